This design comes from an exercise in tuning for a short achievable clock period and few clock cycles on the open sky130 flow, not from production work.
Only simulation tests tie the RTL to the original design; equivalence was not proved.
Order is by start time. A run may have started before the one above it ended, and the first run may already hold edits.
The series may have gaps, and a smaller design here may also do less where the tests do not look.
The clock cells of runs 4 to 15 come from the design's own scripts or RTL, not from TritonCTS.
The clock input has no modelled driver; a real chip could not lean on it and would need a root buffer or a full tree.
Power and IR drop assume default switching activity.

`config.mk`:
```
export PLATFORM = sky130hd
export DESIGN_NAME = ahbApbSystem
export DESIGN_NICKNAME = ahbApbSystem
export VERILOG_FILES = /design/flow/design.v
export SDC_FILE = /design/flow/constraint.sdc
export NUM_CORES = 4
export LEC_CHECK = 0
export CAP_MARGIN = 20
export CORE_MARGIN = 2
export CORE_UTILIZATION = 40
export SLEW_MARGIN = 20
```
`design.v`:
```
module apbBridgeFsm (
  input  logic c,
  input  logic HRESET,
  input  logic HSEL,
  input  logic HREADYIN,
  input  logic htrans1,
  output logic accept,      
  output logic setup,       
  output logic penable,     
  output logic HREADYOUT
);
  assign accept = HSEL && HREADYIN && htrans1 && !setup;
  always_ff @(posedge c)
  begin
    if (!HRESET)
    begin
      setup     <= 1'b0;
      penable   <= 1'b0;
      HREADYOUT <= 1'b1;
    end
    else
    begin
      setup     <= accept;
      penable   <= setup;
      HREADYOUT <= !accept;
    end
  end
endmodule
module apbSlaveDecode (
  input  logic                  c,
  input  logic                  HRESET,
  input  logic [32-1:0]    haddr,
  input  logic                  accept,
  input  logic                  setup,
  output logic [16-1:0] psel
);
  logic [16-1:0] pselDec;
  assign pselDec = 16'(1) << haddr[31:28];
  always_ff @(posedge c)
  begin
    if (!HRESET)
      psel <= '0;
    else if (!setup)
      psel <= accept ? pselDec : '0;
  end
endmodule
module apbTargetRegister (
  input  logic               c,
  input  logic               HRESET,
  input  logic               wrEn,     
  input  logic [32-1:0] pwdata,
  output logic [32-1:0] prdata
);
  logic [32-1:0] content;
  always_ff @(posedge c)
  begin
    if (!HRESET)
      content <= '0;
    else if (wrEn)
      content <= pwdata;
  end
  assign prdata = content;
endmodule
module apbTargetRam (
  input  logic                 c,
  input  logic [32-1:0] wrEn,    
  input  logic [32-1:0] rdSel,   
  input  logic [32-1:0]    pwdata,
  output logic [32-1:0]    prdata   
);
  logic [32-1:0] mem [0:32-1];
  always_ff @(posedge c)
  begin
    for (int i = 0; i < 32; i++)
      if (wrEn[i])
        mem[i] <= pwdata;
  end
  always_comb
  begin
    prdata = '0;
    for (int i = 0; i < 32; i++)
      prdata = prdata | (mem[i] & {32{rdSel[i]}});
  end
endmodule
module ahbApbBridge (
  input  logic                  c,
  input  logic                  HRESET,
  input  logic [32-1:0]    HADDR,
  input  logic [1:0]            HTRANS,
  input  logic                  HWRITE,
  input  logic                  HSEL,
  input  logic [32-1:0]    HWDATA,
  input  logic                  HREADYIN,
  input  logic [32-1:0]    regRdata,
  input  logic [32-1:0]    ramRdata,
  output logic                  regWrEn,
  output logic [32-1:0] ramWrEn,
  output logic [32-1:0] ramRdSel,
  output logic [32-1:0]    HRDATA,
  output logic                  HREADYOUT,
  output logic [16-1:0] PSEL,
  output logic [32-1:0]    PADDR,
  output logic                  PWRITE,
  output logic                  PENABLE,
  output logic [32-1:0]    PWDATA
);
  localparam int IDX_W = $clog2(32);
  logic                  accept;
  logic                  setup;
  logic                  regSel;
  logic [IDX_W-1:0]      hidx;
  logic [3:0]            hregion;
  apbBridgeFsm fsm (
    .c,
    .HRESET,
    .HSEL,
    .HREADYIN,
    .htrans1   (HTRANS[1]),
    .accept,
    .setup,
    .penable   (PENABLE),
    .HREADYOUT
  );
  apbSlaveDecode decode (
    .c,
    .HRESET,
    .haddr     (HADDR),
    .accept,
    .setup,
    .psel      (PSEL)
  );
  assign hregion = HADDR[31:28];
  assign hidx    = HADDR[23 +: IDX_W];
  always_ff @(posedge c)
  begin
    if (!setup)
    begin
      PADDR  <= HADDR;
      PWRITE <= HWRITE;
      regSel <= (hregion == 4'(0));
      for (int i = 0; i < 32; i++)
        ramRdSel[i] <= (hregion == 4'(1)) && (hidx == IDX_W'(i));
    end
  end
  always_ff @(posedge c)
  begin
    regWrEn <= HRESET && setup && PWRITE && regSel;
    for (int i = 0; i < 32; i++)
      ramWrEn[i] <= HRESET && setup && PWRITE && ramRdSel[i];
  end
  always_ff @(posedge c)
  begin
    HRDATA <= ramRdata | (regRdata & {32{regSel}});
  end
  assign PWDATA = HWDATA;
endmodule
module ahbApbSystem (
  input  logic                  c,
  input  logic                  HRESET,
  input  logic [32-1:0]    HADDR,
  input  logic [1:0]            HTRANS,
  input  logic                  HWRITE,
  input  logic                  HSEL,
  input  logic [32-1:0]    HWDATA,
  input  logic                  HREADYIN,
  output logic [32-1:0]    HRDATA,
  output logic                  HREADYOUT,
  output logic [16-1:0] PSEL,
  output logic [32-1:0]    PADDR,
  output logic                  PWRITE,
  output logic                  PENABLE,
  output logic [32-1:0]    PWDATA
);
  logic [32-1:0]    regRdata;
  logic [32-1:0]    ramRdata;
  logic                  regWrEn;
  logic [32-1:0] ramWrEn;
  logic [32-1:0] ramRdSel;
  ahbApbBridge bridge (
    .c,
    .HRESET,
    .HADDR,
    .HTRANS,
    .HWRITE,
    .HSEL,
    .HWDATA,
    .HREADYIN,
    .regRdata,
    .ramRdata,
    .regWrEn,
    .ramWrEn,
    .ramRdSel,
    .HRDATA,
    .HREADYOUT,
    .PSEL,
    .PADDR,
    .PWRITE,
    .PENABLE,
    .PWDATA
  );
  apbTargetRegister regTarget (
    .c,
    .HRESET,
    .wrEn    (regWrEn),
    .pwdata  (PWDATA),
    .prdata  (regRdata)
  );
  apbTargetRam ramTarget (
    .c,
    .wrEn    (ramWrEn),
    .rdSel   (ramRdSel),
    .pwdata  (PWDATA),
    .prdata  (ramRdata)
  );
endmodule
```
`run.sh`:
```
#!/bin/bash
# synth_recipe.tcl (not shown) runs the flow's synth.tcl, then flattens the netlist and writes it again
# the make line also repeats each setting of config.mk as NAME=value (left out here)
make -C /OpenROAD-flow-scripts/flow DESIGN_CONFIG=/design/flow/config.mk WORK_HOME=/design/flow/orfs CLKGATE_MAP_FILE= SYNTH_SCRIPT=/design/flow/synth_recipe.tcl finish
```
`constraint.sdc`:
```
create_clock -name core_clock -period 3.5 [get_ports {c}]
set_input_delay 0.7000 -clock core_clock [delete_from_list [all_inputs] [get_ports {c}]]
set_output_delay 0.7000 -clock core_clock [all_outputs]
set_load 0.01 [all_outputs]
```
==> results of run 1 <==
-- stage by stage --
step	hold WS [ns]	area (µm²)	setup slack (ns)	power (W)
2_1_floorplan	0.431	42100	1.45	0.0162
3_3_place_gp	0.443	46000	0.953	0.0165
3_5_place_dp	0.446	46000	0.958	0.0166
4_1_cts	0.315	49900	0.944	0.0290
5_1_grt	0.340	49900	0.922	0.0295
6_report	0.350	49900	0.950	0.0288
-- routing by layer --
metal	up-vias	global-route usage (%)
met5	-	0
met4	0	7.83
met3	251	4.87
met2	1539	37.6
met1	12500	31.7
li1	9885	-
-- synth_stat cells (8+ instances only) --
| master | n |
|---|---|
| a222oi_1 | 32 |
| buf_4 | 32 |
| nand4_1 | 96 |
| clkbuf_1 | 130 |
| and2_1 | 34 |
| edfxtp_1 | 1090 |
| nor2_1 | 35 |
| buf_2 | 10 |
| nor4_1 | 33 |
| a22o_1 | 8 |
| mux2i_1 | 32 |
| nor2b_1 | 35 |
| a22oi_1 | 480 |
| nand3_1 | 35 |
| nand2_1 | 45 |
| dfxtp_1 | 116 |
-- worst reg2reg max path, stage by stage, from the launching register on --
cell      delay (ns)
edfxtp_1        0.88
buf_4           0.45
a22oi_1         0.19
nand3_1         0.10
nor4_1          0.48
nand2_1         0.22
-- cells in the final DEF, fill, tap and decap left out, types with 32 or more instances in the layout --
cell / netlist / routed
a222oi_1: 32 / 32
a22oi_1: 480 / 480
and2_1: 34 / 34
buf_4: 32 / 134
clkbuf_16: 0 / 117
clkdlybuf4s50_1: 0 / 183
dfxtp_1: 116 / 83
edfxtp_1: 1090 / 1090
mux2i_1: 32 / 32
nand2_1: 45 / 45
nand3_1: 35 / 35
nand4_1: 96 / 96
nor2_1: 35 / 35
nor2b_1: 35 / 35
nor4_1: 33 / 33
-- state kept, by name, indices dropped and copies added (netlist names) --
name                  flops
bridge.HRDATA            32
bridge.PADDR             32
bridge.PWRITE             1
bridge.decode.psel       16
bridge.fsm.HREADYOUT      1
bridge.fsm.penable        1
bridge.fsm.setup          1
bridge.ramRdSel          32
bridge.ramWrEn           32
bridge.regSel             1
bridge.regWrEn            1
ramTarget.mem          1024
regTarget.content        32
-- power groups by stage --
stage	registers, W	clock network [W]	logic [W]
2_1_floorplan	0.0161	0	0.000101
3_3_place_gp	0.0160	0	0.000514
3_5_place_dp	0.0160	0	0.000532
4_1_cts	0.0157	0.0127	0.000533
5_1_grt	0.0157	0.0132	0.000568
6_report	0.0157	0.0126	0.000532
-- layout make-up --
cell class / instances / area [µm²]
diodes: 1 / 2.50
flip-flops and latches: 1206 / 35100
clock buffers: 166 / 3320
repair buffers: 326 / 3000
fillers: 8687 / 54000
clock inverters: 54 / 542
inverters: 4 / 15.0
multi-input cells: 885 / 6210
well taps: 1380 / 1730
-- cells by family (layout without fill, tap and decap cells) --
family	Yosys count	in the layout
AO/OA/AOI/OAI	528	528
buffers and inverters	182	550
flip-flops	1206	1206
multiplexers	32	32
other	0	1
AND/OR/NAND/NOR	325	325
-- path summary, 6_finish.rpt --
path | start | end | slack, ns
min | HRESET | bridge.fsm.setup | 0.35
max reg2reg | bridge.ramRdSel[20] | bridge.HRDATA[3] | 1.01
min reg2reg | ramTarget.mem[28][1] | bridge.HRDATA[1] | 0.47
max | HWDATA[28] | PWDATA[28] | 0.95
==> Implementation_results.wiki, run 1 <==
{| class="wikitable"
! Metric !! Value
|-
| Status || finished clean
|-
| Fraction of post-synthesis cell area in the top cell type by area || 77.8%
|-
| CP delay by family, top || buffers and inverters
|-
| # port buffers || around 180
|-
| Die Width || 328 µm
|-
| Type of element capturing the critical path || output pin
|-
| Largest family of logic cells by synthesized area || compound AO/OA/AOI/OAI gates
|-
| Wire per inst || 31.9 µm
|-
| Standard-cell rows || around 120
|-
| Clock latency reported for the late side of the worst-skew pair || 0.71 ns
|-
| RSZ-0062 raised after global routing || false
|-
| Finished Core Util || 48.0%
|-
| Cell with the largest stage delay on the worst path || clkdlybuf4s50_1
|-
| CTS Hold Bufs || 0
|-
| Setup tns final || 0 ns
|-
| WL met2 || 61100 µm
|-
| Core area || 104000 µm²
|-
| Max IR drop VDD || about 480 µV
|-
| Critical path peak fanout || 2
|-
| GRT Overall Usage || approximately a quarter
|-
| Wire length after detailed routing || 128000 µm
|-
| Largest cells by area after synthesis || edfxtp_1 78%, a22oi_1 8.6%, dfxtp_1 5.5%
|-
| Tmin final || 2.55 ns
|-
| Path type of the worst setup path || in2out
|-
| Delay of the slowest cell on the worst path || approximately 0.58 ns
|-
| Detailed route wirelength on metal3 || 13900 µm
|-
| Total internal power || 0.0232 W
|-
| CP most frequent cell || clkdlybuf4s50_1
|-
| Path length in cells of the critical path || 2
|-
| Vias in the first global route || 23900
|-
| Max Freq || 0.392 GHz
|-
| Pin count of the biggest net entering global routing || 50
|-
| Power density over cell area || 578 nW/µm²
|-
| Cells after Synth || approximately 2300
|-
| Number of endpoints with negative hold slack in the final report || 0
|-
| Complex-gate fraction of the synthesized area || 9.64%
|-
| Cell type with the highest aggregate area in the netlist || edfxtp_1
|-
| Post-CTS repair timing setup buffer count || 0
|-
| CP required || roughly 2.8 ns
|-
| Net total in the final layout || between 2000 and 3000
|-
| Yosys reg bits || about 1200
|-
| Overall die height || approximately 330 µm
|-
| Clock sink count || 1206
|-
| First-pass GRT wire length || 178000 µm
|-
| P&R area growth vs syn || 18.7%
|-
| Switching power || 0.00567 W
|-
| Post-cts gate resize count || 0
|-
| Leakage Power || roughly 16 nW
|-
| Yosys warns || 6
|-
| Share of power burned in registers || 54.5%
|-
| Effective utilization at floorplan || 40.5%
|-
| Hold path cells || 3
|-
| Combinational Power Share || 1.8%
|-
| Clk slew on worst S/H paths || around 0.060 ns
|-
| Syn avg cell area || 18.5 µm²
|-
| Final number of max-transition violations || 0
|-
| Number of max-cap violations || 0
|-
| I/O pin cnt || approximately 190
|-
| Share of flip-flops with an asynchronous set or reset || 0%
|-
| Drt pass-1 iters || 6
|-
| Number of routed nets with antenna violations || 0
|-
| Number of cells traversed by the worst register-to-register path || 5
|-
| Element type at the critical path start || input pin
|-
| Number of standard cells in the final layout excluding fillers || between 4000 and 5000
|-
| Class of the most critical hold timing path || in2reg
|-
| Worst Path Buf+Inv || 2
|-
| Fraction of power consumed by the clock network || 43.6%
|-
| Synth Net Count || roughly 2300
|-
| Area of the mapped netlist || 42100 µm²
|-
| Overflow left after global routing || 0
|-
| Violation count after the first detailed-routing iteration || 3837
|-
| Yosys cell types || 31
|-
| Clock tree from TritonCTS || built
|-
| Critical path, cell by cell || clkdlybuf4s50_1, clkdlybuf4s50_1
|-
| Root Driver || clkbuf_16
|-
| Initial antenna violation count || 1
|-
| Post-DP HPWL || approximately 71000 µm
|-
| Switching power as a share of total power || 19.7%
|-
| Vias || 24200
|-
| Period Utilization, post-route || between 70 and 80%
|-
| Area share of xor/xnor cells in the synthesized design || 0%
|-
| Max-slew headroom at the worst pin || 18.4%
|-
| Highest routed metal layer || met4
|-
| Number of synthesized flops with an enable pin || about 1100
|-
| Simple logic cell fraction of the synthesized area || ~4.4%
|-
| Setup violations, final || 0
|-
| Number of buffers between clock root and the deepest sink || 3
|-
| Metal1 wirelength || 49300 µm
|-
| Adder and majority cell fraction of the synthesized area || 0%
|-
| Fraction of layout instances using a drive strength above 1 || 13.8%
|-
| Sequential area share after synthesis || 83.3%
|-
| Post-detailed-route via-to-cell ratio || 6.02
|-
| Number of placed cells counting well taps || 3800
|-
| Share of synthesized area spent on multiplexers || 0.761%
|-
| Top flip-flop cell by instance count after synthesis || edfxtp_1
|-
| Residual DRC || 0
|-
| RePlAce Congestion || around 0.8
|-
| Tightest Pin Transition || 1.22 ns
|-
| Die Outline Area || roughly 110000 µm²
|-
| Data arrival time of the critical path || 1.85 ns
|-
| Clock buffers created by TritonCTS || 116
|-
| Clock Skew || 0.0411 ns
|-
| Number of H-tree levels || 3
|}
Testbench counts, summed over its fixed seeds: cycles 12,808.
==> run 2, diff against run 1 <==
--- a/config.mk
+++ b/config.mk
@@ -8,4 +8,5 @@
 export CAP_MARGIN = 20
 export CORE_MARGIN = 2
 export CORE_UTILIZATION = 40
+export SETUP_SLACK_MARGIN = 2.0
 export SLEW_MARGIN = 20
==> run 2 against run 1 <==
  * Wire length is 8.5% higher
  * Global-route usage rose by 1.9 points
  * Non-clock buffer count is 201 higher
  * Critical path depth shrank 1
  * Combinational power is 9.0% higher
  * Critical path type is now reg2out
  * Cell count up 4.9%
  * Clock-buffer cell count down 4
  * Worst setup slack improved by 0.59 ns
  * Utilization increased by 4.2 points
  * Largest cell class unchanged
  * Still clean
  * Clock power barely moved
==> Implementation_results.wiki, run 2 <==
{| class="wikitable"
! Metric !! Value
|-
| Number of routed nets with antenna violations || 0 (unchanged)
|-
| I/O pin cnt || 186 (unchanged)
|-
| Number of standard cells in the final layout excluding fillers || 4220 (+4.9%)
|-
| Period Utilization, post-route || 55.9% (-17 points)
|-
| Type of element capturing the critical path || output pin
|-
| Residual DRC || 0 (unchanged)
|-
| RePlAce Congestion || 0.793 (-0.51%)
|-
| WL met2 || 64800 µm (+6.1%)
|-
| Max IR drop VDD || 469 µV (-2.3%)
|-
| Effective utilization at floorplan || 40.5% (unchanged)
|-
| Status || finished clean
|-
| Worst Path Buf+Inv || 1 (-1)
|-
| CTS Hold Bufs || 0 (unchanged)
|-
| Violation count after the first detailed-routing iteration || 4221 (+10%)
|-
| Yosys warns || 6 (unchanged)
|-
| Number of synthesized flops with an enable pin || 1090 (unchanged)
|-
| # port buffers || 184 (unchanged)
|-
| Wire per inst || 33.0 µm (+3.5%)
|-
| Tightest Pin Transition || 0.878 ns (-0.346 ns)
|-
| Fraction of post-synthesis cell area in the top cell type by area || 77.8% (unchanged)
|-
| Setup tns final || 0 ns (unchanged)
|-
| Vias in the first global route || 25400 (+6.2%)
|-
| Max FFs per register || 1024 (unchanged)
|-
| Power density over cell area || 533 nW/µm² (-7.8%)
|-
| P&R area growth vs syn || 29.0%
|-
| CP required || 2.80 ns (about the same)
|-
| Metal1 wirelength || 51700 µm (+4.8%)
|-
| Core area || 104000 µm² (unchanged)
|-
| Element type at the critical path start || flip-flop
|-
| Top flip-flop cell by instance count after synthesis || edfxtp_1
|-
| Die Outline Area || 108000 µm² (unchanged)
|-
| Critical path peak fanout || 2 (unchanged)
|-
| Yosys cell types || 31 (unchanged)
|-
| Leading cell type in the layout, fill and taps excluded || edfxtp_1
|-
| Vias || 25800 (+6.4%)
|-
| Largest cells by area after synthesis || edfxtp_1 78%, a22oi_1 8.6%, dfxtp_1 5.5%
|-
| CP Launch Point || bridge.PWRITE
|-
| Highest routed metal layer || met5
|-
| Tmin final || 1.96 ns (-0.594 ns)
|-
| Top-count cell post-synth || edfxtp_1
|-
| Clock buffers created by TritonCTS || 117 (+0.86%)
|-
| Wire length after detailed routing || 139000 µm (+8.5%)
|-
| Setup violations, final || 0 (unchanged)
|-
| Clock latency reported for the late side of the worst-skew pair || 0.71 ns (about the same)
|-
| Cell with the largest stage delay on the worst path || edfxtp_1
|-
| Overall die height || 328 µm (unchanged)
|-
| Antenna diode count || 0 (-1)
|-
| Max-slew headroom at the worst pin || 41.4% (+23 points)
|-
| CP delay by family, top || flip-flops
|-
| Fraction of layout instances using a drive strength above 1 || 34.9% (+21 points)
|-
| Die Width || 328 µm (unchanged)
|-
| Post-detailed-route via-to-cell ratio || 6.10 (+1.4%)
|-
| Delay of the slowest cell on the worst path || 0.42 ns (-0.16 ns)
|-
| Number of placed cells counting well taps || 3813 (+0.34%)
|-
| Detailed route wirelength on metal3 || 16500 µm (+19%)
|-
| Max Freq || 0.511 GHz (+30%)
|-
| Share of flip-flops with an asynchronous set or reset || 0% (unchanged)
|-
| Hold Crit Start || HRESET
|-
| RSZ-0062 raised after global routing || true
|-
| Pin count of the biggest net entering global routing || 34 (-32%)
|-
| Cells after Synth || 2273 (unchanged)
|-
| GRT Overall Usage || 25.2% (+1.9 points)
|-
| Most numerous cell types in the synthesized netlist || 1090 x edfxtp_1, 480 x a22oi_1, 130 x clkbuf_1
|-
| Data arrival time of the critical path || 1.26 ns (-0.59 ns)
|-
| Final number of max-transition violations || 0 (unchanged)
|-
| Number of endpoints with negative hold slack in the final report || 0 (unchanged)
|-
| Net total in the final layout || 2813 (+7.8%)
|-
| Area of the mapped netlist || 42100 µm² (unchanged)
|-
| Number of max-cap violations || 0 (unchanged)
|-
| Sequential area share after synthesis || 83.3% (unchanged)
|-
| Standard-cell rows || 118 (unchanged)
|-
| R2R Path Start || bridge.ramRdSel[11]
|-
| Overflow left after global routing || 0 (unchanged)
|-
| Drt pass-1 iters || 6 (unchanged)
|-
| Clock tree from TritonCTS || built
|-
| Yosys reg bits || 1206 (unchanged)
|-
| Most frequent cells in the layout || 1090 x edfxtp_1, 295 x a22oi_1, 185 x a22oi_2
|-
| Root Driver || clkbuf_16
|-
| Critical path, cell by cell || buf_6
|-
| Number of H-tree levels || 3 (unchanged)
|-
| Number of fill cells || 8136 (-6.3%)
|-
| Clk slew on worst S/H paths || 0.06 ns (about the same)
|-
| Clock Skew || 0.0351 ns (-0.00599 ns)
|-
| First-pass GRT wire length || 190000 µm (+7.2%)
|-
| Clock sink count || 1206 (unchanged)
|-
| Register ranked first by flip-flop count || ramTarget.mem
|-
| Path type of the worst setup path || reg2out
|-
| Cell type with the highest aggregate area in the netlist || edfxtp_1
|-
| Synth Net Count || 2344 (unchanged)
|-
| Leakage Power || 18.0 nW (+13%)
|-
| Syn avg cell area || 18.5 µm² (unchanged)
|-
| Initial antenna violation count || 8 (+7)
|-
| Post-DP HPWL || 72600 µm (+1.7%)
|-
| Class of the most critical hold timing path || in2reg
|-
| Number of buffers between clock root and the deepest sink || 3 (unchanged)
|}
-- run 2: cell count changes in the layout (fill, tap and decap cells not counted), moves of 17 or more --
cell             before  now
nand3_1              35   13
buf_8                 0   33
nor4_1               33    2
nand3_2               0   21
dfxtp_4               5   26
buf_4               134  177
nor4_2                0   17
buf_12                8   53
buf_2                 1   48
clkdlybuf4s50_1     183   30
dfxtp_1              83   47
a22oi_1             480  295
a22oi_2               0  185
buf_6                 0  160
-- run 2: kinds of logic after synthesis --
group | count (synthesis) | synth area share (%)
AO/OA/AOI/OAI | 528 | 9.64
buffers and inverters | 182 | 1.94
flip-flops | 1206 | 83.3
multiplexers | 32 | 0.761
AND/OR/NAND/NOR | 325 | 4.35
-- run 2: path summary, 6_finish.rpt --
| kind | endpoint | slack, ns | depth (start not counted) |
|---|---|---|---|
| max | PWRITE | 1.54 | 1 |
| min | bridge.fsm.setup | 0.29 | 3 |
| max reg2reg | bridge.HRDATA[31] | 1.64 | 6 |
| min reg2reg | bridge.HRDATA[5] | 0.46 | 2 |
-- run 2: layer usage --
| metal | vias to the layer above | global-route usage (%) |
|---|---|---|
| met5 | - | 0 |
| met4 | 8 | 11.0 |
| met3 | 358 | 5.48 |
| met2 | 1868 | 40.1 |
| met1 | 13200 | 33.5 |
| li1 | 10300 | - |
-- run 2: power breakdown --
group | total [W] | internal, W | leakage (nW) | switching [W]
sequential | 0.0157 | 0.0157 | 10.9 | 0.0000134
combinational | 0.000580 | 0.000233 | 5.21 | 0.000347
clock | 0.0126 | 0.00730 | 1.89 | 0.00532
-- run 2: final cells by class --
type                    instances  area [µm²]  share of cell area (%)
flip-flops and latches       1206       35200                    64.9
inverters                       4        18.8                  0.0346
repair inverters                1        7.51                  0.0138
multi-input cells             885        7600                    14.0
clock buffers                 162        3300                    6.08
well taps                    1380        1730                    3.18
clock inverters                55         551                    1.01
repair buffers                527        5850                    10.8
-- run 2: through the flow --
step | total power [W] | utilization (%) | hold WS (ns) | instance area (µm²) | setup slack (ns)
after floorplan | 0.0162 | - | 0.431 | 42300 | 1.81
after detailed placement | 0.0166 | 44.5 | 0.448 | 46200 | 0.968
after global placement | 0.0165 | 44.4 | 0.446 | 46100 | 0.952
after global routing | 0.0296 | 52.2 | 0.288 | 54300 | 1.52
final | 0.0289 | 52.2 | 0.292 | 54300 | 1.54
after CTS | 0.0290 | 51.3 | 0.280 | 53300 | 1.51
-- run 2: repair_timing --
| item | CTS | global route |
|---|---|---|
| setup endpoints to repair | 720 | 222 |
| resized for setup | 1073 | 144 |
| setup buffers | 136 | 33 |
| gates cloned | 19 | 2 |
| pin swaps | 141 | 93 |
-- run 2: worst register-to-register path: stages (launching register included) --
cell      delay, ns
edfxtp_1       0.41
buf_8          0.18
buf_12         0.15
a22oi_1        0.26
nand3_2        0.13
nor4_4         0.40
nand2_1        0.17
==> run 3, diff against run 2 <==
--- a/design.v
+++ b/design.v
@@ -30,17 +30,22 @@
   input  logic                  c,
   input  logic                  HRESET,
   input  logic [32-1:0]    haddr,
+  input  logic [32-1:0]    holdAddr,   
   input  logic                  accept,
   input  logic                  setup,
   output logic [16-1:0] psel
 );
   logic [16-1:0] pselDec;
-  assign pselDec = 16'(1) << haddr[31:28];
+  logic [16-1:0] pselHold;
+  assign pselDec  = 16'(1) << haddr[31:28];
+  assign pselHold = 16'(1) << holdAddr[31:28];
   always_ff @(posedge c)
   begin
     if (!HRESET)
       psel <= '0;
-    else if (!setup)
+    else if (setup)
+      psel <= pselHold;
+    else
       psel <= accept ? pselDec : '0;
   end
 endmodule
@@ -110,6 +115,8 @@
   logic                  regSel;
   logic [IDX_W-1:0]      hidx;
   logic [3:0]            hregion;
+  logic [32-1:0]    addrHold;
+  logic                  writeHold;
   apbBridgeFsm fsm (
     .c,
     .HRESET,
@@ -125,6 +132,7 @@
     .c,
     .HRESET,
     .haddr     (HADDR),
+    .holdAddr  (addrHold),
     .accept,
     .setup,
     .psel      (PSEL)
@@ -133,10 +141,21 @@
   assign hidx    = HADDR[23 +: IDX_W];
   always_ff @(posedge c)
   begin
+    if (accept)
+    begin
+      addrHold  <= HADDR;
+      writeHold <= HWRITE;
+    end
+  end
+  always_ff @(posedge c)
+  begin
+    PADDR  <= setup ? addrHold  : HADDR;
+    PWRITE <= setup ? writeHold : HWRITE;
+  end
+  always_ff @(posedge c)
+  begin
     if (!setup)
     begin
-      PADDR  <= HADDR;
-      PWRITE <= HWRITE;
       regSel <= (hregion == 4'(0));
       for (int i = 0; i < 32; i++)
         ramRdSel[i] <= (hregion == 4'(1)) && (hidx == IDX_W'(i));
==> run 3 against run 2 <==
  * Still clean on timing, DRC and antenna
  * Global-route usage decreased by 1.5 points
  * Sequential share of layout area increased by 0.76 points
  * Flip-flop and latch count increased by 33
  * Non-clock buffer count decreased by 49
  * Synthesized cell count increased by 4.0%
  * Cell count increased by 1.7%
  * Maximum frequency increased by 3.1%
  * Register-to-register slack improved by 0.02 ns
  * Worst setup slack improved by 0.058 ns
  * Clock skew increased by 0.013 ns
  * Design area increased by 0.80%
  * Largest power group unchanged
  * Highest routed layer is now met4
==> Implementation_results.wiki, run 3 <==
{| class="wikitable"
! Metric !! Value
|-
| Clock Skew || 0.0482 ns (+0.0131 ns)
|-
| P&R area growth vs syn || 26.5%
|-
| Number of placed cells counting well taps || 3916 (+2.7%)
|-
| Type of element capturing the critical path || output pin
|-
| Cell with the largest stage delay on the worst path || dfxtp_4
|-
| Max IR drop VDD || 398 µV (-15%)
|-
| Effective utilization at floorplan || 40.3% (-0.15 points)
|-
| Delay of the slowest cell on the worst path || 0.37 ns (-0.05 ns)
|-
| Sequential cell area in the final layout || 35900 µm² (+2.0%)
|-
| Core area || 107000 µm² (+3.1%)
|-
| Clock buffers created by TritonCTS || 119 (+1.7%)
|-
| Antenna diode count || 0 (unchanged)
|-
| Leading cell type in the layout, fill and taps excluded || edfxtp_1
|-
| Path type of the worst setup path || reg2out
|-
| Register ranked first by flip-flop count || ramTarget.mem
|-
| Violation count after the first detailed-routing iteration || 3973 (-5.9%)
|-
| Vias in the first global route || 25700 (+1.2%)
|-
| Max Freq || 0.527 GHz (+3.1%)
|-
| Yosys warns || 6 (unchanged)
|-
| Worst R2R Setup Slack || 1.66 ns (+0.02 ns)
|-
| Clock tree from TritonCTS || built
|-
| Syn avg cell area || 18.3 µm² (-1.2%)
|-
| GRT Overall Usage || 23.8% (-1.5 points)
|-
| Fraction of layout instances using a drive strength above 1 || 33.0% (-1.9 points)
|-
| Class of the most critical hold timing path || in2reg
|-
| Number of H-tree levels || 3 (unchanged)
|-
| Data arrival time of the critical path || 1.20 ns (-0.06 ns)
|-
| Critical path peak fanout || 1 (-1)
|-
| RSZ-0062 raised after global routing || true
|-
| Cells after Synth || 2365 (+4.0%)
|-
| Period Utilization, post-route || 54.2% (-1.7 points)
|-
| Max FFs per register || 1024 (unchanged)
|-
| Overall die height || 333 µm (+1.4%)
|-
| Number of buffers between clock root and the deepest sink || 3 (unchanged)
|-
| Number of routed nets with antenna violations || 0 (unchanged)
|-
| Cell type with the highest aggregate area in the netlist || edfxtp_1
|-
| Standard-cell rows || 120 (+1.7%)
|-
| Status || finished clean
|-
| Synth Net Count || 2436 (+3.9%)
|-
| Largest cells by area after synthesis || edfxtp_1 76%, a22oi_1 8.3%, dfxtp_1 6.9%
|-
| Most numerous cell types in the synthesized netlist || 1090 x edfxtp_1, 480 x a22oi_1, 149 x dfxtp_1
|-
| Tmin final || 1.90 ns (-0.0584 ns)
|-
| Setup violations, final || 0 (unchanged)
|-
| Residual DRC || 0 (unchanged)
|-
| Setup tns final || 0 ns (unchanged)
|-
| Die Width || 333 µm (+1.4%)
|-
| # port buffers || 184 (unchanged)
|-
| RePlAce Congestion || 0.802 (+1.2%)
|-
| Area used by multi-input combinational logic || 7840 µm² (+3.1%)
|-
| CP delay by family, top || flip-flops
|-
| Pin count of the biggest net entering global routing || 34 (unchanged)
|-
| Clock sink count || 1239 (+2.7%)
|-
| Final number of max-transition violations || 0 (unchanged)
|-
| Number of endpoints with negative hold slack in the final report || 0 (unchanged)
|-
| Critical path, cell by cell || buf_6
|-
| Vias || 26000 (+0.80%)
|-
| Most frequent cells in the layout || 1090 x edfxtp_1, 349 x a22oi_1, 184 x buf_6
|-
| Drt pass-1 iters || 6 (unchanged)
|-
| First-pass GRT wire length || 188000 µm (-1.4%)
|-
| Number of max-cap violations || 0 (unchanged)
|-
| Root Driver || clkbuf_16
|-
| Final non-filler cell area || 54700 µm² (+0.80%)
|-
| Max-slew headroom at the worst pin || 37.1% (-4.3 points)
|-
| Worst Path Buf+Inv || 1 (unchanged)
|-
| Element type at the critical path start || flip-flop
|-
| Final-layout worst hold slack || 0.381 ns (+0.0888 ns)
|-
| I/O pin cnt || 186 (unchanged)
|-
| Fraction of post-synthesis cell area in the top cell type by area || 75.7% (-2.1 points)
|-
| Yosys reg bits || 1239 (+2.7%)
|-
| Clk slew on worst S/H paths || 0.06 ns (about the same)
|-
| Number of standard cells in the final layout excluding fillers || 4292 (+1.7%)
|-
| Post-detailed-route via-to-cell ratio || 6.05 (-0.90%)
|-
| Top flip-flop cell by instance count after synthesis || edfxtp_1
|-
| Post-DP HPWL || 71600 µm (-1.4%)
|-
| Die Outline Area || 111000 µm² (+2.7%)
|-
| Clock latency reported for the late side of the worst-skew pair || 0.72 ns (about the same)
|-
| Leakage Power || 18.0 nW (about the same)
|-
| Initial antenna violation count || 2 (-6)
|-
| Number of synthesized flops with an enable pin || 1090 (unchanged)
|-
| DP Area || 47200 µm² (+2.2%)
|-
| Overflow left after global routing || 0 (unchanged)
|-
| Yosys cell types || 36 (+16%)
|-
| CP required || 2.80 ns (about the same)
|-
| Tightest Pin Transition || 0.943 ns (+0.0643 ns)
|-
| Area of the mapped netlist || 43200 µm² (+2.8%)
|-
| Wire per inst || 31.6 µm (-4.3%)
|-
| Top-count cell post-synth || edfxtp_1
|-
| Share of flip-flops with an asynchronous set or reset || 0% (unchanged)
|-
| Wire length after detailed routing || 136000 µm (-2.6%)
|-
| Net total in the final layout || 2856 (+1.5%)
|-
| Power density over cell area || 545 nW/µm² (+2.4%)
|-
| Number of fill cells || 8505 (+4.5%)
|-
| Sequential area share after synthesis || 82.6% (-0.70 points)
|}
==> run 3: changes by cell type after synthesis, sizes merged, moves of 3 or more <==
cell    change
a32o        -4
clkbuf     -10
nand2b      +4
o22ai      +10
and2        +8
buf        +13
nor3        +3
dfxtp      +33
o21a        +3
mux2       +32
a22o        -8
nand3       +3
==> run 3: kinds of logic (layout without fill, tap and decap cells) <==
kind of cell / Yosys count / after routing / share of synthesized area, %
simple gates: 349 / 350 / 4.54
compound gates: 529 / 529 / 9.32
buf+inv: 184 / 707 / 1.96
flops: 1239 / 1239 / 82.6
mux: 64 / 64 / 1.57
==> run 3: worst paths after layout <==
kind | start | end | cells after the start
setup / recovery | bridge.HRDATA[21] | HRDATA[21] | 1
hold / removal | HADDR[30] | bridge.addrHold[30] | 1
setup reg to reg | bridge.ramRdSel[11] | bridge.HRDATA[16] | 8
hold reg to reg | ramTarget.mem[25][9] | bridge.HRDATA[9] | 2
==> run 3: metrics by stage <==
stage                     setup WS [ns]  total power [W]  utilization, %
after detailed placement          0.951           0.0170            44.1
after global placement            0.991           0.0170            44.1
after global routing               1.57           0.0305            51.0
final                              1.60           0.0298            51.0
after floorplan                    1.79           0.0166               -
after CTS                          1.57           0.0299            50.0
==> run 3: area by class of cell <==
class | count | area share (%)
inverters | 3 | 0.0274
repair buffers | 478 | 9.48
well taps | 1403 | 3.21
flip-flops and latches | 1239 | 65.6
clock buffers | 162 | 5.96
clock inverters | 63 | 1.34
multi-input cells | 943 | 14.3
repair inverters | 1 | 0.0137
==> run 3: what timing repair did <==
action	in CTS	in global routing
gates resized for setup	1012	186
setup buffers	107	27
endpoints found under the setup margin	646	237
hold buffers	0	0
pin swaps	115	86
gates cloned	13	4
==> run 3: power by group <==
group	leakage, nW	internal, W	switching (W)
Combinational	4.92	0.000289	0.000378
Clock	1.95	0.00751	0.00555
Sequential	11.2	0.0161	0.0000235
==> run 3: layer usage <==
metal / GRT usage [%] / vias up / share of wire (%)
met4: 7.20 / 0 / 3.3
met2: 38.2 / 1758 / 47
li1: - / 10500 / -
met5: 0 / - / 0
met3: 4.77 / 301 / 11
met1: 32.7 / 13400 / 38
Testbench counts for the RTL of run 3, summed over its fixed seeds: cycles 12,808.
==> run 4, diff against run 3 <==
--- a/design.v
+++ b/design.v
@@ -70,6 +70,7 @@
   input  logic                 c,
   input  logic [32-1:0] wrEn,    
   input  logic [32-1:0] rdSel,   
+  input  logic [32-1:0] rdSelHi,  
   input  logic [32-1:0]    pwdata,
   output logic [32-1:0]    prdata   
 );
@@ -84,7 +85,7 @@
   begin
     prdata = '0;
     for (int i = 0; i < 32; i++)
-      prdata = prdata | (mem[i] & {32{rdSel[i]}});
+      prdata = prdata | (mem[i] & {{(32/2){rdSelHi[i]}}, {(32/2){rdSel[i]}}});
   end
 endmodule
 module ahbApbBridge (
@@ -100,7 +101,8 @@
   input  logic [32-1:0]    ramRdata,
   output logic                  regWrEn,
   output logic [32-1:0] ramWrEn,
-  output logic [32-1:0] ramRdSel,
+  output logic [32-1:0] ramRdSel,     
+  output logic [32-1:0] ramRdSelHi,   
   output logic [32-1:0]    HRDATA,
   output logic                  HREADYOUT,
   output logic [16-1:0] PSEL,
@@ -113,6 +115,8 @@
   logic                  accept;
   logic                  setup;
   logic                  regSel;
+  logic                  regWrSel;
+  logic [32-1:0] ramWrSel;
   logic [IDX_W-1:0]      hidx;
   logic [3:0]            hregion;
   logic [32-1:0]    addrHold;
@@ -154,18 +158,20 @@
   end
   always_ff @(posedge c)
   begin
-    if (!setup)
-    begin
-      regSel <= (hregion == 4'(0));
-      for (int i = 0; i < 32; i++)
-        ramRdSel[i] <= (hregion == 4'(1)) && (hidx == IDX_W'(i));
-    end
-  end
-  always_ff @(posedge c)
-  begin
-    regWrEn <= HRESET && setup && PWRITE && regSel;
-    for (int i = 0; i < 32; i++)
-      ramWrEn[i] <= HRESET && setup && PWRITE && ramRdSel[i];
+    regSel   <= (hregion == 4'(0));
+    regWrSel <= (hregion == 4'(0)) && HWRITE;
+    for (int i = 0; i < 32; i++)
+    begin
+      ramRdSel[i]   <= (hregion == 4'(1)) && (hidx == IDX_W'(i));
+      ramRdSelHi[i] <= (hregion == 4'(1)) && (hidx == IDX_W'(i)) && !HWRITE;
+      ramWrSel[i]   <= (hregion == 4'(1)) && (hidx == IDX_W'(i)) && HWRITE;
+    end
+  end
+  always_ff @(posedge c)
+  begin
+    regWrEn <= HRESET && setup && regWrSel;
+    for (int i = 0; i < 32; i++)
+      ramWrEn[i] <= HRESET && setup && ramWrSel[i];
   end
   always_ff @(posedge c)
   begin
@@ -195,6 +201,7 @@
   logic                  regWrEn;
   logic [32-1:0] ramWrEn;
   logic [32-1:0] ramRdSel;
+  logic [32-1:0] ramRdSelHi;
   ahbApbBridge bridge (
     .c,
     .HRESET,
@@ -209,6 +216,7 @@
     .regWrEn,
     .ramWrEn,
     .ramRdSel,
+    .ramRdSelHi,
     .HRDATA,
     .HREADYOUT,
     .PSEL,
@@ -228,6 +236,7 @@
     .c,
     .wrEn    (ramWrEn),
     .rdSel   (ramRdSel),
+    .rdSelHi (ramRdSelHi),
     .pwdata  (PWDATA),
     .prdata  (ramRdata)
   );
==> flow/run.sh (new file) <==
#!/bin/bash
# Layout flow: the standard ORFS flow (standard.sh) with three changes:
#  - the clock tree is built by flow/clocktree.tcl (hooked in before CTS) instead of TritonCTS:
#    the clock port drives four clock buffers beside it, each of which drives leaf clock
#    buffers placed at the centres of compact flip-flop clusters (two buffers to every
#    flip-flop, so the tree is balanced and shallow);
#  - the port buffers are buf_4 cells instead of the smallest buffer;
#  - the resizer may swap a cell for any cell of the same function (MATCH_CELL_FOOTPRINT=0).
# Each step's full log is in orfs/logs/; make's own output goes to flow_make.log.
set -euo pipefail
here="$(pwd)"
export PRE_CTS_TCL="$here/flow/clocktree.tcl"
export BUFFER_PORTS_ARGS="-buffer_cell sky130_fd_sc_hd__buf_4"
export CT_LEAF_MAX="${CT_LEAF_MAX:-32}"
bash standard.sh MATCH_CELL_FOOTPRINT=0 finish > "$here/flow_make.log" 2>&1
==> flow/clocktree.tcl (new file) <==

set ::ct_leaf_max   [expr {[info exists ::env(CT_LEAF_MAX)] ? $::env(CT_LEAF_MAX) : 32}]
set ::ct_mids       [expr {[info exists ::env(CT_MIDS)] ? $::env(CT_MIDS) : 4}]
set ::ct_leaf_cell  [expr {[info exists ::env(CT_LEAF_CELL)] ? $::env(CT_LEAF_CELL) : "sky130_fd_sc_hd__clkbuf_16"}]
set ::ct_mid_cell   [expr {[info exists ::env(CT_MID_CELL)] ? $::env(CT_MID_CELL) : "sky130_fd_sc_hd__clkbuf_16"}]

proc ct_split_n {items n} {
  # split items into n groups of near-equal size by recursive median cuts across the wider
  # side of their bounding box
  if {$n <= 1} { return [list $items] }
  set xs [lmap i $items {lindex $i 0}]
  set ys [lmap i $items {lindex $i 1}]
  set dx [expr {[tcl::mathfunc::max {*}$xs] - [tcl::mathfunc::min {*}$xs]}]
  set dy [expr {[tcl::mathfunc::max {*}$ys] - [tcl::mathfunc::min {*}$ys]}]
  set k [expr {$dx >= $dy ? 0 : 1}]
  set sorted [lsort -integer -index $k $items]
  set n1 [expr {$n / 2}]
  set h [expr {([llength $sorted] * $n1 + $n / 2) / $n}]
  return [concat [ct_split_n [lrange $sorted 0 [expr {$h - 1}]] $n1] \
                 [ct_split_n [lrange $sorted $h end] [expr {$n - $n1}]]]
}

proc ct_centre {items} {
  set sx 0; set sy 0
  foreach i $items { set sx [expr {$sx + [lindex $i 0]}]; set sy [expr {$sy + [lindex $i 1]}] }
  set n [llength $items]
  return [list [expr {$sx / $n}] [expr {$sy / $n}]]
}

proc ct_place {inst x y} {
  set block [ord::get_db_block]
  set master [$inst getMaster]
  set core [$block getCoreArea]
  set w [$master getWidth]; set h [$master getHeight]
  set x [expr {max([$core xMin], min([$core xMax] - $w, $x - $w / 2))}]
  set y [expr {max([$core yMin], min([$core yMax] - $h, $y - $h / 2))}]
  $inst setLocation $x $y
  $inst setPlacementStatus PLACED
}

proc ct_build {} {
  global ct_leaf_max ct_mids ct_leaf_cell ct_mid_cell
  set db [ord::get_db]
  set block [ord::get_db_block]
  set clk [$block findNet c]
  set port [$block findBTerm c]
  set pbox [$port getBBox]
  set px [expr {([$pbox xMin] + [$pbox xMax]) / 2}]
  set py [expr {([$pbox yMin] + [$pbox yMax]) / 2}]
  set leafm [$db findMaster $ct_leaf_cell]
  set midm  [$db findMaster $ct_mid_cell]

  set sinks {}
  foreach it [$clk getITerms] {
    set b [[$it getInst] getBBox]
    lappend sinks [list [expr {([$b xMin] + [$b xMax]) / 2}] [expr {([$b yMin] + [$b yMax]) / 2}] $it]
  }
  puts "clock tree: [llength $sinks] sinks, port at $px $py"

  set nleaves [expr {([llength $sinks] + $ct_leaf_max - 1) / $ct_leaf_max}]
  set clusters [ct_split_n $sinks $nleaves]
  set leaves {}
  set li 0
  foreach cl $clusters {
    lassign [ct_centre $cl] cx cy
    set inst [odb::dbInst_create $block $leafm "ctleaf_$li"]
    set net [odb::dbNet_create $block "ctnet_leaf_$li"]
    $net setSigType CLOCK
    foreach s $cl {
      set it [lindex $s 2]
      $it disconnect
      $it connect $net
    }
    [$inst findITerm X] connect $net
    ct_place $inst $cx $cy
    lappend leaves [list $cx $cy $inst]
    incr li
  }
  puts "clock tree: $li leaf buffers"

  set groups [ct_split_n $leaves $ct_mids]
  set mi 0
  foreach g $groups {
    lassign [ct_centre $g] gx gy
    set inst [odb::dbInst_create $block $midm "ctmid_$mi"]
    set net [odb::dbNet_create $block "ctnet_mid_$mi"]
    $net setSigType CLOCK
    foreach l $g {
      [[lindex $l 2] findITerm A] connect $net
    }
    [$inst findITerm X] connect $net
    [$inst findITerm A] connect $clk
    # beside the port, nudged toward its group
    set dx [expr {$gx - $px}]; set dy [expr {$gy - $py}]
    set d [expr {max(1.0, sqrt($dx * $dx + $dy * $dy))}]
    set off [expr {[info exists ::env(CT_MID_OFF)] ? $::env(CT_MID_OFF) : 12000}]
    set off [expr {min($off, $d)}]
    ct_place $inst [expr {int($px + $dx / $d * $off)}] [expr {int($py + $dy / $d * $off)}]
    puts "clock tree: mid $mi drives [llength $g] leaves"
    incr mi
  }
  $clk setSigType CLOCK
}

ct_build
set_propagated_clock [all_clocks]
# The tree is built; TritonCTS is not run
proc clock_tree_synthesis {args} { puts "clock_tree_synthesis skipped: tree built by clocktree.tcl" }
==> standard.sh (new file) <==
#!/bin/bash
# synth_recipe.tcl (not shown) runs the flow's synth.tcl, then flattens the netlist and writes it again
# the make line also repeats each setting of config.mk as NAME=value (left out here)
make -C /OpenROAD-flow-scripts/flow DESIGN_CONFIG=/design/flow/config.mk WORK_HOME=/design/flow/orfs CLKGATE_MAP_FILE= SYNTH_SCRIPT=/design/flow/synth_recipe.tcl "${@:-finish}"
removed: run.sh
==> run 4 against run 3 <==
  * Still clean
  * Maximum frequency rose by 11%
  * Power shrank 18%
  * Flip-flop and latch count increased by 65
  * Utilization fell by 1.8 points
  * Sequential share of layout area increased by 1.7 points
  * First-iteration DRC count rose by 18%
  * Combinational power increased by 32%
  * Critical path depth rose by 5
  * Worst setup slack better by 0.19 ns
==> Implementation_results.wiki, run 4 <==
{| class="wikitable"
! Metric !! Value
|-
| Status || finished clean
|-
| Post-detailed-route via-to-cell ratio || 6.15 (+1.7%)
|-
| Number of placed cells counting well taps || 4105 (+4.8%)
|-
| Core area || 112000 µm² (+4.5%)
|-
| Max-slew headroom at the worst pin || 26.4% (-11 points)
|-
| Fraction of layout instances using a drive strength above 1 || 34.2% (+1.2 points)
|-
| Cell type with the highest aggregate area in the netlist || edfxtp_1
|-
| Residual DRC || 0 (unchanged)
|-
| Hold Crit Start || HADDR[0]
|-
| Hold worst-path end || bridge.addrHold[0]
|-
| Cell with the largest stage delay on the worst path || or4b_4
|-
| Setup tns final || 0 ns (unchanged)
|-
| Critical path peak fanout || 8 (+7)
|-
| Class of the most critical hold timing path || in2reg
|-
| Initial antenna violation count || 2 (unchanged)
|-
| Highest routed metal layer || met4
|-
| Tightest Pin Transition || 1.10 ns (+0.161 ns)
|-
| Power Total || 0.0244 W (-18%)
|-
| Clock Skew || 0.0702 ns (+0.0219 ns)
|-
| Element type at the critical path start || input pin
|-
| Tmin final || 1.71 ns (-0.186 ns)
|-
| Violation count after the first detailed-routing iteration || 4690 (+18%)
|-
| Max Freq || 0.584 GHz (+11%)
|-
| GRT Overall Usage || 24.5% (+0.77 points)
|-
| Yosys cell types || 37 (+2.8%)
|-
| Top-count cell post-synth || edfxtp_1
|-
| Max IR drop VDD || 429 µV (+7.7%)
|-
| Number of routed nets with antenna violations || 0 (unchanged)
|-
| Power density over cell area || 442 nW/µm² (-19%)
|-
| Net total in the final layout || 2930 (+2.6%)
|-
| WL met2 || 68900 µm (+7.9%)
|-
| Period Utilization, post-route || 48.9% (-5.3 points)
|-
| Fraction of post-synthesis cell area in the top cell type by area || 70.6% (-5.1 points)
|-
| Leading cell type in the layout, fill and taps excluded || edfxtp_1
|-
| I/O pin cnt || 186 (unchanged)
|-
| Detailed route wirelength on metal3 || 17800 µm (+15%)
|-
| P&R area growth vs syn || 22.6%
|-
| Number of endpoints with negative hold slack in the final report || 0 (unchanged)
|-
| First-pass GRT wire length || 201000 µm (+7.1%)
|-
| Hold path cells || 1 (unchanged)
|-
| Drt pass-1 iters || 6 (unchanged)
|-
| Overflow left after global routing || 0 (unchanged)
|-
| Delay of the slowest cell on the worst path || 0.66 ns (+0.29 ns)
|-
| Setup violations, final || 0 (unchanged)
|-
| Worst Setup Slack post-DPL || 1.24 ns (+0.294 ns)
|-
| Area of the mapped netlist || 45000 µm² (+4.0%)
|-
| Number of max-cap violations || 0 (unchanged)
|-
| Register ranked first by flip-flop count || ramTarget.mem
|-
| R2R Path Start || bridge.regSel
|-
| Syn avg cell area || 17.7 µm² (-3.0%)
|-
| Critical path, cell by cell || buf_12, or4b_4, nor2_8, buf_6, nand2_8, nor2_1
|-
| Most numerous cell types in the synthesized netlist || 1057 x edfxtp_1, 482 x a22oi_1, 247 x dfxtp_1
|-
| Vias || 26800 (+3.2%)
|-
| Path type of the worst setup path || in2reg
|-
| Clk slew on worst S/H paths || 0.11 ns (+0.05 ns)
|-
| Post-DP HPWL || 76000 µm (+6.0%)
|-
| Vias in the first global route || 25900 (+0.87%)
|-
| Yosys warns || 6 (unchanged)
|-
| Worst setup slack after layout || 1.79 ns (+0.186 ns)
|-
| Synth Net Count || 2607 (+7.0%)
|-
| Largest cells by area after synthesis || edfxtp_1 71%, dfxtp_1 11%, a22oi_1 8.0%
|-
| Number of cells traversed by the worst register-to-register path || 6 (-2)
|-
| Antenna diode count || 0 (unchanged)
|-
| Standard-cell rows || 123 (+2.5%)
|-
| Die Outline Area || 115000 µm² (+4.0%)
|-
| Effective utilization at floorplan || 40.1% (-0.19 points)
|-
| CTS Hold Bufs || 0 (unchanged)
|-
| Type of element capturing the critical path || flip-flop
|-
| Final number of max-transition violations || 0 (unchanged)
|-
| Share of flip-flops with an asynchronous set or reset || 0% (unchanged)
|-
| Die Width || 339 µm (+2.0%)
|-
| Cells after Synth || 2536 (+7.2%)
|-
| Clock latency reported for the late side of the worst-skew pair || 0.51 ns (-0.21 ns)
|-
| Most frequent cells in the layout || 1057 x edfxtp_1, 368 x a22oi_1, 176 x buf_6
|-
| Worst r2r dst || bridge.HRDATA[11]
|-
| Max FFs per register || 1024 (unchanged)
|-
| RSZ-0062 raised after global routing || true
|-
| CP required || 3.88 ns (+1.08 ns)
|-
| Number of synthesized flops with an enable pin || 1057 (-3.0%)
|-
| Yosys reg bits || 1304 (+5.2%)
|-
| Top flip-flop cell by instance count after synthesis || edfxtp_1
|-
| Worst R2R Setup Slack || 1.79 ns (+0.13 ns)
|-
| Wire length after detailed routing || 148000 µm (+9.0%)
|-
| Number of standard cells in the final layout excluding fillers || 4357 (+1.5%)
|-
| Leakage Power || 18.0 nW (-0.15%)
|-
| Overall die height || 339 µm (+2.0%)
|-
| Sequential area share after synthesis || 81.6% (-1.0 points)
|-
| # port buffers || 184 (unchanged)
|-
| Pin count of the biggest net entering global routing || 84 (+150%)
|-
| RePlAce Congestion || 0.811 (+1.1%)
|-
| Metal1 wirelength || 55400 µm (+6.8%)
|-
| Data arrival time of the critical path || 2.09 ns (+0.89 ns)
|-
| Wire per inst || 33.9 µm (+7.3%)
|}
==> run 4: cell count changes after synthesis, sizes merged, moves of 3 or more <==
cell	before	now
dfxtp	149	247
clkbuf	120	164
and2	42	16
o32ai	0	3
nand3	38	34
nor2b	36	42
buf	61	41
edfxtp	1090	1057
and3	1	65
nor3	5	42
==> run 4: worst max path at each step <==
stage                                start                    end  depth (start not counted)
finish                           HADDR[29]    bridge.ramRdSel[15]                          6
global route                 bridge.regSel      bridge.HRDATA[11]                          6
CTS                 bridge.decode.psel[10]               PSEL[10]                          1
detailed placement      bridge.ramRdSel[1]       bridge.HRDATA[9]                          5
global placement     bridge.ramRdSelHi[28]      bridge.HRDATA[19]                          5
floorplan                        HADDR[29]  bridge.ramRdSelHi[13]                          6
==> run 4: cell type report <==
cell class	count	area, µm²
repair buffers	480	6180
fillers	9106	56900
multi-input cells	1024	8820
flip-flops and latches	1304	37100
well taps	1500	1880
inverters	4	15.0
plain buffers	45	1130
==> run 4: through the flow <==
step	utilization (%)	hold slack [ns]	instance area [µm²]
after CTS	48.3	0.348	54100
final	49.2	0.367	55100
after floorplan	-	0.422	45100
after global placement	42.9	0.436	48100
after global routing	49.2	0.354	55100
after detailed placement	42.9	0.445	48100
==> run 4: cell families after synthesis <==
family | Yosys count | synth area share (%)
multiplexers | 63 | 1.49
AO/OA/AOI/OAI | 530 | 9.01
flip-flops | 1304 | 81.6
buffers and inverters | 209 | 2.05
AND/OR/NAND/NOR | 430 | 5.87
==> run 4: repair_timing <==
action	CTS	global route
resized for setup	726	150
setup buffers	138	34
endpoints found under the setup margin	639	279
pin swaps	118	68
cloned	35	0
==> run 4: where the power goes <==
| part | switching, W | leakage, nW | internal, W |
|---|---|---|---|
| combinational | 0.000456 | 5.85 | 0.000424 |
| sequential | 0.0000282 | 11.6 | 0.0167 |
| clock | 0.00441 | 0.555 | 0.00234 |
==> run 4: routing by layer <==
layer / vias up / global-route usage [%]
met5: - / 0
met4: 0 / 7.04
met3: 295 / 4.63
met2: 1917 / 40.0
met1: 13800 / 33.6
li1: 10800 / -
==> run 4: worst max-delay path: cells and delay by family <==
family / cells / cell delay, ns
buf+inv: 2 / 0.26
simple gates: 4 / 1.11
Testbench counts for the RTL of run 4, summed over its fixed seeds: cycles 12,808.
==> run 5, diff against run 4 <==
--- a/design.v
+++ b/design.v
@@ -115,8 +115,9 @@
   logic                  accept;
   logic                  setup;
   logic                  regSel;
-  logic                  regWrSel;
-  logic [32-1:0] ramWrSel;
+  logic                  regWrite;
+  logic                  ramSel;
+  logic                  ramWrite;
   logic [IDX_W-1:0]      hidx;
   logic [3:0]            hregion;
   logic [32-1:0]    addrHold;
@@ -159,23 +160,24 @@
   always_ff @(posedge c)
   begin
     regSel   <= (hregion == 4'(0));
-    regWrSel <= (hregion == 4'(0)) && HWRITE;
-    for (int i = 0; i < 32; i++)
-    begin
-      ramRdSel[i]   <= (hregion == 4'(1)) && (hidx == IDX_W'(i));
-      ramRdSelHi[i] <= (hregion == 4'(1)) && (hidx == IDX_W'(i)) && !HWRITE;
-      ramWrSel[i]   <= (hregion == 4'(1)) && (hidx == IDX_W'(i)) && HWRITE;
-    end
-  end
-  always_ff @(posedge c)
-  begin
-    regWrEn <= HRESET && setup && regWrSel;
-    for (int i = 0; i < 32; i++)
-      ramWrEn[i] <= HRESET && setup && ramWrSel[i];
-  end
-  always_ff @(posedge c)
-  begin
-    HRDATA <= ramRdata | (regRdata & {32{regSel}});
+    regWrite <= (hregion == 4'(0)) && HWRITE;
+    ramSel   <= (hregion == 4'(1));
+    ramWrite <= (hregion == 4'(1)) && HWRITE;
+    for (int i = 0; i < 32; i++)
+    begin
+      ramRdSel[i]   <= (hidx == IDX_W'(i));
+      ramRdSelHi[i] <= (hidx == IDX_W'(i)) && !HWRITE;
+    end
+  end
+  always_ff @(posedge c)
+  begin
+    regWrEn <= HRESET && setup && regWrite;
+    for (int i = 0; i < 32; i++)
+      ramWrEn[i] <= HRESET && setup && ramWrite && ramRdSel[i];
+  end
+  always_ff @(posedge c)
+  begin
+    HRDATA <= (ramRdata & {32{ramSel}}) | (regRdata & {32{regSel}});
   end
   assign PWDATA = HWDATA;
 endmodule
==> flow/run.sh (replaced) <==
#!/bin/bash
# Layout flow: the standard ORFS flow (standard.sh) with these changes:
#  - the clock tree is built by flow/clocktree.tcl (hooked in before CTS) instead of TritonCTS:
#    the clock port drives four clock buffers beside it, each of which drives leaf clock
#    buffers placed at the centres of compact flip-flop clusters (two buffers to every
#    flip-flop, so the tree is balanced and shallow);
#  - a second setup repair runs after CTS (flow/postcts.tcl);
#  - the port buffers are buf_4 cells instead of the smallest buffer;
#  - the resizer may swap a cell for any cell of the same function (MATCH_CELL_FOOTPRINT=0).
# Each step's full log is in orfs/logs/; make's own output goes to flow_make.log.
set -euo pipefail
here="$(pwd)"
export PRE_CTS_TCL="$here/flow/clocktree.tcl"
export POST_CTS_TCL="$here/flow/postcts.tcl"
export BUFFER_PORTS_ARGS="-buffer_cell sky130_fd_sc_hd__buf_4"
export CT_LEAF_MAX="${CT_LEAF_MAX:-32}"
bash standard.sh MATCH_CELL_FOOTPRINT=0 finish > "$here/flow_make.log" 2>&1
==> flow/postcts.tcl (new file) <==
# A second setup repair after CTS: the first pass stops with most endpoints still short of
# the setup margin, and a second pass from its result gains more.
log_cmd repair_timing -setup -setup_margin $::env(SETUP_SLACK_MARGIN) -repair_tns 100 -verbose
detailed_placement
check_placement -verbose
--- a/config.mk
+++ b/config.mk
@@ -8,5 +8,5 @@
 export CAP_MARGIN = 20
 export CORE_MARGIN = 2
 export CORE_UTILIZATION = 40
-export SETUP_SLACK_MARGIN = 2.0
+export SETUP_SLACK_MARGIN = 1.95
 export SLEW_MARGIN = 20
==> run 5 against run 4 <==
  * Largest cell class unchanged
  * Clock power is 4.3% lower
  * Still clean
  * Largest power group unchanged
  * Clock skew is 0.018 ns lower
  * Hold slack better by 0.019 ns
  * Register-to-register slack worse by 0.06 ns
  * Highest routed layer is now met5
==> Implementation_results.wiki, run 5 <==
{| class="wikitable"
! Metric !! Value
|-
| Residual DRC || 0 (unchanged)
|-
| Max IR drop VDD || 1770 µV (+310%)
|-
| Max Freq || 0.565 GHz (-3.3%)
|-
| Cells after Synth || 2494 (-1.7%)
|-
| Area of the mapped netlist || 44600 µm² (-0.93%)
|-
| Yosys reg bits || 1274 (-2.3%)
|-
| Area used by multi-input combinational logic || 8000 µm² (-9.3%)
|-
| Status || finished clean
|-
| Period Utilization, post-route || 50.6% (+1.7 points)
|-
| Yosys cell types || 42 (+14%)
|-
| Post-DP HPWL || 67200 µm (-12%)
|-
| Tightest Pin Transition || 0.985 ns (-0.119 ns)
|-
| Final number of max-transition violations || 0 (unchanged)
|-
| Sequential area share after synthesis || 81.0% (-0.59 points)
|-
| Sequential cell area in the final layout || 36400 µm² (-1.8%)
|-
| Critical path, cell by cell || buf_8, a22oi_1, nand4_1, o41ai_4, nand2_1
|-
| Wire length after detailed routing || 127000 µm (-14%)
|-
| Die Outline Area || 114000 µm² (-0.91%)
|-
| I/O pin cnt || 186 (unchanged)
|-
| CP delay by family, top || compound AO/OA/AOI/OAI gates
|-
| Number of endpoints with negative hold slack in the final report || 0 (unchanged)
|-
| Path type of the worst setup path || reg2reg
|-
| Class of the most critical hold timing path || in2reg
|-
| Syn avg cell area || 17.9 µm² (+0.74%)
|-
| P&R area growth vs syn || 19.8%
|-
| Leading cell type in the layout, fill and taps excluded || edfxtp_1
|-
| Max-slew headroom at the worst pin || 34.3% (+7.8 points)
|-
| Overall die height || 338 µm (-0.46%)
|-
| Share of flip-flops with an asynchronous set or reset || 0% (unchanged)
|-
| Fraction of post-synthesis cell area in the top cell type by area || 71.2% (+0.66 points)
|-
| Number of routed nets with antenna violations || 0 (unchanged)
|-
| Setup tns final || 0 ns (unchanged)
|-
| Wire per inst || 29.5 µm (-13%)
|-
| Critical path peak fanout || 7 (-1)
|-
| Vias || 24800 (-7.5%)
|-
| CP required || 3.87 ns (about the same)
|-
| Post-detailed-route via-to-cell ratio || 5.77 (-6.2%)
|-
| Number of max-cap violations || 0 (unchanged)
|-
| Largest cells by area after synthesis || edfxtp_1 71%, dfxtp_1 9.8%, a22oi_1 8.5%
|-
| Top flip-flop cell by instance count after synthesis || edfxtp_1
|-
| Cell with the largest stage delay on the worst path || o41ai_4
|-
| Core area || 111000 µm² (-1.4%)
|-
| Yosys warns || 6 (unchanged)
|-
| R2R Path Start || bridge.ramRdSelHi[15]
|-
| Net total in the final layout || 2881 (-1.7%)
|-
| Vias in the first global route || 24400 (-6.0%)
|-
| Setup violations, final || 0 (unchanged)
|-
| GRT Overall Usage || 21.5% (-3.0 points)
|-
| Max FFs per register || 1024 (unchanged)
|-
| Power Total || 0.0240 W (-1.5%)
|-
| Cell type with the highest aggregate area in the netlist || edfxtp_1
|-
| Element type at the critical path start || flip-flop
|-
| Initial antenna violation count || 5 (+3)
|-
| Number of synthesized flops with an enable pin || 1057 (unchanged)
|-
| Pin count of the biggest net entering global routing || 44 (-48%)
|-
| Violation count after the first detailed-routing iteration || 3413 (-27%)
|-
| Tmin final || 1.77 ns (+0.0580 ns)
|-
| Die Width || 338 µm (-0.46%)
|-
| First-pass GRT wire length || 176000 µm (-13%)
|-
| Fraction of layout instances using a drive strength above 1 || 31.1% (-3.1 points)
|-
| Leakage Power || 17.2 nW (-4.5%)
|-
| Clock Skew || 0.0518 ns (-0.0183 ns)
|-
| Number of fill cells || 9048 (-0.64%)
|-
| Drt pass-1 iters || 5 (-1)
|-
| Worst r2r dst || bridge.HRDATA[20]
|-
| Delay of the slowest cell on the worst path || 0.51 ns (-0.15 ns)
|-
| # port buffers || 184 (unchanged)
|-
| Hold path cells || 1 (unchanged)
|-
| Number of cells traversed by the worst register-to-register path || 5 (-1)
|-
| Worst R2R Setup Slack || 1.73 ns (-0.06 ns)
|-
| Worst Path Buf+Inv || 1 (-1)
|-
| Top-count cell post-synth || edfxtp_1
|-
| Synth Net Count || 2565 (-1.6%)
|-
| Most numerous cell types in the synthesized netlist || 1057 x edfxtp_1, 503 x a22oi_1, 217 x dfxtp_1
|-
| Clock latency reported for the late side of the worst-skew pair || 0.49 ns (-0.02 ns)
|-
| Power density over cell area || 450 nW/µm² (+1.8%)
|-
| RePlAce Congestion || 0.802 (-1.0%)
|-
| Data arrival time of the critical path || 2.14 ns (+0.05 ns)
|-
| Clk slew on worst S/H paths || 0.12 ns (about the same)
|-
| Most frequent cells in the layout || 1057 x edfxtp_1, 380 x a22oi_1, 189 x buf_4
|-
| RSZ-0062 raised after global routing || true
|-
| Hold Crit Start || HADDR[7]
|-
| Type of element capturing the critical path || flip-flop
|-
| Register ranked first by flip-flop count || ramTarget.mem
|-
| Hold worst-path end || bridge.addrHold[7]
|-
| Overflow left after global routing || 0 (unchanged)
|-
| Effective utilization at floorplan || 40.3% (+0.18 points)
|-
| Standard-cell rows || 122 (-0.81%)
|}
-- run 5: cell count changes after synthesis, moves of 22 or more --
cell and delta:
nor2_1 +34, clkbuf_1 -122, buf_2 +47, and3_1 -62, nand2_1 +43, nor4_1 -31
o41ai_1 +32, a222oi_1 -32, nor3_2 -29, nand4_1 +34, dfxtp_1 -30, buf_6 +56
nand3_1 -22
-- run 5: cells by family after synthesis --
logic type      synth area share, %
mux                            1.48
simple gates                   4.68
buf+inv                        3.20
flops                          81.0
compound gates                 9.65
-- run 5: routing by layer --
metal	share of wire (%)	GRT usage, %	vias up
met4	3.5	6.70	4
met1	39	28.4	12800
met3	8.5	3.87	174
met5	0.017	0	-
li1	-	-	10600
met2	49	36.3	1237
-- run 5: metrics by stage --
step           hold WS (ns)  std cells  utilization (%)  worst slack [ns]  area [µm²]
2_1_floorplan         0.422       2494                -              1.89       44600
3_3_place_gp          0.435       4021             42.4              1.27       46800
3_5_place_dp          0.434       4021             42.4              1.25       46800
5_1_grt               0.360       4296             48.3              1.70       53300
6_report              0.385       4300             48.3              1.73       53400
-- run 5: layout make-up --
cell class	count	area share [%]
Antenna cell	4	0.0188
Buffer	44	2.06
Inverter	6	0.0492
Multi-Input combinational cell	1020	15.0
Sequential cell	1274	68.3
Tap cell	1488	3.49
Timing Repair Buffer	464	11.1
-- run 5: how the worst max path moves through the flow --
stage                     startpoint                     end  slack [ns]  cells after the start
2_1_floorplan               HREADYIN  bridge.decode.psel[13]        1.89                      5
3_3_place_gp   bridge.ramRdSelHi[31]       bridge.HRDATA[20]        1.27                      4
3_5_place_dp    bridge.ramRdSelHi[7]       bridge.HRDATA[20]        1.25                      4
5_1_grt           bridge.ramRdSel[5]        bridge.HRDATA[7]        1.70                      5
6_report       bridge.ramRdSelHi[15]       bridge.HRDATA[20]        1.73                      5
-- run 5: where the power goes --
| part | internal, W | switching, W |
|---|---|---|
| registers | 0.0164 | 0.0000670 |
| clock network | 0.00228 | 0.00418 |
| logic | 0.000491 | 0.000596 |
| total | 0.0192 | 0.00484 |
Testbench counts for the RTL of run 5, summed over its fixed seeds: cycles 12,808.
==> run 6, diff against run 5 <==
--- a/flow/run.sh
+++ b/flow/run.sh
@@ -3,7 +3,9 @@
 #  - the clock tree is built by flow/clocktree.tcl (hooked in before CTS) instead of TritonCTS:
 #    the clock port drives four clock buffers beside it, each of which drives leaf clock
 #    buffers placed at the centres of compact flip-flop clusters (two buffers to every
-#    flip-flop, so the tree is balanced and shallow);
+#    flip-flop, so the tree is shallow), with one of the four branches kept for the
+#    read-select registers, whose clock then arrives earlier (useful skew into the read data
+#    register);
 #  - a second setup repair runs after CTS (flow/postcts.tcl);
 #  - the port buffers are buf_4 cells instead of the smallest buffer;
 #  - the resizer may swap a cell for any cell of the same function (MATCH_CELL_FOOTPRINT=0).
@@ -13,5 +15,8 @@
 export PRE_CTS_TCL="$here/flow/clocktree.tcl"
 export POST_CTS_TCL="$here/flow/postcts.tcl"
 export BUFFER_PORTS_ARGS="-buffer_cell sky130_fd_sc_hd__buf_4"
-export CT_LEAF_MAX="${CT_LEAF_MAX:-32}"
+export CT_LEAF_MAX="${CT_LEAF_MAX:-28}"
+# The read-select registers start the paths into the read data register and are loaded from
+# ports with time to spare: they get the early branch of the clock tree.
+export CT_EARLY="bridge.ramRdSel* bridge.ramSel* bridge.regSel*"
 bash standard.sh MATCH_CELL_FOOTPRINT=0 finish > "$here/flow_make.log" 2>&1
--- a/flow/clocktree.tcl
+++ b/flow/clocktree.tcl
@@ -38,6 +38,51 @@
   $inst setPlacementStatus PLACED
 }
 
+proc ct_leaves {sinks maxn tag leafm} {
+  # cluster sinks into leaf buffers; returns a list of {x y inst}
+  set block [ord::get_db_block]
+  set nleaves [expr {([llength $sinks] + $maxn - 1) / $maxn}]
+  set leaves {}
+  set li 0
+  foreach cl [ct_split_n $sinks $nleaves] {
+    lassign [ct_centre $cl] cx cy
+    set inst [odb::dbInst_create $block $leafm "ctleaf_${tag}$li"]
+    set net [odb::dbNet_create $block "ctnet_leaf_${tag}$li"]
+    $net setSigType CLOCK
+    foreach s $cl {
+      set it [lindex $s 2]
+      $it disconnect
+      $it connect $net
+    }
+    [$inst findITerm X] connect $net
+    ct_place $inst $cx $cy
+    lappend leaves [list $cx $cy $inst]
+    incr li
+  }
+  puts "clock tree: $li leaf buffers ($tag) for [llength $sinks] sinks"
+  return $leaves
+}
+
+proc ct_mid {g tag px py clk midm} {
+  set block [ord::get_db_block]
+  lassign [ct_centre $g] gx gy
+  set inst [odb::dbInst_create $block $midm "ctmid_$tag"]
+  set net [odb::dbNet_create $block "ctnet_mid_$tag"]
+  $net setSigType CLOCK
+  foreach l $g {
+    [[lindex $l 2] findITerm A] connect $net
+  }
+  [$inst findITerm X] connect $net
+  [$inst findITerm A] connect $clk
+  # beside the port, nudged toward its group
+  set dx [expr {$gx - $px}]; set dy [expr {$gy - $py}]
+  set d [expr {max(1.0, sqrt($dx * $dx + $dy * $dy))}]
+  set off [expr {[info exists ::env(CT_MID_OFF)] ? $::env(CT_MID_OFF) : 12000}]
+  set off [expr {min($off, $d)}]
+  ct_place $inst [expr {int($px + $dx / $d * $off)}] [expr {int($py + $dy / $d * $off)}]
+  puts "clock tree: mid $tag drives [llength $g] leaves"
+}
+
 proc ct_build {} {
   global ct_leaf_max ct_mids ct_leaf_cell ct_mid_cell
   set db [ord::get_db]
@@ -49,54 +94,31 @@
   set py [expr {([$pbox yMin] + [$pbox yMax]) / 2}]
   set leafm [$db findMaster $ct_leaf_cell]
   set midm  [$db findMaster $ct_mid_cell]
+  set early_pats [expr {[info exists ::env(CT_EARLY)] ? $::env(CT_EARLY) : ""}]
+  set early_max [expr {[info exists ::env(CT_EARLY_LEAF_MAX)] ? $::env(CT_EARLY_LEAF_MAX) : 24}]
 
   set sinks {}
+  set early {}
   foreach it [$clk getITerms] {
-    set b [[$it getInst] getBBox]
-    lappend sinks [list [expr {([$b xMin] + [$b xMax]) / 2}] [expr {([$b yMin] + [$b yMax]) / 2}] $it]
+    set inst [$it getInst]
+    set b [$inst getBBox]
+    set s [list [expr {([$b xMin] + [$b xMax]) / 2}] [expr {([$b yMin] + [$b yMax]) / 2}] $it]
+    set is_early 0
+    foreach p $early_pats { if {[string match $p [$inst getName]]} { set is_early 1 } }
+    if {$is_early} { lappend early $s } else { lappend sinks $s }
   }
-  puts "clock tree: [llength $sinks] sinks, port at $px $py"
+  puts "clock tree: [llength $sinks] sinks, [llength $early] early sinks, port at $px $py"
 
-  set nleaves [expr {([llength $sinks] + $ct_leaf_max - 1) / $ct_leaf_max}]
-  set clusters [ct_split_n $sinks $nleaves]
-  set leaves {}
-  set li 0
-  foreach cl $clusters {
-    lassign [ct_centre $cl] cx cy
-    set inst [odb::dbInst_create $block $leafm "ctleaf_$li"]
-    set net [odb::dbNet_create $block "ctnet_leaf_$li"]
-    $net setSigType CLOCK
-    foreach s $cl {
-      set it [lindex $s 2]
-      $it disconnect
-      $it connect $net
-    }
-    [$inst findITerm X] connect $net
-    ct_place $inst $cx $cy
-    lappend leaves [list $cx $cy $inst]
-    incr li
+  set nmids $ct_mids
+  if {[llength $early] > 0} {
+    set eleaves [ct_leaves $early $early_max e $leafm]
+    ct_mid $eleaves e $px $py $clk $midm
+    incr nmids -1
   }
-  puts "clock tree: $li leaf buffers"
-
-  set groups [ct_split_n $leaves $ct_mids]
+  set leaves [ct_leaves $sinks $ct_leaf_max "" $leafm]
   set mi 0
-  foreach g $groups {
-    lassign [ct_centre $g] gx gy
-    set inst [odb::dbInst_create $block $midm "ctmid_$mi"]
-    set net [odb::dbNet_create $block "ctnet_mid_$mi"]
-    $net setSigType CLOCK
-    foreach l $g {
-      [[lindex $l 2] findITerm A] connect $net
-    }
-    [$inst findITerm X] connect $net
-    [$inst findITerm A] connect $clk
-    # beside the port, nudged toward its group
-    set dx [expr {$gx - $px}]; set dy [expr {$gy - $py}]
-    set d [expr {max(1.0, sqrt($dx * $dx + $dy * $dy))}]
-    set off [expr {[info exists ::env(CT_MID_OFF)] ? $::env(CT_MID_OFF) : 12000}]
-    set off [expr {min($off, $d)}]
-    ct_place $inst [expr {int($px + $dx / $d * $off)}] [expr {int($py + $dy / $d * $off)}]
-    puts "clock tree: mid $mi drives [llength $g] leaves"
+  foreach g [ct_split_n $leaves $nmids] {
+    ct_mid $g $mi $px $py $clk $midm
     incr mi
   }
   $clk setSigType CLOCK
==> run 6 against run 5 <==
  * Still clean on timing, DRC and antenna
  * Wire length down 4.5%
  * Critical path depth down 4
  * Design area fell by 4.3%
  * Hold slack worse by 0.059 ns
  * Sequential share of layout area grew 2.8 points
  * Cell count fell by 3.6%
  * Critical endpoint is now HRDATA[31]
  * Largest power group unchanged
==> Implementation_results.wiki, run 6 <==
{| class="wikitable"
! Metric !! Value
|-
| Die Width || 338 µm (unchanged)
|-
| Post-DP HPWL || 67200 µm (unchanged)
|-
| Number of routed nets with antenna violations || 0 (unchanged)
|-
| Final number of max-transition violations || 0 (unchanged)
|-
| Element type at the critical path start || flip-flop
|-
| Max FFs per register || 1024 (unchanged)
|-
| Net total in the final layout || 2730 (-5.2%)
|-
| Core area || 111000 µm² (unchanged)
|-
| Top flip-flop cell by instance count after synthesis || edfxtp_1
|-
| Most frequent cells in the layout || 1057 x edfxtp_1, 472 x a22oi_1, 157 x dfxtp_2
|-
| First-pass GRT wire length || 169000 µm (-3.9%)
|-
| Max IR drop VDD || 2250 µV (+27%)
|-
| P&R area growth vs syn || 14.6%
|-
| Number of synthesized flops with an enable pin || 1057 (unchanged)
|-
| Worst Path Buf+Inv || 1 (unchanged)
|-
| Wire per inst || 29.2 µm (-0.97%)
|-
| Cells after Synth || 2494 (unchanged)
|-
| Area of the mapped netlist || 44600 µm² (unchanged)
|-
| Fraction of power consumed by the clock network || 28.3% (+1.4 points)
|-
| Effective utilization at floorplan || 40.3% (unchanged)
|-
| Vias || 23900 (-3.6%)
|-
| Period Utilization, post-route || 48.8% (-1.8 points)
|-
| Cell with the largest stage delay on the worst path || dfxtp_2
|-
| R2R Path Start || ramTarget.mem[2][9]
|-
| Power density over cell area || 478 nW/µm² (+6.3%)
|-
| Number of endpoints with negative hold slack in the final report || 0 (unchanged)
|-
| Drt pass-1 iters || 5 (unchanged)
|-
| Pin count of the biggest net entering global routing || 44 (unchanged)
|-
| Standard-cell rows || 122 (unchanged)
|-
| Post-detailed-route via-to-cell ratio || 5.77 (about the same)
|-
| Status || finished clean
|-
| Data arrival time of the critical path || 1.01 ns (-1.13 ns)
|-
| Register ranked first by flip-flop count || ramTarget.mem
|-
| # port buffers || 184 (unchanged)
|-
| Tightest Pin Transition || 0.962 ns (-0.0221 ns)
|-
| Leakage Power || 16.2 nW (-5.7%)
|-
| Setup tns final || 0 ns (unchanged)
|-
| Share of flip-flops with an asynchronous set or reset || 0% (unchanged)
|-
| Synth Net Count || 2565 (unchanged)
|-
| Yosys reg bits || 1274 (unchanged)
|-
| Cell type with the highest aggregate area in the netlist || edfxtp_1
|-
| Fraction of layout instances using a drive strength above 1 || 23.7% (-7.4 points)
|-
| GRT Overall Usage || 20.6% (-0.98 points)
|-
| RSZ-0062 raised after global routing || true
|-
| Number of max-cap violations || 0 (unchanged)
|-
| Hold Crit Start || HADDR[4]
|-
| Share of power burned in registers || 67.6% (-1.0 points)
|-
| Finished Core Util || 46.2% (-2.1 points)
|-
| Fraction of post-synthesis cell area in the top cell type by area || 71.2% (unchanged)
|-
| Type of element capturing the critical path || output pin
|-
| Clock Skew || 0.202 ns (+0.150 ns)
|-
| Delay of the slowest cell on the worst path || 0.35 ns (-0.16 ns)
|-
| Violation count after the first detailed-routing iteration || 3413 (unchanged)
|-
| I/O pin cnt || 186 (unchanged)
|-
| Switching power || 0.00495 W (+2.3%)
|-
| Sequential area share after synthesis || 81.0% (unchanged)
|-
| Tmin final || 1.71 ns (-0.0613 ns)
|-
| Top-count cell post-synth || edfxtp_1
|-
| Overflow left after global routing || 0 (unchanged)
|-
| Syn avg cell area || 17.9 µm² (unchanged)
|-
| Overall die height || 338 µm (unchanged)
|-
| Die Outline Area || 114000 µm² (unchanged)
|-
| Hold path cells || 1 (unchanged)
|-
| Clock latency reported for the late side of the worst-skew pair || 0.55 ns (+0.06 ns)
|-
| Critical path, cell by cell || buf_6
|-
| Switching power as a share of total power || 20.3% (+0.11 points)
|-
| Class of the most critical hold timing path || in2reg
|-
| Clk slew on worst S/H paths || 0.11 ns (about the same)
|-
| Setup violations, final || 0 (unchanged)
|-
| Number of cells traversed by the worst register-to-register path || 4 (-1)
|-
| Vias in the first global route || 23500 (-3.8%)
|-
| Yosys cell types || 42 (unchanged)
|-
| Wire length after detailed routing || 121000 µm (-4.5%)
|-
| CP required || 2.80 ns (-1.07 ns)
|-
| CP delay by family, top || flip-flops
|-
| Leading cell type in the layout, fill and taps excluded || edfxtp_1
|-
| Worst R2R Setup Slack || 1.85 ns (+0.12 ns)
|-
| Residual DRC || 0 (unchanged)
|-
| RePlAce Congestion || 0.802 (unchanged)
|-
| Worst r2r dst || bridge.HRDATA[9]
|-
| Path type of the worst setup path || reg2out
|-
| Most numerous cell types in the synthesized netlist || 1057 x edfxtp_1, 503 x a22oi_1, 217 x dfxtp_1
|-
| Max Freq || 0.585 GHz (+3.6%)
|-
| Yosys warns || 6 (unchanged)
|-
| Initial antenna violation count || 4 (-1)
|-
| Combinational Power Share || 4.1% (-0.4 points)
|-
| Total internal power || 0.0195 W (+1.6%)
|-
| Critical path peak fanout || 1 (-6)
|-
| Largest cells by area after synthesis || edfxtp_1 71%, dfxtp_1 9.8%, a22oi_1 8.5%
|-
| Hold worst-path end || bridge.addrHold[4]
|-
| Max-slew headroom at the worst pin || 35.7% (+1.5 points)
|}
run 6: cell counts after synthesis:
No cell type changed its count.
run 6: final cells by class:
type	count	area, µm²
Timing Repair Buffer	306	4060
Multi-Input combinational cell	1020	7540
Antenna cell	1	2.50
Inverter	6	26.3
Fill cell	9272	59500
Tap cell	1488	1860
Sequential cell	1274	36300
Buffer	51	1280
run 6: layer usage:
layer,wire length (µm),track usage (%),vias up
li1,-,-,10300
met5,0,0,-
met1,48200,28.0,12400
met2,60300,35.7,1129
met4,2870,4.12,0
met3,9740,2.37,123
run 6: logic make-up (layout without fill, tap and decap cells):
logic type / after synthesis / in the layout / share of synthesized area [%]
buffers and inverters: 201 / 363 / 3.20
AOI/OAI and AO/OA: 563 / 563 / 9.65
DFF: 1274 / 1274 / 81.0
and+or+nand+nor: 394 / 395 / 4.68
muxes: 62 / 62 / 1.48
other: 0 / 1 / 0
run 6: worst max-delay path by stage:
stage / start / to / slack, ns / depth (start not counted)
after floorplan: HREADYIN / bridge.decode.psel[13] / 1.89 / 5
final: bridge.HRDATA[31] / HRDATA[31] / 1.79 / 1
after global placement: bridge.ramRdSelHi[31] / bridge.HRDATA[20] / 1.27 / 4
after detailed placement: bridge.ramRdSelHi[7] / bridge.HRDATA[20] / 1.25 / 4
after global routing: ramTarget.mem[8][9] / bridge.HRDATA[9] / 1.74 / 4
run 6: per-stage QoR:
| step | cells | hold WS [ns] | total power [W] | setup WS (ns) | area, µm² |
|---|---|---|---|---|---|
| after global routing | 4145 | 0.305 | 0.0251 | 1.74 | 51100 |
| after detailed placement | 4021 | 0.434 | 0.0176 | 1.25 | 46800 |
| after floorplan | 2494 | 0.422 | 0.0171 | 1.89 | 44600 |
| after global placement | 4021 | 0.435 | 0.0175 | 1.27 | 46800 |
| final | 4146 | 0.326 | 0.0244 | 1.79 | 51100 |
run 6: power by group through the flow:
stage	logic [W]	clock network [W]	registers (W)
floorplan	0.000274	0	0.0168
finish	0.000990	0.00691	0.0165
detailed placement	0.000703	0	0.0169
global route	0.00104	0.00752	0.0165
global placement	0.000680	0	0.0169
==> run 7, diff against run 6 <==
--- a/config.mk
+++ b/config.mk
@@ -7,6 +7,6 @@
 export LEC_CHECK = 0
 export CAP_MARGIN = 20
 export CORE_MARGIN = 2
-export CORE_UTILIZATION = 40
+export CORE_UTILIZATION = 70
 export SETUP_SLACK_MARGIN = 1.95
 export SLEW_MARGIN = 20
==> run 7 against run 6 <==
  * Utilization grew 33 points
  * Largest power group unchanged
  * Cell count shrank 16%
  * First-iteration DRC count shrank 1.6%
  * Synthesized cell count is the same
==> Implementation_results.wiki, run 7 <==
{| class="wikitable"
! Metric !! Value
|-
| Most numerous cell types in the synthesized netlist || 1057 x edfxtp_1, 503 x a22oi_1, 217 x dfxtp_1
|-
| Syn avg cell area || 17.9 µm² (unchanged)
|-
| Final-layout worst hold slack || 0.352 ns (+0.0256 ns)
|-
| Drt pass-1 iters || 5 (unchanged)
|-
| Die Outline Area || 65700 µm² (-42%)
|-
| Worst r2r dst || bridge.HRDATA[9]
|-
| Vias || 24400 (+1.9%)
|-
| Area of the mapped netlist || 44600 µm² (unchanged)
|-
| Class of the most critical hold timing path || in2reg
|-
| Share of flip-flops with an asynchronous set or reset || 0% (unchanged)
|-
| Number of routed nets with antenna violations || 0 (unchanged)
|-
| First-pass GRT wire length || 162000 µm (-3.8%)
|-
| Number of endpoints with negative hold slack in the final report || 0 (unchanged)
|-
| Power Total || 0.0243 W (-0.45%)
|-
| Element type at the critical path start || flip-flop
|-
| Post-DP HPWL || 61500 µm (-8.4%)
|-
| Yosys reg bits || 1274 (unchanged)
|-
| Fraction of layout instances using a drive strength above 1 || 23.0% (-0.75 points)
|-
| Setup tns final || 0 ns (unchanged)
|-
| Final number of max-transition violations || 0 (unchanged)
|-
| Max-slew headroom at the worst pin || 27.4% (-8.3 points)
|-
| Sequential area share after synthesis || 81.0% (unchanged)
|-
| Power density over cell area || 486 nW/µm² (+1.7%)
|-
| CP delay by family, top || flip-flops
|-
| Max IR drop VDD || 1970 µV (-13%)
|-
| Overall die height || 256 µm (-24%)
|-
| Worst Path Buf+Inv || 1 (unchanged)
|-
| Top flip-flop cell by instance count after synthesis || edfxtp_1
|-
| Detailed route wirelength on metal3 || 10300 µm (+5.7%)
|-
| Number of fill cells || 3335 (-64%)
|-
| Synth Net Count || 2565 (unchanged)
|-
| Tmin final || 1.69 ns (-0.0214 ns)
|-
| Net total in the final layout || 2712 (-0.66%)
|-
| Tightest Pin Transition || 1.09 ns (+0.126 ns)
|-
| Clk slew on worst S/H paths || 0.10 ns (about the same)
|-
| Path length in cells of the critical path || 1 (unchanged)
|-
| Number of cells traversed by the worst register-to-register path || 4 (unchanged)
|-
| Data arrival time of the critical path || 0.99 ns (-0.02 ns)
|-
| Cells after Synth || 2494 (unchanged)
|-
| Critical path, cell by cell || buf_6
|-
| Path type of the worst setup path || reg2out
|-
| Leading cell type in the layout, fill and taps excluded || edfxtp_1
|-
| RePlAce Congestion || 0.827 (+3.1%)
|-
| Area used by multi-input combinational logic || 7470 µm² (-0.93%)
|-
| Max Freq || 0.593 GHz (+1.3%)
|-
| DP Area || 45900 µm² (-2.1%)
|-
| Top-count cell post-synth || edfxtp_1
|-
| Clock latency reported for the late side of the worst-skew pair || 0.53 ns (-0.02 ns)
|-
| Max FFs per register || 1024 (unchanged)
|-
| # port buffers || 184 (unchanged)
|-
| CP required || 2.80 ns (about the same)
|-
| Crit path to || PADDR[22]
|-
| Most frequent cells in the layout || 1057 x edfxtp_1, 479 x a22oi_1, 156 x dfxtp_2
|-
| Status || finished clean
|-
| WL met2 || 57800 µm (-4.2%)
|-
| Type of element capturing the critical path || output pin
|-
| GRT Overall Usage || 34.3% (+14 points)
|-
| Metal1 wirelength || 41200 µm (-15%)
|-
| Post-detailed-route via-to-cell ratio || 6.99 (+21%)
|-
| Number of synthesized flops with an enable pin || 1057 (unchanged)
|-
| Core area || 63000 µm² (-43%)
|-
| Overflow left after global routing || 0 (unchanged)
|-
| Initial antenna violation count || 0 (-4)
|-
| I/O pin cnt || 186 (unchanged)
|-
| Wire per inst || 32.8 µm (+12%)
|-
| Die Width || 256 µm (-24%)
|-
| Clock Skew || 0.185 ns (-0.0169 ns)
|-
| Yosys warns || 6 (unchanged)
|-
| Violation count after the first detailed-routing iteration || 3358 (-1.6%)
|-
| Leakage Power || 16.1 nW (-0.92%)
|-
| Delay of the slowest cell on the worst path || 0.34 ns (about the same)
|-
| Pin count of the biggest net entering global routing || 50 (+14%)
|-
| Setup violations, final || 0 (unchanged)
|-
| Effective utilization at floorplan || 70.8% (+30 points)
|-
| Sequential cell area in the final layout || 36300 µm² (about the same)
|-
| Worst R2R Setup Slack || 1.86 ns (about the same)
|-
| Fraction of post-synthesis cell area in the top cell type by area || 71.2% (unchanged)
|-
| Vias in the first global route || 23500 (+0.20%)
|-
| Period Utilization, post-route || 48.2% (-0.61 points)
|-
| Register ranked first by flip-flop count || ramTarget.mem
|-
| Cell type with the highest aggregate area in the netlist || edfxtp_1
|-
| Final non-filler cell area || 50000 µm² (-2.1%)
|-
| RSZ-0062 raised after global routing || true
|-
| Critical path peak fanout || 1 (unchanged)
|-
| P&R area growth vs syn || 12.2%
|-
| CP Launch Point || bridge.PADDR[22]
|-
| Wire length after detailed routing || 114000 µm (-5.5%)
|-
| Cell with the largest stage delay on the worst path || dfxtp_2
|-
| R2R Path Start || ramTarget.mem[18][9]
|-
| Yosys cell types || 42 (unchanged)
|-
| Standard-cell rows || 92 (-25%)
|-
| Largest cells by area after synthesis || edfxtp_1 71%, dfxtp_1 9.8%, a22oi_1 8.5%
|-
| Highest routed metal layer || met4
|-
| Number of max-cap violations || 0 (unchanged)
|-
| Residual DRC || 0 (unchanged)
|}
run 7: changes by cell type in the layout (fill, tap and decap cells not counted), sizes merged:
| cell | change |
|---|---|
| buf | -17 |
| clkbuf | -1 |
run 7: logic make-up (layout without fill, tap and decap cells):
kind of cell	after synthesis	in the layout	synth area share (%)
muxes	62	62	1.48
other	0	1	0
DFF	1274	1274	81.0
and+or+nand+nor	394	395	4.68
buffers and inverters	201	345	3.20
AOI/OAI and AO/OA	563	563	9.65
run 7: worst min-delay path by stage:
stage	start	end	slack (ns)	cells after the start
5_1_grt	HADDR[22]	bridge.addrHold[22]	0.35	1
3_3_place_gp	regTarget.content[31]	bridge.HRDATA[31]	0.43	2
6_report	HADDR[22]	bridge.addrHold[22]	0.35	1
2_1_floorplan	bridge.addrHold[27]	bridge.PADDR[27]	0.42	2
3_5_place_dp	regTarget.content[12]	bridge.HRDATA[12]	0.43	2
run 7: per-layer routing:
layer / vias to the layer above / track usage, %
met1: 12400 / 46.9
li1: 10200 / -
met5: - / 0
met2: 1492 / 58.1
met4: 0 / 13.4
met3: 205 / 3.35
run 7: stage by stage:
| stage | setup slack (ns) | utilization (%) | instances |
|---|---|---|---|
| detailed placement | 1.22 | 72.8 | 3365 |
| global placement | 1.25 | 72.8 | 3365 |
| global route | 1.79 | 79.4 | 3485 |
| floorplan | 1.89 | - | 2494 |
| finish | 1.81 | 79.4 | 3486 |
run 7: report_power, final:
group          switching, W  internal, W
clock network       0.00421      0.00260
logic              0.000535     0.000437
registers         0.0000977       0.0164
total               0.00485       0.0195
run 7: cell type report:
cell class / instances / area share [%]
repair buffers: 288 / 7.66
plain buffers: 51 / 2.55
multi-input cells: 1020 / 14.9
flip-flops and latches: 1274 / 72.7
well taps: 846 / 2.12
diodes: 1 / 0.00501
inverters: 6 / 0.0526
run 7: worst reg2reg max path, cell delays in order, from the launching register on:
cell      delay (ns)
edfxtp_1        0.39
a22oi_1         0.25
nand4_1         0.26
o41ai_4         0.52
nand2_1         0.10
==> run 8, diff against run 7 <==
--- a/design.v
+++ b/design.v
@@ -116,7 +116,6 @@
   logic                  setup;
   logic                  regSel;
   logic                  regWrite;
-  logic                  ramSel;
   logic                  ramWrite;
   logic [IDX_W-1:0]      hidx;
   logic [3:0]            hregion;
@@ -161,12 +160,11 @@
   begin
     regSel   <= (hregion == 4'(0));
     regWrite <= (hregion == 4'(0)) && HWRITE;
-    ramSel   <= (hregion == 4'(1));
     ramWrite <= (hregion == 4'(1)) && HWRITE;
     for (int i = 0; i < 32; i++)
     begin
-      ramRdSel[i]   <= (hidx == IDX_W'(i));
-      ramRdSelHi[i] <= (hidx == IDX_W'(i)) && !HWRITE;
+      ramRdSel[i]   <= (hregion == 4'(1)) && (hidx == IDX_W'(i));
+      ramRdSelHi[i] <= (hregion == 4'(1)) && (hidx == IDX_W'(i)) && !HWRITE;
     end
   end
   always_ff @(posedge c)
@@ -177,7 +175,7 @@
   end
   always_ff @(posedge c)
   begin
-    HRDATA <= (ramRdata & {32{ramSel}}) | (regRdata & {32{regSel}});
+    HRDATA <= ramRdata | (regRdata & {32{regSel}});
   end
   assign PWDATA = HWDATA;
 endmodule
==> run 8 against run 7 <==
  * Area after synthesis fell by 1.4%
  * Utilization rose by 1.9 points
  * Combinational power fell by 22%
  * Clock power barely moved
  * Maximum frequency fell by 2.1%
  * Hold slack got worse by 0.014 ns
  * Critical path depth did not move
  * First-iteration DRC count rose by 54%
  * Worst setup slack got worse by 0.037 ns
  * Power fell by 1.4%
  * Synthesized cell count fell by 1.8%
  * Critical path type unchanged
==> Implementation_results.wiki, run 8 <==
{| class="wikitable"
! Metric !! Value
|-
| Tmin final || 1.72 ns (+0.0368 ns)
|-
| Wire per inst || 37.5 µm (+14%)
|-
| Top flip-flop cell by instance count after synthesis || edfxtp_1
|-
| Path type of the worst setup path || reg2out
|-
| Type of element capturing the critical path || output pin
|-
| Setup tns final || 0 ns (unchanged)
|-
| Sequential area share after synthesis || 82.1% (+1.1 points)
|-
| Cell with the largest stage delay on the worst path || dfxtp_2
|-
| Fraction of post-synthesis cell area in the top cell type by area || 72.3% (+1.0 points)
|-
| Worst Path Buf+Inv || 1 (unchanged)
|-
| Class of the most critical hold timing path || in2reg
|-
| Cell type with the highest aggregate area in the netlist || edfxtp_1
|-
| Core area || 61800 µm² (-1.8%)
|-
| Largest cells by area after synthesis || edfxtp_1 72%, dfxtp_1 9.8%, a22oi_1 8.2%
|-
| Fraction of layout instances using a drive strength above 1 || 23.8% (+0.82 points)
|-
| Element type at the critical path start || flip-flop
|-
| First-pass GRT wire length || 181000 µm (+12%)
|-
| Yosys warns || 6 (unchanged)
|-
| Residual DRC || 0 (unchanged)
|-
| Max-slew headroom at the worst pin || 51.1% (+24 points)
|-
| Combinational Power Share || 3.2% (-0.8 points)
|-
| Clock latency reported for the late side of the worst-skew pair || 0.54 ns (about the same)
|-
| # port buffers || 184 (unchanged)
|-
| Number of synthesized flops with an enable pin || 1057 (unchanged)
|-
| Initial antenna violation count || 2 (+2)
|-
| Number of placed cells counting well taps || 3370 (+0.15%)
|-
| Max IR drop VDD || 1590 µV (-19%)
|-
| Vias || 26200 (+7.4%)
|-
| Die Width || 254 µm (-0.71%)
|-
| Tightest Pin Transition || 0.733 ns (-0.356 ns)
|-
| Most frequent cells in the layout || 1057 x edfxtp_1, 476 x a22oi_1, 169 x buf_4
|-
| Switching power as a share of total power || 19.2% (-0.75 points)
|-
| Number of routed nets with antenna violations || 0 (unchanged)
|-
| RSZ-0062 raised after global routing || true
|-
| Delay of the slowest cell on the worst path || 0.38 ns (+0.04 ns)
|-
| Setup violations, final || 0 (unchanged)
|-
| Die Outline Area || 64700 µm² (-1.4%)
|-
| Switching power || 0.00460 W (-5.1%)
|-
| Violation count after the first detailed-routing iteration || 5177 (+54%)
|-
| Critical path peak fanout || 1 (unchanged)
|-
| P&R area growth vs syn || 14.5%
|-
| Net total in the final layout || 2756 (+1.6%)
|-
| Data arrival time of the critical path || 1.02 ns (+0.03 ns)
|-
| Power density over cell area || 477 nW/µm² (-1.9%)
|-
| Fraction of power consumed by the clock network || 28.4% (+0.4 points)
|-
| Status || finished clean
|-
| Register ranked first by flip-flop count || ramTarget.mem
|-
| Most numerous cell types in the synthesized netlist || 1057 x edfxtp_1, 480 x a22oi_1, 216 x dfxtp_1
|-
| Vias in the first global route || 25000 (+6.3%)
|-
| Period Utilization, post-route || 49.2% (+1.1 points)
|-
| Standard-cell rows || 91 (-1.1%)
|-
| Finished Core Util || 81.3% (+1.9 points)
|-
| Drt pass-1 iters || 7 (+2)
|-
| Yosys reg bits || 1273 (-0.078%)
|-
| Total internal power || 0.0194 W (-0.45%)
|-
| Cells after Synth || 2448 (-1.8%)
|-
| Top-count cell post-synth || edfxtp_1
|-
| I/O pin cnt || 186 (unchanged)
|-
| Syn avg cell area || 17.9 µm² (+0.41%)
|-
| Critical path, cell by cell || buf_6
|-
| Leading cell type in the layout, fill and taps excluded || edfxtp_1
|-
| Wire length after detailed routing || 132000 µm (+15%)
|-
| CP required || 2.80 ns (about the same)
|-
| Max FFs per register || 1024 (unchanged)
|-
| Leakage Power || 16.3 nW (+1.7%)
|-
| Synth Net Count || 2519 (-1.8%)
|-
| Share of power burned in registers || 68.5% (+0.5 points)
|-
| Number of endpoints with negative hold slack in the final report || 0 (unchanged)
|-
| Pin count of the biggest net entering global routing || 33 (-34%)
|-
| Power Total || 0.0240 W (-1.4%)
|-
| Number of max-cap violations || 0 (unchanged)
|-
| Max Freq || 0.580 GHz (-2.1%)
|-
| GRT Overall Usage || 40.5% (+6.2 points)
|-
| Post-DP HPWL || 67500 µm (+9.7%)
|-
| Overflow left after global routing || 0 (unchanged)
|-
| Effective utilization at floorplan || 71.0% (+0.27 points)
|-
| Share of flip-flops with an asynchronous set or reset || 0% (unchanged)
|-
| Post-detailed-route via-to-cell ratio || 7.43 (+6.3%)
|-
| Overall die height || 254 µm (-0.71%)
|-
| RePlAce Congestion || 0.838 (+1.4%)
|-
| Area of the mapped netlist || 43900 µm² (-1.4%)
|-
| CP delay by family, top || flip-flops
|-
| Yosys cell types || 42 (unchanged)
|-
| Clk slew on worst S/H paths || 0.10 ns (about the same)
|-
| Number of standard cells in the final layout excluding fillers || 3521 (+1.0%)
|-
| Clock Skew || 0.206 ns (+0.0214 ns)
|-
| Final number of max-transition violations || 0 (unchanged)
|}
-- run 8: cell count changes in the layout (fill, tap and decap cells not counted), moves of 23 or more --
cell      delta
buf_4       +65
nand3_1     +30
nand2_1     -36
dfxtp_1     +25
dfxtp_2     -47
a222oi_1    +32
nor4_1      +23
a22oi_2     -30
nand4_1     -32
-- run 8: cell type report --
type                            instances  area (µm²)
Fill cell                            3116       11600
Sequential cell                      1273       36300
Tap cell                              837        1050
Buffer                                 51        1280
Inverter                                2        7.51
Multi-Input combinational cell        989        7080
Antenna cell                            1        2.50
Timing Repair Buffer                  368        4530
-- run 8: power by group through the flow --
stage                     Sequential [W]  Clock [W]  Combinational [W]
after floorplan                   0.0168          0           0.000138
after global placement            0.0168          0           0.000447
after detailed placement          0.0168          0           0.000467
after global routing              0.0164    0.00719           0.000790
final                             0.0164    0.00680           0.000758
-- run 8: logic make-up (layout without fill, tap and decap cells) --
| family | count (synthesis) | in the layout | share of synthesized area (%) |
|---|---|---|---|
| buffers and inverters | 190 | 421 | 2.03 |
| other | 0 | 1 | 0 |
| DFF | 1273 | 1273 | 82.1 |
| and+or+nand+nor | 392 | 396 | 5.10 |
| muxes | 64 | 64 | 1.55 |
| AOI/OAI and AO/OA | 529 | 529 | 9.19 |
-- run 8: stage by stage --
| stage | worst slack [ns] | cell area [µm²] | hold WS [ns] |
|---|---|---|---|
| after floorplan | 1.71 | 43900 | 0.431 |
| after global placement | 1.07 | 46200 | 0.442 |
| after detailed placement | 1.03 | 46200 | 0.450 |
| after global routing | 1.76 | 50300 | 0.333 |
| final | 1.78 | 50300 | 0.338 |
-- run 8: worst paths after layout --
path	end	from	slack [ns]	cells after the start
max	HRDATA[31]	bridge.HRDATA[31]	1.78	1
min	bridge.addrHold[7]	HADDR[7]	0.34	1
max reg2reg	bridge.HRDATA[0]	bridge.ramRdSel[6]	1.90	4
min reg2reg	bridge.ramWrEn[2]	bridge.ramRdSel[2]	0.36	1
-- run 8: metal layers --
layer  part of all wire (%)  GRT usage (%)  up-vias  wire length (µm)
li1                       -              -    10300                 -
met1                     33           56.0    12900             43400
met2                     46           64.0     2458             60700
met3                     15           8.49      473             20200
met4                    5.8           17.1        0              7690
met5                      0              0        -                 0
Testbench counts for the RTL of run 8, summed over its fixed seeds: cycles 12,808.
==> run 9, diff against run 8 <==
==> flow/run.sh (replaced) <==
#!/bin/bash
# Layout flow: the standard ORFS flow (standard.sh) with these changes:
#  - the clock tree is built by flow/clocktree.tcl (hooked in before CTS) instead of TritonCTS:
#    the clock port drives four clock buffers beside it, each of which drives leaf clock
#    buffers placed at the centres of compact flip-flop clusters (two buffers to every
#    flip-flop, so the tree is balanced and shallow);
#  - a second setup repair runs after CTS (flow/postcts.tcl);
#  - the port buffers are buf_4 cells instead of the smallest buffer;
#  - the resizer may swap a cell for any cell of the same function (MATCH_CELL_FOOTPRINT=0).
# Each step's full log is in orfs/logs/; make's own output goes to flow_make.log.
set -euo pipefail
here="$(pwd)"
export PRE_CTS_TCL="$here/flow/clocktree.tcl"
export POST_CTS_TCL="$here/flow/postcts.tcl"
export BUFFER_PORTS_ARGS="-buffer_cell sky130_fd_sc_hd__buf_4"
export CT_LEAF_MAX="${CT_LEAF_MAX:-28}"
bash standard.sh MATCH_CELL_FOOTPRINT=0 finish > "$here/flow_make.log" 2>&1
==> flow/clocktree.tcl: back to that of run 4 <==
==> run 9 against run 8 <==
  * Register-to-register slack worse by 0.06 ns
  * Die area stayed put
  * Via count is 0.88% higher
  * Area after synthesis stayed put
  * Utilization is 1.3 points higher
  * Combinational power is 1% higher
  * Largest cell class unchanged
==> Implementation_results.wiki, run 9 <==
{| class="wikitable"
! Metric !! Value
|-
| CP required || 2.80 ns (about the same)
|-
| Fraction of layout instances using a drive strength above 1 || 27.0% (+3.2 points)
|-
| Clock Skew || 0.0547 ns (-0.152 ns)
|-
| Sequential area share after synthesis || 82.1% (unchanged)
|-
| RSZ-0062 raised after global routing || true
|-
| # port buffers || 184 (unchanged)
|-
| Max IR drop VDD || 1710 µV (+7.5%)
|-
| Path length in cells of the critical path || 1 (unchanged)
|-
| Simple logic cell fraction of the synthesized area || 5.10% (unchanged)
|-
| Final number of max-transition violations || 0 (unchanged)
|-
| Standard-cell rows || 91 (unchanged)
|-
| Number of placed cells counting well taps || 3370 (unchanged)
|-
| Overall die height || 254 µm (unchanged)
|-
| Class of the most critical hold timing path || in2reg
|-
| GRT Overall Usage || 40.9% (+0.37 points)
|-
| Share of synthesized area spent on multiplexers || 1.55% (unchanged)
|-
| Share of flip-flops with an asynchronous set or reset || 0% (unchanged)
|-
| Yosys reg bits || 1273 (unchanged)
|-
| Vias in the first global route || 25300 (+1.2%)
|-
| Most frequent cells in the layout || 1057 x edfxtp_1, 424 x a22oi_1, 153 x buf_6
|-
| Status || finished clean
|-
| Leading cell type in the layout, fill and taps excluded || edfxtp_1
|-
| Number of fill cells || 2993 (-3.9%)
|-
| Die Outline Area || 64700 µm² (unchanged)
|-
| Wire per inst || 37.8 µm (+0.77%)
|-
| Tightest Pin Transition || 0.768 ns (+0.0356 ns)
|-
| Largest cells by area after synthesis || edfxtp_1 72%, dfxtp_1 9.8%, a22oi_1 8.2%
|-
| Worst setup slack after layout || 1.82 ns (+0.0470 ns)
|-
| Largest family of logic cells by synthesized area || compound AO/OA/AOI/OAI gates
|-
| Power density over cell area || 469 nW/µm² (-1.7%)
|-
| Cells after Synth || 2448 (unchanged)
|-
| Worst Path Buf+Inv || 1 (unchanged)
|-
| Synth Net Count || 2519 (unchanged)
|-
| Number of max-cap violations || 0 (unchanged)
|-
| Hold path cells || 1 (unchanged)
|-
| Period Utilization, post-route || 47.9% (-1.3 points)
|-
| Initial antenna violation count || 2 (unchanged)
|-
| Critical path peak fanout || 1 (unchanged)
|-
| Adder and majority cell fraction of the synthesized area || 0% (unchanged)
|-
| Clock latency reported for the late side of the worst-skew pair || 0.49 ns (-0.05 ns)
|-
| Register ranked first by flip-flop count || ramTarget.mem
|-
| Max FFs per register || 1024 (unchanged)
|-
| Post-DP HPWL || 67500 µm (unchanged)
|-
| Number of synthesized flops with an enable pin || 1057 (unchanged)
|-
| First-pass GRT wire length || 183000 µm (+0.87%)
|-
| CP delay by family, top || flip-flops
|-
| Data arrival time of the critical path || 0.98 ns (-0.04 ns)
|-
| Vias || 26400 (+0.88%)
|-
| Violation count after the first detailed-routing iteration || 4917 (-5.0%)
|-
| Tmin final || 1.68 ns (-0.0470 ns)
|-
| Most numerous cell types in the synthesized netlist || 1057 x edfxtp_1, 480 x a22oi_1, 216 x dfxtp_1
|-
| Worst Setup Slack post-DPL || 1.03 ns (unchanged)
|-
| Area share of xor/xnor cells in the synthesized design || 0% (unchanged)
|-
| Leakage Power || 16.5 nW (+1.2%)
|-
| Area of the mapped netlist || 43900 µm² (unchanged)
|-
| Type of element capturing the critical path || output pin
|-
| Path type of the worst setup path || reg2out
|-
| Element type at the critical path start || flip-flop
|-
| Number of standard cells in the final layout excluding fillers || 3529 (+0.23%)
|-
| Top-count cell post-synth || edfxtp_1
|-
| RePlAce Congestion || 0.838 (unchanged)
|-
| Syn avg cell area || 17.9 µm² (unchanged)
|-
| Wire length after detailed routing || 133000 µm (+1.0%)
|-
| Power Total || 0.0239 W (-0.19%)
|-
| Top flip-flop cell by instance count after synthesis || edfxtp_1
|-
| Max Freq || 0.596 GHz (+2.8%)
|-
| Yosys warns || 6 (unchanged)
|-
| Setup tns final || 0 ns (unchanged)
|-
| Core area || 61800 µm² (unchanged)
|-
| Delay of the slowest cell on the worst path || 0.38 ns (about the same)
|-
| Yosys cell types || 42 (unchanged)
|-
| I/O pin cnt || 186 (unchanged)
|-
| Net total in the final layout || 2764 (+0.29%)
|-
| Overflow left after global routing || 0 (unchanged)
|-
| Cell type with the highest aggregate area in the netlist || edfxtp_1
|-
| Clk slew on worst S/H paths || 0.11 ns (about the same)
|-
| Max-slew headroom at the worst pin || 48.8% (-2.4 points)
|-
| Final-layout worst hold slack || 0.392 ns (+0.0547 ns)
|-
| Drt pass-1 iters || 7 (unchanged)
|-
| Complex-gate fraction of the synthesized area || 9.19% (unchanged)
|-
| Fraction of post-synthesis cell area in the top cell type by area || 72.3% (unchanged)
|-
| Pin count of the biggest net entering global routing || 33 (unchanged)
|-
| Critical path, cell by cell || buf_6
|-
| Cell with the largest stage delay on the worst path || dfxtp_2
|-
| Setup violations, final || 0 (unchanged)
|-
| P&R area growth vs syn || 16.2%
|-
| Residual DRC || 0 (unchanged)
|-
| Post-detailed-route via-to-cell ratio || 7.48 (+0.65%)
|-
| Effective utilization at floorplan || 71.0% (unchanged)
|-
| Number of endpoints with negative hold slack in the final report || 0 (unchanged)
|-
| Die Width || 254 µm (unchanged)
|-
| Number of cells traversed by the worst register-to-register path || 5 (+1)
|-
| Number of routed nets with antenna violations || 0 (unchanged)
|}
-- run 9: cell count changes in the layout (fill, tap and decap cells not counted), sizes merged --
cell / previous run / this run
buf: 336 / 344
-- run 9: cell type report --
cell class	count	area [µm²]	area share, %
plain buffers	50	1250	2.45
inverters	2	7.51	0.0147
flip-flops and latches	1273	36400	71.3
well taps	837	1050	2.05
diodes	1	2.50	0.00490
repair buffers	377	4860	9.52
multi-input cells	989	7500	14.7
-- run 9: cell families after synthesis --
| family | Yosys count |
|---|---|
| flops | 1273 |
| mux | 64 |
| simple gates | 392 |
| compound gates | 529 |
| buf+inv | 190 |
-- run 9: through the flow --
stage / cell area, µm² / utilization, %
global route: 51000 / 82.6
global placement: 46200 / 74.7
finish: 51000 / 82.6
detailed placement: 46200 / 74.7
floorplan: 43900 / -
-- run 9: path summary, 6_finish.rpt --
check	from	end	slack (ns)
max	bridge.HRDATA[31]	HRDATA[31]	1.82
min	HADDR[5]	bridge.addrHold[5]	0.39
max reg2reg	bridge.ramRdSel[5]	bridge.HRDATA[15]	1.84
min reg2reg	ramTarget.mem[27][28]	bridge.HRDATA[28]	0.48
-- run 9: where the power goes --
group | leakage (nW) | switching [W] | internal (W)
combinational | 4.57 | 0.000370 | 0.000396
sequential | 11.3 | 0.0000276 | 0.0164
clock | 0.616 | 0.00420 | 0.00257
total | 16.5 | 0.00460 | 0.0193
-- run 9: routing by layer --
layer / wire length, µm / global-route usage, % / part of all wire, %
met1: 44100 / 55.9 / 33
met5: 0 / 0 / 0
met4: 7510 / 17.9 / 5.6
met2: 62100 / 64.6 / 47
met3: 19700 / 9.03 / 15
==> run 10, diff against run 9 <==
--- a/flow/run.sh
+++ b/flow/run.sh
@@ -1,7 +1,7 @@
 #!/bin/bash
 # Layout flow: the standard ORFS flow (standard.sh) with these changes:
 #  - the clock tree is built by flow/clocktree.tcl (hooked in before CTS) instead of TritonCTS:
-#    the clock port drives four clock buffers beside it, each of which drives leaf clock
+#    the clock port drives four buffers beside it, each of which drives leaf
 #    buffers placed at the centres of compact flip-flop clusters (two buffers to every
 #    flip-flop, so the tree is balanced and shallow);
 #  - a second setup repair runs after CTS (flow/postcts.tcl);
@@ -13,5 +13,9 @@
 export PRE_CTS_TCL="$here/flow/clocktree.tcl"
 export POST_CTS_TCL="$here/flow/postcts.tcl"
 export BUFFER_PORTS_ARGS="-buffer_cell sky130_fd_sc_hd__buf_4"
-export CT_LEAF_MAX="${CT_LEAF_MAX:-28}"
+export CT_LEAF_MAX="${CT_LEAF_MAX:-26}"
+# buf_12 for both levels: a little less delay than clkbuf_16 at these loads, and four buf_12
+# inputs load the clock port about as much as four clkbuf_16 inputs
+export CT_MID_CELL=sky130_fd_sc_hd__buf_12
+export CT_LEAF_CELL=sky130_fd_sc_hd__buf_12
 bash standard.sh MATCH_CELL_FOOTPRINT=0 finish > "$here/flow_make.log" 2>&1
==> run 10 against run 9 <==
  * Sequential share of layout area increased by 0.65 points
  * Via count is essentially flat
  * Global-route usage about the same
  * Design area shrank 0.92%
  * Critical path depth unchanged
  * Utilization down 0.76 points
  * Combinational power barely moved
  * Highest routed layer unchanged
==> Implementation_results.wiki, run 10 <==
{| class="wikitable"
! Metric !! Value
|-
| Overflow left after global routing || 0 (unchanged)
|-
| Largest cells by area after synthesis || edfxtp_1 72%, dfxtp_1 9.8%, a22oi_1 8.2%
|-
| Clock Skew || 0.0459 ns (-0.00887 ns)
|-
| Top flip-flop cell by instance count after synthesis || edfxtp_1
|-
| Core area || 61800 µm² (unchanged)
|-
| Max FFs per register || 1024 (unchanged)
|-
| Clk slew on worst S/H paths || 0.10 ns (about the same)
|-
| Max IR drop VDD || 2010 µV (+18%)
|-
| Overall die height || 254 µm (unchanged)
|-
| Path type of the worst setup path || reg2out
|-
| Power Total || 0.0238 W (-0.53%)
|-
| Post-DP HPWL || 67500 µm (unchanged)
|-
| Initial antenna violation count || 0 (-2)
|-
| Final number of max-transition violations || 0 (unchanged)
|-
| Most frequent cells in the layout || 1057 x edfxtp_1, 433 x a22oi_1, 158 x buf_6
|-
| Syn avg cell area || 17.9 µm² (unchanged)
|-
| CP delay by family, top || flip-flops
|-
| Cell type with the highest aggregate area in the netlist || edfxtp_1
|-
| Yosys cell types || 42 (unchanged)
|-
| Number of max-cap violations || 0 (unchanged)
|-
| Power density over cell area || 471 nW/µm² (+0.40%)
|-
| Vias || 26400 (-0.091%)
|-
| Area share of xor/xnor cells in the synthesized design || 0% (unchanged)
|-
| Number of fill cells || 3039 (+1.5%)
|-
| P&R area growth vs syn || 15.2%
|-
| Most numerous cell types in the synthesized netlist || 1057 x edfxtp_1, 480 x a22oi_1, 216 x dfxtp_1
|-
| Number of routed nets with antenna violations || 0 (unchanged)
|-
| Complex-gate fraction of the synthesized area || 9.19% (unchanged)
|-
| Die Width || 254 µm (unchanged)
|-
| Vias in the first global route || 25100 (-0.66%)
|-
| Yosys reg bits || 1273 (unchanged)
|-
| Class of the most critical hold timing path || in2reg
|-
| Wire length after detailed routing || 133000 µm (-0.49%)
|-
| Cells after Synth || 2448 (unchanged)
|-
| Fraction of post-synthesis cell area in the top cell type by area || 72.3% (unchanged)
|-
| # port buffers || 184 (unchanged)
|-
| Leading cell type in the layout, fill and taps excluded || edfxtp_1
|-
| RSZ-0062 raised after global routing || true
|-
| Net total in the final layout || 2759 (-0.18%)
|-
| Tmin final || 1.65 ns (-0.0240 ns)
|-
| Standard-cell rows || 91 (unchanged)
|-
| Status || finished clean
|-
| Adder and majority cell fraction of the synthesized area || 0% (unchanged)
|-
| Yosys warns || 6 (unchanged)
|-
| Share of synthesized area spent on multiplexers || 1.55% (unchanged)
|-
| First-pass GRT wire length || 183000 µm (about the same)
|-
| Share of flip-flops with an asynchronous set or reset || 0% (unchanged)
|-
| Cell with the largest stage delay on the worst path || dfxtp_2
|-
| Area of the mapped netlist || 43900 µm² (unchanged)
|-
| Drt pass-1 iters || 7 (unchanged)
|-
| Antenna diode count || 0 (-1)
|-
| Hold path cells || 1 (unchanged)
|-
| Number of cells traversed by the worst register-to-register path || 5 (unchanged)
|-
| Worst Path Buf+Inv || 1 (unchanged)
|-
| Clock latency reported for the late side of the worst-skew pair || 0.45 ns (-0.04 ns)
|-
| Critical path peak fanout || 1 (unchanged)
|-
| I/O pin cnt || 186 (unchanged)
|-
| Fraction of layout instances using a drive strength above 1 || 26.2% (-0.84 points)
|-
| Path length in cells of the critical path || 1 (unchanged)
|-
| Max-slew headroom at the worst pin || 46.7% (-2.0 points)
|-
| Delay of the slowest cell on the worst path || 0.39 ns (about the same)
|-
| Data arrival time of the critical path || 0.95 ns (-0.03 ns)
|-
| Period Utilization, post-route || 47.2% (-0.68 points)
|-
| Simple logic cell fraction of the synthesized area || 5.10% (unchanged)
|-
| Wire per inst || 37.7 µm (-0.32%)
|-
| Sequential area share after synthesis || 82.1% (unchanged)
|-
| Element type at the critical path start || flip-flop
|-
| GRT Overall Usage || 40.9% (about the same)
|-
| Post-detailed-route via-to-cell ratio || 7.48 (about the same)
|-
| CP required || 2.80 ns (about the same)
|-
| Setup violations, final || 0 (unchanged)
|-
| Pin count of the biggest net entering global routing || 33 (unchanged)
|-
| Max Freq || 0.605 GHz (+1.5%)
|-
| Type of element capturing the critical path || output pin
|-
| Leakage Power || 16.3 nW (-1.4%)
|-
| Synth Net Count || 2519 (unchanged)
|-
| Critical path, cell by cell || buf_6
|-
| Number of endpoints with negative hold slack in the final report || 0 (unchanged)
|-
| Register ranked first by flip-flop count || ramTarget.mem
|-
| Setup tns final || 0 ns (unchanged)
|-
| Effective utilization at floorplan || 71.0% (unchanged)
|-
| Residual DRC || 0 (unchanged)
|-
| Violation count after the first detailed-routing iteration || 4830 (-1.8%)
|-
| Top-count cell post-synth || edfxtp_1
|-
| Largest family of logic cells by synthesized area || compound AO/OA/AOI/OAI gates
|-
| Number of synthesized flops with an enable pin || 1057 (unchanged)
|-
| RePlAce Congestion || 0.838 (unchanged)
|-
| Die Outline Area || 64700 µm² (unchanged)
|-
| Tightest Pin Transition || 0.799 ns (+0.0304 ns)
|}
run 10: cell counts after synthesis:
Identical to the previous run, type by type.
run 10: report_power, final:
part	internal (W)	switching, W	total (W)
registers	0.0164	0.0000297	0.0164
clock network	0.00235	0.00427	0.00663
logic	0.000398	0.000371	0.000769
run 10: path summary, 6_finish.rpt:
kind,slack [ns],from,endpoint
worst max register to register,1.86,bridge.ramRdSel[2],bridge.HRDATA[15]
worst min-delay path,0.43,HADDR[6],bridge.addrHold[6]
worst min register to register,0.47,ramTarget.mem[30][14],bridge.HRDATA[14]
worst max-delay path,1.85,bridge.HRDATA[22],HRDATA[22]
run 10: area by class of cell:
cell class / instances / area [µm²] / share of cell area [%]
plain buffers: 53 / 1060 / 2.10
inverters: 2 / 7.51 / 0.0148
multi-input cells: 989 / 7430 / 14.7
flip-flops and latches: 1273 / 36400 / 71.9
well taps: 837 / 1050 / 2.07
repair buffers: 369 / 4660 / 9.21
run 10: routing by layer:
metal,routed length [µm],vias up,track usage [%],part of all wire (%)
met4,6830,0,17.3,5.1
met5,0,-,0,0
met1,43300,13100,56.1,33
li1,-,10300,-,-
met2,62000,2550,64.5,47
met3,20500,437,9.17,15
run 10: stage by stage:
stage,worst slack (ns),utilization [%],hold slack (ns),cells,instance area (µm²)
global route,1.85,81.8,0.421,3523,50600
global placement,1.07,74.7,0.442,3370,46200
finish,1.85,81.8,0.427,3523,50600
floorplan,1.71,-,0.431,2448,43900
detailed placement,1.03,74.7,0.450,3370,46200
run 10: logic make-up after synthesis:
family,Yosys count
AO/OA/AOI/OAI,529
buffers and inverters,190
flip-flops,1273
multiplexers,64
AND/OR/NAND/NOR,392
==> run 11, diff against run 10 <==
--- a/flow/clocktree.tcl
+++ b/flow/clocktree.tcl
@@ -78,7 +78,24 @@
   }
   puts "clock tree: $li leaf buffers"
 
-  set groups [ct_split_n $leaves $ct_mids]
+  if {![info exists ::env(CT_NO_SECTORS)]} {
+    # group the leaves by their direction from the port, so each mid buffer's net fans out
+    # over a sector from near the port to the far edge and the nets are alike in length
+    set angled {}
+    foreach l $leaves {
+      lappend angled [list [expr {atan2([lindex $l 1] - $py, [lindex $l 0] - $px)}] $l]
+    }
+    set angled [lsort -real -index 0 $angled]
+    set groups {}
+    set n [llength $angled]
+    for {set g 0} {$g < $ct_mids} {incr g} {
+      set a [expr {$n * $g / $ct_mids}]
+      set b [expr {$n * ($g + 1) / $ct_mids - 1}]
+      lappend groups [lmap x [lrange $angled $a $b] {lindex $x 1}]
+    }
+  } else {
+    set groups [ct_split_n $leaves $ct_mids]
+  }
   set mi 0
   foreach g $groups {
     lassign [ct_centre $g] gx gy
==> run 11 against run 10 <==
  * Still clean
  * Worst setup slack better by 0.019 ns
  * Die area unchanged
  * First-iteration DRC count grew 8.0%
  * Highest routed layer unchanged
==> Implementation_results.wiki, run 11 <==
{| class="wikitable"
! Metric !! Value
|-
| Initial antenna violation count || 0 (unchanged)
|-
| Element type at the critical path start || input pin
|-
| Die Outline Area || 64700 µm² (unchanged)
|-
| Cell type with the highest aggregate area in the netlist || edfxtp_1
|-
| Area of the mapped netlist || 43900 µm² (unchanged)
|-
| Number of placed cells counting well taps || 3370 (unchanged)
|-
| Post-DP HPWL || 67500 µm (unchanged)
|-
| Setup tns final || 0 ns (unchanged)
|-
| Antenna diode count || 0 (unchanged)
|-
| Clock latency reported for the late side of the worst-skew pair || 0.44 ns (about the same)
|-
| Sequential cell area in the final layout || 36400 µm² (unchanged)
|-
| Adder and majority cell fraction of the synthesized area || 0% (unchanged)
|-
| Complex-gate fraction of the synthesized area || 9.19% (unchanged)
|-
| Area share of xor/xnor cells in the synthesized design || 0% (unchanged)
|-
| Die Width || 254 µm (unchanged)
|-
| Overall die height || 254 µm (unchanged)
|-
| Most frequent cells in the layout || 1057 x edfxtp_1, 446 x a22oi_1, 154 x buf_6
|-
| Tightest Pin Transition || 0.761 ns (-0.0376 ns)
|-
| Pin count of the biggest net entering global routing || 33 (unchanged)
|-
| Max-slew headroom at the worst pin || 49.3% (+2.5 points)
|-
| Post-detailed-route via-to-cell ratio || 7.46 (-0.28%)
|-
| Number of endpoints with negative hold slack in the final report || 0 (unchanged)
|-
| CP required || 2.80 ns (about the same)
|-
| Area used by multi-input combinational logic || 7340 µm² (-1.2%)
|-
| Cells after Synth || 2448 (unchanged)
|-
| I/O pin cnt || 186 (unchanged)
|-
| RSZ-0062 raised after global routing || true
|-
| Most numerous cell types in the synthesized netlist || 1057 x edfxtp_1, 480 x a22oi_1, 216 x dfxtp_1
|-
| Status || finished clean
|-
| Top flip-flop cell by instance count after synthesis || edfxtp_1
|-
| Overflow left after global routing || 0 (unchanged)
|-
| Vias || 26300 (-0.19%)
|-
| Worst Path Buf+Inv || 2 (+1)
|-
| Vias in the first global route || 25100 (+0.0080%)
|-
| Wire length after detailed routing || 132000 µm (-0.75%)
|-
| Standard-cell rows || 91 (unchanged)
|-
| Effective utilization at floorplan || 71.0% (unchanged)
|-
| Fraction of layout instances using a drive strength above 1 || 25.7% (-0.51 points)
|-
| Net total in the final layout || 2762 (+0.11%)
|-
| Cell with the largest stage delay on the worst path || buf_8
|-
| Final number of max-transition violations || 0 (unchanged)
|-
| Syn avg cell area || 17.9 µm² (unchanged)
|-
| Core area || 61800 µm² (unchanged)
|-
| Period Utilization, post-route || 46.7% (-0.55 points)
|-
| Power density over cell area || 470 nW/µm² (about the same)
|-
| Top-count cell post-synth || edfxtp_1
|-
| Number of fill cells || 3037 (-0.066%)
|-
| Path type of the worst setup path || in2out
|-
| Yosys warns || 6 (unchanged)
|-
| Share of flip-flops with an asynchronous set or reset || 0% (unchanged)
|-
| Fraction of post-synthesis cell area in the top cell type by area || 72.3% (unchanged)
|-
| # port buffers || 184 (unchanged)
|-
| Setup violations, final || 0 (unchanged)
|-
| Register ranked first by flip-flop count || ramTarget.mem
|-
| CP delay by family, top || buffers and inverters
|-
| Violation count after the first detailed-routing iteration || 5215 (+8.0%)
|-
| Synth Net Count || 2519 (unchanged)
|-
| P&R area growth vs syn || 15.1% (about the same)
|-
| Leakage Power || 16.3 nW (about the same)
|-
| Class of the most critical hold timing path || in2reg
|-
| Share of synthesized area spent on multiplexers || 1.55% (unchanged)
|-
| Number of synthesized flops with an enable pin || 1057 (unchanged)
|-
| Clk slew on worst S/H paths || 0.10 ns (about the same)
|-
| RePlAce Congestion || 0.838 (unchanged)
|-
| Number of cells traversed by the worst register-to-register path || 5 (unchanged)
|-
| Sequential area share after synthesis || 82.1% (unchanged)
|-
| Number of routed nets with antenna violations || 0 (unchanged)
|-
| First-pass GRT wire length || 182000 µm (-0.54%)
|-
| Largest cells by area after synthesis || edfxtp_1 72%, dfxtp_1 9.8%, a22oi_1 8.2%
|-
| Path length in cells of the critical path || 2 (+1)
|-
| Wire per inst || 37.3 µm (-0.83%)
|-
| GRT Overall Usage || 40.6% (-0.25 points)
|-
| Yosys reg bits || 1273 (unchanged)
|-
| Clock Skew || 0.0290 ns (-0.0169 ns)
|-
| Critical path, cell by cell || buf_16, buf_8
|-
| Type of element capturing the critical path || output pin
|-
| Delay of the slowest cell on the worst path || 0.12 ns (-0.27 ns)
|-
| Max IR drop VDD || 1170 µV (-42%)
|-
| Drt pass-1 iters || 9 (+2)
|-
| Data arrival time of the critical path || 0.93 ns (-0.02 ns)
|-
| Critical path peak fanout || 2 (+1)
|-
| Largest family of logic cells by synthesized area || compound AO/OA/AOI/OAI gates
|-
| Max Freq || 0.612 GHz (+1.2%)
|-
| Simple logic cell fraction of the synthesized area || 5.10% (unchanged)
|-
| Max FFs per register || 1024 (unchanged)
|-
| Yosys cell types || 42 (unchanged)
|-
| Residual DRC || 0 (unchanged)
|-
| Number of max-cap violations || 0 (unchanged)
|-
| Number of standard cells in the final layout excluding fillers || 3526 (+0.085%)
|-
| Tmin final || 1.63 ns (-0.0193 ns)
|-
| Leading cell type in the layout, fill and taps excluded || edfxtp_1
|-
| Hold path cells || 1 (unchanged)
|}
[run 11: changes by cell type in the layout (fill, tap and decap cells not counted), moves of 2 or more]
cell     delta
nor4_1      +3
buf_8       +4
buf_4       +2
nor4_2      -3
a22oi_2    -13
buf_6       -4
a22oi_1    +13
[run 11: final cells by class]
cell class	instances	area share, %
plain buffers	53	2.10
flip-flops and latches	1273	72.0
well taps	837	2.07
repair buffers	372	9.32
multi-input cells	989	14.5
inverters	2	0.0149
[run 11: kinds of logic (layout without fill, tap and decap cells)]
group,Yosys count,count (layout)
AO/OA/AOI/OAI,529,529
buffers and inverters,190,427
flip-flops,1273,1273
multiplexers,64,64
AND/OR/NAND/NOR,392,396
[run 11: stage by stage]
stage	hold WS [ns]	area, µm²	worst slack (ns)	util, %	total power, W
final	0.438	50500	1.87	81.7	0.0238
after global placement	0.442	46200	1.07	74.7	0.0172
after global routing	0.432	50500	1.83	81.7	0.0242
after detailed placement	0.450	46200	1.03	74.7	0.0172
after floorplan	0.431	43900	1.71	-	0.0169
[run 11: final timing paths]
| path | start | endpoint | slack, ns |
|---|---|---|---|
| max | HWDATA[21] | PWDATA[21] | 1.87 |
| min | HADDR[6] | bridge.addrHold[6] | 0.44 |
| max reg2reg | bridge.ramRdSel[30] | bridge.HRDATA[9] | 1.89 |
| min reg2reg | ramTarget.mem[30][14] | bridge.HRDATA[14] | 0.47 |
[run 11: report_power, final]
group / internal [W] / switching, W
Combinational: 0.000396 / 0.000368
Clock: 0.00235 / 0.00426
Sequential: 0.0164 / 0.0000274
[run 11: routing by layer]
| layer | vias to the layer above | track usage, % | routed length [µm] | share of wire [%] |
|---|---|---|---|---|
| li1 | 10300 | - | - | - |
| met1 | 13000 | 56.1 | 43300 | 33 |
| met2 | 2564 | 64.0 | 60700 | 46 |
| met3 | 459 | 8.49 | 20100 | 15 |
| met4 | 0 | 17.7 | 7570 | 5.7 |
| met5 | - | 0 | 0 | 0 |
==> run 12, diff against run 11 <==
--- a/flow/run.sh
+++ b/flow/run.sh
@@ -4,12 +4,14 @@
 #    the clock port drives four buffers beside it, each of which drives leaf
 #    buffers placed at the centres of compact flip-flop clusters (two buffers to every
 #    flip-flop, so the tree is balanced and shallow);
+#  - each HWDATA pin is placed next to its PWDATA pin (flow/iopairs.tcl);
 #  - a second setup repair runs after CTS (flow/postcts.tcl);
 #  - the port buffers are buf_4 cells instead of the smallest buffer;
 #  - the resizer may swap a cell for any cell of the same function (MATCH_CELL_FOOTPRINT=0).
 # Each step's full log is in orfs/logs/; make's own output goes to flow_make.log.
 set -euo pipefail
 here="$(pwd)"
+export PRE_IO_PLACEMENT_TCL="$here/flow/iopairs.tcl"
 export PRE_CTS_TCL="$here/flow/clocktree.tcl"
 export POST_CTS_TCL="$here/flow/postcts.tcl"
 export BUFFER_PORTS_ARGS="-buffer_cell sky130_fd_sc_hd__buf_4"
==> flow/iopairs.tcl (new file) <==
# Each write data input sits next to its APB write data output: the two are joined by a
# buffer pair only, and that path has the least time of all (input and output delays both).
for {set i 0} {$i < 32} {incr i} {
  set_io_pin_constraint -group -order -pin_names [list "HWDATA\[$i\]" "PWDATA\[$i\]"]
}
==> run 12 against run 11 <==
  * Sequential power about the same
  * Highest routed layer is now met5
  * Wire length increased by 0.32%
  * Clock power increased by 0.6%
  * Clock skew increased by 0.0074 ns
  * Combinational power decreased by 0.7%
  * Die area stayed put
==> Implementation_results.wiki, run 12 <==
{| class="wikitable"
! Metric !! Value
|-
| RSZ-0062 raised after global routing || true
|-
| Switching power as a share of total power || 19.7% (+0.12 points)
|-
| Number of routed nets with antenna violations || 0 (unchanged)
|-
| CP delay by family, top || flip-flops
|-
| Number of cells traversed by the worst register-to-register path || 5 (unchanged)
|-
| Most frequent cells in the layout || 1057 x edfxtp_1, 438 x a22oi_1, 150 x buf_4, 150 x buf_6, 98 x nand4_1
|-
| Class of the most critical hold timing path || in2reg
|-
| Type of element capturing the critical path || output pin
|-
| Worst Path Buf+Inv || 1 (-1)
|-
| Top-count cell post-synth || edfxtp_1
|-
| Largest family of logic cells by synthesized area || compound AO/OA/AOI/OAI gates
|-
| Violation count after the first detailed-routing iteration || 5411 (+3.8%)
|-
| Effective utilization at floorplan || 71.0% (unchanged)
|-
| Power Total || 0.0238 W (+0.13%)
|-
| Max IR drop VDD || 1950 µV (+66%)
|-
| Simple logic cell fraction of the synthesized area || 5.10% (unchanged)
|-
| Worst R2R Setup Slack || 1.86 ns (-0.03 ns)
|-
| Complex-gate fraction of the synthesized area || 9.19% (unchanged)
|-
| Clock latency reported for the late side of the worst-skew pair || 0.45 ns (about the same)
|-
| Max FFs per register || 1024 (unchanged)
|-
| First-pass GRT wire length || 181000 µm (-0.65%)
|-
| Max Freq || 0.607 GHz (-0.88%)
|-
| Worst r2r dst || bridge.HRDATA[9]
|-
| Post-detailed-route via-to-cell ratio || 7.44 (-0.30%)
|-
| Top flip-flop cell by instance count after synthesis || edfxtp_1
|-
| I/O pin cnt || 186 (unchanged)
|-
| Adder and majority cell fraction of the synthesized area || 0% (unchanged)
|-
| P&R area growth vs syn || 15.9%
|-
| Cell with the largest stage delay on the worst path || dfxtp_2
|-
| Tmin final || 1.65 ns (+0.0144 ns)
|-
| Number of endpoints with negative hold slack in the final report || 0 (unchanged)
|-
| CP required || 2.80 ns (about the same)
|-
| Core area || 61800 µm² (unchanged)
|-
| Yosys reg bits || 1273 (unchanged)
|-
| R2R Path Start || bridge.ramRdSel[0]
|-
| Area of the mapped netlist || 43900 µm² (unchanged)
|-
| Die Outline Area || 64700 µm² (unchanged)
|-
| Total internal power || 0.0191 W (about the same)
|-
| Number of fill cells || 2980 (-1.9%)
|-
| Largest cells by area after synthesis || edfxtp_1 72%, dfxtp_1 9.8%, a22oi_1 8.2%
|-
| Period Utilization, post-route || 47.1% (+0.41 points)
|-
| Hold Crit Start || HADDR[1]
|-
| Fraction of layout instances using a drive strength above 1 || 26.9% (+1.2 points)
|-
| Combinational Power Share || 3.2% (about the same)
|-
| RePlAce Congestion || 0.849 (+1.3%)
|-
| Number of standard cells in the final layout excluding fillers || 3541 (+0.43%)
|-
| Clock Skew || 0.0364 ns (+0.00742 ns)
|-
| Status || finished clean
|-
| Critical path peak fanout || 1 (-1)
|-
| Clk slew on worst S/H paths || 0.10 ns (about the same)
|-
| Die Width || 254 µm (unchanged)
|-
| Post-DP HPWL || 66400 µm (-1.6%)
|-
| Power density over cell area || 468 nW/µm² (-0.55%)
|-
| Max-slew headroom at the worst pin || 37.4% (-12 points)
|-
| Pin count of the biggest net entering global routing || 50 (+52%)
|-
| Share of flip-flops with an asynchronous set or reset || 0% (unchanged)
|-
| Cells after Synth || 2448 (unchanged)
|-
| Residual DRC || 0 (unchanged)
|-
| Data arrival time of the critical path || 0.95 ns (+0.02 ns)
|-
| Element type at the critical path start || flip-flop
|-
| Drt pass-1 iters || 7 (-2)
|-
| Sequential area share after synthesis || 82.1% (unchanged)
|-
| Number of synthesized flops with an enable pin || 1057 (unchanged)
|-
| Overall die height || 254 µm (unchanged)
|-
| Setup violations, final || 0 (unchanged)
|-
| Switching power || 0.00469 W (+0.76%)
|-
| Final number of max-transition violations || 0 (unchanged)
|-
| CP Launch Point || bridge.HRDATA[31]
|-
| Most numerous cell types in the synthesized netlist || 1057 x edfxtp_1, 480 x a22oi_1, 216 x dfxtp_1
|-
| Wire per inst || 37.3 µm (-0.10%)
|-
| Net total in the final layout || 2776 (+0.51%)
|-
| Cell type with the highest aggregate area in the netlist || edfxtp_1
|-
| Area share of xor/xnor cells in the synthesized design || 0% (unchanged)
|-
| Vias in the first global route || 25300 (+0.69%)
|-
| Leading cell type in the layout, fill and taps excluded || edfxtp_1
|-
| GRT Overall Usage || 40.2% (-0.39 points)
|-
| Leakage Power || 16.4 nW (+0.89%)
|-
| Share of synthesized area spent on multiplexers || 1.55% (unchanged)
|-
| # port buffers || 184 (unchanged)
|-
| Synth Net Count || 2519 (unchanged)
|-
| Share of power burned in registers || 68.9% (about the same)
|-
| Hold worst-path end || bridge.addrHold[1]
|-
| Critical path, cell by cell || buf_6
|-
| Overflow left after global routing || 0 (unchanged)
|-
| Path type of the worst setup path || reg2out
|-
| Syn avg cell area || 17.9 µm² (unchanged)
|-
| Number of max-cap violations || 0 (unchanged)
|-
| Standard-cell rows || 91 (unchanged)
|-
| Wire length after detailed routing || 132000 µm (+0.32%)
|-
| Yosys cell types || 42 (unchanged)
|-
| Delay of the slowest cell on the worst path || 0.39 ns (+0.27 ns)
|-
| Register ranked first by flip-flop count || ramTarget.mem
|-
| Yosys warns || 6 (unchanged)
|-
| Setup tns final || 0 ns (unchanged)
|-
| Initial antenna violation count || 2 (+2)
|-
| Vias || 26300 (+0.12%)
|-
| Fraction of post-synthesis cell area in the top cell type by area || 72.3% (unchanged)
|-
| Tightest Pin Transition || 0.939 ns (+0.178 ns)
|-
| Fraction of power consumed by the clock network || 27.9% (about the same)
|-
| Hold path cells || 1 (unchanged)
|-
| Number of placed cells counting well taps || 3370 (unchanged)
|}
[run 12: cell counts after synthesis]
No cell type changed its count.
[run 12: layout make-up]
cell class | instances | area, µm² | area share, %
Timing Repair Buffer | 386 | 4930 | 9.69
Multi-Input combinational cell | 989 | 7440 | 14.6
Tap cell | 837 | 1050 | 2.06
Inverter | 2 | 7.51 | 0.0148
Antenna cell | 1 | 2.50 | 0.00492
Buffer | 53 | 1060 | 2.09
Sequential cell | 1273 | 36400 | 71.5
[run 12: how the worst max path moves through the flow]
stage | endpoint | cells past startpoint
6_report | HRDATA[31] | 1
5_1_grt | bridge.HRDATA[9] | 5
3_5_place_dp | bridge.decode.psel[9] | 4
3_3_place_gp | bridge.decode.psel[4] | 5
2_1_floorplan | bridge.decode.psel[4] | 5
[run 12: cell families (layout without fill, tap and decap cells)]
kind of cell / count (synthesis) / count (layout)
DFF: 1273 / 1273
other: 0 / 1
muxes: 64 / 64
buffers and inverters: 190 / 441
and+or+nand+nor: 392 / 396
AOI/OAI and AO/OA: 529 / 529
[run 12: power by group through the flow]
stage | registers [W] | clock network, W | logic, W
final | 0.0164 | 0.00665 | 0.000758
after global routing | 0.0164 | 0.00699 | 0.000789
after detailed placement | 0.0168 | 0 | 0.000461
after global placement | 0.0168 | 0 | 0.000442
after floorplan | 0.0168 | 0 | 0.000138
[run 12: per-stage QoR]
| stage | hold slack [ns] | utilization, % | setup slack (ns) | cell area, µm² |
|---|---|---|---|---|
| after global placement | 0.439 | 74.7 | 1.10 | 46200 |
| after detailed placement | 0.440 | 74.7 | 1.07 | 46200 |
| after floorplan | 0.431 | - | 1.71 | 43900 |
| after global routing | 0.430 | 82.3 | 1.82 | 50900 |
| final | 0.430 | 82.3 | 1.85 | 50900 |
[run 12: routing by layer]
layer	up-vias	wire length, µm	track usage, %
met1	13100	43900	55.3
met2	2489	61800	63.3
met3	452	19300	8.27
met4	4	7060	18.7
met5	-	24	0
li1	10300	-	-
==> run 13, diff against run 12 <==
--- a/flow/run.sh
+++ b/flow/run.sh
@@ -5,7 +5,7 @@
 #    buffers placed at the centres of compact flip-flop clusters (two buffers to every
 #    flip-flop, so the tree is balanced and shallow);
 #  - each HWDATA pin is placed next to its PWDATA pin (flow/iopairs.tcl);
-#  - a second setup repair runs after CTS (flow/postcts.tcl);
+#  - more setup repair passes run after CTS, with a rising margin (flow/postcts.tcl);
 #  - the port buffers are buf_4 cells instead of the smallest buffer;
 #  - the resizer may swap a cell for any cell of the same function (MATCH_CELL_FOOTPRINT=0).
 # Each step's full log is in orfs/logs/; make's own output goes to flow_make.log.
==> flow/postcts.tcl (replaced) <==
# More setup repair after CTS. One pass at the full margin stops early, with most endpoints
# still short of it; passes with a rising margin (the full one last) repair the paths that
# are nearly critical first and end well above a single pass.
estimate_parasitics -placement
set m $::env(SETUP_SLACK_MARGIN)
foreach margin [list [expr {$m - 0.15}] [expr {$m - 0.08}] $m] {
  log_cmd repair_timing -setup -setup_margin $margin -repair_tns 100 -verbose
  estimate_parasitics -placement
}
detailed_placement
check_placement -verbose
==> run 13 against run 12 <==
  * Largest power group unchanged
  * Hold slack improved by 0.00072 ns
  * Synthesized cell count unchanged
  * Register-to-register slack barely moved
  * Critical endpoint unchanged
==> Implementation_results.wiki, run 13 <==
{| class="wikitable"
! Metric !! Value
|-
| Max Freq || 0.609 GHz (+0.33%)
|-
| Share of flip-flops with an asynchronous set or reset || 0% (unchanged)
|-
| Clk slew on worst S/H paths || 0.10 ns (about the same)
|-
| Top-count cell post-synth || edfxtp_1
|-
| Class of the most critical hold timing path || in2reg
|-
| # port buffers || 184 (unchanged)
|-
| Tmin final || 1.64 ns (-0.00534 ns)
|-
| Top flip-flop cell by instance count after synthesis || edfxtp_1
|-
| Drt pass-1 iters || 6 (-1)
|-
| Critical path, cell by cell || buf_6
|-
| Final non-filler cell area || 50900 µm² (about the same)
|-
| Number of endpoints with negative hold slack in the final report || 0 (unchanged)
|-
| CP delay by family, top || flip-flops
|-
| P&R area growth vs syn || 15.9% (about the same)
|-
| Number of synthesized flops with an enable pin || 1057 (unchanged)
|-
| Hold Crit Start || HADDR[0]
|-
| Synth Net Count || 2519 (unchanged)
|-
| Net total in the final layout || 2782 (+0.22%)
|-
| Die Outline Area || 64700 µm² (unchanged)
|-
| Clock latency reported for the late side of the worst-skew pair || 0.45 ns (about the same)
|-
| Vias in the first global route || 25300 (+0.063%)
|-
| Antenna diode count || 0 (-1)
|-
| Initial antenna violation count || 3 (+1)
|-
| Number of cells traversed by the worst register-to-register path || 5 (unchanged)
|-
| RePlAce Congestion || 0.849 (unchanged)
|-
| Number of max-cap violations || 0 (unchanged)
|-
| Status || finished clean
|-
| Period Utilization, post-route || 46.9% (-0.15 points)
|-
| Standard-cell rows || 91 (unchanged)
|-
| Largest cells by area after synthesis || edfxtp_1 72%, dfxtp_1 9.8%, a22oi_1 8.2%
|-
| Overflow left after global routing || 0 (unchanged)
|-
| Cell type with the highest aggregate area in the netlist || edfxtp_1
|-
| Pin count of the biggest net entering global routing || 50 (unchanged)
|-
| Path type of the worst setup path || reg2out
|-
| Post-detailed-route via-to-cell ratio || 7.44 (about the same)
|-
| Cells after Synth || 2448 (unchanged)
|-
| Hold worst-path end || bridge.addrHold[0]
|-
| Data arrival time of the critical path || 0.94 ns (about the same)
|-
| Register ranked first by flip-flop count || ramTarget.mem
|-
| Max-slew headroom at the worst pin || 38.1% (+0.71 points)
|-
| Most frequent cells in the layout || 1057 x edfxtp_1, 447 x a22oi_1, 152 x buf_4
|-
| Worst r2r dst || bridge.HRDATA[9]
|-
| Hold path cells || 1 (unchanged)
|-
| Area of the mapped netlist || 43900 µm² (unchanged)
|-
| Delay of the slowest cell on the worst path || 0.38 ns (about the same)
|-
| Type of element capturing the critical path || output pin
|-
| Power Total || 0.0238 W (about the same)
|-
| Wire length after detailed routing || 132000 µm (-0.31%)
|-
| Leakage Power || 16.5 nW (+0.17%)
|-
| GRT Overall Usage || 40.3% (+0.091 points)
|-
| Yosys warns || 6 (unchanged)
|-
| Die Width || 254 µm (unchanged)
|-
| Core area || 61800 µm² (unchanged)
|-
| Violation count after the first detailed-routing iteration || 5067 (-6.4%)
|-
| Overall die height || 254 µm (unchanged)
|-
| Leading cell type in the layout, fill and taps excluded || edfxtp_1
|-
| Worst Path Buf+Inv || 1 (unchanged)
|-
| R2R Path Start || bridge.ramRdSel[31]
|-
| First-pass GRT wire length || 181000 µm (+0.17%)
|-
| DP Area || 46200 µm² (unchanged)
|-
| Residual DRC || 0 (unchanged)
|-
| CP required || 2.80 ns (about the same)
|-
| Final-layout worst hold slack || 0.431 ns (+0.000715 ns)
|-
| Total internal power || 0.0191 W (about the same)
|-
| Worst R2R Setup Slack || 1.86 ns (about the same)
|-
| Cell with the largest stage delay on the worst path || dfxtp_2
|-
| Max IR drop VDD || 1940 µV (-0.28%)
|-
| I/O pin cnt || 186 (unchanged)
|-
| Yosys cell types || 42 (unchanged)
|-
| Wire per inst || 37.1 µm (-0.45%)
|-
| Final number of max-transition violations || 0 (unchanged)
|-
| Critical path peak fanout || 1 (unchanged)
|-
| Setup violations, final || 0 (unchanged)
|-
| Yosys reg bits || 1273 (unchanged)
|-
| Tightest Pin Transition || 0.929 ns (-0.0106 ns)
|-
| RSZ-0062 raised after global routing || true
|-
| Fraction of post-synthesis cell area in the top cell type by area || 72.3% (unchanged)
|-
| Max FFs per register || 1024 (unchanged)
|-
| Post-DP HPWL || 66400 µm (unchanged)
|-
| Vias || 26400 (+0.13%)
|-
| Sequential area share after synthesis || 82.1% (unchanged)
|-
| Combinational Power Share || 3.2% (about the same)
|-
| Share of power burned in registers || 68.9% (about the same)
|-
| Switching power || 0.00469 W (+0.15%)
|-
| Syn avg cell area || 17.9 µm² (unchanged)
|-
| Effective utilization at floorplan || 71.0% (unchanged)
|-
| Setup tns final || 0 ns (unchanged)
|-
| Most numerous cell types in the synthesized netlist || 1057 x edfxtp_1, 480 x a22oi_1, 216 x dfxtp_1
|-
| Number of routed nets with antenna violations || 0 (unchanged)
|-
| Path length in cells of the critical path || 1 (unchanged)
|-
| Element type at the critical path start || flip-flop
|-
| Fraction of layout instances using a drive strength above 1 || 26.7% (-0.24 points)
|-
| Fraction of power consumed by the clock network || 27.9% (about the same)
|-
| Clock Skew || 0.0383 ns (+0.00185 ns)
|-
| Power density over cell area || 468 nW/µm² (about the same)
|-
| Switching power as a share of total power || 19.7% (+0.023 points)
|}
run 13: cell counts after synthesis:
No cell type changed its count.
run 13: final cells by class:
cell class,instances,area (µm²)
inverters,2,7.51
repair buffers,392,5010
fillers,2976,10900
multi-input cells,989,7370
plain buffers,53,1060
flip-flops and latches,1273,36400
well taps,837,1050
run 13: cells by family (layout without fill, tap and decap cells):
logic type | count (synthesis) | in the layout | share of synthesized area, %
AO/OA/AOI/OAI | 529 | 529 | 9.19
buffers and inverters | 190 | 447 | 2.03
flip-flops | 1273 | 1273 | 82.1
multiplexers | 64 | 64 | 1.55
AND/OR/NAND/NOR | 392 | 396 | 5.10
run 13: worst max-delay path by stage:
stage	startpoint	to	slack, ns
after floorplan	HREADYIN	bridge.decode.psel[4]	1.71
after global placement	HREADYIN	bridge.decode.psel[4]	1.10
after detailed placement	bridge.fsm.setup	bridge.decode.psel[9]	1.07
after global routing	bridge.regSel	bridge.HRDATA[2]	1.81
final	bridge.HRDATA[31]	HRDATA[31]	1.86
run 13: per-layer routing:
layer / part of all wire, % / vias to the layer above / GRT usage, % / wire, µm
met5: 0.019 / - / 0 / 25
met4: 5.3 / 4 / 19.1 / 7040
met2: 47 / 2528 / 63.2 / 61300
met1: 33 / 13100 / 55.4 / 43900
met3: 15 / 437 / 8.40 / 19300
li1: - / 10300 / - / -
run 13: per-stage QoR:
| step | std cells | worst slack (ns) | util [%] |
|---|---|---|---|
| floorplan | 2448 | 1.71 | - |
| global placement | 3370 | 1.10 | 74.7 |
| detailed placement | 3370 | 1.07 | 74.7 |
| global route | 3546 | 1.81 | 82.3 |
| finish | 3546 | 1.86 | 82.3 |
run 13: power groups by stage:
stage	registers [W]	clock network, W	logic [W]
global route	0.0164	0.00699	0.000791
finish	0.0164	0.00665	0.000759
global placement	0.0168	0	0.000442
floorplan	0.0168	0	0.000138
detailed placement	0.0168	0	0.000461
==> run 14, diff against run 13 <==
--- a/flow/run.sh
+++ b/flow/run.sh
@@ -20,4 +20,9 @@
 # inputs load the clock port about as much as four clkbuf_16 inputs
 export CT_MID_CELL=sky130_fd_sc_hd__buf_12
 export CT_LEAF_CELL=sky130_fd_sc_hd__buf_12
+# The read-select registers start the longest register-to-register paths (into the read data
+# register) and are loaded from ports with time to spare: their leaf buffers drive fewer
+# flip-flops, so their clock arrives a little earlier (useful skew).
+export CT_EARLY="bridge.ramRdSel* bridge.regSel*"
+export CT_EARLY_LEAF_MAX=12
 bash standard.sh MATCH_CELL_FOOTPRINT=0 finish > "$here/flow_make.log" 2>&1
--- a/flow/clocktree.tcl
+++ b/flow/clocktree.tcl
@@ -38,6 +38,31 @@
   $inst setPlacementStatus PLACED
 }
 
+proc ct_leaves {sinks maxn tag leafm} {
+  # cluster sinks into leaf buffers; returns a list of {x y inst}
+  set block [ord::get_db_block]
+  set nleaves [expr {([llength $sinks] + $maxn - 1) / $maxn}]
+  set leaves {}
+  set li 0
+  foreach cl [ct_split_n $sinks $nleaves] {
+    lassign [ct_centre $cl] cx cy
+    set inst [odb::dbInst_create $block $leafm "ctleaf_${tag}$li"]
+    set net [odb::dbNet_create $block "ctnet_leaf_${tag}$li"]
+    $net setSigType CLOCK
+    foreach s $cl {
+      set it [lindex $s 2]
+      $it disconnect
+      $it connect $net
+    }
+    [$inst findITerm X] connect $net
+    ct_place $inst $cx $cy
+    lappend leaves [list $cx $cy $inst]
+    incr li
+  }
+  puts "clock tree: $li leaf buffers$tag for [llength $sinks] sinks"
+  return $leaves
+}
+
 proc ct_build {} {
   global ct_leaf_max ct_mids ct_leaf_cell ct_mid_cell
   set db [ord::get_db]
@@ -49,34 +74,25 @@
   set py [expr {([$pbox yMin] + [$pbox yMax]) / 2}]
   set leafm [$db findMaster $ct_leaf_cell]
   set midm  [$db findMaster $ct_mid_cell]
+  set early_pats [expr {[info exists ::env(CT_EARLY)] ? $::env(CT_EARLY) : ""}]
+  set early_max [expr {[info exists ::env(CT_EARLY_LEAF_MAX)] ? $::env(CT_EARLY_LEAF_MAX) : 12}]
 
   set sinks {}
+  set early {}
   foreach it [$clk getITerms] {
-    set b [[$it getInst] getBBox]
-    lappend sinks [list [expr {([$b xMin] + [$b xMax]) / 2}] [expr {([$b yMin] + [$b yMax]) / 2}] $it]
+    set inst [$it getInst]
+    set b [$inst getBBox]
+    set s [list [expr {([$b xMin] + [$b xMax]) / 2}] [expr {([$b yMin] + [$b yMax]) / 2}] $it]
+    set is_early 0
+    foreach p $early_pats { if {[string match $p [$inst getName]]} { set is_early 1 } }
+    if {$is_early} { lappend early $s } else { lappend sinks $s }
   }
-  puts "clock tree: [llength $sinks] sinks, port at $px $py"
+  puts "clock tree: [llength $sinks] sinks, [llength $early] early sinks, port at $px $py"
 
-  set nleaves [expr {([llength $sinks] + $ct_leaf_max - 1) / $ct_leaf_max}]
-  set clusters [ct_split_n $sinks $nleaves]
-  set leaves {}
-  set li 0
-  foreach cl $clusters {
-    lassign [ct_centre $cl] cx cy
-    set inst [odb::dbInst_create $block $leafm "ctleaf_$li"]
-    set net [odb::dbNet_create $block "ctnet_leaf_$li"]
-    $net setSigType CLOCK
-    foreach s $cl {
-      set it [lindex $s 2]
-      $it disconnect
-      $it connect $net
-    }
-    [$inst findITerm X] connect $net
-    ct_place $inst $cx $cy
-    lappend leaves [list $cx $cy $inst]
-    incr li
+  set leaves [ct_leaves $sinks $ct_leaf_max "" $leafm]
+  if {[llength $early] > 0} {
+    set leaves [concat $leaves [ct_leaves $early $early_max "_e" $leafm]]
   }
-  puts "clock tree: $li leaf buffers"
 
   if {![info exists ::env(CT_NO_SECTORS)]} {
     # group the leaves by their direction from the port, so each mid buffer's net fans out
==> run 14 against run 13 <==
  * Still clean on timing, DRC and antenna
  * Wire length is 1.2% lower
  * Via count shrank 1.1%
  * Critical path depth stayed put
  * Cell count decreased by 0.45%
  * Utilization is 0.74 points lower
  * Die area is the same
  * Design area is 0.90% lower
  * Clock power rose by 3.3%
  * Critical path type unchanged
==> Implementation_results.wiki, run 14 <==
{| class="wikitable"
! Metric !! Value
|-
| Hold worst-path end || bridge.addrHold[7]
|-
| Complex-gate fraction of the synthesized area || 9.19% (unchanged)
|-
| Wire per inst || 36.8 µm (-0.77%)
|-
| CP required || 2.80 ns (about the same)
|-
| Class of the most critical hold timing path || in2reg
|-
| Clk slew on worst S/H paths || 0.10 ns (about the same)
|-
| Area share of xor/xnor cells in the synthesized design || 0% (unchanged)
|-
| Worst r2r dst || bridge.HRDATA[6]
|-
| R2R Path Start || bridge.ramRdSel[4]
|-
| Top-count cell post-synth || edfxtp_1
|-
| Core area || 61800 µm² (unchanged)
|-
| Largest family of logic cells by synthesized area || compound AO/OA/AOI/OAI gates
|-
| Period Utilization, post-route || 47.1% (+0.16 points)
|-
| Final-layout worst hold slack || 0.423 ns (-0.00837 ns)
|-
| Worst setup slack after layout || 1.85 ns (-0.00571 ns)
|-
| Residual DRC || 0 (unchanged)
|-
| Switching power || 0.00473 W (+0.86%)
|-
| Synth Net Count || 2519 (unchanged)
|-
| Total internal power || 0.0193 W (+0.93%)
|-
| Max FFs per register || 1024 (unchanged)
|-
| Hold path cells || 1 (unchanged)
|-
| Hold Crit Start || HADDR[7]
|-
| Die Width || 254 µm (unchanged)
|-
| First-pass GRT wire length || 180000 µm (-0.24%)
|-
| Simple logic cell fraction of the synthesized area || 5.10% (unchanged)
|-
| Cell with the largest stage delay on the worst path || dfxtp_2
|-
| Path type of the worst setup path || reg2out
|-
| Met2 Track Usage GR || 64.0% (+0.86 points)
|-
| RSZ-0062 raised after global routing || true
|-
| Most utilized layer in the global route result || met2
|-
| Leakage Power || 16.3 nW (-0.95%)
|-
| Switching power as a share of total power || 19.7% (about the same)
|-
| Yosys cell types || 42 (unchanged)
|-
| Adder and majority cell fraction of the synthesized area || 0% (unchanged)
|-
| Worst Path Buf+Inv || 1 (unchanged)
|-
| GRT Overall Usage || 40.2% (-0.13 points)
|-
| Share of synthesized area spent on multiplexers || 1.55% (unchanged)
|-
| Combinational Power Share || 3.1% (about the same)
|-
| Critical path, cell by cell || buf_6
|-
| Setup tns final || 0 ns (unchanged)
|-
| Final non-filler cell area || 50400 µm² (-0.90%)
|-
| P&R area growth vs syn || 14.9%
|-
| Net total in the final layout || 2765 (-0.61%)
|-
| Most frequent cells in the layout || 1057 x edfxtp_1, 472 x a22oi_1, 150 x buf_6
|-
| Post-detailed-route via-to-cell ratio || 7.39 (-0.67%)
|-
| Fraction of power consumed by the clock network || 28.6% (+0.7 points)
|-
| Number of placed cells counting well taps || 3370 (unchanged)
|-
| Power density over cell area || 476 nW/µm² (+1.8%)
|-
| Register ranked first by flip-flop count || ramTarget.mem
|-
| Element type at the critical path start || flip-flop
|-
| Drt pass-1 iters || 8 (+2)
|-
| Area of the mapped netlist || 43900 µm² (unchanged)
|-
| Data arrival time of the critical path || 0.95 ns (about the same)
|-
| Standard-cell rows || 91 (unchanged)
|-
| Worst R2R Setup Slack || 1.92 ns (+0.06 ns)
|-
| Sequential area share after synthesis || 82.1% (unchanged)
|-
| Largest cells by area after synthesis || edfxtp_1 72%, dfxtp_1 9.8%, a22oi_1 8.2%
|-
| Number of standard cells in the final layout excluding fillers || 3530 (-0.45%)
|-
| Share of flip-flops with an asynchronous set or reset || 0% (unchanged)
|-
| Pin count of the biggest net entering global routing || 50 (unchanged)
|-
| Number of endpoints with negative hold slack in the final report || 0 (unchanged)
|-
| Clock latency reported for the late side of the worst-skew pair || 0.46 ns (about the same)
|-
| Cells after Synth || 2448 (unchanged)
|-
| Syn avg cell area || 17.9 µm² (unchanged)
|-
| Share of power burned in registers || 68.3% (-0.6 points)
|-
| I/O pin cnt || 186 (unchanged)
|-
| Number of cells traversed by the worst register-to-register path || 5 (unchanged)
|-
| Yosys reg bits || 1273 (unchanged)
|-
| DP Area || 46200 µm² (unchanged)
|-
| Die Outline Area || 64700 µm² (unchanged)
|-
| Vias in the first global route || 25300 (-0.059%)
|-
| # port buffers || 184 (unchanged)
|-
| Top flip-flop cell by instance count after synthesis || edfxtp_1
|-
| Final number of max-transition violations || 0 (unchanged)
|-
| GR Layer Usage met3 || 8.23% (-0.17 points)
|-
| Clock Skew || 0.0671 ns (+0.0288 ns)
|-
| Wire length after detailed routing || 130000 µm (-1.2%)
|-
| Number of synthesized flops with an enable pin || 1057 (unchanged)
|-
| Yosys warns || 6 (unchanged)
|-
| Cell type with the highest aggregate area in the netlist || edfxtp_1
|-
| Vias || 26100 (-1.1%)
|-
| Status || finished clean
|-
| Leading cell type in the layout, fill and taps excluded || edfxtp_1
|-
| Max Freq || 0.607 GHz (-0.35%)
|-
| Effective utilization at floorplan || 71.0% (unchanged)
|-
| Violation count after the first detailed-routing iteration || 5004 (-1.2%)
|-
| Max IR drop VDD || 2130 µV (+9.8%)
|-
| Number of routed nets with antenna violations || 0 (unchanged)
|-
| RePlAce Congestion || 0.849 (unchanged)
|-
| Fraction of post-synthesis cell area in the top cell type by area || 72.3% (unchanged)
|-
| Number of fill cells || 3072 (+3.2%)
|-
| Most numerous cell types in the synthesized netlist || 1057 x edfxtp_1, 480 x a22oi_1, 216 x dfxtp_1
|-
| Type of element capturing the critical path || output pin
|-
| Met1 track demand over resource || 55.6% (+0.20 points)
|-
| Fraction of layout instances using a drive strength above 1 || 24.7% (-1.9 points)
|-
| Initial antenna violation count || 0 (-3)
|-
| CP delay by family, top || flip-flops
|-
| Tmin final || 1.65 ns (+0.00571 ns)
|-
| Worst Setup Slack post-DPL || 1.07 ns (unchanged)
|-
| Delay of the slowest cell on the worst path || 0.38 ns (about the same)
|-
| Setup violations, final || 0 (unchanged)
|-
| Critical path peak fanout || 1 (unchanged)
|-
| Max-slew headroom at the worst pin || 41.7% (+3.6 points)
|-
| Overflow left after global routing || 0 (unchanged)
|-
| Post-DP HPWL || 66400 µm (unchanged)
|-
| Tightest Pin Transition || 0.875 ns (-0.0539 ns)
|-
| Overall die height || 254 µm (unchanged)
|-
| Number of max-cap violations || 0 (unchanged)
|}
-- run 14: cell counts after synthesis --
Identical to the previous run, type by type.
-- run 14: through the flow --
step / total power [W] / util [%]
final: 0.0240 / 81.6
after global routing: 0.0245 / 81.6
after global placement: 0.0172 / 74.7
after detailed placement: 0.0172 / 74.7
after floorplan: 0.0169 / -
-- run 14: worst max-delay path by stage --
stage                                  from                    end  slack, ns  depth (start not counted)
after floorplan                    HREADYIN  bridge.decode.psel[4]       1.71                          5
after global placement             HREADYIN  bridge.decode.psel[4]       1.10                          5
after detailed placement   bridge.fsm.setup  bridge.decode.psel[9]       1.07                          4
after global routing      bridge.HRDATA[22]             HRDATA[22]       1.85                          1
final                     bridge.HRDATA[31]             HRDATA[31]       1.85                          1
-- run 14: power by group through the flow --
stage	logic (W)	registers, W	clock network [W]
2_1_floorplan	0.000138	0.0168	0
3_3_place_gp	0.000442	0.0168	0
3_5_place_dp	0.000461	0.0168	0
5_1_grt	0.000788	0.0164	0.00727
6_report	0.000756	0.0164	0.00687
-- run 14: cell families (layout without fill, tap and decap cells) --
logic type / count (synthesis) / in the layout
flip-flops: 1273 / 1273
multiplexers: 64 / 64
buffers and inverters: 190 / 430
other: 0 / 1
AO/OA/AOI/OAI: 529 / 529
AND/OR/NAND/NOR: 392 / 396
-- run 14: metal layers --
layer  share of wire [%]  vias up  routed length, µm
met5                   0        -                  0
met4                 5.0        0               6470
met3                  14      398              18300
met2                  47     2408              61500
met1                  34    13000              43800
li1                    -    10300                  -
-- run 14: worst reg2reg max path: cells and delay by family, from the launching register on --
kind                   cells  cell delay, ns
and+or+nand+nor            3            0.72
AOI/OAI and AO/OA          1            0.23
DFF                        1            0.30
buffers and inverters      1            0.24
-- run 14: cell type report --
type | count | area (µm²) | share of cell area (%)
Antenna cell | 1 | 2.50 | 0.00496
Buffer | 57 | 1140 | 2.26
Inverter | 2 | 7.51 | 0.0149
Multi-Input combinational cell | 989 | 7190 | 14.3
Sequential cell | 1273 | 36400 | 72.1
Tap cell | 837 | 1050 | 2.08
Timing Repair Buffer | 371 | 4680 | 9.28
==> run 15, diff against run 14 <==
--- a/flow/run.sh
+++ b/flow/run.sh
@@ -4,14 +4,12 @@
 #    the clock port drives four buffers beside it, each of which drives leaf
 #    buffers placed at the centres of compact flip-flop clusters (two buffers to every
 #    flip-flop, so the tree is balanced and shallow);
-#  - each HWDATA pin is placed next to its PWDATA pin (flow/iopairs.tcl);
-#  - more setup repair passes run after CTS, with a rising margin (flow/postcts.tcl);
+#  - a second setup repair runs after CTS (flow/postcts.tcl);
 #  - the port buffers are buf_4 cells instead of the smallest buffer;
 #  - the resizer may swap a cell for any cell of the same function (MATCH_CELL_FOOTPRINT=0).
 # Each step's full log is in orfs/logs/; make's own output goes to flow_make.log.
 set -euo pipefail
 here="$(pwd)"
-export PRE_IO_PLACEMENT_TCL="$here/flow/iopairs.tcl"
 export PRE_CTS_TCL="$here/flow/clocktree.tcl"
 export POST_CTS_TCL="$here/flow/postcts.tcl"
 export BUFFER_PORTS_ARGS="-buffer_cell sky130_fd_sc_hd__buf_4"
==> flow/postcts.tcl (replaced) <==
# A second setup repair after CTS: the first pass stops with most endpoints still short of
# the setup margin, and a second pass from its result gains more.
log_cmd repair_timing -setup -setup_margin $::env(SETUP_SLACK_MARGIN) -repair_tns 100 -verbose
detailed_placement
check_placement -verbose
removed: flow/iopairs.tcl
==> run 15 against run 14 <==
  * Still clean
  * Critical path depth is the same
  * Hold slack lost 0.0076 ns
  * Cell count is essentially flat
  * Combinational power grew 1%
  * Utilization shrank 0.12 points
  * Clock power shrank 0.6%
==> Implementation_results.wiki, run 15 <==
{| class="wikitable"
! Metric !! Value
|-
| Element type at the critical path start || flip-flop
|-
| Yosys cell types || 42 (unchanged)
|-
| Top flip-flop cell by instance count after synthesis || edfxtp_1
|-
| Core area || 61800 µm² (unchanged)
|-
| Clock latency reported for the late side of the worst-skew pair || 0.44 ns (-0.02 ns)
|-
| Post-DP HPWL || 67500 µm (+1.7%)
|-
| Max IR drop VDD || 1220 µV (-43%)
|-
| Top-count cell post-synth || edfxtp_1
|-
| Post-detailed-route via-to-cell ratio || 7.43 (+0.58%)
|-
| Cells after Synth || 2448 (unchanged)
|-
| Worst Path Buf+Inv || 1 (unchanged)
|-
| Sequential area share after synthesis || 82.1% (unchanged)
|-
| RePlAce Congestion || 0.838 (-1.2%)
|-
| First-pass GRT wire length || 182000 µm (+0.94%)
|-
| Antenna diode count || 0 (-1)
|-
| Cell type with the highest aggregate area in the netlist || edfxtp_1
|-
| Largest cells by area after synthesis || edfxtp_1 72%, dfxtp_1 9.8%, a22oi_1 8.2%
|-
| Drt pass-1 iters || 6 (-2)
|-
| Number of max-cap violations || 0 (unchanged)
|-
| Register ranked first by flip-flop count || ramTarget.mem
|-
| Clock Skew || 0.0532 ns (-0.0139 ns)
|-
| Number of routed nets with antenna violations || 0 (unchanged)
|-
| Delay of the slowest cell on the worst path || 0.38 ns (about the same)
|-
| Final number of max-transition violations || 0 (unchanged)
|-
| Simple logic cell fraction of the synthesized area || 5.10% (unchanged)
|-
| Critical path, cell by cell || buf_6
|-
| Most frequent cells in the layout || 1057 x edfxtp_1, 460 x a22oi_1, 165 x buf_4
|-
| Critical path peak fanout || 1 (unchanged)
|-
| Leakage Power || 16.3 nW (-0.26%)
|-
| Tightest Pin Transition || 0.773 ns (-0.102 ns)
|-
| Setup violations, final || 0 (unchanged)
|-
| Wire per inst || 37.3 µm (+1.1%)
|-
| Yosys reg bits || 1273 (unchanged)
|-
| Area share of xor/xnor cells in the synthesized design || 0% (unchanged)
|-
| CP required || 2.80 ns (about the same)
|-
| Residual DRC || 0 (unchanged)
|-
| Max Freq || 0.609 GHz (+0.32%)
|-
| Period Utilization, post-route || 46.9% (-0.15 points)
|-
| Initial antenna violation count || 0 (unchanged)
|-
| Syn avg cell area || 17.9 µm² (unchanged)
|-
| Most numerous cell types in the synthesized netlist || 1057 x edfxtp_1, 480 x a22oi_1, 216 x dfxtp_1
|-
| Fraction of layout instances using a drive strength above 1 || 25.2% (+0.50 points)
|-
| Number of synthesized flops with an enable pin || 1057 (unchanged)
|-
| Tmin final || 1.64 ns (-0.00529 ns)
|-
| Data arrival time of the critical path || 0.94 ns (about the same)
|-
| Status || finished clean
|-
| Number of endpoints with negative hold slack in the final report || 0 (unchanged)
|-
| Clk slew on worst S/H paths || 0.10 ns (about the same)
|-
| Die Outline Area || 64700 µm² (unchanged)
|-
| Share of flip-flops with an asynchronous set or reset || 0% (unchanged)
|-
| Vias || 26200 (+0.50%)
|-
| Class of the most critical hold timing path || in2reg
|-
| Synth Net Count || 2519 (unchanged)
|-
| Max FFs per register || 1024 (unchanged)
|-
| P&R area growth vs syn || 14.7%
|-
| CP delay by family, top || flip-flops
|-
| Type of element capturing the critical path || output pin
|-
| RSZ-0062 raised after global routing || true
|-
| Leading cell type in the layout, fill and taps excluded || edfxtp_1
|-
| Cell with the largest stage delay on the worst path || dfxtp_2
|-
| Power density over cell area || 477 nW/µm² (about the same)
|-
| Yosys warns || 6 (unchanged)
|-
| Net total in the final layout || 2763 (-0.072%)
|-
| Effective utilization at floorplan || 71.0% (unchanged)
|-
| Path type of the worst setup path || reg2out
|-
| Standard-cell rows || 91 (unchanged)
|-
| Overflow left after global routing || 0 (unchanged)
|-
| Share of synthesized area spent on multiplexers || 1.55% (unchanged)
|-
| Fraction of post-synthesis cell area in the top cell type by area || 72.3% (unchanged)
|-
| DP Area || 46200 µm² (about the same)
|-
| Final non-filler cell area || 50400 µm² (-0.15%)
|-
| Violation count after the first detailed-routing iteration || 5447 (+8.9%)
|-
| GRT Overall Usage || 40.7% (+0.48 points)
|-
| I/O pin cnt || 186 (unchanged)
|-
| Adder and majority cell fraction of the synthesized area || 0% (unchanged)
|-
| Max-slew headroom at the worst pin || 48.5% (+6.8 points)
|-
| Pin count of the biggest net entering global routing || 33 (-34%)
|-
| Complex-gate fraction of the synthesized area || 9.19% (unchanged)
|-
| Wire length after detailed routing || 131000 µm (+1.1%)
|-
| Vias in the first global route || 25400 (+0.36%)
|-
| Setup tns final || 0 ns (unchanged)
|-
| Overall die height || 254 µm (unchanged)
|-
| Largest family of logic cells by synthesized area || compound AO/OA/AOI/OAI gates
|-
| Die Width || 254 µm (unchanged)
|-
| Area of the mapped netlist || 43900 µm² (unchanged)
|-
| # port buffers || 184 (unchanged)
|}
run 15: cell counts after synthesis:
Identical to the previous run, type by type.
run 15: cells by family (layout without fill, tap and decap cells):
kind of cell | count (synthesis) | after routing
compound gates | 529 | 529
simple gates | 392 | 396
buf+inv | 190 | 428
mux | 64 | 64
flops | 1273 | 1273
run 15: metrics by stage:
step | hold WS, ns | cells | setup WS [ns] | util, % | total power [W]
floorplan | 0.431 | 2448 | 1.71 | - | 0.0169
global placement | 0.442 | 3370 | 1.07 | 74.7 | 0.0172
detailed placement | 0.450 | 3370 | 1.03 | 74.7 | 0.0172
global route | 0.416 | 3527 | 1.85 | 81.5 | 0.0245
finish | 0.415 | 3527 | 1.86 | 81.5 | 0.0240
run 15: layer usage:
layer / share of wire [%] / global-route usage (%)
met5: 0 / 0
met1: 33 / 56.3
met3: 15 / 8.62
met2: 47 / 63.8
met4: 5.3 / 17.8
run 15: cell type report:
| class | instances | area, µm² |
|---|---|---|
| fill | 3084 | 11500 |
| timing repair buffer | 369 | 4550 |
| multi-input combinational | 989 | 7270 |
| inverter | 2 | 7.51 |
| sequential | 1273 | 36300 |
| buffer | 57 | 1140 |
| tap | 837 | 1050 |
run 15: worst paths after layout:
check | start | endpoint | slack [ns] | depth (start not counted)
max | bridge.HRDATA[31] | HRDATA[31] | 1.86 | 1
min | HADDR[2] | bridge.addrHold[2] | 0.42 | 1
max reg2reg | bridge.ramRdSel[0] | bridge.HRDATA[9] | 1.86 | 5
min reg2reg | ramTarget.mem[30][14] | bridge.HRDATA[14] | 0.48 | 2
run 15: report_power, final:
| part | leakage, nW | switching (W) | internal, W |
|---|---|---|---|
| clock | 0.536 | 0.00431 | 0.00252 |
| sequential | 11.3 | 0.0000275 | 0.0164 |
| combinational | 4.42 | 0.000369 | 0.000398 |
| total | 16.3 | 0.00471 | 0.0193 |

-- port drivers added, routing unchanged --
How much do the figures lean on ideal ports? The routed layouts below were timed once more, with nothing changed but the port constraints. Step 1, drivers: a clkbuf_16 drives c and a buf_2 each remaining input, both assumed. Step 2 also shifts input and output timing later by t, the mid clock arrival at the registers, as if the neighbouring blocks saw the same clock. a / b / c = ideal ports / drivers / drivers and shift; a / b = the first two.
run	t (ns)	slack for setup (ns)	worst hold slack (ns)	clock arrival spread, ns
run 1	0.757	0.950 / 0.921 / 0.921	0.350 / 0.303 / 0.468	0.044 / 0.044
run 2	0.759	1.544 / 1.478 / 1.310	0.292 / 0.253 / 0.457	0.037 / 0.038
run 3	0.766	1.602 / 1.533 / 1.203	0.381 / 0.335 / 0.454	0.051 / 0.051
run 4	0.529	1.788 / 1.634 / 1.254	0.367 / 0.338 / 0.429	0.076 / 0.076
run 5	0.514	1.730 / 1.638 / 1.537	0.385 / 0.359 / 0.436	0.058 / 0.058
run 6	0.503	1.792 / 1.623 / 1.513	0.326 / 0.307 / 0.432	0.205 / 0.206
run 7	0.488	1.813 / 1.652 / 1.522	0.352 / 0.330 / 0.445	0.190 / 0.190
run 8	0.490	1.776 / 1.720 / 1.513	0.338 / 0.314 / 0.359	0.208 / 0.208
run 9	0.512	1.823 / 1.703 / 1.381	0.392 / 0.370 / 0.478	0.061 / 0.061
run 10	0.490	1.847 / 1.708 / 1.531	0.427 / 0.396 / 0.475	0.052 / 0.053
run 11	0.486	1.867 / 1.709 / 1.556	0.438 / 0.409 / 0.472	0.032 / 0.031
run 12	0.496	1.852 / 1.726 / 1.416	0.430 / 0.393 / 0.466	0.043 / 0.043
run 13	0.495	1.858 / 1.725 / 1.542	0.431 / 0.392 / 0.462	0.044 / 0.044
run 14	0.492	1.852 / 1.733 / 1.522	0.423 / 0.385 / 0.462	0.068 / 0.069
run 15	0.488	1.857 / 1.715 / 1.567	0.415 / 0.384 / 0.475	0.071 / 0.072
After both steps setup and hold are still met in every run listed. The setup slack of run 4, which loses most, moves by -0.154 ns with the drivers and by -0.534 ns with both steps.
